Source: an optimization exercise on an open RTL-to-GDS flow (aim: small area). Production flows keep margins and buffers that such runs may drop. Where RTL was checked, it was by simulation tests only, not by an equivalence proof against the original. The runs stand in the order in which they began. Some may have run side by side, so a run need not build on the results above it, and the first need not be the original design. Some runs may be left out. An edit can pass the tests and still lose a function that they never use. Function not checked in runs 5 and 12: the RTL went through the layout flow alone. Power figures rest on the tool's default switching activity, not on a simulated workload.

File: flow/config.mk
export PLATFORM = sky130hd
export DESIGN_NAME = sha1_byte_stream_hasher
export DESIGN_NICKNAME = sha1_byte_stream_hasher
export VERILOG_FILES = /design/flow/design.v
export SDC_FILE = /design/flow/constraint.sdc
export NUM_CORES = 4
export LEC_CHECK = 0
export CAP_MARGIN = 20
export CORE_MARGIN = 2
export CORE_UTILIZATION = 40
export PLACE_DENSITY = 0.6
export SLEW_MARGIN = 20
File: flow/constraint.sdc
create_clock -name core_clock -period 7.0 [get_ports {aclk}]
set_input_delay 1.4000 -clock core_clock [delete_from_list [all_inputs] [get_ports {aclk}]]
set_output_delay 1.4000 -clock core_clock [all_outputs]
set_load 0.01 [all_outputs]
File: flow/design.v
    localparam logic [159:0] H_INIT = {
        32'hc3d2e1f0, 32'h10325476, 32'h98badcfe, 32'hefcdab89, 32'h67452301
    };
    localparam logic [2:0] ST_ABS  = 3'd0;   
    localparam logic [2:0] ST_PADW = 3'd1;   
    localparam logic [2:0] ST_PAD  = 3'd2;   
    localparam logic [2:0] ST_COMP = 3'd3;   
    localparam logic [2:0] ST_EMIT = 3'd4;   
    localparam logic [1:0] ES_ADD  = 2'd0;   
    localparam logic [1:0] ES_WAIT = 2'd1;   
    localparam logic [1:0] ES_LOAD = 2'd2;   
    localparam logic [1:0] ES_SHOW = 2'd3;   
`default_nettype none
module sha1_byte_stream_hasher (
    input  logic        aclk,
    input  logic        aresetn,
    input  logic        s_tvalid,
    output logic        s_tready,
    input  logic [7:0]  s_tdata,    
    input  logic        s_tuser,    
    output logic        m_tvalid,
    input  logic        m_tready,
    output logic [39:0] m_tdata,    
    output logic        m_tlast     
);
    localparam logic [159:0] H_INIT = {
        32'hc3d2e1f0, 32'h10325476, 32'h98badcfe, 32'hefcdab89, 32'h67452301
    };
    localparam logic [2:0] ST_ABS  = 3'd0;   
    localparam logic [2:0] ST_PADW = 3'd1;   
    localparam logic [2:0] ST_PAD  = 3'd2;   
    localparam logic [2:0] ST_COMP = 3'd3;   
    localparam logic [2:0] ST_EMIT = 3'd4;   
    localparam logic [1:0] ES_ADD  = 2'd0;   
    localparam logic [1:0] ES_WAIT = 2'd1;   
    localparam logic [1:0] ES_LOAD = 2'd2;   
    localparam logic [1:0] ES_SHOW = 2'd3;   
    logic [6:0] ph;
    logic [2:0] st;
    logic [2:0] rev;       
    logic [5:0] mfill;     
    logic       first;     
    logic       addrev;    
    logic       clr;       
    logic       msgblk;    
    logic       fin;       
    logic       pad1;      
    logic       lenblk;    
    logic [1:0] es;        
    logic [4:0] ec;        
    logic [2:0] widx;      
    wire [2:0] k    = ph[2:0];
    wire [3:0] beat = ph[6:3];
    logic [511:0] wr;
    logic [159:0] cq;
    logic [159:0] hq;
    logic [63:0]  lr;
    logic [2:0]   tc;      
    logic         hc;      
    logic         lc;      
    logic         xs;      
    logic [1:0]   bs;      
    function automatic logic [3:0] wn(input logic [511:0] v, input integer p);
        wn = v[4*p +: 4];
    endfunction
    function automatic logic [3:0] cn(input logic [159:0] v, input integer p);
        cn = v[4*p +: 4];
    endfunction
    wire comp   = (st == ST_COMP);
    wire emit   = (st == ST_EMIT);
    wire addnow = addrev && (beat < 4'd5);
    wire loadnow = !comp && !emit && (beat >= 4'd11);
    wire split  = (beat >= 4'd5) && (beat <= 4'd10);
    wire r4     = emit && ((es == ES_SHOW) || (es == ES_WAIT && ec != 5'd16));
    wire [6:0] rnd = {rev, beat};
    logic [1:0] grp;
    always_comb begin
        if (rnd < 7'd20)      grp = 2'd0;
        else if (rnd < 7'd40) grp = 2'd1;
        else if (rnd < 7'd60) grp = 2'd2;
        else                  grp = 2'd3;
    end
    logic [31:0] kw;
    always_comb begin
        case (grp)
            2'd0: kw = 32'h5a827999;
            2'd1: kw = 32'h6ed9eba1;
            2'd2: kw = 32'h8f1bbcdc;
            default: kw = 32'hca62c1d6;
        endcase
    end
    wire [3:0] kn = kw[4*k +: 4];
    wire [3:0] bn = cn(cq, 24);
    wire [3:0] cc = cn(cq, 16);
    wire [3:0] dn = cn(cq, 8);
    wire [3:0] en = cn(cq, 0);
    logic [3:0] fn;
    always_comb begin
        case (grp)
            2'd0: fn = dn ^ (bn & (cc ^ dn));
            2'd2: fn = (bn & cc) | (dn & (bn | cc));
            default: fn = bn ^ cc ^ dn;
        endcase
    end
    wire [3:0] q31 = cn(cq, 31);
    wire [3:0] q30 = cn(cq, 30);
    wire [3:0] q39 = cn(cq, 39);
    wire [3:0] q38 = cn(cq, 38);
    wire [3:0] ra  = {(k == 3'd0) ? q39[2:0] : q31[2:0],
                      (k <= 3'd1) ? q38[3]   : q30[3]};
    wire [2:0] tcin = (k == 3'd0) ? 3'd0 : tc;
    wire [6:0] tsum = ra + fn + en + kn + wn(wr, 0) + tcin;
    wire [3:0] q25 = cn(cq, 25);
    wire [3:0] rb  = {(k == 3'd7) ? bs : q25[1:0], bn[3:2]};
    wire [3:0] wx  = wn(wr, 0) ^ wn(wr, 16) ^ wn(wr, 64) ^ wn(wr, 104);
    wire       x31 = wr[4*7+3] ^ wr[4*23+3] ^ wr[4*71+3] ^ wr[4*111+3];
    wire [3:0] wnew = {wx[2:0], (k == 3'd0) ? x31 : xs};
    wire [2:0] hw = (beat < 4'd5) ? (3'd4 - beat[2:0]) : (3'd4 - (beat[2:0] - 3'd3));
    logic [3:0] hinit;
    always_comb begin
        case (hw)
            3'd0: hinit = H_INIT[0*32 + 4*k +: 4];
            3'd1: hinit = H_INIT[1*32 + 4*k +: 4];
            3'd2: hinit = H_INIT[2*32 + 4*k +: 4];
            3'd3: hinit = H_INIT[3*32 + 4*k +: 4];
            default: hinit = H_INIT[4*32 + 4*k +: 4];
        endcase
    end
    wire [3:0] hop  = first ? hinit : hq[3:0];
    wire       hcin = (k == 3'd0) ? 1'b0 : hc;
    wire [4:0] hsum = hop + cq[3:0] + hcin;
    wire [3:0] lni  = {~ph[3], ph[2:0]};           
    wire       lwin = (ph >= 7'd8) && (ph < 7'd24);
    wire       ladd_blk = comp && (rev == 3'd0) && msgblk;
    wire       ladd_len = (st == ST_PAD) && lenblk;
    logic [3:0] laddend;
    always_comb begin
        laddend = 4'd0;
        if (ladd_blk) begin
            if (lni == 4'd2) laddend = 4'b0010;
        end else if (ladd_len) begin
            case (lni)
                4'd0: laddend = {mfill[0], 3'b000};
                4'd1: laddend = mfill[4:1];
                4'd2: laddend = {3'b000, mfill[5]};
                default: laddend = 4'd0;
            endcase
        end
    end
    wire       lcin = (lni == 4'd0) ? 1'b0 : lc;
    wire [4:0] lsum = lr[3:0] + laddend + lcin;
    logic [3:0] ltail;
    always_comb begin
        if (clr && lwin)       ltail = 4'd0;
        else if (lwin)         ltail = lsum[3:0];
        else                   ltail = lr[3:0];
    end
    wire [5:0] pj   = {ph[6:3], 2'd3 - ph[2:1]};    
    wire       pwr  = !pad1 || (pj >= mfill);
    wire [3:0] pval = (pad1 && pj == mfill) ? {ph[0], 3'b000}
                    : ((lenblk && ph[6:4] == 3'b111) ? lr[3:0] : 4'd0);
    logic [3:0] wtail;
    always_comb begin
        if (comp)                         wtail = wnew;
        else if (st == ST_PAD && pwr)     wtail = pval;
        else                              wtail = wn(wr, 0);
    end
    assign s_tready = (st == ST_ABS) && ph[0] && (ph[6:1] == mfill);
    wire take  = s_tvalid && s_tready;
    wire tbyte = take && !s_tuser;
    logic [511:0] wr_n;
    logic [159:0] cq_n;
    logic [159:0] hq_n;
    always_comb begin
        wr_n = {wtail, wr[511:4]};
        if (tbyte) begin
            case (mfill[1:0])
                2'd0: begin wr_n[4*4 +: 4]   = s_tdata[3:0]; wr_n[4*5 +: 4]   = s_tdata[7:4]; end
                2'd1: begin wr_n[4*0 +: 4]   = s_tdata[3:0]; wr_n[4*1 +: 4]   = s_tdata[7:4]; end
                2'd2: begin wr_n[4*124 +: 4] = s_tdata[3:0]; wr_n[4*125 +: 4] = s_tdata[7:4]; end
                default: begin wr_n[4*120 +: 4] = s_tdata[3:0]; wr_n[4*121 +: 4] = s_tdata[7:4]; end
            endcase
        end
        cq_n = {cq[3:0], cq[159:4]};
        if (comp) begin
            cq_n[4*39 +: 4] = tsum[3:0];
            cq_n[4*23 +: 4] = rb;
        end else if (addnow) begin
            cq_n[4*39 +: 4] = hsum[3:0];
        end else if (loadnow) begin
            cq_n[4*39 +: 4] = hop;
        end else if (r4) begin
            cq_n[31:0]      = cq[31:0];
            cq_n[4*39 +: 4] = cq[4*8 +: 4];
        end
        hq_n = {hq[3:0], hq[159:4]};
        if (split) begin
            hq_n[4*15 +: 4] = hq[3:0];
            hq_n[4*39 +: 4] = hq[4*16 +: 4];
        end else if (addnow) begin
            hq_n[4*39 +: 4] = hsum[3:0];
        end
    end
    always_ff @(posedge aclk) begin
        wr <= wr_n;
        cq <= cq_n;
        hq <= hq_n;
        lr <= {ltail, lr[63:4]};
        tc <= tsum[6:4];
        hc <= hsum[4];
        lc <= lsum[4];
        xs <= wx[3];
        if (k == 3'd0) bs <= bn[1:0];
    end
    always_ff @(posedge aclk) begin
        if (!aresetn) begin
            ph     <= 7'd0;
            st     <= ST_ABS;
            rev    <= 3'd0;
            mfill  <= 6'd0;
            first  <= 1'b1;
            addrev <= 1'b0;
            clr    <= 1'b1;
            msgblk <= 1'b0;
            fin    <= 1'b0;
            pad1   <= 1'b0;
            lenblk <= 1'b0;
            es     <= ES_ADD;
            ec     <= 5'd0;
            widx   <= 3'd0;
        end else begin
            ph <= ph + 7'd1;
            if (ph == 7'd23) clr <= 1'b0;
            if (ph == 7'd39) begin
                if (addrev) first <= 1'b0;
                addrev <= 1'b0;
            end
            case (st)
                ST_ABS: begin
                    if (take) begin
                        if (s_tuser) begin
                            pad1   <= 1'b1;
                            lenblk <= (mfill <= 6'd55);
                            st     <= (ph == 7'd127) ? ST_PAD : ST_PADW;
                        end else begin
                            mfill <= mfill + 6'd1;
                            if (mfill == 6'd63) begin
                                st     <= ST_COMP;
                                rev    <= 3'd0;
                                msgblk <= 1'b1;
                                fin    <= 1'b0;
                            end
                        end
                    end
                end
                ST_PADW: begin
                    if (ph == 7'd127) st <= ST_PAD;
                end
                ST_PAD: begin
                    if (ph == 7'd127) begin
                        st     <= ST_COMP;
                        rev    <= 3'd0;
                        msgblk <= 1'b0;
                        fin    <= lenblk;
                        if (lenblk) begin
                            clr   <= 1'b1;
                            mfill <= 6'd0;
                        end
                    end
                end
                ST_COMP: begin
                    if (ph == 7'd127) begin
                        rev <= rev + 3'd1;
                        if (rev == 3'd4) begin
                            addrev <= 1'b1;
                            if (fin) begin
                                st <= ST_EMIT;
                                es <= ES_ADD;
                            end else if (pad1) begin
                                st     <= ST_PAD;
                                pad1   <= 1'b0;
                                lenblk <= 1'b1;
                            end else begin
                                st <= ST_ABS;
                            end
                        end
                    end
                end
                ST_EMIT: begin
                    case (es)
                        ES_ADD: begin
                            if (ph == 7'd39) begin
                                es   <= ES_WAIT;
                                ec   <= 5'd24;
                                widx <= 3'd0;
                            end
                        end
                        ES_WAIT: begin
                            ec <= ec + 5'd1;
                            if (ec == 5'd16) es <= ES_LOAD;
                        end
                        ES_LOAD: begin
                            ec <= ec + 5'd1;
                            if (ec == 5'd23) begin
                                es <= ES_SHOW;
                                ec <= 5'd0;
                            end
                        end
                        default: begin
                            ec <= ec + 5'd1;
                            if (m_tready) begin
                                if (widx == 3'd4) begin
                                    st    <= ST_ABS;
                                    first <= 1'b1;
                                    pad1  <= 1'b0;
                                end else begin
                                    widx <= widx + 3'd1;
                                    es   <= ES_WAIT;
                                end
                            end
                        end
                    endcase
                end
                default: st <= ST_ABS;
            endcase
        end
    end
    assign m_tvalid = emit && (es == ES_SHOW);
    assign m_tdata  = {5'b00000, widx, cq[31:0]};
    assign m_tlast  = (widx == 3'd4);
endmodule
`default_nettype wire
File: flow/run.sh
#!/bin/bash
# synth_recipe.tcl (not shown) runs the flow's synth.tcl, then flattens the netlist and writes it again
# the make line also repeats each setting of config.mk as NAME=value (left out here)
make -C /OpenROAD-flow-scripts/flow DESIGN_CONFIG=/design/flow/config.mk WORK_HOME=/design/flow/orfs CLKGATE_MAP_FILE= SYNTH_SCRIPT=/design/flow/synth_recipe.tcl finish
==> results.yml, run 1 <==
status:
  outcome: "finished clean"
critical_path:
  cp-start-kind: "flop"
  cp.arrival_ns: 6.06
  cp_max_fo: 18
  critical_path_required_ns: 7.51
  cp-end-kind: "flop"
  critical_path_class: "flop to flop"
global_route:
  grt_pass1_wl_um: 60310
  grt_pass1_vias: 11140
  grt_overflow: 0
  antenna_found_initial: 0
  grt_max_degree: 33
  grt_usage_pct: 12.22
power:
  p_seq_share_pct: 53.0
  pwr_density_cell_nw_per_um2: 368.1
  p_sw_share_pct: 20.37
  clkPwrFrac_pct: 45.2
  p_total_mw: 10.35
  intPower_mw: 8.244
  combPwrFrac_pct: 1.8
  p_sw_mw: 2.109
  vdd_drop_max_uv: 182.3
  p_leak_nw: 11.35
synthesis:
  synth_ff_type: "dfxtp_1"
  yosys.area.top_type: "dfxtp_1"
  synthCells: 1623
  yosys_warnings: 1
  synth_compound_area_share_pct: 4.567
  synth_cell_type_count: 78
  synthXorXnorAreaFrac_pct: 1.311
  synth_area_um2: 24050
  synth-edff-count: 34
  synth-seq-cells: 940
  synth_commonest_cells: "906 x dfxtp_1, 66 x nand2_1, 65 x inv_1, 56 x ha_1, 50 x nor2_1"
  synth_comb_area_leader: "simple AND/OR/NAND/NOR gates"
  muxShareOfSynthArea_pct: 2.455
  synth_fa_ha_area_share_pct: 4.541
  yosysTopAreaCellShare_pct: 75.41
  synth_simple_gate_area_share_pct: 4.697
  yosys-top-cells-area: "dfxtp_1 75%, edfxtp_1 4.2%, ha_1 2.9%, mux2_2 1.8%, fa_1 1.6%"
  postSynth.asyncResetShare_pct: 0
  yosysMostFrequentCell: "dfxtp_1"
  avgSynthCellArea_um2: 14.82
  seq_area_frac_synth_pct: 79.65
die:
  core_um2: 59240
  start_util_pct: 40.60
  num_io_pins: 56
  die_h_um: 249.2
  rows: 89
  die_area_um2: 62110
  die-width_um: 249.2
sta:
  fin_tns_setup_ns: 0
  hold_viol: 0
  slew_headroom_pct: 34.25
  final.period_utilization_pct: 79.23
  min_period_ns: 5.546
  skew_ns: 0.04176
  setup_ws_ns: 1.454
  rsz0062_at_grt: "false"
  worst_pin_slew_ns: 0.9787
  whs_ns: 0.2866
  fmax_mhz: 180.3
  setup_violations: 0
  slew_violations: 0
clock_network:
  clk_pin_slew_worst_paths_ns: 0.07
  clock_sink_count: 940
  clk_latency_ns: 0.64
  cts_tree: "done"
  post_cts_resized: 0
  numCtsBuffers: 87
  cts-root-buf: "clkbuf_16"
  cts_max_level: 3
  cts_max_path_buffers: 3
  post_cts_buffers: 0
  hold_buffers: 0
job:
  cap_viol_max_count: 0
final_layout:
  num_antenna_cells: 0
  nets: 1790
  fin_cells: 2545
  syn2layout_area_growth_pct: 16.94
  drive_gt1_share_pct: 11.57
detailed_routing:
  wl_per_cell_um: 14.59
  drt-initial-drc-count: 513
  ant_nets: 0
  via_count: 11039
  wirelength_um: 37120
  vias_per_cell: 4.338
  dr.pass1.iters: 6
  drc_errors: 0
place:
  hpwl_um: 23170
  dp_cells: 2386
  globalplace.congestion: 0.8237
  numPortBuffers: 50
  post-place-ws_ns: 1.504
min_path:
  worstHoldPathType: "flop to flop"
-- registers in the layout, indices dropped and copies added (netlist names), 2 cells and up --
| register | cells |
|---|---|
| bs | 2 |
| cq | 160 |
| ec | 5 |
| es | 2 |
| hq | 160 |
| lr | 64 |
| mfill | 6 |
| ph | 7 |
| rev | 3 |
| st | 3 |
| tc | 3 |
| widx | 3 |
| wr | 512 |
-- critical path, cell delays in order, from the launching register on --
cell and delay, ns:
dfxtp_1 0.72, nor2_1 0.15, o21bai_1 0.57, inv_1 0.23, ha_1 0.35, nand2b_1 0.21
o22ai_1 0.16, a311oi_1 0.07, a21oi_1 0.31, fa_1 0.44, inv_1 0.08, fa_1 0.43
fa_1 0.54, inv_1 0.04, ha_1 0.22, fa_1 0.45, a22o_1 0.22, a211o_1 0.22
-- stage by stage --
step / instance area (µm²) / utilization (%)
after floorplan: 24070 / -
after global placement: 25160 / 42.47
after detailed placement: 25160 / 42.47
after CTS: 28130 / 47.48
after global routing: 28130 / 47.48
final: 28130 / 47.48
-- routing by layer --
| layer | up-vias | part of all wire [%] | GRT usage, % | wire length [µm] |
|---|---|---|---|---|
| met5 | - | 0 | 0 | 0 |
| met4 | 0 | 3.2 | 5.766 | 1204 |
| met3 | 86 | 4.9 | 2.821 | 1809 |
| met2 | 243 | 42 | 17.96 | 15500 |
| met1 | 5209 | 50 | 17.04 | 18600 |
| li1 | 5501 | - | - | - |
-- path summary, 6_finish.rpt --
path                            endpoint  slack (ns)  startpoint  cells after the start
worst min register to register   cq[118]        0.29     cq[122]                      0
worst max-delay path             cq[159]        1.45       ph[6]                     17
worst max register to register   cq[159]        1.45       ph[6]                     17
worst min-delay path             cq[118]        0.29     cq[122]                      0
-- cell usage in the layout, fill, tap and decap left out, drive strengths merged, types with 9 or more instances in the layout --
master and count:
nor2b 11, edfxtp 34, nand2 68, mux2 38, mux2i 14, o21ai 26, clkinv 29, dfxtp 906
a21oi 35, nand3 17, nand4 11, xnor2 23, fa 19, inv 69, xor2 13, nand2b 9
clkdlybuf4s50 50, clkbuf 119, ha 56, nor2 50, nor3 12
-- power groups by stage --
| stage | clock [mW] | sequential [mW] | combinational (mW) |
|---|---|---|---|
| 2_1_floorplan | 0 | 5.58 | 0.147 |
| 3_3_place_gp | 0 | 5.60 | 0.190 |
| 3_5_place_dp | 0 | 5.60 | 0.192 |
| 4_1_cts | 4.81 | 5.49 | 0.192 |
| 5_1_grt | 5.05 | 5.49 | 0.220 |
| 6_report | 4.68 | 5.49 | 0.187 |
-- cell families (layout without fill, tap and decap cells) --
kind of cell / count (synthesis) / in the layout
flip-flops: 940 / 940
AND/OR/NAND/NOR: 225 / 225
AO/OA/AOI/OAI: 156 / 156
buffers and inverters: 136 / 281
adder cells (fa/ha/maj): 76 / 76
multiplexers: 53 / 53
XOR/XNOR: 36 / 36
other: 1 / 5
-- final cells by class --
cell class	count	area, µm²
Fill cell	5066	31120
Multi-Input combinational cell	551	4245
Clock buffer	119	2482
Timing Repair Buffer	55	538.0
Inverter	67	251.5
Clock inverter	40	483.0
Sequential cell	940	19160
Tap cell	773	967.2
==> inputs of run 2 (changes only) <==
--- a/flow/config.mk
+++ b/flow/config.mk
@@ -9,4 +9,7 @@
 export CORE_MARGIN = 2
-export CORE_UTILIZATION = 40
-export PLACE_DENSITY = 0.6
+export CORE_UTILIZATION = 60
+export CTS_BUF_LIST = sky130_fd_sc_hd__clkbuf_8
+export CTS_CLUSTER_DIAMETER = 60
+export CTS_CLUSTER_SIZE = 20
+export PLACE_DENSITY = 0.75
 export SLEW_MARGIN = 20
==> run 2 against run 1 <==
Still clean on timing, DRC and antenna. Utilization grew 18 points. Power shrank 23%. Clock skew grew 0.0067 ns. Hold slack gained 0.019 ns. Sequential power is essentially flat. Cell count shrank 13%. Setup slack lost 0.061 ns. Non-clock buffer count shrank 1. Design area shrank 8.3%. Via count shrank 3.0%. Clock-buffer cell count shrank 61. Area after synthesis is the same. Critical endpoint unchanged. Largest cell class unchanged. Highest routed layer unchanged.
==> results.yml, run 2 <==
status:
  outcome: "finished clean"
die:
  die_area_um2: 41700
  start_util_pct: 60.67
  die-width_um: 204.2
  die_h_um: 204.2
  rows: 73
  core_um2: 39640
  num_io_pins: 56
job:
  cap_viol_max_count: 0
synthesis:
  synth-seq-cells: 940
  yosys-top-cells-area: "dfxtp_1 75%, edfxtp_1 4.2%, ha_1 2.9%, mux2_2 1.8%, fa_1 1.6%"
  yosysTopAreaCellShare_pct: 75.41
  yosys_warnings: 1
  synth_area_um2: 24050
  synth_ff_type: "dfxtp_1"
  synthCells: 1623
  postSynth.asyncResetShare_pct: 0
  yosys.area.top_type: "dfxtp_1"
  avgSynthCellArea_um2: 14.82
  yosysMostFrequentCell: "dfxtp_1"
  synth_cell_type_count: 78
  seq_area_frac_synth_pct: 79.65
  synth_commonest_cells: "906 x dfxtp_1, 66 x nand2_1, 65 x inv_1, 56 x ha_1, 50 x nor2_1"
  synth-edff-count: 34
critical_path:
  crit_chain: "nor2_1 > o21bai_1 > inv_1 > ha_1 > nand2b_1 > a311oi_1 > a21oi_1 > fa_1 > inv_1 > fa_1 > fa_1 > inv_1 > ha_1 > fa_1 > a22o_1 > a211o_1"
  critical_path_required_ns: 7.56
  critical_path_class: "flop to flop"
  cp_max_fo: 18
  cp-end-kind: "flop"
  slowest_delay_ns: 0.73
  timing.critical_path.mode_cell: "fa_1"
  cp-start-kind: "flop"
  cp.arrival_ns: 6.16
  cpMaxStageDelayCell: "dfxtp_1"
clock_network:
  cts_max_level: 2
  cts_max_path_buffers: 3
  cts-root-buf: "clkbuf_8"
  post_cts_resized: 0
  clk_latency_ns: 0.70
  clock_sink_count: 940
  hold_buffers: 0
  cts_tree: "done"
  numCtsBuffers: 55
  clk_pin_slew_worst_paths_ns: 0.11
  post_cts_buffers: 0
final_layout:
  finalCoreUtilization_pct: 65.04
  fillCellCount: 2832
  final_cell_mix: "906 x dfxtp_1, 72 x inv_1, 66 x nand2_1"
  stdcell_area_um2: 25780
  drive_gt1_share_pct: 7.478
  largest_reg_flops: 512
  syn2layout_area_growth_pct: 7.189
  fin_cells: 2210
  reg.largest.list: "wr x512, cq x160, hq x160"
  num_antenna_cells: 0
  nets: 1757
  mostFrequentLayoutCell: "dfxtp_1"
  regMostFlops: "wr"
detailed_routing:
  drc_errors: 0
  dr.pass1.iters: 5
  wl_per_cell_um: 16.12
  drt-initial-drc-count: 597
  ant_nets: 0
  wirelength_um: 35620
  via_count: 10710
  vias_per_cell: 4.846
place:
  hpwl_um: 23060
  globalplace.congestion: 0.8743
  dp_cells: 2137
  numPortBuffers: 50
  post-place-ws_ns: 1.451
  place_area_um2: 24850
global_route:
  antenna_found_initial: 0
  grt_usage_pct: 17.63
  grt_pass1_vias: 10804
  grt_pass1_wl_um: 57390
  grt_overflow: 0
  grt_max_degree: 33
sta:
  hold_viol: 0
  skew_ns: 0.04843
  slew_headroom_pct: 34.81
  setup_violations: 0
  rsz0062_at_grt: "false"
  fin_tns_setup_ns: 0
  whs_ns: 0.3052
  setup_ws_ns: 1.393
  min_period_ns: 5.607
  fmax_mhz: 178.3
  worst_pin_slew_ns: 0.9705
  slew_violations: 0
  final.period_utilization_pct: 80.10
power:
  clkPwrFrac_pct: 28.7
  p_leak_nw: 10.40
  combPwrFrac_pct: 2.4
  p_total_mw: 7.954
  p_sw_share_pct: 20.61
  intPower_mw: 6.314
  p_sw_mw: 1.640
  p_seq_share_pct: 68.9
  vdd_drop_max_uv: 339.0
  pwr_density_cell_nw_per_um2: 308.5
min_path:
  worstHoldPathType: "flop to flop"
==> run 2: cells by family (layout without fill, tap and decap cells) <==
logic type	after synthesis	after routing	share of synthesized area (%)
buffers and inverters	136	194	2.757
xor gates and xnor gates	36	36	1.311
AOI/OAI and AO/OA	156	156	4.568
adders and majority gates	76	76	4.541
muxes	53	53	2.455
and+or+nand+nor	225	225	4.698
other	1	5	0.01559
DFF	940	940	79.65
==> run 2: worst max-delay path, delay by kind of cell, from the launching register on <==
kind                     cells  cell delay (ns)
flip-flops                   1             0.73
AND/OR/NAND/NOR              2             0.35
adder cells (fa/ha/maj)      6             2.58
buffers and inverters        3             0.33
AO/OA/AOI/OAI                5             1.47
==> run 2: cell type report <==
class	count	area, µm²	area share (%)
multi-input cells	551	4252	16.49
repair buffers	54	530.5	2.058
clock inverters	15	133.9	0.5193
flip-flops and latches	940	19160	74.31
clock buffers	58	798.3	3.096
well taps	525	656.9	2.548
inverters	67	251.5	0.9755
==> run 2: layer usage <==
layer	GRT usage, %	share of wire (%)
met1	25.30	50
met5	0	0
met2	27.41	45
met4	5.745	1.9
met3	3.045	4.0
==> run 2: worst paths after layout <==
| check | from | to | slack (ns) | cells after the start |
|---|---|---|---|---|
| setup / recovery | ph[6] | cq[159] | 1.39 | 16 |
| hold / removal | wr[81] | wr[77] | 0.31 | 0 |
| setup reg to reg | ph[6] | cq[159] | 1.39 | 16 |
| hold reg to reg | wr[81] | wr[77] | 0.31 | 0 |
==> run 2: power groups by stage <==
stage | sequential (mW) | combinational (mW) | clock (mW)
6_report | 5.48 | 0.188 | 2.29
5_1_grt | 5.49 | 0.218 | 2.56
4_1_cts | 5.48 | 0.190 | 2.38
3_5_place_dp | 5.60 | 0.189 | 0
3_3_place_gp | 5.60 | 0.187 | 0
2_1_floorplan | 5.58 | 0.147 | 0
==> inputs of run 3 (changes only) <==
--- a/flow/config.mk
+++ b/flow/config.mk
@@ -9,7 +9,7 @@
 export CORE_MARGIN = 2
-export CORE_UTILIZATION = 60
+export CORE_UTILIZATION = 70
 export CTS_BUF_LIST = sky130_fd_sc_hd__clkbuf_8
-export CTS_CLUSTER_DIAMETER = 60
+export CTS_CLUSTER_DIAMETER = 50
 export CTS_CLUSTER_SIZE = 20
-export PLACE_DENSITY = 0.75
+export PLACE_DENSITY = 0.8
 export SLEW_MARGIN = 20
==> run 3 against run 2 <==
Die area down 14%. Sequential share of layout area up 0.22 points. Clock skew down 0.0013 ns. Non-clock buffer count unchanged. Fmax up 3.2%. First-iteration DRC count up 9.9%. Cell count down 3.4%. Critical endpoint unchanged. Largest cell class unchanged.
==> results.yml, run 3 <==
die:
  die_area_um2: 35860
  start_util_pct: 71.37
  die-width_um: 189.4
  num_io_pins: 56
  core_um2: 33700
  rows: 67
  die_h_um: 189.4
sta:
  slew_headroom_pct: 37.81
  hold_viol: 0
  final.period_utilization_pct: 77.59
  fin_tns_setup_ns: 0
  setup_ws_ns: 1.569
  slew_violations: 0
  skew_ns: 0.04715
  worst_pin_slew_ns: 0.9258
  setup_violations: 0
  rsz0062_at_grt: "false"
  fmax_mhz: 184.1
  min_period_ns: 5.431
detailed_routing:
  drc_errors: 0
  ant_nets: 0
  dr.pass1.iters: 6
  wl_per_cell_um: 17.56
  drt-initial-drc-count: 656
  vias_per_cell: 5.074
  via_count: 10828
  wirelength_um: 37470
status:
  outcome: "finished clean"
global_route:
  antenna_found_initial: 0
  grt_overflow: 0
  grt_usage_pct: 21.51
  grt_pass1_wl_um: 60020
  grt_pass1_vias: 11063
  grt_max_degree: 33
synthesis:
  synth_ff_type: "dfxtp_1"
  synth_commonest_cells: "906 x dfxtp_1, 66 x nand2_1, 65 x inv_1, 56 x ha_1, 50 x nor2_1"
  postSynth.asyncResetShare_pct: 0
  synth_cell_type_count: 78
  yosysMostFrequentCell: "dfxtp_1"
  yosys.area.top_type: "dfxtp_1"
  synth-seq-cells: 940
  avgSynthCellArea_um2: 14.82
  yosys_warnings: 1
  yosys-top-cells-area: "dfxtp_1 75%, edfxtp_1 4.2%, ha_1 2.9%, mux2_2 1.8%, fa_1 1.6%"
  yosysTopAreaCellShare_pct: 75.41
  synthCells: 1623
  seq_area_frac_synth_pct: 79.65
  synth_area_um2: 24050
  synth-edff-count: 34
critical_path:
  r2r.worst_path.cells: 17
  cp-start-kind: "flop"
  regToRegSetupSlack_ns: 1.57
  reg2reg_to: "cq[159]"
  cp.arrival_ns: 5.98
  cp-end-kind: "flop"
  critical_path_required_ns: 7.55
  cp_max_fo: 18
  critical_path_class: "flop to flop"
  r2r-start: "ph[6]"
final_layout:
  num_antenna_cells: 0
  syn2layout_area_growth_pct: 6.867
  mostFrequentLayoutCell: "dfxtp_1"
  regMostFlops: "wr"
  nets: 1758
  largest_reg_flops: 512
  final_cell_mix: "906 x dfxtp_1, 70 x inv_1, 66 x nand2_1"
  drive_gt1_share_pct: 7.651
  reg.largest.list: "wr x512, cq x160, hq x160"
clock_network:
  clk_latency_ns: 0.66
  post_cts_buffers: 0
  cts_max_level: 2
  cts-root-buf: "clkbuf_8"
  hold_buffers: 0
  clock_sink_count: 940
  clk_pin_slew_worst_paths_ns: 0.11
  cts_tree: "done"
  numCtsBuffers: 56
  post_cts_resized: 0
  cts_max_path_buffers: 3
min_path:
  hp-start: "hq[93]"
  holdPathStages: 0
  hold_end: "hq[89]"
  worstHoldPathType: "flop to flop"
place:
  globalplace.congestion: 0.8643
  post-place-ws_ns: 1.564
  numPortBuffers: 50
  hpwl_um: 24610
power:
  vdd_drop_max_uv: 248.6
  p_leak_nw: 10.40
  pwr_density_cell_nw_per_um2: 310.9
job:
  cap_viol_max_count: 0
-- run 3: changes by cell type in the layout (fill, tap and decap cells not counted), sizes merged --
cell	change
clkinv	+2
clkinvlp	+1
inv	-2
-- run 3: logic make-up after synthesis --
logic type	Yosys count	share of synthesized area, %
simple gates	225	4.698
other cells	1	0.01559
buf+inv	136	2.757
fa+ha+maj	76	4.541
xor+xnor	36	1.311
flops	940	79.65
compound gates	156	4.568
mux	53	2.455
-- run 3: final cells by class --
cell class,count,area [µm²]
Multi-Input combinational cell,551,4252
Inverter,67,251.5
Timing Repair Buffer,54,530.5
Tap cell,448,560.5
Clock inverter,16,152.6
Fill cell,1936,7996
Clock buffer,58,798.3
Sequential cell,940,19160
-- run 3: how the worst max path moves through the flow --
stage	from	to	cells past startpoint
2_1_floorplan	rev[1]	cq[159]	19
4_1_cts	ph[6]	cq[159]	16
3_5_place_dp	ph[6]	cq[159]	16
3_3_place_gp	ph[6]	cq[159]	16
5_1_grt	ph[6]	cq[159]	17
6_report	ph[6]	cq[159]	17
-- run 3: worst max-delay path: stages (launching register included) --
cell	delay [ns]
dfxtp_1	0.74
nor2_1	0.15
o21bai_1	0.57
inv_1	0.22
ha_1	0.34
nand2_1	0.12
o22ai_1	0.08
a311oi_1	0.25
a21oi_1	0.12
fa_1	0.56
inv_1	0.05
fa_1	0.47
fa_1	0.55
inv_1	0.05
ha_1	0.22
fa_1	0.45
a22o_1	0.22
a211o_1	0.21
-- run 3: routing by layer --
| metal | GRT usage, % | routed length [µm] |
|---|---|---|
| met1 | 30.30 | 17640 |
| met2 | 35.18 | 17320 |
| met3 | 3.429 | 1695 |
| met4 | 5.725 | 812 |
| met5 | 0 | 0 |
-- run 3: power by group --
| group | total (mW) | leakage [nW] | internal (mW) | switching, mW |
|---|---|---|---|---|
| logic | 0.187 | 2.17 | 0.0833 | 0.103 |
| registers | 5.48 | 7.73 | 5.45 | 0.0355 |
| clock network | 2.32 | 0.504 | 0.790 | 1.53 |
-- run 3: through the flow --
| step | instance area, µm² | hold WS [ns] | utilization, % | power (mW) | instances |
|---|---|---|---|---|---|
| after floorplan | 24070 | 0.3096 | - | 5.731 | 1627 |
| after global placement | 24750 | 0.3096 | 73.43 | 5.788 | 2060 |
| after detailed placement | 24750 | 0.3121 | 73.43 | 5.794 | 2060 |
| after CTS | 25700 | 0.3184 | 76.25 | 8.049 | 2134 |
| after global routing | 25700 | 0.3230 | 76.27 | 8.268 | 2134 |
| final | 25700 | 0.3244 | 76.27 | 7.991 | 2134 |
==> inputs of run 4 (changes only) <==
--- a/flow/config.mk
+++ b/flow/config.mk
@@ -10,5 +10,5 @@
 export CORE_UTILIZATION = 70
-export CTS_BUF_LIST = sky130_fd_sc_hd__clkbuf_8
-export CTS_CLUSTER_DIAMETER = 50
-export CTS_CLUSTER_SIZE = 20
+export CTS_BUF_LIST = sky130_fd_sc_hd__clkbuf_16
+export CTS_CLUSTER_DIAMETER = 60
+export CTS_CLUSTER_SIZE = 36
 export PLACE_DENSITY = 0.8
==> run 4 against run 3 <==
Die area did not move. Design area grew 1.8%. Combinational power up 5%. Critical path type unchanged. Largest cell class unchanged. Largest power group unchanged. Highest routed layer unchanged.
==> results.yml, run 4 <==
critical_path:
  critical_path_class: "flop to flop"
  r2r.worst_path.cells: 17
  r2r-start: "ph[6]"
  cp.arrival_ns: 5.92
  crit_path_start: "ph[6]"
  setup.worst_path.end: "cq[159]"
  cp_max_fo: 18
  regToRegSetupSlack_ns: 1.52
  cp-end-kind: "flop"
  critical_path_required_ns: 7.44
  cp-start-kind: "flop"
  reg2reg_to: "cq[159]"
clock_network:
  numCtsBuffers: 38
  cts-root-buf: "clkbuf_16"
  clk_pin_slew_worst_paths_ns: 0.12
  cts_tree: "done"
  cts_max_path_buffers: 3
  clock_sink_count: 940
  hold_buffers: 0
  post_cts_buffers: 0
  post_cts_resized: 0
  cts_max_level: 2
  clk_latency_ns: 0.58
global_route:
  grt_pass1_wl_um: 63700
  grt_max_degree: 38
  grt_usage_pct: 23.21
  grt_pass1_vias: 11148
  antenna_found_initial: 0
  grt_overflow: 0
detailed_routing:
  wirelength_um: 40640
  vias_per_cell: 5.142
  drt-initial-drc-count: 708
  via_count: 10932
  ant_nets: 0
  wl_per_cell_um: 19.12
  drc_errors: 0
  dr.pass1.iters: 5
synthesis:
  synthCells: 1623
  synth_cell_type_count: 78
  yosysTopAreaCellShare_pct: 75.41
  synth_area_um2: 24050
  seq_area_frac_synth_pct: 79.65
  yosys-top-cells-area: "dfxtp_1 75%, edfxtp_1 4.2%, ha_1 2.9%, mux2_2 1.8%, fa_1 1.6%"
  yosysMostFrequentCell: "dfxtp_1"
  yosys.area.top_type: "dfxtp_1"
  synth_ff_type: "dfxtp_1"
  postSynth.asyncResetShare_pct: 0
  synth-seq-cells: 940
  yosys_warnings: 1
  avgSynthCellArea_um2: 14.82
  synth-edff-count: 34
  synth_commonest_cells: "906 x dfxtp_1, 66 x nand2_1, 65 x inv_1, 56 x ha_1, 50 x nor2_1"
final_layout:
  drive_gt1_share_pct: 7.151
  fillCellCount: 1843
  fin_cells: 2126
  final_cell_mix: "906 x dfxtp_1, 68 x inv_1, 66 x nand2_1"
  multi_input_area_um2: 4252
  syn2layout_area_growth_pct: 8.786
  largest_reg_flops: 512
  regMostFlops: "wr"
  finalCoreUtilization_pct: 77.64
  mostFrequentLayoutCell: "dfxtp_1"
  reg.largest.list: "wr x512, cq x160, hq x160"
  num_antenna_cells: 0
  nets: 1740
  regArea_um2: 19160
power:
  intPower_mw: 6.795
  p_sw_mw: 1.822
  p_sw_share_pct: 21.14
  vdd_drop_max_uv: 353.5
  p_seq_share_pct: 63.7
  p_total_mw: 8.617
  pwr_density_cell_nw_per_um2: 329.3
  combPwrFrac_pct: 2.3
  clkPwrFrac_pct: 34.0
  p_leak_nw: 10.58
sta:
  rsz0062_at_grt: "false"
  worst_pin_slew_ns: 0.9445
  final.period_utilization_pct: 78.23
  fin_tns_setup_ns: 0
  setup_violations: 0
  min_period_ns: 5.476
  slew_violations: 0
  hold_viol: 0
  fmax_mhz: 182.6
  slew_headroom_pct: 36.55
  skew_ns: 0.04261
job:
  cap_viol_max_count: 0
die:
  rows: 67
  num_io_pins: 56
  die_area_um2: 35860
  start_util_pct: 71.37
  core_um2: 33700
  die_h_um: 189.4
  die-width_um: 189.4
min_path:
  worstHoldPathType: "flop to flop"
  holdPathStages: 0
status:
  outcome: "finished clean"
place:
  hpwl_um: 24610
  globalplace.congestion: 0.8643
  dp_cells: 2060
  numPortBuffers: 50
-- run 4: cell counts after synthesis --
Identical to the previous run, type by type.
-- run 4: layer usage --
| metal | wire, µm | share of wire, % | track usage, % |
|---|---|---|---|
| met1 | 18260 | 45 | 32.19 |
| met5 | 0 | 0 | 0 |
| met3 | 1864 | 4.6 | 3.262 |
| met2 | 19810 | 49 | 39.34 |
| met4 | 711 | 1.7 | 5.188 |
-- run 4: worst min-delay path by stage --
stage	slack, ns	endpoint	startpoint
after floorplan	0.31	cq[100]	cq[104]
after global placement	0.31	cq[43]	cq[47]
after detailed placement	0.31	hq[24]	hq[28]
after CTS	0.31	cq[78]	cq[82]
after global routing	0.32	cq[100]	cq[104]
final	0.31	cq[78]	cq[82]
-- run 4: power by group through the flow --
stage                     clock (mW)  combinational, mW  sequential, mW
final                           2.93              0.197            5.49
after global routing            3.14              0.219            5.50
after CTS                       2.98              0.198            5.49
after detailed placement           0              0.189            5.60
after global placement             0              0.186            5.60
after floorplan                    0              0.147            5.58
-- run 4: cell families after synthesis --
family | count (synthesis) | synth area share [%]
muxes | 53 | 2.455
AOI/OAI and AO/OA | 156 | 4.568
DFF | 940 | 79.65
and+or+nand+nor | 225 | 4.698
adders and majority gates | 76 | 4.541
xor gates and xnor gates | 36 | 1.311
other | 1 | 0.01559
buffers and inverters | 136 | 2.757
-- run 4: cell type report --
cell class	count	area share, %
timing repair buffer	54	2.028
clock buffer	39	3.730
multi-input combinational	551	16.25
sequential	940	73.22
tap	448	2.142
inverter	67	0.9612
clock inverter	27	1.669
-- run 4: through the flow --
step                worst slack [ns]  hold slack [ns]  instance area (µm²)
global placement               1.570           0.3096                24750
floorplan                      1.996           0.3096                24070
global route                   1.161           0.3162                26170
detailed placement             1.564           0.3121                24750
finish                         1.524           0.3062                26170
CTS                            1.523           0.3117                26160
-- run 4: worst max-delay path, cell delays in order (launching register included) --
cell and delay, ns:
dfxtp_1 0.71, nor2_1 0.14, o21bai_1 0.57, inv_1 0.22, ha_1 0.34, nand2_1 0.12
o22ai_1 0.08, a311oi_1 0.25, a21oi_1 0.12, fa_1 0.56, inv_1 0.05, fa_1 0.47
fa_1 0.55, inv_1 0.04, ha_1 0.23, fa_1 0.45, a22o_1 0.22, a211o_1 0.22
==> inputs of run 5 (changes only) <==
==> flow/design.v (replaced) <==
    localparam logic [159:0] H_INIT = {
        32'hc3d2e1f0, 32'h10325476, 32'h98badcfe, 32'hefcdab89, 32'h67452301
    };
    localparam logic [1:0] ES_ADD  = 2'd0;   
    localparam logic [1:0] ES_WAIT = 2'd1;   
    localparam logic [1:0] ES_LOAD = 2'd2;   
    localparam logic [1:0] ES_SHOW = 2'd3;   
`default_nettype none
module sha1_byte_stream_hasher (
    input  logic        aclk,
    input  logic        aresetn,
    input  logic        s_tvalid,
    output logic        s_tready,
    input  logic [7:0]  s_tdata,    
    input  logic        s_tuser,    
    output logic        m_tvalid,
    input  logic        m_tready,
    output logic [39:0] m_tdata,    
    output logic        m_tlast     
);
    localparam logic [159:0] H_INIT = {
        32'hc3d2e1f0, 32'h10325476, 32'h98badcfe, 32'hefcdab89, 32'h67452301
    };
    localparam logic [1:0] ES_ADD  = 2'd0;   
    localparam logic [1:0] ES_WAIT = 2'd1;   
    localparam logic [1:0] ES_LOAD = 2'd2;   
    localparam logic [1:0] ES_SHOW = 2'd3;   
    logic [6:0] ph;
    logic       comp;      
    logic       emit;      
    logic [2:0] cnt;       
    logic [5:0] mfill;     
    logic       first;     
    logic       addrev;    
    logic       init;      
    logic       done;      
    logic       msgblk;    
    logic       fin;       
    logic       lenblk;    
    logic [1:0] es;        
    wire [2:0] k    = ph[2:0];
    wire [3:0] beat = ph[6:3];
    logic [511:0] wr;
    logic [159:0] cq;
    logic [159:0] hq;
    logic [63:0]  lr;
    logic         c1f, c2f, c3f, rcf;   
    logic         hc;      
    logic         lc;      
    logic         xs;      
    logic [1:0]   bs;      
    function automatic logic [3:0] wn(input logic [511:0] v, input integer p);
        wn = v[4*p +: 4];
    endfunction
    function automatic logic [3:0] cn(input logic [159:0] v, input integer p);
        cn = v[4*p +: 4];
    endfunction
    wire absb   = !comp && !emit;
    wire [2:0] rev = cnt;
    wire addnow = addrev && (beat < 4'd5);
    wire loadnow = !comp && !emit && (beat >= 4'd11);
    wire split  = (beat >= 4'd5) && (beat <= 4'd10);
    wire [1:0] ldslot = 2'd0 - cnt[1:0];
    wire ldgo   = (k == 3'd0) && (ph[4:3] == ldslot);
    wire r4     = emit && ((es == ES_SHOW) || (es == ES_WAIT && !ldgo));
    wire [6:0] rnd = {rev, beat};
    logic [1:0] grp;
    always_comb begin
        if (rnd < 7'd20)      grp = 2'd0;
        else if (rnd < 7'd40) grp = 2'd1;
        else if (rnd < 7'd60) grp = 2'd2;
        else                  grp = 2'd3;
    end
    logic [31:0] kw;
    always_comb begin
        case (grp)
            2'd0: kw = 32'h5a827999;
            2'd1: kw = 32'h6ed9eba1;
            2'd2: kw = 32'h8f1bbcdc;
            default: kw = 32'hca62c1d6;
        endcase
    end
    wire [3:0] kn = kw[4*k +: 4];
    wire [3:0] bn = cn(cq, 24);
    wire [3:0] cc = cn(cq, 16);
    wire [3:0] dn = cn(cq, 8);
    wire [3:0] en = cn(cq, 0);
    logic [3:0] fn;
    always_comb begin
        case (grp)
            2'd0: fn = dn ^ (bn & (cc ^ dn));
            2'd2: fn = (bn & cc) | (dn & (bn | cc));
            default: fn = bn ^ cc ^ dn;
        endcase
    end
    wire [3:0] q31 = cn(cq, 31);
    wire [3:0] q30 = cn(cq, 30);
    wire [3:0] q39 = cn(cq, 39);
    wire [3:0] q38 = cn(cq, 38);
    wire [3:0] ra  = {(k == 3'd0) ? q39[2:0] : q31[2:0],
                      (k <= 3'd1) ? q38[3]   : q30[3]};
    wire       kz  = (k == 3'd0);
    wire [3:0] s1  = ra ^ fn ^ en;
    wire [3:0] c1  = (ra & fn) | (ra & en) | (fn & en);
    wire [3:0] w0  = wn(wr, 0);
    wire [3:0] s2  = s1 ^ kn ^ w0;
    wire [3:0] c2  = (s1 & kn) | (s1 & w0) | (kn & w0);
    wire [3:0] c1s = {c1[2:0], c1f & !kz};
    wire [3:0] c2s = {c2[2:0], c2f & !kz};
    wire [3:0] s3  = s2 ^ c1s ^ c2s;
    wire [3:0] c3  = (s2 & c1s) | (s2 & c2s) | (c1s & c2s);
    wire [3:0] c3s = {c3[2:0], c3f & !kz};
    wire [4:0] tsum = s3 + c3s + (rcf & !kz);
    wire [3:0] q25 = cn(cq, 25);
    wire [3:0] rb  = {(k == 3'd7) ? bs : q25[1:0], bn[3:2]};
    wire [3:0] wx  = wn(wr, 0) ^ wn(wr, 16) ^ wn(wr, 64) ^ wn(wr, 104);
    wire       x31 = wr[4*7+3] ^ wr[4*23+3] ^ wr[4*71+3] ^ wr[4*111+3];
    wire [3:0] wnew = {wx[2:0], (k == 3'd0) ? x31 : xs};
    wire [2:0] hw = (beat < 4'd5) ? (3'd4 - beat[2:0]) : (3'd4 - (beat[2:0] - 3'd3));
    logic [3:0] hinit;
    always_comb begin
        case (hw)
            3'd0: hinit = H_INIT[0*32 + 4*k +: 4];
            3'd1: hinit = H_INIT[1*32 + 4*k +: 4];
            3'd2: hinit = H_INIT[2*32 + 4*k +: 4];
            3'd3: hinit = H_INIT[3*32 + 4*k +: 4];
            default: hinit = H_INIT[4*32 + 4*k +: 4];
        endcase
    end
    wire [3:0] hop  = first ? hinit : hq[3:0];
    wire       hcin = (k == 3'd0) ? 1'b0 : hc;
    wire [3:0] hadd = addnow ? cq[3:0] : 4'd0;
    wire [4:0] hsum = hop + hadd + hcin;
    wire [3:0] lni  = {~ph[3], ph[2:0]};           
    wire       lwin = (ph >= 7'd8) && (ph < 7'd24);
    wire       lclr = lwin && (init || (comp && (rev == 3'd0) && fin));
    wire       linc = lwin && comp && (rev == 3'd0) && msgblk;
    wire [1:0] ladd = !linc ? 2'b00 : (lni == 4'd2) ? 2'b10 : (lni[3:1] == 3'd0) ? 2'b00 : {1'b0, lc};
    wire [4:0] lsum = lr[3:0] + ladd;
    logic [3:0] ltail;
    always_comb begin
        if (lclr)      ltail = 4'd0;
        else           ltail = lsum[3:0];
    end
    logic [3:0] lfill;
    always_comb begin
        case (ph[2:0])
            3'd0: lfill = {mfill[0], 3'b000};
            3'd1: lfill = mfill[4:1];
            3'd2: lfill = {3'b000, mfill[5]};
            default: lfill = 4'd0;
        endcase
        if (ph[3] == 1'b0) lfill = 4'd0;
    end
    wire       lwrite = absb && done && lenblk && (ph[6:4] == 3'b111);
    wire wzero = init || (comp && (rev == 3'd4));
    logic [3:0] wtail;
    always_comb begin
        if (wzero)             wtail = 4'd0;
        else if (comp)         wtail = wnew;
        else if (lwrite)       wtail = lr[3:0] | lfill;
        else                   wtail = wn(wr, 0);
    end
    assign s_tready = absb && !done && !init && ph[0] && (ph[6:1] == mfill);
    wire take  = s_tvalid && s_tready;
    wire tbyte = take && !s_tuser;
    wire tfin  = take && s_tuser;
    wire [7:0] ind = s_tuser ? 8'h80 : s_tdata;
    logic [511:0] wr_n;
    logic [159:0] cq_n;
    logic [159:0] hq_n;
    always_comb begin
        wr_n = {wtail, wr[511:4]};
        if (take) begin
            case (mfill[1:0])
                2'd0: begin wr_n[4*4 +: 4]   = ind[3:0]; wr_n[4*5 +: 4]   = ind[7:4]; end
                2'd1: begin wr_n[4*0 +: 4]   = ind[3:0]; wr_n[4*1 +: 4]   = ind[7:4]; end
                2'd2: begin wr_n[4*124 +: 4] = ind[3:0]; wr_n[4*125 +: 4] = ind[7:4]; end
                default: begin wr_n[4*120 +: 4] = ind[3:0]; wr_n[4*121 +: 4] = ind[7:4]; end
            endcase
        end
        cq_n = {cq[3:0], cq[159:4]};
        if (comp) begin
            cq_n[4*39 +: 4] = tsum[3:0];
            cq_n[4*23 +: 4] = rb;
        end else if (addnow || loadnow) begin
            cq_n[4*39 +: 4] = hsum[3:0];
        end else if (r4) begin
            cq_n[31:0]      = cq[31:0];
            cq_n[4*39 +: 4] = cq[4*8 +: 4];
        end
        hq_n = {hq[3:0], hq[159:4]};
        if (split) begin
            hq_n[4*15 +: 4] = hq[3:0];
            hq_n[4*39 +: 4] = hq[4*16 +: 4];
        end else if (addnow) begin
            hq_n[4*39 +: 4] = hsum[3:0];
        end
    end
    always_ff @(posedge aclk) begin
        wr <= wr_n;
        cq <= cq_n;
        hq <= hq_n;
        lr <= {ltail, lr[63:4]};
        c1f <= c1[3];
        c2f <= c2[3];
        c3f <= c3[3];
        rcf <= tsum[4];
        hc <= hsum[4];
        lc <= lsum[4];
        xs <= wx[3];
        if (k == 3'd0) bs <= bn[1:0];
    end
    wire blkend = (ph == 7'd127) && absb &&
                  (done || tfin || (tbyte && mfill == 6'd63));
    always_ff @(posedge aclk) begin
        if (!aresetn) begin
            ph     <= 7'd0;
            comp   <= 1'b0;
            emit   <= 1'b0;
            cnt    <= 3'd0;
            mfill  <= 6'd0;
            first  <= 1'b1;
            addrev <= 1'b0;
            init   <= 1'b1;
            msgblk <= 1'b0;
            fin    <= 1'b0;
            done   <= 1'b0;
            lenblk <= 1'b0;
            es     <= ES_ADD;
        end else begin
            ph <= ph + 7'd1;
            if (ph == 7'd127) init <= 1'b0;
            if (ph == 7'd39) begin
                if (addrev) first <= 1'b0;
                addrev <= 1'b0;
            end
            if (tbyte) mfill <= mfill + 6'd1;
            if (tfin) begin
                done   <= 1'b1;
                lenblk <= (mfill <= 6'd55);
            end
            if (blkend) begin
                comp   <= 1'b1;
                cnt    <= 3'd0;
                msgblk <= !done && !tfin;
                fin    <= done && lenblk;
                if (done && lenblk) mfill <= 6'd0;
            end
            if (comp && ph == 7'd127) begin
                cnt <= cnt + 3'd1;
                if (cnt == 3'd4) begin
                    comp   <= 1'b0;
                    addrev <= 1'b1;
                    if (fin) begin
                        emit <= 1'b1;
                        es   <= ES_ADD;
                    end else if (done) begin
                        lenblk <= 1'b1;   
                    end
                end
            end
            if (emit) begin
                case (es)
                    ES_ADD: begin
                        if (ph == 7'd39) begin
                            es  <= ES_WAIT;
                            cnt <= 3'd0;
                        end
                    end
                    ES_WAIT: begin
                        if (ldgo) es <= ES_LOAD;
                    end
                    ES_LOAD: begin
                        if (k == 3'd7) es <= ES_SHOW;
                    end
                    default: begin
                        if (m_tready) begin
                            if (cnt == 3'd4) begin
                                emit  <= 1'b0;
                                first <= 1'b1;
                                done  <= 1'b0;
                            end else begin
                                cnt <= cnt + 3'd1;
                                es  <= ES_WAIT;
                            end
                        end
                    end
                endcase
            end
        end
    end
    assign m_tvalid = emit && (es == ES_SHOW);
    assign m_tdata  = {5'b00000, cnt, cq[31:0]};
    assign m_tlast  = (cnt == 3'd4);
endmodule
`default_nettype wire
--- a/flow/config.mk
+++ b/flow/config.mk
@@ -10,5 +10,5 @@
 export CORE_UTILIZATION = 70
-export CTS_BUF_LIST = sky130_fd_sc_hd__clkbuf_16
-export CTS_CLUSTER_DIAMETER = 60
-export CTS_CLUSTER_SIZE = 36
+export CTS_BUF_LIST = sky130_fd_sc_hd__clkbuf_8
+export CTS_CLUSTER_DIAMETER = 50
+export CTS_CLUSTER_SIZE = 20
 export PLACE_DENSITY = 0.8
==> run 5 against run 4 <==
Die area down 3.1%. Setup slack better by 0.26 ns. Design area down 4.5%. Critical path type unchanged. Largest cell class unchanged.
==> results.yml, run 5 <==
sta:
  worst_pin_slew_ns: 1.003
  final.period_utilization_pct: 74.54
  slew_headroom_pct: 32.89
  min_period_ns: 5.217
  setup_violations: 0
  hold_viol: 0
  slew_violations: 0
  rsz0062_at_grt: "false"
  fmax_mhz: 191.7
  skew_ns: 0.02010
  fin_tns_setup_ns: 0
clock_network:
  numCtsBuffers: 57
  cts_max_path_buffers: 3
  post_cts_buffers: 0
  cts-root-buf: "clkbuf_8"
  cts_tree: "done"
  clk_latency_ns: 0.66
  hold_buffers: 0
  cts_max_level: 2
  clk_pin_slew_worst_paths_ns: 0.11
  clock_sink_count: 932
  post_cts_resized: 0
critical_path:
  critical_path_class: "flop to flop"
  cp_max_fo: 20
  critical_path_required_ns: 7.57
  cp-end-kind: "flop"
  regToRegSetupSlack_ns: 1.78
  reg2reg_to: "cq[158]"
  r2r.worst_path.cells: 15
  r2r-start: "ph[1]"
  cp-start-kind: "flop"
  cp.arrival_ns: 5.78
die:
  core_um2: 32620
  die_area_um2: 34760
  die_h_um: 186.4
  start_util_pct: 71.42
  num_io_pins: 56
  die-width_um: 186.4
  rows: 66
synthesis:
  yosys.area.top_type: "dfxtp_1"
  yosys-top-cells-area: "dfxtp_1 77%, edfxtp_1 4.4%, ha_1 2.3%, mux2_2 1.7%, fa_1 1.5%"
  synth-edff-count: 34
  synth_area_um2: 23300
  synth_commonest_cells: "898 x dfxtp_1, 55 x nor2_1, 51 x inv_1, 43 x ha_1, 39 x nand2_1"
  synthCells: 1527
  seq_area_frac_synth_pct: 81.55
  synth_cell_type_count: 67
  synth-seq-cells: 932
  avgSynthCellArea_um2: 15.26
  yosysTopAreaCellShare_pct: 77.16
  yosys_warnings: 1
  synth_ff_type: "dfxtp_1"
  postSynth.asyncResetShare_pct: 0
  yosysMostFrequentCell: "dfxtp_1"
final_layout:
  finalCoreUtilization_pct: 76.58
  final_cell_mix: "898 x dfxtp_1, 60 x clkbuf_8, 55 x inv_1, 55 x nor2_1, 50 x clkdlybuf4s50_1"
  nets: 1648
  largest_reg_flops: 512
  regMostFlops: "wr"
  reg.largest.list: "wr x512, cq x160, hq x160"
  fillCellCount: 1839
  mostFrequentLayoutCell: "dfxtp_1"
  fin_cells: 2033
  num_antenna_cells: 0
  syn2layout_area_growth_pct: 7.218
  drive_gt1_share_pct: 7.605
min_path:
  hold_end: "wr[316]"
  hp-start: "wr[320]"
  worstHoldPathType: "flop to flop"
  holdPathStages: 0
power:
  vdd_drop_max_uv: 298.5
  pwr_density_cell_nw_per_um2: 313.4
  p_total_mw: 7.828
  p_leak_nw: 10.20
detailed_routing:
  via_count: 9934
  drc_errors: 0
  wirelength_um: 33680
  wl_per_cell_um: 16.57
  dr.pass1.iters: 4
  vias_per_cell: 4.886
  ant_nets: 0
  drt-initial-drc-count: 467
global_route:
  grt_overflow: 0
  grt_pass1_vias: 10203
  grt_max_degree: 33
  grt_usage_pct: 19.96
  grt_pass1_wl_um: 54490
  antenna_found_initial: 1
place:
  dp_cells: 1958
  hpwl_um: 22280
  globalplace.congestion: 0.8686
  numPortBuffers: 50
job:
  cap_viol_max_count: 0
status:
  outcome: "finished clean"
## run 5: final cells by class
class,instances,area (µm²),area share (%)
timing repair buffer,51,508.0,2.034
tap,442,553.0,2.214
clock buffer,60,825.8,3.306
clock inverter,15,177.7,0.7113
sequential,932,19000,76.06
inverter,52,195.2,0.7814
multi-input combinational,481,3721,14.90
## run 5: how the worst max path moves through the flow
stage | end | start | slack [ns] | cells past startpoint
2_1_floorplan | cq[158] | ph[6] | 2.17 | 19
3_3_place_gp | cq[158] | ph[1] | 1.90 | 15
3_5_place_dp | cq[158] | ph[1] | 1.87 | 15
4_1_cts | cq[158] | ph[1] | 1.84 | 15
5_1_grt | cq[158] | ph[6] | 1.48 | 17
6_report | cq[158] | ph[1] | 1.78 | 15
## run 5: metal layers
metal	vias up	track usage (%)	part of all wire (%)
met2	186	32.30	46
met4	0	5.600	2.2
met3	61	3.442	4.1
met1	4717	28.14	48
li1	4970	-	-
met5	-	0	0
## run 5: kinds of logic after synthesis
logic type | synth area share [%]
buffers and inverters | 2.546
DFF | 81.55
muxes | 2.755
adders and majority gates | 3.813
and+or+nand+nor | 4.216
xor gates and xnor gates | 1.692
other | 0.01610
AOI/OAI and AO/OA | 3.416
## run 5: metrics by stage
step / hold slack [ns] / instance area, µm² / worst slack (ns)
detailed placement: 0.3121 / 23980 / 1.873
floorplan: 0.3096 / 23310 / 2.166
finish: 0.3177 / 24980 / 1.783
CTS: 0.3212 / 24980 / 1.838
global placement: 0.3097 / 23980 / 1.898
global route: 0.3147 / 24980 / 1.478
## run 5: where the power goes
group,internal (mW),switching (mW),total [mW]
clock network,0.824,1.53,2.35
registers,5.34,0.0138,5.36
logic,0.0532,0.0683,0.122
## run 5: critical path, stage by stage, from the launching register on
cell and delay (ns):
dfxtp_1 0.80, inv_1 0.38, ha_1 0.37, a21oi_1 0.15, nor2_1 0.08, mux2_2 0.33, fa_1 0.50, inv_1 0.05
fa_1 0.50, fa_1 0.54, inv_1 0.05, fa_1 0.45, fa_1 0.42, xnor2_1 0.15, a22o_1 0.18, a211oi_1 0.18
==> inputs of run 6 (changes only) <==
--- a/flow/design.v
+++ b/flow/design.v
@@ -36,4 +36,2 @@
     logic       done;      
-    logic       msgblk;    
-    logic       fin;       
     logic       lenblk;    
@@ -87,2 +85,3 @@
     wire [3:0] en = cn(cq, 0);
+    wire [3:0] bxc = bn ^ cc;
     logic [3:0] fn;
@@ -90,5 +89,5 @@
         case (grp)
-            2'd0: fn = dn ^ (bn & (cc ^ dn));
-            2'd2: fn = (bn & cc) | (dn & (bn | cc));
-            default: fn = bn ^ cc ^ dn;
+            2'd0: fn = (bn & cc) | (~bn & dn);
+            2'd2: fn = (bxc & dn) | (~bxc & bn);
+            default: fn = bxc ^ dn;
         endcase
@@ -118,13 +117,6 @@
     wire [3:0] wnew = {wx[2:0], (k == 3'd0) ? x31 : xs};
-    wire [2:0] hw = (beat < 4'd5) ? (3'd4 - beat[2:0]) : (3'd4 - (beat[2:0] - 3'd3));
-    logic [3:0] hinit;
-    always_comb begin
-        case (hw)
-            3'd0: hinit = H_INIT[0*32 + 4*k +: 4];
-            3'd1: hinit = H_INIT[1*32 + 4*k +: 4];
-            3'd2: hinit = H_INIT[2*32 + 4*k +: 4];
-            3'd3: hinit = H_INIT[3*32 + 4*k +: 4];
-            default: hinit = H_INIT[4*32 + 4*k +: 4];
-        endcase
-    end
+    wire [2:0] hu   = (beat < 4'd5) ? beat[2:0] : (beat[2:0] - 3'd3);
+    wire [2:0] hj   = {k[2:1], ~k[0]} ^ {3{hu[0] ^ hu[1]}};
+    wire [3:0] hinit = (hu == 3'd0) ? {k[0], k[0], k[2] ^ k[0], k[1] ^ k[0]}
+                                    : {hu[1], hj};
     wire [3:0] hop  = first ? hinit : hq[3:0];
@@ -135,4 +127,4 @@
     wire       lwin = (ph >= 7'd8) && (ph < 7'd24);
-    wire       lclr = lwin && (init || (comp && (rev == 3'd0) && fin));
-    wire       linc = lwin && comp && (rev == 3'd0) && msgblk;
+    wire       lclr = lwin && (init || (comp && (rev == 3'd0) && done && lenblk));
+    wire       linc = lwin && comp && (rev == 3'd0) && !done;
     wire [1:0] ladd = !linc ? 2'b00 : (lni == 4'd2) ? 2'b10 : (lni[3:1] == 3'd0) ? 2'b00 : {1'b0, lc};
@@ -225,4 +217,2 @@
             init   <= 1'b1;
-            msgblk <= 1'b0;
-            fin    <= 1'b0;
             done   <= 1'b0;
@@ -245,4 +235,2 @@
                 cnt    <= 3'd0;
-                msgblk <= !done && !tfin;
-                fin    <= done && lenblk;
                 if (done && lenblk) mfill <= 6'd0;
@@ -254,3 +242,3 @@
                     addrev <= 1'b1;
-                    if (fin) begin
+                    if (done && lenblk) begin
                         emit <= 1'b1;
--- a/flow/config.mk
+++ b/flow/config.mk
@@ -7,2 +7,3 @@
 export LEC_CHECK = 0
+export ABC_AREA = 1
 export CAP_MARGIN = 20
==> run 6 against run 5 <==
Synthesized cell count increased by 11%. Still clean. Flip-flop and latch count fell by 2. Largest power group unchanged. Utilization down 0.12 points. Global-route usage up 1.3 points. Non-clock buffer count rose by 1. Critical path depth increased by 3. Largest cell class unchanged. Fmax grew 3.9%. Sequential power hardly changed. Area after synthesis hardly changed.
==> results.yml, run 6 <==
status:
  outcome: "finished clean"
clock_network:
  clk_latency_ns: 0.65
  numCtsBuffers: 56
  cts-root-buf: "clkbuf_8"
  cts_tree: "done"
  cts_max_level: 2
  hold_buffers: 0
  post_cts_resized: 0
  clock_sink_count: 930
  clk_pin_slew_worst_paths_ns: 0.11
  post_cts_buffers: 0
  cts_max_path_buffers: 3
synthesis:
  avgSynthCellArea_um2: 13.71
  synth_ff_type: "dfxtp_1"
  synth_area_um2: 23300
  synth_commonest_cells: "896 x dfxtp_1, 203 x nand2_1, 105 x inv_1, 71 x nor2_1, 48 x o21ai_0"
  postSynth.asyncResetShare_pct: 0
  seq_area_frac_synth_pct: 81.38
  synth_cell_type_count: 47
  yosysMostFrequentCell: "dfxtp_1"
  synth-seq-cells: 930
  synthCells: 1699
  yosysTopAreaCellShare_pct: 77.00
  synth-edff-count: 34
  yosys-top-cells-area: "dfxtp_1 77%, edfxtp_1 4.4%, nand2_1 3.3%, ha_1 1.9%, inv_1 1.7%"
  yosys_warnings: 1
  yosys.area.top_type: "dfxtp_1"
detailed_routing:
  drt-initial-drc-count: 702
  drc_errors: 0
  via_count: 10771
  wirelength_um: 36140
  ant_nets: 0
  vias_per_cell: 4.856
  dr.pass1.iters: 5
  wl_per_cell_um: 16.29
critical_path:
  regToRegSetupSlack_ns: 1.98
  r2r.worst_path.cells: 18
  cp_max_fo: 15
  crit_path_start: "ph[6]"
  reg2reg_to: "cq[158]"
  critical_path_class: "flop to flop"
  r2r-start: "ph[6]"
  cp.arrival_ns: 5.53
  critical_path_required_ns: 7.51
  setup.worst_path.end: "cq[158]"
  cp-start-kind: "flop"
  cp-end-kind: "flop"
place:
  numPortBuffers: 50
  globalplace.congestion: 0.8755
  hpwl_um: 23180
  place_area_um2: 24000
power:
  p_sw_share_pct: 20.88
  pwr_density_cell_nw_per_um2: 314.4
  vdd_drop_max_uv: 244.0
  combPwrFrac_pct: 2.3
  intPower_mw: 6.203
  p_seq_share_pct: 68.4
  p_leak_nw: 10.38
  clkPwrFrac_pct: 29.3
  p_sw_mw: 1.637
  p_total_mw: 7.840
global_route:
  use_met1_pct: 29.45
  met2_usage_pct: 34.54
  grt_max_degree: 37
  grt_pass1_vias: 10973
  met3_usage_pct: 3.799
  grt_pass1_wl_um: 58250
  busiest_layer: "met2"
  antenna_found_initial: 0
  grt_usage_pct: 21.28
  grt_overflow: 0
die:
  core_um2: 32620
  die-width_um: 186.4
  rows: 66
  die_area_um2: 34760
  start_util_pct: 71.42
  num_io_pins: 56
  die_h_um: 186.4
final_layout:
  largest_reg_flops: 512
  nets: 1823
  syn2layout_area_growth_pct: 7.052
  regArea_um2: 18960
  num_antenna_cells: 0
  stdcell_area_um2: 24940
  drive_gt1_share_pct: 5.800
  regMostFlops: "wr"
  mostFrequentLayoutCell: "dfxtp_1"
  multi_input_area_um2: 3532
  final_cell_mix: "896 x dfxtp_1, 203 x nand2_1, 115 x inv_1"
  fillCellCount: 1899
  reg.largest.list: "wr x512, cq x160, hq x160"
min_path:
  worstHoldPathType: "flop to flop"
  holdPathStages: 0
sta:
  final.period_utilization_pct: 71.74
  whs_ns: 0.3194
  slew_headroom_pct: 27.93
  min_period_ns: 5.022
  worst_pin_slew_ns: 1.079
  slew_violations: 0
  fmax_mhz: 199.1
  skew_ns: 0.03730
  setup_violations: 0
  fin_tns_setup_ns: 0
  hold_viol: 0
  rsz0062_at_grt: "false"
job:
  cap_viol_max_count: 0
## run 6: cell count changes in the layout (fill, tap and decap cells not counted), moves of 13 or more
| cell | change |
|---|---|
| nand2_1 | +164 |
| inv_1 | +60 |
| mux2_2 | -34 |
| o21ai_1 | +28 |
| o21ai_0 | +27 |
| nand3_1 | +24 |
| xnor2_1 | -18 |
| nor2_1 | +16 |
| nor2b_1 | -16 |
| mux2i_1 | -15 |
| o211ai_1 | +13 |
## run 6: cell families (layout without fill, tap and decap cells)
logic type | Yosys count | after routing | synth area share, %
buf+inv | 172 | 245 | 3.523
mux | 5 | 5 | 0.2256
simple gates | 347 | 347 | 6.354
other cells | 1 | 5 | 0.01610
fa+ha+maj | 53 | 53 | 3.394
flops | 930 | 930 | 81.38
compound gates | 156 | 156 | 3.792
xor+xnor | 35 | 35 | 1.316
## run 6: layer usage
| layer | vias to the layer above | wire length (µm) |
|---|---|---|
| li1 | 5397 | - |
| met1 | 5079 | 16920 |
| met2 | 226 | 16780 |
| met3 | 69 | 1488 |
| met4 | 0 | 948 |
| met5 | - | 0 |
## run 6: power groups by stage
| stage | clock [mW] | combinational (mW) | sequential (mW) |
|---|---|---|---|
| after floorplan | 0 | 0.140 | 5.48 |
| after global placement | 0 | 0.174 | 5.49 |
| after detailed placement | 0 | 0.177 | 5.49 |
| after CTS | 2.36 | 0.181 | 5.37 |
| after global routing | 2.54 | 0.206 | 5.37 |
| final | 2.30 | 0.179 | 5.37 |
## run 6: area by class of cell
cell class,count,area share (%)
Clock buffer,57,3.146
Clock inverter,20,0.6321
Inverter,116,1.756
Multi-Input combinational cell,601,14.16
Sequential cell,930,76.02
Tap cell,442,2.218
Timing Repair Buffer,52,2.067
## run 6: through the flow
step	worst slack, ns	util, %	cells
finish	1.978	76.46	2218
global route	1.701	76.46	2218
CTS	1.946	76.46	2218
detailed placement	1.981	73.57	2141
global placement	2.042	73.57	2141
floorplan	2.476	-	1703
## run 6: how the worst min path moves through the flow
stage | start | to
6_report | cq[63] | cq[59]
2_1_floorplan | cq[104] | cq[100]
5_1_grt | wr[397] | wr[393]
3_3_place_gp | cq[149] | cq[145]
4_1_cts | wr[493] | wr[489]
3_5_place_dp | hq[46] | hq[42]
## run 6: worst max-delay path, stage by stage (launching register included)
cell and delay [ns]:
dfxtp_1 0.51, o21ai_0 0.14, nand2_1 0.21, nand2_1 0.08, nand2_1 0.38, ha_1 0.37
o21ai_0 0.12, a21oi_1 0.15, nand2_1 0.06, o21ai_0 0.15, fa_1 0.47, inv_1 0.09
fa_1 0.45, fa_1 0.54, inv_1 0.05, fa_1 0.46, fa_1 0.42, xnor2_1 0.17
o21ai_0 0.09
==> inputs of run 7 (changes only) <==
==> flow/flow/run.sh (new file) <==
#!/bin/bash
# Standard ORFS layout (standard.sh) with three changes:
#  - the half-adder cell is not used, so synthesis leaves half adders to abc
#    (the same registers come out; only gates differ),
#  - ports are buffered with the smallest buffer, sky130_fd_sc_hd__buf_1,
#  - clock tree synthesis adds no dummy loads.
# All make output goes to flow.log; ORFS keeps each step's log under orfs/logs.
set -euo pipefail
DU=" sky130_fd_sc_hd__probe_p_8 sky130_fd_sc_hd__probec_p_8 sky130_fd_sc_hd__lpflow_bleeder_1 sky130_fd_sc_hd__lpflow_clkbufkapwr_1 sky130_fd_sc_hd__lpflow_clkbufkapwr_16 sky130_fd_sc_hd__lpflow_clkbufkapwr_2 sky130_fd_sc_hd__lpflow_clkbufkapwr_4 sky130_fd_sc_hd__lpflow_clkbufkapwr_8 sky130_fd_sc_hd__lpflow_clkinvkapwr_1 sky130_fd_sc_hd__lpflow_clkinvkapwr_16 sky130_fd_sc_hd__lpflow_clkinvkapwr_2 sky130_fd_sc_hd__lpflow_clkinvkapwr_4 sky130_fd_sc_hd__lpflow_clkinvkapwr_8 sky130_fd_sc_hd__lpflow_decapkapwr_12 sky130_fd_sc_hd__lpflow_decapkapwr_3 sky130_fd_sc_hd__lpflow_decapkapwr_4 sky130_fd_sc_hd__lpflow_decapkapwr_6 sky130_fd_sc_hd__lpflow_decapkapwr_8 sky130_fd_sc_hd__lpflow_inputiso0n_1 sky130_fd_sc_hd__lpflow_inputiso0p_1 sky130_fd_sc_hd__lpflow_inputiso1n_1 sky130_fd_sc_hd__lpflow_inputiso1p_1 sky130_fd_sc_hd__lpflow_inputisolatch_1 sky130_fd_sc_hd__lpflow_isobufsrc_1 sky130_fd_sc_hd__lpflow_isobufsrc_16 sky130_fd_sc_hd__lpflow_isobufsrc_2 sky130_fd_sc_hd__lpflow_isobufsrc_4 sky130_fd_sc_hd__lpflow_isobufsrc_8 sky130_fd_sc_hd__lpflow_isobufsrckapwr_16 sky130_fd_sc_hd__lpflow_lsbuf_lh_hl_isowell_tap_1 sky130_fd_sc_hd__lpflow_lsbuf_lh_hl_isowell_tap_2 sky130_fd_sc_hd__lpflow_lsbuf_lh_hl_isowell_tap_4 sky130_fd_sc_hd__lpflow_lsbuf_lh_isowell_4 sky130_fd_sc_hd__lpflow_lsbuf_lh_isowell_tap_1 sky130_fd_sc_hd__lpflow_lsbuf_lh_isowell_tap_2 sky130_fd_sc_hd__lpflow_lsbuf_lh_isowell_tap_4 sky130_fd_sc_hd__ha_1"
CTS="-sink_clustering_enable -repair_clock_nets -sink_clustering_size 20 -sink_clustering_max_diameter 50 -buf_list sky130_fd_sc_hd__clkbuf_8 -dont_use_dummy_load"
bash standard.sh "DONT_USE_CELLS=$DU" "BUFFER_PORTS_ARGS=-buffer_cell sky130_fd_sc_hd__buf_1" "CTS_ARGS=$CTS" finish > flow.log 2>&1
==> flow/standard.sh (new file) <==
#!/bin/bash
# synth_recipe.tcl (not shown) runs the flow's synth.tcl, then flattens the netlist and writes it again
# the make line also repeats each setting of config.mk as NAME=value (left out here)
make -C /OpenROAD-flow-scripts/flow DESIGN_CONFIG=/design/flow/config.mk WORK_HOME=/design/flow/orfs CLKGATE_MAP_FILE= SYNTH_SCRIPT=/design/flow/synth_recipe.tcl "${@:-finish}"
removed: flow/run.sh
==> run 7 against run 6 <==
Hold slack worse by 0.069 ns. Fmax is 1.4% lower. Critical path depth shrank 2. Clock skew grew 0.056 ns. Via count is 2.7% lower. Non-clock buffer count down 2. Clock power decreased by 7%. First-iteration DRC count increased by 7.1%. Critical endpoint unchanged. Largest power group unchanged.
==> results.yml, run 7 <==
sta:
  rsz0062_at_grt: "false"
  setup_violations: 0
  fmax_mhz: 196.3
  final.period_utilization_pct: 72.76
  min_period_ns: 5.093
  slew_violations: 0
  whs_ns: 0.2504
  setup_ws_ns: 1.907
  slew_headroom_pct: 43.32
  skew_ns: 0.09285
  worst_pin_slew_ns: 0.8431
  hold_viol: 0
  fin_tns_setup_ns: 0
global_route:
  grt_usage_pct: 21.34
  grt_overflow: 0
  grt_max_degree: 33
  grt_pass1_vias: 10352
  grt_pass1_wl_um: 55200
  antenna_found_initial: 0
place:
  hpwl_um: 24170
  place_area_um2: 23170
  globalplace.congestion: 0.8848
  post-place-ws_ns: 1.993
  numPortBuffers: 50
critical_path:
  cp.arrival_ns: 5.59
  critical_path_class: "flop to flop"
  cp-end-kind: "flop"
  cp-start-kind: "flop"
  cp_max_fo: 13
  critical_path_required_ns: 7.50
  crit_path_start: "ph[6]"
  r2r-start: "ph[6]"
detailed_routing:
  drc_errors: 0
  vias_per_cell: 4.864
  wirelength_um: 35340
  ant_nets: 0
  via_count: 10482
  drt-initial-drc-count: 752
  wl_per_cell_um: 16.40
  dr.pass1.iters: 5
final_layout:
  multi_input_area_um2: 3024
  finalCoreUtilization_pct: 74.20
  largest_reg_flops: 512
  syn2layout_area_growth_pct: 5.168
  num_antenna_cells: 0
  regArea_um2: 18960
  reg.largest.list: "wr x512, cq x160, hq x160"
  final_cell_mix: "896 x dfxtp_1, 192 x nand2_1, 104 x inv_1"
  mostFrequentLayoutCell: "dfxtp_1"
  drive_gt1_share_pct: 5.954
  regMostFlops: "wr"
  nets: 1745
  stdcell_area_um2: 23960
  fillCellCount: 1955
clock_network:
  clk_pin_slew_worst_paths_ns: 0.11
  numCtsBuffers: 57
  clk_latency_ns: 0.64
  hold_buffers: 0
  cts_max_path_buffers: 3
  clock_sink_count: 930
  post_cts_buffers: 0
  cts-root-buf: "clkbuf_8"
  post_cts_resized: 0
  cts_max_level: 2
  cts_tree: "done"
status:
  outcome: "finished clean"
synthesis:
  synthCells: 1656
  synth-seq-cells: 930
  seq_area_frac_synth_pct: 83.22
  yosys_warnings: 1
  synth-edff-count: 34
  synth_ff_type: "dfxtp_1"
  yosysMostFrequentCell: "dfxtp_1"
  postSynth.asyncResetShare_pct: 0
  synth_cell_type_count: 48
  synth_area_um2: 22780
  avgSynthCellArea_um2: 13.76
  yosys-top-cells-area: "dfxtp_1 79%, edfxtp_1 4.5%, nand2_1 3.2%, inv_1 1.7%, fa_1 1.5%"
  yosysTopAreaCellShare_pct: 78.74
  yosys.area.top_type: "dfxtp_1"
  synth_commonest_cells: "896 x dfxtp_1, 192 x nand2_1, 104 x inv_1, 68 x nor2_1, 47 x a21oi_1"
power:
  vdd_drop_max_uv: 264.7
  pwr_density_cell_nw_per_um2: 319.3
  p_leak_nw: 9.839
die:
  num_io_pins: 56
  die_h_um: 184.4
  rows: 66
  core_um2: 32290
  start_util_pct: 70.55
  die_area_um2: 34000
  die-width_um: 184.4
min_path:
  hp-start: "cq[151]"
  worstHoldPathType: "flop to flop"
job:
  cap_viol_max_count: 0
-- run 7: cell types whose count changed in the layout (fill, tap and decap cells not counted), sizes merged, moves of 7 or more --
| cell | before | now |
|---|---|---|
| a21oi | 36 | 49 |
| clkdlybuf4s50 | 50 | 0 |
| ha | 36 | 0 |
| o211ai | 16 | 3 |
| nand4 | 5 | 13 |
| nand2 | 206 | 199 |
| inv | 131 | 119 |
| buf | 2 | 50 |
| xor2 | 21 | 11 |
-- run 7: critical path, stage by stage (launching register included) --
cell	delay, ns
dfxtp_1	0.61
inv_1	0.17
o21ai_0	0.44
nand2_1	0.25
nand2_1	0.26
a21oi_1	0.08
a221oi_1	0.28
fa_1	0.48
inv_1	0.09
fa_1	0.45
fa_1	0.54
inv_1	0.05
fa_1	0.47
fa_1	0.40
or2_2	0.30
nand3_1	0.06
nand2_1	0.07
-- run 7: area by class of cell --
cell class | instances | area share, %
flip-flops and latches | 930 | 79.13
multi-input cells | 556 | 12.62
well taps | 442 | 2.308
repair buffers | 50 | 0.7834
clock buffers | 57 | 3.274
inverters | 120 | 1.880
-- run 7: cell families (layout without fill, tap and decap cells) --
kind of cell,after synthesis,count (layout),synth area share [%]
multiplexers,4,4,0.1813
XOR/XNOR,22,22,0.8458
buffers and inverters,174,227,3.592
AO/OA/AOI/OAI,153,153,3.762
other,1,5,0.01646
flip-flops,930,930,83.22
adder cells (fa/ha/maj),17,17,1.494
AND/OR/NAND/NOR,355,355,6.887
-- run 7: power breakdown --
| group | leakage (nW) | switching [mW] | internal (mW) |
|---|---|---|---|
| Sequential | 7.66 | 0.0243 | 5.37 |
| Combinational | 1.77 | 0.0822 | 0.0457 |
| Clock | 0.410 | 1.40 | 0.731 |
-- run 7: layer usage --
| layer | vias up | wire length [µm] | global-route usage (%) |
|---|---|---|---|
| li1 | 5261 | - | - |
| met1 | 4920 | 16930 | 30.50 |
| met2 | 254 | 15830 | 33.38 |
| met3 | 47 | 1918 | 4.386 |
| met4 | 0 | 651 | 6.144 |
| met5 | - | 0 | 0 |
-- run 7: stage by stage --
step / power, mW / cells
finish: 7.650 / 2155
detailed placement: 5.643 / 2098
CTS: 7.704 / 2155
global route: 7.918 / 2155
floorplan: 5.604 / 1660
global placement: 5.639 / 2098
-- run 7: final timing paths --
check	endpoint	slack, ns	depth (start not counted)
min reg2reg	cq[147]	0.25	0
max	cq[158]	1.91	16
max reg2reg	cq[158]	1.91	16
min	cq[147]	0.25	0
==> inputs of run 8 (changes only) <==
--- a/flow/config.mk
+++ b/flow/config.mk
@@ -10,3 +10,3 @@
 export CORE_MARGIN = 2
-export CORE_UTILIZATION = 70
+export CORE_UTILIZATION = 82
 export CTS_BUF_LIST = sky130_fd_sc_hd__clkbuf_8
@@ -14,3 +14,3 @@
 export CTS_CLUSTER_SIZE = 20
-export PLACE_DENSITY = 0.8
+export PLACE_DENSITY = 0.9
 export SLEW_MARGIN = 20
==> run 8 against run 7 <==
Still clean. Global-route usage is 12 points higher. Cell count shrank 3.0%. First-iteration DRC count up 90%. Wire length increased by 34%. Fmax down 6.6%. Critical path type unchanged. Largest power group unchanged. Highest routed layer unchanged.
==> results.yml, run 8 <==
critical_path:
  cp-end-kind: "flop"
  crit_family: "adder cells"
  slowest_delay_ns: 0.63
  cpMaxStageDelayCell: "dfxtp_1"
  timing.critical_path.mode_cell: "fa_1"
  cp-start-kind: "flop"
  critical_path_class: "flop to flop"
  regToRegSetupSlack_ns: 1.55
  reg2reg_to: "cq[159]"
  r2r.worst_path.cells: 17
  path_buf_inv: 3
  crit_chain: "inv_1 > o21ai_0 > nand2_1 > nand2_1 > a21oi_1 > a221oi_1 > fa_1 > inv_1 > fa_1 > fa_1 > inv_1 > fa_1 > o21ai_0 > a31o_2 > a21oi_1 > o21ai_0 > nand2_1"
  cp_max_fo: 13
  r2r-start: "ph[6]"
  critical_path_required_ns: 7.50
  cp.arrival_ns: 5.96
clock_network:
  numCtsBuffers: 54
  clk_latency_ns: 0.64
  clk_pin_slew_worst_paths_ns: 0.12
  cts_max_path_buffers: 3
  clock_sink_count: 930
  cts-root-buf: "clkbuf_8"
  post_cts_resized: 0
  post_cts_buffers: 0
  hold_buffers: 0
  cts_tree: "done"
  cts_max_level: 2
die:
  start_util_pct: 82.68
  num_io_pins: 56
  die_area_um2: 29130
  rows: 61
  die_h_um: 170.7
  die-width_um: 170.7
  core_um2: 27550
detailed_routing:
  ant_nets: 0
  via_count: 11916
  drt-initial-drc-count: 1427
  wl_per_cell_um: 22.68
  drc_errors: 0
  dr.pass1.iters: 5
  vias_per_cell: 5.701
  wirelength_um: 47410
final_layout:
  syn2layout_area_growth_pct: 4.679
  nets: 1743
  fillCellCount: 1071
  drive_gt1_share_pct: 5.845
  mostFrequentLayoutCell: "dfxtp_1"
  final_cell_mix: "896 x dfxtp_1, 192 x nand2_1, 104 x inv_1"
  stdcell_area_um2: 23850
  largest_reg_flops: 512
  fin_cells: 2090
  reg.largest.list: "wr x512, cq x160, hq x160"
  regMostFlops: "wr"
  finalCoreUtilization_pct: 86.55
status:
  outcome: "finished clean"
place:
  globalplace.congestion: 0.8662
  dp_cells: 2035
  numPortBuffers: 50
  place_area_um2: 23100
  hpwl_um: 30390
synthesis:
  yosys_warnings: 1
  synth_commonest_cells: "896 x dfxtp_1, 192 x nand2_1, 104 x inv_1, 68 x nor2_1, 47 x a21oi_1"
  yosys-top-cells-area: "dfxtp_1 79%, edfxtp_1 4.5%, nand2_1 3.2%, inv_1 1.7%, fa_1 1.5%"
  yosys.area.top_type: "dfxtp_1"
  synthCells: 1656
  yosysTopAreaCellShare_pct: 78.74
  avgSynthCellArea_um2: 13.76
  synth_cell_type_count: 48
  postSynth.asyncResetShare_pct: 0
  synth_ff_type: "dfxtp_1"
  synth-seq-cells: 930
  synth-edff-count: 34
  yosysMostFrequentCell: "dfxtp_1"
  seq_area_frac_synth_pct: 83.22
  synth_area_um2: 22780
min_path:
  hold_end: "wr[246]"
  worstHoldPathType: "flop to flop"
  hp-start: "wr[250]"
  holdPathStages: 0
global_route:
  grt_pass1_wl_um: 70660
  grt_max_degree: 33
  grt_overflow: 0
  grt_pass1_vias: 12275
  antenna_found_initial: 0
  grt_usage_pct: 32.98
sta:
  skew_ns: 0.08603
  fmax_mhz: 183.4
  setup_violations: 0
  slew_violations: 0
  rsz0062_at_grt: "false"
  hold_viol: 0
  final.period_utilization_pct: 77.89
  worst_pin_slew_ns: 0.8712
  fin_tns_setup_ns: 0
  min_period_ns: 5.452
  slew_headroom_pct: 41.30
power:
  p_leak_nw: 9.823
  vdd_drop_max_uv: 282.4
  pwr_density_cell_nw_per_um2: 323.8
job:
  cap_viol_max_count: 0
[run 8: cell counts after synthesis]
Identical to the previous run, type by type.
[run 8: layout make-up]
cell class / count / area [µm²] / share of cell area (%)
Sequential cell: 930 / 18960 / 79.50
Multi-Input combinational cell: 556 / 3024 / 12.68
Clock buffer: 54 / 743.2 / 3.117
Tap cell: 378 / 473.0 / 1.983
Inverter: 120 / 450.4 / 1.889
Timing Repair Buffer: 51 / 195.2 / 0.8185
Antenna cell: 1 / 2.502 / 0.01049
[run 8: how the worst max path moves through the flow]
| stage | start | slack (ns) | to | cells past startpoint |
|---|---|---|---|---|
| after floorplan | ph[6] | 2.66 | cq[158] | 18 |
| after detailed placement | ph[6] | 1.96 | cq[158] | 16 |
| after CTS | ph[6] | 1.79 | cq[159] | 17 |
| final | ph[6] | 1.55 | cq[159] | 17 |
| after global placement | ph[6] | 2.13 | cq[158] | 16 |
| after global routing | ph[6] | 1.49 | cq[159] | 17 |
[run 8: metal layers]
| layer | up-vias | global-route usage [%] | wire length [µm] |
|---|---|---|---|
| met2 | 724 | 56.56 | 23330 |
| met5 | - | 0 | 0 |
| met4 | 0 | 14.31 | 2227 |
| met1 | 5727 | 41.19 | 18330 |
| li1 | 5264 | - | - |
| met3 | 201 | 6.315 | 3529 |
[run 8: power breakdown]
| part | total (mW) | internal, mW | switching, mW |
|---|---|---|---|
| registers | 5.40 | 5.37 | 0.0319 |
| logic | 0.168 | 0.0519 | 0.116 |
| clock network | 2.15 | 0.697 | 1.45 |
| total | 7.72 | 6.12 | 1.60 |
[run 8: kinds of logic (layout without fill, tap and decap cells)]
logic type	after synthesis	after routing	synth area share (%)
AO/OA/AOI/OAI	153	153	3.762
XOR/XNOR	22	22	0.8458
adder cells (fa/ha/maj)	17	17	1.494
buffers and inverters	174	225	3.592
flip-flops	930	930	83.22
multiplexers	4	4	0.1813
other	1	6	0.01646
AND/OR/NAND/NOR	355	355	6.887
[run 8: per-stage QoR]
| stage | worst slack, ns | hold WS, ns | total power [mW] |
|---|---|---|---|
| after floorplan | 2.657 | 0.3096 | 5.604 |
| after global placement | 2.127 | 0.3095 | 5.639 |
| after detailed placement | 1.957 | 0.3121 | 5.661 |
| after CTS | 1.786 | 0.2505 | 7.722 |
| after global routing | 1.494 | 0.2551 | 7.920 |
| final | 1.548 | 0.2490 | 7.721 |
==> inputs of run 9 (changes only) <==
--- a/flow/flow/run.sh
+++ b/flow/flow/run.sh
@@ -9,3 +9,3 @@
 DU=" sky130_fd_sc_hd__probe_p_8 sky130_fd_sc_hd__probec_p_8 sky130_fd_sc_hd__lpflow_bleeder_1 sky130_fd_sc_hd__lpflow_clkbufkapwr_1 sky130_fd_sc_hd__lpflow_clkbufkapwr_16 sky130_fd_sc_hd__lpflow_clkbufkapwr_2 sky130_fd_sc_hd__lpflow_clkbufkapwr_4 sky130_fd_sc_hd__lpflow_clkbufkapwr_8 sky130_fd_sc_hd__lpflow_clkinvkapwr_1 sky130_fd_sc_hd__lpflow_clkinvkapwr_16 sky130_fd_sc_hd__lpflow_clkinvkapwr_2 sky130_fd_sc_hd__lpflow_clkinvkapwr_4 sky130_fd_sc_hd__lpflow_clkinvkapwr_8 sky130_fd_sc_hd__lpflow_decapkapwr_12 sky130_fd_sc_hd__lpflow_decapkapwr_3 sky130_fd_sc_hd__lpflow_decapkapwr_4 sky130_fd_sc_hd__lpflow_decapkapwr_6 sky130_fd_sc_hd__lpflow_decapkapwr_8 sky130_fd_sc_hd__lpflow_inputiso0n_1 sky130_fd_sc_hd__lpflow_inputiso0p_1 sky130_fd_sc_hd__lpflow_inputiso1n_1 sky130_fd_sc_hd__lpflow_inputiso1p_1 sky130_fd_sc_hd__lpflow_inputisolatch_1 sky130_fd_sc_hd__lpflow_isobufsrc_1 sky130_fd_sc_hd__lpflow_isobufsrc_16 sky130_fd_sc_hd__lpflow_isobufsrc_2 sky130_fd_sc_hd__lpflow_isobufsrc_4 sky130_fd_sc_hd__lpflow_isobufsrc_8 sky130_fd_sc_hd__lpflow_isobufsrckapwr_16 sky130_fd_sc_hd__lpflow_lsbuf_lh_hl_isowell_tap_1 sky130_fd_sc_hd__lpflow_lsbuf_lh_hl_isowell_tap_2 sky130_fd_sc_hd__lpflow_lsbuf_lh_hl_isowell_tap_4 sky130_fd_sc_hd__lpflow_lsbuf_lh_isowell_4 sky130_fd_sc_hd__lpflow_lsbuf_lh_isowell_tap_1 sky130_fd_sc_hd__lpflow_lsbuf_lh_isowell_tap_2 sky130_fd_sc_hd__lpflow_lsbuf_lh_isowell_tap_4 sky130_fd_sc_hd__ha_1"
-CTS="-sink_clustering_enable -repair_clock_nets -sink_clustering_size 20 -sink_clustering_max_diameter 50 -buf_list sky130_fd_sc_hd__clkbuf_8 -dont_use_dummy_load"
+CTS="-sink_clustering_enable -repair_clock_nets -sink_clustering_size 14 -sink_clustering_max_diameter 40 -buf_list {sky130_fd_sc_hd__clkbuf_4 sky130_fd_sc_hd__clkbuf_8} -dont_use_dummy_load"
 bash standard.sh "DONT_USE_CELLS=$DU" "BUFFER_PORTS_ARGS=-buffer_cell sky130_fd_sc_hd__buf_1" "CTS_ARGS=$CTS" finish > flow.log 2>&1
--- a/flow/config.mk
+++ b/flow/config.mk
@@ -10,3 +10,3 @@
 export CORE_MARGIN = 2
-export CORE_UTILIZATION = 82
+export CORE_UTILIZATION = 70
 export CTS_BUF_LIST = sky130_fd_sc_hd__clkbuf_8
@@ -14,3 +14,3 @@
 export CTS_CLUSTER_SIZE = 20
-export PLACE_DENSITY = 0.9
+export PLACE_DENSITY = 0.8
 export SLEW_MARGIN = 20
==> run 9 against run 8 <==
Global-route usage shrank 11 points. Flip-flop and latch count unchanged. Clock skew is 0.0022 ns higher. Power is 3.7% higher. Non-clock buffer count shrank 1. Sequential share of layout area decreased by 1.4 points. Synthesized cell count is the same. Largest power group unchanged. Critical path depth down 1. Still clean. Highest routed layer is now met5. Clock power grew 16%.
==> results.yml, run 9 <==
power:
  vdd_drop_max_uv: 218.5
  combPwrFrac_pct: 1.6
  clkPwrFrac_pct: 31.1
  p_leak_nw: 10.00
  p_sw_share_pct: 19.66
  intPower_mw: 6.434
  p_seq_share_pct: 67.3
  p_total_mw: 8.009
  p_sw_mw: 1.575
  pwr_density_cell_nw_per_um2: 329.9
final_layout:
  drive_gt1_share_pct: 7.200
  mostFrequentLayoutCell: "dfxtp_1"
  regMostFlops: "wr"
  reg.largest.list: "wr x512, cq x160, hq x160"
  nets: 1768
  syn2layout_area_growth_pct: 6.558
  num_antenna_cells: 0
  stdcell_area_um2: 24270
  final_cell_mix: "896 x dfxtp_1, 192 x nand2_1, 104 x inv_1"
  largest_reg_flops: 512
critical_path:
  slowest_delay_ns: 0.60
  crit_chain: "inv_1 > o21ai_0 > nand2_1 > nand2_1 > a21oi_1 > a221oi_1 > fa_1 > inv_1 > fa_1 > fa_1 > inv_1 > fa_1 > fa_1 > or2_2 > nand3_1 > nand2_1"
  cp_max_fo: 13
  cpMaxStageDelayCell: "dfxtp_1"
  critical_path_required_ns: 7.51
  cp-start-kind: "flop"
  cp.arrival_ns: 5.56
  cp-end-kind: "flop"
  critical_path_class: "flop to flop"
  timing.critical_path.mode_cell: "fa_1"
synthesis:
  yosysMostFrequentCell: "dfxtp_1"
  synth_simple_gate_area_share_pct: 6.887
  synth_ff_type: "dfxtp_1"
  synth-seq-cells: 930
  synth_fa_ha_area_share_pct: 1.494
  yosys.area.top_type: "dfxtp_1"
  yosysTopAreaCellShare_pct: 78.74
  synth_compound_area_share_pct: 3.762
  synth_commonest_cells: "896 x dfxtp_1, 192 x nand2_1, 104 x inv_1, 68 x nor2_1, 47 x a21oi_1"
  yosys-top-cells-area: "dfxtp_1 79%, edfxtp_1 4.5%, nand2_1 3.2%, inv_1 1.7%, fa_1 1.5%"
  synth_comb_area_leader: "simple AND/OR/NAND/NOR gates"
  synthCells: 1656
  yosys_warnings: 1
  muxShareOfSynthArea_pct: 0.1812
  synth_cell_type_count: 48
  avgSynthCellArea_um2: 13.76
  synth_area_um2: 22780
  synthXorXnorAreaFrac_pct: 0.8458
  seq_area_frac_synth_pct: 83.22
  postSynth.asyncResetShare_pct: 0
  synth-edff-count: 34
place:
  globalplace.congestion: 0.8848
  hpwl_um: 24170
  place_area_um2: 23170
  post-place-ws_ns: 1.993
  numPortBuffers: 50
clock_network:
  clock_sink_count: 930
  clk_pin_slew_worst_paths_ns: 0.08
  cts-root-buf: "clkbuf_8"
  cts_tree: "done"
  post_cts_resized: 0
  clk_latency_ns: 0.64
  cts_max_level: 3
  post_cts_buffers: 0
  numCtsBuffers: 80
  hold_buffers: 0
  cts_max_path_buffers: 3
detailed_routing:
  wl_met3_um: 1995
  met1_length_um: 17020
  wirelength_um: 36580
  wl_per_cell_um: 16.79
  ant_nets: 0
  via_count: 10667
  dr.pass1.iters: 5
  top_layer: "met5"
  vias_per_cell: 4.898
  drc_errors: 0
  routed-wl-met2_um: 16610
  drt-initial-drc-count: 786
sta:
  fmax_mhz: 197.9
  hold_viol: 0
  slew_headroom_pct: 41.57
  setup_ws_ns: 1.947
  slew_violations: 0
  final.period_utilization_pct: 72.18
  setup_violations: 0
  rsz0062_at_grt: "false"
  min_period_ns: 5.053
  skew_ns: 0.08819
  worst_pin_slew_ns: 0.8692
  fin_tns_setup_ns: 0
global_route:
  grt_pass1_wl_um: 57190
  grt_max_degree: 33
  grt_pass1_vias: 10697
  antenna_found_initial: 1
  grt_usage_pct: 22.44
  grt_overflow: 0
die:
  start_util_pct: 70.55
  die_area_um2: 34000
  rows: 66
  die-width_um: 184.4
  num_io_pins: 56
  die_h_um: 184.4
  core_um2: 32290
min_path:
  worstHoldPathType: "flop to flop"
job:
  cap_viol_max_count: 0
status:
  outcome: "finished clean"
## run 9: changes by cell type in the layout (fill, tap and decap cells not counted), sizes merged
cell,previous run,this run
clkbuf,54,80
buf,51,50
diode,1,0
## run 9: area by class of cell
| cell class | count | area [µm²] |
|---|---|---|
| timing repair buffer | 50 | 187.7 |
| clock buffer | 80 | 1101 |
| inverter | 120 | 450.4 |
| fill | 1899 | 8014 |
| tap | 442 | 553.0 |
| sequential | 930 | 18960 |
| multi-input combinational | 556 | 3024 |
## run 9: through the flow
stage	hold WS (ns)	cells	utilization (%)
6_report	0.2583	2178	75.18
3_5_place_dp	0.3121	2098	71.77
3_3_place_gp	0.3096	2098	71.77
5_1_grt	0.2674	2178	75.18
2_1_floorplan	0.3096	1660	-
4_1_cts	0.2602	2178	75.18
## run 9: power groups by stage
stage	clock network (mW)	logic, mW	registers (mW)
2_1_floorplan	0	0.102	5.50
3_3_place_gp	0	0.126	5.51
3_5_place_dp	0	0.127	5.52
4_1_cts	2.56	0.128	5.39
5_1_grt	2.76	0.150	5.40
6_report	2.49	0.128	5.39
## run 9: worst paths after layout
kind	start	end	slack, ns	cells after the start
setup reg to reg	ph[6]	cq[158]	1.95	16
hold / removal	wr[509]	wr[505]	0.26	0
setup / recovery	ph[6]	cq[158]	1.95	16
hold reg to reg	wr[509]	wr[505]	0.26	0
## run 9: kinds of logic after synthesis
logic type / count (synthesis)
fa+ha+maj: 17
compound gates: 153
mux: 4
xor+xnor: 22
buf+inv: 174
flops: 930
simple gates: 355
other cells: 1
## run 9: routing by layer
layer	vias up	global-route usage (%)
met3	69	5.552
met4	2	8.064
met5	-	0
met2	272	34.89
met1	5009	30.94
li1	5315	-
## run 9: critical path: cells and delay by family, from the launching register on
family / cells / cell delay (ns)
compound gates: 3 / 0.80
fa+ha+maj: 5 / 2.33
buf+inv: 3 / 0.31
flops: 1 / 0.60
simple gates: 5 / 0.94
==> inputs of run 10 (changes only) <==
==> flow/flow/run.sh (replaced) <==
#!/bin/bash
# Standard ORFS layout (standard.sh) with these changes:
#  - synthesis maps with a deeper area-oriented abc script (flow/abc_area_deep.script)
#    in place of ORFS's abc_area.script; everything else in synthesis is the standard flow's
#    synth_recipe.tcl and ORFS's synth.tcl, so the same registers come out,
#  - the half-adder cell is not used, so half adders are left to abc,
#  - ports are buffered with the smallest buffer, sky130_fd_sc_hd__buf_1,
#  - clock tree synthesis adds no dummy loads.
# make's output goes to flow.log; ORFS keeps each step's log under orfs/logs.
set -euo pipefail
HERE=$(pwd)
sed '/^source $::env(SCRIPTS_DIR)\/synth_preamble.tcl$/a if { [info exists ::env(MY_ABC_SCRIPT)] } { lset abc_args 1 $::env(MY_ABC_SCRIPT) }' "$FLOW_HOME/scripts/synth.tcl" > "$HERE/my_synth.tcl"
grep -q MY_ABC_SCRIPT "$HERE/my_synth.tcl"
sed "s|source \$::env(SCRIPTS_DIR)/synth.tcl|source $HERE/my_synth.tcl|" synth_recipe.tcl > "$HERE/my_synth_recipe.tcl"
grep -q my_synth.tcl "$HERE/my_synth_recipe.tcl"
export MY_ABC_SCRIPT="$HERE/flow/abc_area_deep.script"
DU=" sky130_fd_sc_hd__probe_p_8 sky130_fd_sc_hd__probec_p_8 sky130_fd_sc_hd__lpflow_bleeder_1 sky130_fd_sc_hd__lpflow_clkbufkapwr_1 sky130_fd_sc_hd__lpflow_clkbufkapwr_16 sky130_fd_sc_hd__lpflow_clkbufkapwr_2 sky130_fd_sc_hd__lpflow_clkbufkapwr_4 sky130_fd_sc_hd__lpflow_clkbufkapwr_8 sky130_fd_sc_hd__lpflow_clkinvkapwr_1 sky130_fd_sc_hd__lpflow_clkinvkapwr_16 sky130_fd_sc_hd__lpflow_clkinvkapwr_2 sky130_fd_sc_hd__lpflow_clkinvkapwr_4 sky130_fd_sc_hd__lpflow_clkinvkapwr_8 sky130_fd_sc_hd__lpflow_decapkapwr_12 sky130_fd_sc_hd__lpflow_decapkapwr_3 sky130_fd_sc_hd__lpflow_decapkapwr_4 sky130_fd_sc_hd__lpflow_decapkapwr_6 sky130_fd_sc_hd__lpflow_decapkapwr_8 sky130_fd_sc_hd__lpflow_inputiso0n_1 sky130_fd_sc_hd__lpflow_inputiso0p_1 sky130_fd_sc_hd__lpflow_inputiso1n_1 sky130_fd_sc_hd__lpflow_inputiso1p_1 sky130_fd_sc_hd__lpflow_inputisolatch_1 sky130_fd_sc_hd__lpflow_isobufsrc_1 sky130_fd_sc_hd__lpflow_isobufsrc_16 sky130_fd_sc_hd__lpflow_isobufsrc_2 sky130_fd_sc_hd__lpflow_isobufsrc_4 sky130_fd_sc_hd__lpflow_isobufsrc_8 sky130_fd_sc_hd__lpflow_isobufsrckapwr_16 sky130_fd_sc_hd__lpflow_lsbuf_lh_hl_isowell_tap_1 sky130_fd_sc_hd__lpflow_lsbuf_lh_hl_isowell_tap_2 sky130_fd_sc_hd__lpflow_lsbuf_lh_hl_isowell_tap_4 sky130_fd_sc_hd__lpflow_lsbuf_lh_isowell_4 sky130_fd_sc_hd__lpflow_lsbuf_lh_isowell_tap_1 sky130_fd_sc_hd__lpflow_lsbuf_lh_isowell_tap_2 sky130_fd_sc_hd__lpflow_lsbuf_lh_isowell_tap_4 sky130_fd_sc_hd__ha_1"
CTS="-sink_clustering_enable -repair_clock_nets -sink_clustering_size 20 -sink_clustering_max_diameter 50 -buf_list sky130_fd_sc_hd__clkbuf_8 -dont_use_dummy_load"
bash standard.sh "SYNTH_SCRIPT=$HERE/my_synth_recipe.tcl" "DONT_USE_CELLS=$DU" "BUFFER_PORTS_ARGS=-buffer_cell sky130_fd_sc_hd__buf_1" "CTS_ARGS=$CTS" finish > flow.log 2>&1
==> flow/flow/abc_area_deep.script (new file) <==
&get -n
&st
&dc2
&dch -f
&nf -R 1000 -p
&put
mfs2 -a
&get -n
&st
&dc2
&dch -f
&nf -R 1000 -p
&put
mfs2 -a
&get -n
&st
&dch -f
&nf -R 1000 -p
&put
topo
dnsize
==> run 10 against run 9 <==
Global-route usage shrank 2.9 points. Design area shrank 3.8%. Largest cell class unchanged. Largest power group unchanged. Clock-buffer cell count shrank 25.
==> results.yml, run 10 <==
final_layout:
  reg.largest.list: "wr x512, cq x160, hq x160"
  largest_reg_flops: 512
  regArea_um2: 18960
  mostFrequentLayoutCell: "dfxtp_1"
  stdcell_area_um2: 23350
  num_antenna_cells: 0
  regMostFlops: "wr"
  finalCoreUtilization_pct: 74.57
  fillCellCount: 1884
  final_cell_mix: "896 x dfxtp_1, 92 x nor2_1, 81 x a21oi_1"
  fin_cells: 1942
  syn2layout_area_growth_pct: 5.477
  multi_input_area_um2: 2809
  nets: 1572
  drive_gt1_share_pct: 3.831
die:
  start_util_pct: 70.70
  core_um2: 31310
  rows: 65
  die_area_um2: 33060
  num_io_pins: 56
  die_h_um: 181.8
  die-width_um: 181.8
sta:
  min_period_ns: 5.201
  slew_violations: 0
  hold_viol: 0
  fmax_mhz: 192.3
  fin_tns_setup_ns: 0
  final.period_utilization_pct: 74.30
  setup_ws_ns: 1.799
  skew_ns: 0.06301
  slew_headroom_pct: 28.28
  setup_violations: 0
  worst_pin_slew_ns: 1.069
  rsz0062_at_grt: "false"
  whs_ns: 0.2730
clock_network:
  clk_pin_slew_worst_paths_ns: 0.11
  post_cts_resized: 0
  post_cts_buffers: 0
  clk_latency_ns: 0.62
  cts_max_path_buffers: 3
  numCtsBuffers: 55
  cts_max_level: 2
  cts-root-buf: "clkbuf_8"
  hold_buffers: 0
  cts_tree: "done"
  clock_sink_count: 930
global_route:
  grt_overflow: 0
  antenna_found_initial: 0
  grt_pass1_vias: 9618
  grt_pass1_wl_um: 50560
  grt_max_degree: 33
  grt_usage_pct: 19.52
synthesis:
  synth_commonest_cells: "896 x dfxtp_1, 92 x nor2_1, 81 x a21oi_1, 64 x nand2_1, 45 x o21ai_0"
  synth_ff_type: "dfxtp_1"
  synth_area_um2: 22140
  yosys.area.top_type: "dfxtp_1"
  seq_area_frac_synth_pct: 85.64
  postSynth.asyncResetShare_pct: 0
  synth-seq-cells: 930
  synthCells: 1465
  avgSynthCellArea_um2: 15.11
  synth-edff-count: 34
  synth_cell_type_count: 45
  yosysTopAreaCellShare_pct: 81.03
  yosysMostFrequentCell: "dfxtp_1"
  yosys_warnings: 1
  yosys-top-cells-area: "dfxtp_1 81%, edfxtp_1 4.6%, a21oi_1 1.8%, nor2_1 1.6%, fa_1 1.5%"
detailed_routing:
  drt-initial-drc-count: 506
  via_count: 9616
  dr.pass1.iters: 4
  wirelength_um: 31470
  drc_errors: 0
  vias_per_cell: 4.952
  ant_nets: 0
  wl_per_cell_um: 16.21
critical_path:
  critical_path_class: "flop to flop"
  timing.critical_path.mode_cell: "fa_1"
  cp-start-kind: "flop"
  r2r.worst_path.cells: 15
  crit_cells: 15
  crit_family: "adder cells"
  path_buf_inv: 2
  cp.arrival_ns: 5.73
  cp_max_fo: 11
  r2r-start: "ph[6]"
  slowest_delay_ns: 0.84
  reg2reg_to: "cq[158]"
  critical_path_required_ns: 7.53
  regToRegSetupSlack_ns: 1.80
  crit_chain: "o21ai_0 > a311oi_1 > nor2_1 > a211oi_1 > a21oi_1 > fa_1 > clkinv_1 > fa_1 > fa_1 > clkinv_1 > fa_1 > fa_1 > o21ai_0 > a21oi_1 > a21oi_1"
  cpMaxStageDelayCell: "a311oi_1"
  cp-end-kind: "flop"
min_path:
  worstHoldPathType: "flop to flop"
  holdPathStages: 0
  hold_end: "cq[150]"
  hp-start: "cq[154]"
status:
  outcome: "finished clean"
place:
  dp_cells: 1887
  hpwl_um: 20220
  place_area_um2: 22590
  post-place-ws_ns: 1.807
  numPortBuffers: 50
  globalplace.congestion: 0.8064
power:
  vdd_drop_max_uv: 331.2
  p_leak_nw: 9.178
  p_total_mw: 7.541
  pwr_density_cell_nw_per_um2: 323.0
job:
  cap_viol_max_count: 0
## run 10: final cells by class
cell class | instances | share of cell area (%)
clock buffer | 55 | 3.242
sequential | 930 | 81.19
tap | 402 | 2.154
multi-input combinational | 472 | 12.03
timing repair buffer | 53 | 0.9002
inverter | 30 | 0.4823
## run 10: cell families after synthesis
group	after synthesis	share of synthesized area (%)
xor+xnor	38	1.503
compound gates	164	4.137
buf+inv	67	1.763
simple gates	235	4.782
other cells	1	0.01694
mux	13	0.6217
fa+ha+maj	17	1.537
flops	930	85.64
## run 10: worst max-delay path by stage
stage | from | to | slack (ns)
6_report | ph[6] | cq[158] | 1.80
5_1_grt | ph[6] | cq[158] | 1.39
4_1_cts | ph[6] | cq[158] | 1.82
3_5_place_dp | ph[6] | cq[158] | 1.81
3_3_place_gp | ph[6] | cq[158] | 1.98
2_1_floorplan | cnt[0] | cq[158] | 2.43
## run 10: per-layer routing
metal  global-route usage [%]  vias up  wire length [µm]
li1                         -     4822                 -
met1                    28.17     4533             15310
met2                    30.80      203             14070
met3                    3.329       58              1349
met4                    5.919        0               744
met5                        0        -                 0
## run 10: power by group
| part | internal (mW) | switching, mW | total (mW) |
|---|---|---|---|
| registers | 5.34 | 0.0153 | 5.36 |
| logic | 0.0316 | 0.0558 | 0.0875 |
| clock network | 0.708 | 1.39 | 2.09 |
==> inputs of run 11 (changes only) <==
--- a/flow/flow/run.sh
+++ b/flow/flow/run.sh
@@ -17,3 +17,3 @@
 DU=" sky130_fd_sc_hd__probe_p_8 sky130_fd_sc_hd__probec_p_8 sky130_fd_sc_hd__lpflow_bleeder_1 sky130_fd_sc_hd__lpflow_clkbufkapwr_1 sky130_fd_sc_hd__lpflow_clkbufkapwr_16 sky130_fd_sc_hd__lpflow_clkbufkapwr_2 sky130_fd_sc_hd__lpflow_clkbufkapwr_4 sky130_fd_sc_hd__lpflow_clkbufkapwr_8 sky130_fd_sc_hd__lpflow_clkinvkapwr_1 sky130_fd_sc_hd__lpflow_clkinvkapwr_16 sky130_fd_sc_hd__lpflow_clkinvkapwr_2 sky130_fd_sc_hd__lpflow_clkinvkapwr_4 sky130_fd_sc_hd__lpflow_clkinvkapwr_8 sky130_fd_sc_hd__lpflow_decapkapwr_12 sky130_fd_sc_hd__lpflow_decapkapwr_3 sky130_fd_sc_hd__lpflow_decapkapwr_4 sky130_fd_sc_hd__lpflow_decapkapwr_6 sky130_fd_sc_hd__lpflow_decapkapwr_8 sky130_fd_sc_hd__lpflow_inputiso0n_1 sky130_fd_sc_hd__lpflow_inputiso0p_1 sky130_fd_sc_hd__lpflow_inputiso1n_1 sky130_fd_sc_hd__lpflow_inputiso1p_1 sky130_fd_sc_hd__lpflow_inputisolatch_1 sky130_fd_sc_hd__lpflow_isobufsrc_1 sky130_fd_sc_hd__lpflow_isobufsrc_16 sky130_fd_sc_hd__lpflow_isobufsrc_2 sky130_fd_sc_hd__lpflow_isobufsrc_4 sky130_fd_sc_hd__lpflow_isobufsrc_8 sky130_fd_sc_hd__lpflow_isobufsrckapwr_16 sky130_fd_sc_hd__lpflow_lsbuf_lh_hl_isowell_tap_1 sky130_fd_sc_hd__lpflow_lsbuf_lh_hl_isowell_tap_2 sky130_fd_sc_hd__lpflow_lsbuf_lh_hl_isowell_tap_4 sky130_fd_sc_hd__lpflow_lsbuf_lh_isowell_4 sky130_fd_sc_hd__lpflow_lsbuf_lh_isowell_tap_1 sky130_fd_sc_hd__lpflow_lsbuf_lh_isowell_tap_2 sky130_fd_sc_hd__lpflow_lsbuf_lh_isowell_tap_4 sky130_fd_sc_hd__ha_1"
-CTS="-sink_clustering_enable -repair_clock_nets -sink_clustering_size 20 -sink_clustering_max_diameter 50 -buf_list sky130_fd_sc_hd__clkbuf_8 -dont_use_dummy_load"
+CTS="-sink_clustering_enable -repair_clock_nets -sink_clustering_size 32 -sink_clustering_max_diameter 60 -buf_list sky130_fd_sc_hd__clkbuf_16 -dont_use_dummy_load"
 bash standard.sh "SYNTH_SCRIPT=$HERE/my_synth_recipe.tcl" "DONT_USE_CELLS=$DU" "BUFFER_PORTS_ARGS=-buffer_cell sky130_fd_sc_hd__buf_1" "CTS_ARGS=$CTS" finish > flow.log 2>&1
==> run 11 against run 10 <==
Critical path depth did not move. Area after synthesis did not move. Synthesized cell count did not move. Setup slack improved by 0.0046 ns. Flip-flop and latch count did not move. Via count fell by 0.42%. Clock-buffer cell count fell by 17. Clock skew rose by 0.034 ns. Critical path type unchanged. Sequential power barely moved. Sequential share of layout area fell by 0.67 points. Still clean. First-iteration DRC count fell by 4.9%.
==> results.yml, run 11 <==
sta:
  min_period_ns: 5.197
  slew_violations: 0
  slew_headroom_pct: 25.09
  worst_pin_slew_ns: 1.116
  setup_violations: 0
  fin_tns_setup_ns: 0
  hold_viol: 0
  rsz0062_at_grt: "false"
  fmax_mhz: 192.4
  skew_ns: 0.09669
  final.period_utilization_pct: 74.24
final_layout:
  reg.largest.list: "wr x512, cq x160, hq x160"
  nets: 1555
  mostFrequentLayoutCell: "dfxtp_1"
  num_antenna_cells: 0
  drive_gt1_share_pct: 2.758
  regMostFlops: "wr"
  syn2layout_area_growth_pct: 6.353
  final_cell_mix: "896 x dfxtp_1, 92 x nor2_1, 81 x a21oi_1"
  largest_reg_flops: 512
power:
  clkPwrFrac_pct: 30.5
  combPwrFrac_pct: 1.1
  p_sw_share_pct: 18.94
  p_leak_nw: 9.251
  p_total_mw: 7.843
  p_seq_share_pct: 68.4
  intPower_mw: 6.358
  pwr_density_cell_nw_per_um2: 333.1
  p_sw_mw: 1.485
  vdd_drop_max_uv: 319.5
synthesis:
  synth_ff_type: "dfxtp_1"
  synth_area_um2: 22140
  synth-seq-cells: 930
  yosysMostFrequentCell: "dfxtp_1"
  synthCells: 1465
  synth_cell_type_count: 45
  avgSynthCellArea_um2: 15.11
  yosys_warnings: 1
  yosys-top-cells-area: "dfxtp_1 81%, edfxtp_1 4.6%, a21oi_1 1.8%, nor2_1 1.6%, fa_1 1.5%"
  yosys.area.top_type: "dfxtp_1"
  yosysTopAreaCellShare_pct: 81.03
  seq_area_frac_synth_pct: 85.64
  postSynth.asyncResetShare_pct: 0
  synth_commonest_cells: "896 x dfxtp_1, 92 x nor2_1, 81 x a21oi_1, 64 x nand2_1, 45 x o21ai_0"
  synth-edff-count: 34
critical_path:
  cp-end-kind: "flop"
  crit_family: "adder cells"
  critical_path_required_ns: 7.47
  crit_chain: "o21ai_0 > a311oi_1 > nor2_1 > a211oi_1 > a21oi_1 > fa_1 > clkinv_1 > fa_1 > fa_1 > clkinv_1 > fa_1 > fa_1 > o21ai_0 > a21oi_1 > a21oi_1"
  slowest_delay_ns: 0.87
  regToRegSetupSlack_ns: 1.80
  path_buf_inv: 2
  cp_max_fo: 11
  cp.arrival_ns: 5.67
  critical_path_class: "flop to flop"
  timing.critical_path.mode_cell: "fa_1"
  cp-start-kind: "flop"
  cpMaxStageDelayCell: "a311oi_1"
clock_network:
  post_cts_buffers: 0
  post_cts_resized: 0
  cts_tree: "done"
  cts_max_path_buffers: 3
  cts-root-buf: "clkbuf_16"
  hold_buffers: 0
  clk_latency_ns: 0.57
  cts_max_level: 2
  clock_sink_count: 930
  numCtsBuffers: 38
  clk_pin_slew_worst_paths_ns: 0.11
detailed_routing:
  ant_nets: 0
  vias_per_cell: 4.975
  via_count: 9576
  drc_errors: 0
  wirelength_um: 32280
  drt-initial-drc-count: 481
  dr.pass1.iters: 5
  wl_per_cell_um: 16.77
global_route:
  grt_max_degree: 33
  grt_overflow: 0
  grt_pass1_wl_um: 51560
  grt_pass1_vias: 9631
  grt_usage_pct: 19.98
  antenna_found_initial: 0
place:
  numPortBuffers: 50
  globalplace.congestion: 0.8064
  hpwl_um: 20220
status:
  outcome: "finished clean"
die:
  die_h_um: 181.8
  die-width_um: 181.8
  core_um2: 31310
  num_io_pins: 56
  rows: 65
  start_util_pct: 70.70
  die_area_um2: 33060
min_path:
  worstHoldPathType: "flop to flop"
job:
  cap_viol_max_count: 0
==> run 11: worst paths after layout <==
| path | cells past startpoint | start | to |
|---|---|---|---|
| max | 15 | ph[6] | cq[158] |
| min | 0 | cq[106] | cq[102] |
| max reg2reg | 15 | ph[6] | cq[158] |
| min reg2reg | 0 | cq[106] | cq[102] |
==> run 11: cell type report <==
cell class	count	area [µm²]
sequential	930	18960
timing repair buffer	53	210.2
clock buffer	38	950.9
fill	1857	7767
multi-input combinational	472	2809
inverter	30	112.6
tap	402	503.0
==> run 11: through the flow <==
stage / instance area [µm²] / worst slack [ns] / utilization, % / hold slack (ns) / std cells
6_report: 23540 / 1.803 / 75.19 / 0.2489 / 1925
5_1_grt: 23540 / 1.422 / 75.19 / 0.2548 / 1925
4_1_cts: 23540 / 1.859 / 75.19 / 0.2466 / 1925
3_5_place_dp: 22590 / 1.807 / 72.16 / 0.3121 / 1887
3_3_place_gp: 22590 / 1.977 / 72.16 / 0.3100 / 1887
2_1_floorplan: 22150 / 2.431 / - / 0.3096 / 1469
==> run 11: cells by family (layout without fill, tap and decap cells) <==
| kind of cell | count (synthesis) | in the layout | synth area share [%] |
|---|---|---|---|
| other cells | 1 | 5 | 0.01694 |
| buf+inv | 67 | 121 | 1.763 |
| xor+xnor | 38 | 38 | 1.503 |
| mux | 13 | 13 | 0.6217 |
| flops | 930 | 930 | 85.64 |
| compound gates | 164 | 164 | 4.137 |
| simple gates | 235 | 235 | 4.782 |
| fa+ha+maj | 17 | 17 | 1.537 |
==> run 11: routing by layer <==
layer | up-vias | track usage (%) | wire, µm
met5 | - | 0 | 0
met4 | 0 | 5.398 | 724
met3 | 55 | 2.768 | 1379
met2 | 199 | 32.35 | 14590
met1 | 4530 | 28.79 | 15580
li1 | 4792 | - | -
==> run 11: power by group through the flow <==
stage | sequential (mW) | clock, mW | combinational [mW]
floorplan | 5.47 | 0 | 0.0659
global placement | 5.48 | 0 | 0.0840
detailed placement | 5.48 | 0 | 0.0869
CTS | 5.36 | 2.44 | 0.0877
global route | 5.37 | 2.61 | 0.100
finish | 5.36 | 2.39 | 0.0879
==> inputs of run 12 (changes only) <==
--- a/flow/design.v
+++ b/flow/design.v
@@ -45,3 +45,2 @@
     logic         c1f, c2f, c3f, rcf;   
-    logic         hc;      
     logic         lc;      
@@ -101,7 +100,11 @@
     wire       kz  = (k == 3'd0);
-    wire [3:0] s1  = ra ^ fn ^ en;
-    wire [3:0] c1  = (ra & fn) | (ra & en) | (fn & en);
-    wire [3:0] w0  = wn(wr, 0);
-    wire [3:0] s2  = s1 ^ kn ^ w0;
-    wire [3:0] c2  = (s1 & kn) | (s1 & w0) | (kn & w0);
+    wire [3:0] ra_ = comp ? ra : 4'd0;
+    wire [3:0] fn_ = comp ? fn : 4'd0;
+    wire [3:0] kn_ = comp ? kn : 4'd0;
+    wire [3:0] en_ = (comp || addnow) ? en : 4'd0;
+    wire [3:0] w0  = comp ? wn(wr, 0) : hop;
+    wire [3:0] s1  = ra_ ^ fn_ ^ en_;
+    wire [3:0] c1  = (ra_ & fn_) | (ra_ & en_) | (fn_ & en_);
+    wire [3:0] s2  = s1 ^ kn_ ^ w0;
+    wire [3:0] c2  = (s1 & kn_) | (s1 & w0) | (kn_ & w0);
     wire [3:0] c1s = {c1[2:0], c1f & !kz};
@@ -122,5 +125,2 @@
     wire [3:0] hop  = first ? hinit : hq[3:0];
-    wire       hcin = (k == 3'd0) ? 1'b0 : hc;
-    wire [3:0] hadd = addnow ? cq[3:0] : 4'd0;
-    wire [4:0] hsum = hop + hadd + hcin;
     wire [3:0] lni  = {~ph[3], ph[2:0]};           
@@ -178,3 +178,3 @@
         end else if (addnow || loadnow) begin
-            cq_n[4*39 +: 4] = hsum[3:0];
+            cq_n[4*39 +: 4] = tsum[3:0];
         end else if (r4) begin
@@ -188,3 +188,3 @@
         end else if (addnow) begin
-            hq_n[4*39 +: 4] = hsum[3:0];
+            hq_n[4*39 +: 4] = tsum[3:0];
         end
@@ -200,3 +200,2 @@
         rcf <= tsum[4];
-        hc <= hsum[4];
         lc <= lsum[4];
--- a/flow/flow/run.sh
+++ b/flow/flow/run.sh
@@ -17,3 +17,3 @@
 DU=" sky130_fd_sc_hd__probe_p_8 sky130_fd_sc_hd__probec_p_8 sky130_fd_sc_hd__lpflow_bleeder_1 sky130_fd_sc_hd__lpflow_clkbufkapwr_1 sky130_fd_sc_hd__lpflow_clkbufkapwr_16 sky130_fd_sc_hd__lpflow_clkbufkapwr_2 sky130_fd_sc_hd__lpflow_clkbufkapwr_4 sky130_fd_sc_hd__lpflow_clkbufkapwr_8 sky130_fd_sc_hd__lpflow_clkinvkapwr_1 sky130_fd_sc_hd__lpflow_clkinvkapwr_16 sky130_fd_sc_hd__lpflow_clkinvkapwr_2 sky130_fd_sc_hd__lpflow_clkinvkapwr_4 sky130_fd_sc_hd__lpflow_clkinvkapwr_8 sky130_fd_sc_hd__lpflow_decapkapwr_12 sky130_fd_sc_hd__lpflow_decapkapwr_3 sky130_fd_sc_hd__lpflow_decapkapwr_4 sky130_fd_sc_hd__lpflow_decapkapwr_6 sky130_fd_sc_hd__lpflow_decapkapwr_8 sky130_fd_sc_hd__lpflow_inputiso0n_1 sky130_fd_sc_hd__lpflow_inputiso0p_1 sky130_fd_sc_hd__lpflow_inputiso1n_1 sky130_fd_sc_hd__lpflow_inputiso1p_1 sky130_fd_sc_hd__lpflow_inputisolatch_1 sky130_fd_sc_hd__lpflow_isobufsrc_1 sky130_fd_sc_hd__lpflow_isobufsrc_16 sky130_fd_sc_hd__lpflow_isobufsrc_2 sky130_fd_sc_hd__lpflow_isobufsrc_4 sky130_fd_sc_hd__lpflow_isobufsrc_8 sky130_fd_sc_hd__lpflow_isobufsrckapwr_16 sky130_fd_sc_hd__lpflow_lsbuf_lh_hl_isowell_tap_1 sky130_fd_sc_hd__lpflow_lsbuf_lh_hl_isowell_tap_2 sky130_fd_sc_hd__lpflow_lsbuf_lh_hl_isowell_tap_4 sky130_fd_sc_hd__lpflow_lsbuf_lh_isowell_4 sky130_fd_sc_hd__lpflow_lsbuf_lh_isowell_tap_1 sky130_fd_sc_hd__lpflow_lsbuf_lh_isowell_tap_2 sky130_fd_sc_hd__lpflow_lsbuf_lh_isowell_tap_4 sky130_fd_sc_hd__ha_1"
-CTS="-sink_clustering_enable -repair_clock_nets -sink_clustering_size 32 -sink_clustering_max_diameter 60 -buf_list sky130_fd_sc_hd__clkbuf_16 -dont_use_dummy_load"
+CTS="-sink_clustering_enable -repair_clock_nets -sink_clustering_size 20 -sink_clustering_max_diameter 50 -buf_list sky130_fd_sc_hd__clkbuf_8 -dont_use_dummy_load"
 bash standard.sh "SYNTH_SCRIPT=$HERE/my_synth_recipe.tcl" "DONT_USE_CELLS=$DU" "BUFFER_PORTS_ARGS=-buffer_cell sky130_fd_sc_hd__buf_1" "CTS_ARGS=$CTS" finish > flow.log 2>&1
==> run 12 against run 11 <==
Cell count up 0.83%. Flip-flop and latch count down 1. Non-clock buffer count grew 4. Via count increased by 2.4%. Sequential share of layout area up 0.57 points. Critical endpoint is now hq[158]. Largest power group unchanged.
==> results.yml, run 12 <==
clock_network:
  clk_latency_ns: 0.62
  clock_sink_count: 929
  post_cts_resized: 0
  cts_max_path_buffers: 3
  clk_pin_slew_worst_paths_ns: 0.11
  cts-root-buf: "clkbuf_8"
  cts_tree: "done"
  post_cts_buffers: 0
  hold_buffers: 0
  numCtsBuffers: 56
  cts_max_level: 2
critical_path:
  reg2reg_to: "hq[158]"
  cp-end-kind: "flop"
  r2r-start: "ph[6]"
  cp_max_fo: 13
  cp.arrival_ns: 6.09
  critical_path_class: "flop to flop"
  regToRegSetupSlack_ns: 1.45
  cp-start-kind: "flop"
  critical_path_required_ns: 7.54
  r2r.worst_path.cells: 18
status:
  outcome: "finished clean"
synthesis:
  synth_ff_type: "dfxtp_1"
  yosys-top-cells-area: "dfxtp_1 81%, edfxtp_1 4.6%, a21oi_1 1.7%, nor2_1 1.5%, fa_1 1.4%"
  synth-seq-cells: 929
  yosysTopAreaCellShare_pct: 81.07
  synthCells: 1459
  yosys_warnings: 1
  yosys.area.top_type: "dfxtp_1"
  yosysMostFrequentCell: "dfxtp_1"
  synth_area_um2: 22100
  synth_commonest_cells: "895 x dfxtp_1, 90 x nor2_1, 73 x a21oi_1, 57 x nand2_1, 52 x o21ai_0"
  postSynth.asyncResetShare_pct: 0
  avgSynthCellArea_um2: 15.15
  synth-edff-count: 34
  seq_area_frac_synth_pct: 85.69
  synth_cell_type_count: 46
place:
  numPortBuffers: 50
  hpwl_um: 21190
  place_area_um2: 22580
  globalplace.congestion: 0.8290
min_path:
  holdPathStages: 0
  hp-start: "cq[56]"
  hold_end: "cq[52]"
  worstHoldPathType: "flop to flop"
sta:
  hold_viol: 0
  slew_headroom_pct: 37.93
  rsz0062_at_grt: "false"
  slew_violations: 0
  min_period_ns: 5.550
  setup_violations: 0
  worst_pin_slew_ns: 0.9213
  skew_ns: 0.06085
  fin_tns_setup_ns: 0
  fmax_mhz: 180.2
  final.period_utilization_pct: 79.29
final_layout:
  regMostFlops: "wr"
  num_antenna_cells: 0
  final_cell_mix: "895 x dfxtp_1, 89 x nor2_1, 73 x a21oi_1"
  drive_gt1_share_pct: 4.159
  mostFrequentLayoutCell: "dfxtp_1"
  syn2layout_area_growth_pct: 5.673
  nets: 1569
  largest_reg_flops: 512
  finalCoreUtilization_pct: 74.59
  reg.largest.list: "wr x512, cq x160, hq x160"
  stdcell_area_um2: 23350
detailed_routing:
  vias_per_cell: 5.053
  dr.pass1.iters: 5
  wl_per_cell_um: 17.50
  ant_nets: 0
  wirelength_um: 33970
  via_count: 9807
  drc_errors: 0
  drt-initial-drc-count: 512
die:
  rows: 65
  num_io_pins: 56
  die_h_um: 181.7
  start_util_pct: 70.58
  core_um2: 31310
  die-width_um: 181.7
  die_area_um2: 33010
global_route:
  grt_pass1_vias: 10041
  grt_max_degree: 33
  antenna_found_initial: 1
  grt_pass1_wl_um: 53850
  grt_overflow: 0
  grt_usage_pct: 21.09
power:
  vdd_drop_max_uv: 333.4
  pwr_density_cell_nw_per_um2: 322.9
  p_leak_nw: 9.186
job:
  cap_viol_max_count: 0
[run 12: cell types whose count changed after synthesis, moves of 6 or more]
| cell | change |
|---|---|
| a21oi_1 | -8 |
| nand2_1 | -7 |
| nand2b_1 | +6 |
| o21ai_0 | +7 |
| o22ai_1 | +9 |
[run 12: area by class of cell]
cell class / instances / area [µm²]
well taps: 402 / 503.0
multi-input cells: 472 / 2808
inverters: 25 / 93.84
repair buffers: 57 / 240.2
fillers: 1835 / 7958
flip-flops and latches: 929 / 18940
clock buffers: 56 / 770.7
[run 12: worst max-delay path by stage]
stage | start | end | slack, ns | cells after the start
floorplan | cnt[0] | hq[158] | 1.72 | 17
global placement | ph[6] | hq[158] | 1.62 | 18
detailed placement | ph[6] | hq[158] | 1.54 | 18
CTS | ph[6] | hq[158] | 1.48 | 18
global route | ph[6] | hq[159] | 0.96 | 19
finish | ph[6] | hq[158] | 1.45 | 18
[run 12: cells by family (layout without fill, tap and decap cells)]
| kind of cell | Yosys count | in the layout | share of synthesized area (%) |
|---|---|---|---|
| DFF | 929 | 929 | 85.69 |
| and+or+nand+nor | 234 | 234 | 4.858 |
| AOI/OAI and AO/OA | 167 | 167 | 4.246 |
| buffers and inverters | 62 | 138 | 1.681 |
| xor gates and xnor gates | 37 | 37 | 1.466 |
| adders and majority gates | 15 | 15 | 1.359 |
| muxes | 14 | 14 | 0.6794 |
| other | 1 | 5 | 0.01697 |
[run 12: layer usage]
metal	global-route usage [%]	wire (µm)	up-vias
met5	0	13	-
met4	5.691	724	2
met3	3.410	1427	66
met2	34.11	15440	205
met1	30.14	16360	4701
li1	-	-	4833
[run 12: worst max-delay path: stages, from the launching register on]
cell      delay [ns]
dfxtp_1         0.60
o21ai_0         0.19
a311oi_1        0.27
buf_4           0.21
nand2b_1        0.40
o22ai_1         0.12
nand2_1         0.09
o311ai_0        0.18
fa_1            0.55
clkinv_1        0.08
fa_1            0.58
clkinv_1        0.10
fa_1            0.54
clkinv_1        0.08
fa_1            0.47
fa_1            0.42
xnor2_1         0.16
mux2_1          0.28
a21oi_1         0.15
[run 12: power breakdown]
group / total [mW] / internal [mW] / switching (mW) / leakage [nW]
combinational: 0.0549 / 0.0188 / 0.0361 / 1.15
clock: 2.13 / 0.721 / 1.41 / 0.403
sequential: 5.36 / 5.34 / 0.0158 / 7.64
total: 7.54 / 6.08 / 1.46 / 9.19
[run 12: through the flow]
stage               worst slack, ns  hold WS, ns  total power, mW  cells
floorplan                     1.720       0.3096            5.509   1463
CTS                           1.479       0.2585            7.595   1941
global route                 0.9555       0.2493            7.775   1941
global placement              1.623       0.3098            5.529   1885
finish                        1.450       0.2654            7.540   1941
detailed placement            1.537       0.3121            5.531   1885
==> inputs of run 13 (changes only) <==
--- a/flow/design.v
+++ b/flow/design.v
@@ -45,2 +45,3 @@
     logic         c1f, c2f, c3f, rcf;   
+    logic         hc;      
     logic         lc;      
@@ -100,11 +101,7 @@
     wire       kz  = (k == 3'd0);
-    wire [3:0] ra_ = comp ? ra : 4'd0;
-    wire [3:0] fn_ = comp ? fn : 4'd0;
-    wire [3:0] kn_ = comp ? kn : 4'd0;
-    wire [3:0] en_ = (comp || addnow) ? en : 4'd0;
-    wire [3:0] w0  = comp ? wn(wr, 0) : hop;
-    wire [3:0] s1  = ra_ ^ fn_ ^ en_;
-    wire [3:0] c1  = (ra_ & fn_) | (ra_ & en_) | (fn_ & en_);
-    wire [3:0] s2  = s1 ^ kn_ ^ w0;
-    wire [3:0] c2  = (s1 & kn_) | (s1 & w0) | (kn_ & w0);
+    wire [3:0] s1  = ra ^ fn ^ en;
+    wire [3:0] c1  = (ra & fn) | (ra & en) | (fn & en);
+    wire [3:0] w0  = wn(wr, 0);
+    wire [3:0] s2  = s1 ^ kn ^ w0;
+    wire [3:0] c2  = (s1 & kn) | (s1 & w0) | (kn & w0);
     wire [3:0] c1s = {c1[2:0], c1f & !kz};
@@ -125,2 +122,5 @@
     wire [3:0] hop  = first ? hinit : hq[3:0];
+    wire       hcin = (k == 3'd0) ? 1'b0 : hc;
+    wire [3:0] hadd = addnow ? cq[3:0] : 4'd0;
+    wire [4:0] hsum = hop + hadd + hcin;
     wire [3:0] lni  = {~ph[3], ph[2:0]};           
@@ -178,3 +178,3 @@
         end else if (addnow || loadnow) begin
-            cq_n[4*39 +: 4] = tsum[3:0];
+            cq_n[4*39 +: 4] = hsum[3:0];
         end else if (r4) begin
@@ -188,3 +188,3 @@
         end else if (addnow) begin
-            hq_n[4*39 +: 4] = tsum[3:0];
+            hq_n[4*39 +: 4] = hsum[3:0];
         end
@@ -200,2 +200,3 @@
         rcf <= tsum[4];
+        hc <= hsum[4];
         lc <= lsum[4];
--- a/flow/flow/run.sh
+++ b/flow/flow/run.sh
@@ -17,3 +17,3 @@
 DU=" sky130_fd_sc_hd__probe_p_8 sky130_fd_sc_hd__probec_p_8 sky130_fd_sc_hd__lpflow_bleeder_1 sky130_fd_sc_hd__lpflow_clkbufkapwr_1 sky130_fd_sc_hd__lpflow_clkbufkapwr_16 sky130_fd_sc_hd__lpflow_clkbufkapwr_2 sky130_fd_sc_hd__lpflow_clkbufkapwr_4 sky130_fd_sc_hd__lpflow_clkbufkapwr_8 sky130_fd_sc_hd__lpflow_clkinvkapwr_1 sky130_fd_sc_hd__lpflow_clkinvkapwr_16 sky130_fd_sc_hd__lpflow_clkinvkapwr_2 sky130_fd_sc_hd__lpflow_clkinvkapwr_4 sky130_fd_sc_hd__lpflow_clkinvkapwr_8 sky130_fd_sc_hd__lpflow_decapkapwr_12 sky130_fd_sc_hd__lpflow_decapkapwr_3 sky130_fd_sc_hd__lpflow_decapkapwr_4 sky130_fd_sc_hd__lpflow_decapkapwr_6 sky130_fd_sc_hd__lpflow_decapkapwr_8 sky130_fd_sc_hd__lpflow_inputiso0n_1 sky130_fd_sc_hd__lpflow_inputiso0p_1 sky130_fd_sc_hd__lpflow_inputiso1n_1 sky130_fd_sc_hd__lpflow_inputiso1p_1 sky130_fd_sc_hd__lpflow_inputisolatch_1 sky130_fd_sc_hd__lpflow_isobufsrc_1 sky130_fd_sc_hd__lpflow_isobufsrc_16 sky130_fd_sc_hd__lpflow_isobufsrc_2 sky130_fd_sc_hd__lpflow_isobufsrc_4 sky130_fd_sc_hd__lpflow_isobufsrc_8 sky130_fd_sc_hd__lpflow_isobufsrckapwr_16 sky130_fd_sc_hd__lpflow_lsbuf_lh_hl_isowell_tap_1 sky130_fd_sc_hd__lpflow_lsbuf_lh_hl_isowell_tap_2 sky130_fd_sc_hd__lpflow_lsbuf_lh_hl_isowell_tap_4 sky130_fd_sc_hd__lpflow_lsbuf_lh_isowell_4 sky130_fd_sc_hd__lpflow_lsbuf_lh_isowell_tap_1 sky130_fd_sc_hd__lpflow_lsbuf_lh_isowell_tap_2 sky130_fd_sc_hd__lpflow_lsbuf_lh_isowell_tap_4 sky130_fd_sc_hd__ha_1"
-CTS="-sink_clustering_enable -repair_clock_nets -sink_clustering_size 20 -sink_clustering_max_diameter 50 -buf_list sky130_fd_sc_hd__clkbuf_8 -dont_use_dummy_load"
+CTS="-sink_clustering_enable -repair_clock_nets -sink_clustering_size 22 -sink_clustering_max_diameter 40 -buf_list sky130_fd_sc_hd__clkbuf_8 -dont_use_dummy_load"
 bash standard.sh "SYNTH_SCRIPT=$HERE/my_synth_recipe.tcl" "DONT_USE_CELLS=$DU" "BUFFER_PORTS_ARGS=-buffer_cell sky130_fd_sc_hd__buf_1" "CTS_ARGS=$CTS" finish > flow.log 2>&1
--- a/flow/config.mk
+++ b/flow/config.mk
@@ -12,5 +12,5 @@
 export CTS_BUF_LIST = sky130_fd_sc_hd__clkbuf_8
-export CTS_CLUSTER_DIAMETER = 50
-export CTS_CLUSTER_SIZE = 20
-export PLACE_DENSITY = 0.8
+export CTS_CLUSTER_DIAMETER = 40
+export CTS_CLUSTER_SIZE = 22
+export PLACE_DENSITY = 0.85
 export SLEW_MARGIN = 20
==> run 13 against run 12 <==
Still clean on timing, DRC and antenna. Register-to-register slack better by 0.59 ns. Design area up 0.69%. Clock skew up 0.059 ns. Critical endpoint is now cq[158].
==> results.yml, run 13 <==
status:
  outcome: "finished clean"
critical_path:
  regToRegSetupSlack_ns: 2.04
  cp-start-kind: "flop"
  critical_path_required_ns: 7.55
  r2r-start: "ph[6]"
  cp-end-kind: "flop"
  cp_max_fo: 11
  cp.arrival_ns: 5.51
  path_buf_inv: 2
  slowest_delay_ns: 0.75
  r2r.worst_path.cells: 15
  crit_chain: "o21ai_0 > a311oi_1 > nor2_1 > a211oi_1 > a21oi_1 > fa_1 > clkinv_1 > fa_1 > fa_1 > clkinv_1 > fa_1 > fa_1 > o21ai_0 > a21oi_1 > a21oi_1"
  crit_family: "adder cells"
  timing.critical_path.mode_cell: "fa_1"
  critical_path_class: "flop to flop"
  cpMaxStageDelayCell: "a311oi_1"
  reg2reg_to: "cq[158]"
die:
  num_io_pins: 56
  core_um2: 31310
  die_area_um2: 33060
  die_h_um: 181.8
  start_util_pct: 70.70
  die-width_um: 181.8
  rows: 65
global_route:
  antenna_found_initial: 0
  grt_max_degree: 33
  grt_pass1_vias: 9947
  grt_usage_pct: 20.78
  grt_overflow: 0
  grt_pass1_wl_um: 52850
detailed_routing:
  wl_met3_um: 1485
  wl_per_cell_um: 17.20
  ant_nets: 0
  drc_errors: 0
  drt-initial-drc-count: 666
  routed-wl-met2_um: 15490
  dr.pass1.iters: 5
  met1_length_um: 15660
  via_count: 9748
  vias_per_cell: 4.991
  top_layer: "met4"
  wirelength_um: 33580
final_layout:
  finalCoreUtilization_pct: 75.10
  fin_cells: 1953
  reg.largest.list: "wr x512, cq x160, hq x160"
  drive_gt1_share_pct: 4.513
  num_antenna_cells: 0
  regMostFlops: "wr"
  syn2layout_area_growth_pct: 6.217
  final_cell_mix: "896 x dfxtp_1, 92 x nor2_1, 81 x a21oi_1"
  nets: 1583
  largest_reg_flops: 512
  mostFrequentLayoutCell: "dfxtp_1"
power:
  p_sw_share_pct: 19.47
  p_sw_mw: 1.509
  p_leak_nw: 9.256
  vdd_drop_max_uv: 286.6
  p_total_mw: 7.749
  pwr_density_cell_nw_per_um2: 329.5
  clkPwrFrac_pct: 29.7
  combPwrFrac_pct: 1.1
  intPower_mw: 6.240
  p_seq_share_pct: 69.2
sta:
  fmax_mhz: 201.6
  setup_violations: 0
  worst_pin_slew_ns: 0.9921
  fin_tns_setup_ns: 0
  slew_violations: 0
  slew_headroom_pct: 33.61
  hold_viol: 0
  rsz0062_at_grt: "false"
  skew_ns: 0.1198
  final.period_utilization_pct: 70.88
  min_period_ns: 4.961
synthesis:
  yosysMostFrequentCell: "dfxtp_1"
  synth-edff-count: 34
  yosysTopAreaCellShare_pct: 81.03
  synth_cell_type_count: 45
  yosys_warnings: 1
  postSynth.asyncResetShare_pct: 0
  synth-seq-cells: 930
  synth_commonest_cells: "896 x dfxtp_1, 92 x nor2_1, 81 x a21oi_1, 64 x nand2_1, 45 x o21ai_0"
  seq_area_frac_synth_pct: 85.64
  avgSynthCellArea_um2: 15.11
  synth_area_um2: 22140
  synthCells: 1465
  yosys.area.top_type: "dfxtp_1"
  yosys-top-cells-area: "dfxtp_1 81%, edfxtp_1 4.6%, a21oi_1 1.8%, nor2_1 1.6%, fa_1 1.5%"
  synth_ff_type: "dfxtp_1"
clock_network:
  cts_max_level: 3
  numCtsBuffers: 67
  cts_tree: "done"
  clk_pin_slew_worst_paths_ns: 0.12
  hold_buffers: 0
  clock_sink_count: 930
  cts-root-buf: "clkbuf_8"
  cts_max_path_buffers: 3
  post_cts_buffers: 0
  clk_latency_ns: 0.63
  post_cts_resized: 0
min_path:
  worstHoldPathType: "flop to flop"
  holdPathStages: 0
  hold_end: "wr[43]"
  hp-start: "wr[47]"
place:
  dp_cells: 1886
  hpwl_um: 21100
  numPortBuffers: 50
  globalplace.congestion: 0.8490
job:
  cap_viol_max_count: 0
run 13: worst max path at each step:
stage,cells after the start,from,endpoint,slack (ns)
floorplan,15,cnt[0],cq[158],2.43
global placement,15,ph[6],cq[158],2.09
detailed placement,15,ph[6],cq[158],2.00
CTS,15,ph[6],cq[158],2.08
global route,15,ph[6],cq[158],1.68
finish,15,ph[6],cq[158],2.04
run 13: logic make-up after synthesis:
logic type | count (synthesis) | share of synthesized area, %
flops | 930 | 85.64
simple gates | 235 | 4.782
compound gates | 164 | 4.137
buf+inv | 67 | 1.763
xor+xnor | 38 | 1.503
fa+ha+maj | 17 | 1.537
mux | 13 | 0.6217
other cells | 1 | 0.01694
run 13: stage by stage:
step	hold WS, ns	instance area (µm²)	setup WS [ns]
final	0.2396	23510	2.039
after global routing	0.2386	23510	1.682
after CTS	0.2436	23510	2.078
after detailed placement	0.3121	22590	1.997
after global placement	0.3097	22590	2.087
after floorplan	0.3096	22150	2.431
run 13: power groups by stage:
stage          sequential [mW]  combinational, mW  clock, mW
2_1_floorplan             5.47             0.0659          0
3_3_place_gp              5.48             0.0836          0
3_5_place_dp              5.48             0.0874          0
4_1_cts                   5.36             0.0883       2.35
5_1_grt                   5.37             0.0996       2.53
6_report                  5.36             0.0882       2.30
run 13: layer usage:
| metal | GRT usage, % | vias up |
|---|---|---|
| li1 | - | 4832 |
| met1 | 28.76 | 4619 |
| met2 | 33.64 | 218 |
| met3 | 3.610 | 79 |
| met4 | 7.252 | 0 |
| met5 | 0 | - |
run 13: layout make-up:
| type | count | area, µm² |
|---|---|---|
| Clock buffer | 67 | 922.1 |
| Fill cell | 1799 | 7797 |
| Inverter | 30 | 112.6 |
| Multi-Input combinational cell | 472 | 2815 |
| Sequential cell | 930 | 18960 |
| Tap cell | 402 | 503.0 |
| Timing Repair Buffer | 52 | 202.7 |
==> inputs of run 14 (changes only) <==
--- a/flow/flow/run.sh
+++ b/flow/flow/run.sh
@@ -17,3 +17,3 @@
 DU=" sky130_fd_sc_hd__probe_p_8 sky130_fd_sc_hd__probec_p_8 sky130_fd_sc_hd__lpflow_bleeder_1 sky130_fd_sc_hd__lpflow_clkbufkapwr_1 sky130_fd_sc_hd__lpflow_clkbufkapwr_16 sky130_fd_sc_hd__lpflow_clkbufkapwr_2 sky130_fd_sc_hd__lpflow_clkbufkapwr_4 sky130_fd_sc_hd__lpflow_clkbufkapwr_8 sky130_fd_sc_hd__lpflow_clkinvkapwr_1 sky130_fd_sc_hd__lpflow_clkinvkapwr_16 sky130_fd_sc_hd__lpflow_clkinvkapwr_2 sky130_fd_sc_hd__lpflow_clkinvkapwr_4 sky130_fd_sc_hd__lpflow_clkinvkapwr_8 sky130_fd_sc_hd__lpflow_decapkapwr_12 sky130_fd_sc_hd__lpflow_decapkapwr_3 sky130_fd_sc_hd__lpflow_decapkapwr_4 sky130_fd_sc_hd__lpflow_decapkapwr_6 sky130_fd_sc_hd__lpflow_decapkapwr_8 sky130_fd_sc_hd__lpflow_inputiso0n_1 sky130_fd_sc_hd__lpflow_inputiso0p_1 sky130_fd_sc_hd__lpflow_inputiso1n_1 sky130_fd_sc_hd__lpflow_inputiso1p_1 sky130_fd_sc_hd__lpflow_inputisolatch_1 sky130_fd_sc_hd__lpflow_isobufsrc_1 sky130_fd_sc_hd__lpflow_isobufsrc_16 sky130_fd_sc_hd__lpflow_isobufsrc_2 sky130_fd_sc_hd__lpflow_isobufsrc_4 sky130_fd_sc_hd__lpflow_isobufsrc_8 sky130_fd_sc_hd__lpflow_isobufsrckapwr_16 sky130_fd_sc_hd__lpflow_lsbuf_lh_hl_isowell_tap_1 sky130_fd_sc_hd__lpflow_lsbuf_lh_hl_isowell_tap_2 sky130_fd_sc_hd__lpflow_lsbuf_lh_hl_isowell_tap_4 sky130_fd_sc_hd__lpflow_lsbuf_lh_isowell_4 sky130_fd_sc_hd__lpflow_lsbuf_lh_isowell_tap_1 sky130_fd_sc_hd__lpflow_lsbuf_lh_isowell_tap_2 sky130_fd_sc_hd__lpflow_lsbuf_lh_isowell_tap_4 sky130_fd_sc_hd__ha_1"
-CTS="-sink_clustering_enable -repair_clock_nets -sink_clustering_size 22 -sink_clustering_max_diameter 40 -buf_list sky130_fd_sc_hd__clkbuf_8 -dont_use_dummy_load"
+CTS="-sink_clustering_enable -repair_clock_nets -sink_clustering_size 18 -sink_clustering_max_diameter 45 -buf_list sky130_fd_sc_hd__clkbuf_8 -dont_use_dummy_load"
 bash standard.sh "SYNTH_SCRIPT=$HERE/my_synth_recipe.tcl" "DONT_USE_CELLS=$DU" "BUFFER_PORTS_ARGS=-buffer_cell sky130_fd_sc_hd__buf_1" "CTS_ARGS=$CTS" finish > flow.log 2>&1
--- a/flow/config.mk
+++ b/flow/config.mk
@@ -12,5 +12,5 @@
 export CTS_BUF_LIST = sky130_fd_sc_hd__clkbuf_8
-export CTS_CLUSTER_DIAMETER = 40
-export CTS_CLUSTER_SIZE = 22
-export PLACE_DENSITY = 0.85
+export CTS_CLUSTER_DIAMETER = 50
+export CTS_CLUSTER_SIZE = 20
+export PLACE_DENSITY = 0.8
 export SLEW_MARGIN = 20
==> run 14 against run 13 <==
Sequential share of layout area is essentially flat. Via count shrank 0.48%. Hold slack gained 0.0011 ns. Setup slack lost 0.23 ns. Die area is the same. Highest routed layer unchanged. Fmax shrank 4.3%. Area after synthesis is the same. Clock skew shrank 0.040 ns. Flip-flop and latch count is the same. Clock-buffer cell count shrank 1. Non-clock buffer count grew 1. Power shrank 0.22%.
==> results.yml, run 14 <==
status:
  outcome: "finished clean"
die:
  rows: 65
  die_area_um2: 33060
  core_um2: 31310
  die_h_um: 181.8
  die-width_um: 181.8
  num_io_pins: 56
  start_util_pct: 70.70
clock_network:
  clock_sink_count: 930
  cts_tree: "done"
  numCtsBuffers: 66
  cts_max_path_buffers: 3
  hold_buffers: 0
  cts_max_level: 3
  post_cts_buffers: 0
  post_cts_resized: 0
  cts-root-buf: "clkbuf_8"
  clk_latency_ns: 0.60
  clk_pin_slew_worst_paths_ns: 0.10
power:
  p_sw_share_pct: 19.47
  combPwrFrac_pct: 1.1
  clkPwrFrac_pct: 29.6
  pwr_density_cell_nw_per_um2: 329.0
  p_sw_mw: 1.505
  vdd_drop_max_uv: 238.5
  p_leak_nw: 9.257
  intPower_mw: 6.226
  p_seq_share_pct: 69.3
sta:
  slew_violations: 0
  skew_ns: 0.07928
  final.period_utilization_pct: 74.09
  hold_viol: 0
  min_period_ns: 5.187
  setup_violations: 0
  rsz0062_at_grt: "false"
  worst_pin_slew_ns: 1.083
  slew_headroom_pct: 27.33
  fin_tns_setup_ns: 0
  fmax_mhz: 192.8
  setup_ws_ns: 1.813
synthesis:
  seq_area_frac_synth_pct: 85.64
  yosys.area.top_type: "dfxtp_1"
  yosysTopAreaCellShare_pct: 81.03
  avgSynthCellArea_um2: 15.11
  synth-edff-count: 34
  synth_commonest_cells: "896 x dfxtp_1, 92 x nor2_1, 81 x a21oi_1, 64 x nand2_1, 45 x o21ai_0"
  yosys-top-cells-area: "dfxtp_1 81%, edfxtp_1 4.6%, a21oi_1 1.8%, nor2_1 1.6%, fa_1 1.5%"
  synth_area_um2: 22140
  synth-seq-cells: 930
  yosysMostFrequentCell: "dfxtp_1"
  postSynth.asyncResetShare_pct: 0
  synthCells: 1465
  synth_ff_type: "dfxtp_1"
  synth_cell_type_count: 45
  yosys_warnings: 1
final_layout:
  final_cell_mix: "896 x dfxtp_1, 92 x nor2_1, 81 x a21oi_1"
  fillCellCount: 1864
  syn2layout_area_growth_pct: 6.161
  fin_cells: 1953
  regMostFlops: "wr"
  drive_gt1_share_pct: 4.513
  reg.largest.list: "wr x512, cq x160, hq x160"
  num_antenna_cells: 0
  nets: 1583
  largest_reg_flops: 512
  mostFrequentLayoutCell: "dfxtp_1"
place:
  post-place-ws_ns: 1.807
  hpwl_um: 20220
  dp_cells: 1887
  globalplace.congestion: 0.8064
  numPortBuffers: 50
detailed_routing:
  wl_per_cell_um: 16.44
  ant_nets: 0
  drc_errors: 0
  via_count: 9701
  dr.pass1.iters: 5
  wirelength_um: 32110
  vias_per_cell: 4.967
  drt-initial-drc-count: 512
global_route:
  grt_max_degree: 33
  met3_usage_pct: 3.650
  busiest_layer: "met2"
  grt_overflow: 0
  grt_pass1_vias: 9890
  use_met1_pct: 28.18
  grt_pass1_wl_um: 51520
  grt_usage_pct: 20.04
  met2_usage_pct: 31.31
  antenna_found_initial: 0
critical_path:
  cp-end-kind: "flop"
  critical_path_required_ns: 7.51
  cp_max_fo: 11
  cp.arrival_ns: 5.69
  critical_path_class: "flop to flop"
  cp-start-kind: "flop"
job:
  cap_viol_max_count: 0
min_path:
  worstHoldPathType: "flop to flop"
==> run 14: through the flow <==
| step | power, mW | area [µm²] | util (%) | hold slack (ns) |
|---|---|---|---|---|
| global route | 7.989 | 23500 | 75.06 | 0.2269 |
| finish | 7.732 | 23500 | 75.06 | 0.2407 |
| detailed placement | 5.569 | 22590 | 72.16 | 0.3121 |
| floorplan | 5.540 | 22150 | - | 0.3096 |
| global placement | 5.565 | 22590 | 72.16 | 0.3100 |
| CTS | 7.796 | 23500 | 75.06 | 0.2332 |
==> run 14: final cells by class <==
| type | count | area (µm²) | share of cell area [%] |
|---|---|---|---|
| timing repair buffer | 53 | 210.2 | 0.8944 |
| tap | 402 | 503.0 | 2.140 |
| clock buffer | 66 | 908.4 | 3.865 |
| multi-input combinational | 472 | 2809 | 11.95 |
| sequential | 930 | 18960 | 80.67 |
| inverter | 30 | 112.6 | 0.4792 |
==> run 14: path summary, 6_finish.rpt <==
kind / start / end / slack, ns / cells after the start
max: ph[6] / cq[158] / 1.81 / 15
min: lr[7] / lr[3] / 0.24 / 0
max reg2reg: ph[6] / cq[158] / 1.81 / 15
min reg2reg: lr[7] / lr[3] / 0.24 / 0
==> run 14: worst max-delay path, cell delays in order (launching register included) <==
cell	delay, ns
dfxtp_1	0.51
o21ai_0	0.17
a311oi_1	0.85
nor2_1	0.28
a211oi_1	0.29
a21oi_1	0.08
fa_1	0.50
clkinv_1	0.08
fa_1	0.49
fa_1	0.56
clkinv_1	0.08
fa_1	0.47
fa_1	0.44
o21ai_0	0.18
a21oi_1	0.06
a21oi_1	0.11
==> run 14: logic make-up after synthesis <==
family          count (synthesis)  share of synthesized area [%]
flops                         930                          85.64
simple gates                  235                          4.782
compound gates                164                          4.137
buf+inv                        67                          1.763
xor+xnor                       38                          1.503
fa+ha+maj                      17                          1.537
mux                            13                         0.6217
other cells                     1                        0.01694
==> run 14: per-layer routing <==
metal  wire [µm]  share of wire (%)  vias up
met4         991                3.1        0
met1       15470                 48     4572
met5           0                  0        -
li1            -                  -     4834
met2       14180                 44      222
met3        1473                4.6       73
==> run 14: power by group through the flow <==
| stage | Clock (mW) | Combinational [mW] | Sequential [mW] |
|---|---|---|---|
| 6_report | 2.29 | 0.0876 | 5.36 |
| 3_3_place_gp | 0 | 0.0840 | 5.48 |
| 2_1_floorplan | 0 | 0.0659 | 5.47 |
| 4_1_cts | 2.35 | 0.0875 | 5.36 |
| 5_1_grt | 2.53 | 0.100 | 5.36 |
| 3_5_place_dp | 0 | 0.0869 | 5.48 |
==> inputs of run 15 (changes only) <==
--- a/flow/flow/run.sh
+++ b/flow/flow/run.sh
@@ -17,3 +17,3 @@
 DU=" sky130_fd_sc_hd__probe_p_8 sky130_fd_sc_hd__probec_p_8 sky130_fd_sc_hd__lpflow_bleeder_1 sky130_fd_sc_hd__lpflow_clkbufkapwr_1 sky130_fd_sc_hd__lpflow_clkbufkapwr_16 sky130_fd_sc_hd__lpflow_clkbufkapwr_2 sky130_fd_sc_hd__lpflow_clkbufkapwr_4 sky130_fd_sc_hd__lpflow_clkbufkapwr_8 sky130_fd_sc_hd__lpflow_clkinvkapwr_1 sky130_fd_sc_hd__lpflow_clkinvkapwr_16 sky130_fd_sc_hd__lpflow_clkinvkapwr_2 sky130_fd_sc_hd__lpflow_clkinvkapwr_4 sky130_fd_sc_hd__lpflow_clkinvkapwr_8 sky130_fd_sc_hd__lpflow_decapkapwr_12 sky130_fd_sc_hd__lpflow_decapkapwr_3 sky130_fd_sc_hd__lpflow_decapkapwr_4 sky130_fd_sc_hd__lpflow_decapkapwr_6 sky130_fd_sc_hd__lpflow_decapkapwr_8 sky130_fd_sc_hd__lpflow_inputiso0n_1 sky130_fd_sc_hd__lpflow_inputiso0p_1 sky130_fd_sc_hd__lpflow_inputiso1n_1 sky130_fd_sc_hd__lpflow_inputiso1p_1 sky130_fd_sc_hd__lpflow_inputisolatch_1 sky130_fd_sc_hd__lpflow_isobufsrc_1 sky130_fd_sc_hd__lpflow_isobufsrc_16 sky130_fd_sc_hd__lpflow_isobufsrc_2 sky130_fd_sc_hd__lpflow_isobufsrc_4 sky130_fd_sc_hd__lpflow_isobufsrc_8 sky130_fd_sc_hd__lpflow_isobufsrckapwr_16 sky130_fd_sc_hd__lpflow_lsbuf_lh_hl_isowell_tap_1 sky130_fd_sc_hd__lpflow_lsbuf_lh_hl_isowell_tap_2 sky130_fd_sc_hd__lpflow_lsbuf_lh_hl_isowell_tap_4 sky130_fd_sc_hd__lpflow_lsbuf_lh_isowell_4 sky130_fd_sc_hd__lpflow_lsbuf_lh_isowell_tap_1 sky130_fd_sc_hd__lpflow_lsbuf_lh_isowell_tap_2 sky130_fd_sc_hd__lpflow_lsbuf_lh_isowell_tap_4 sky130_fd_sc_hd__ha_1"
-CTS="-sink_clustering_enable -repair_clock_nets -sink_clustering_size 18 -sink_clustering_max_diameter 45 -buf_list sky130_fd_sc_hd__clkbuf_8 -dont_use_dummy_load"
+CTS="-sink_clustering_enable -repair_clock_nets -sink_clustering_size 20 -sink_clustering_max_diameter 70 -buf_list sky130_fd_sc_hd__clkbuf_8 -dont_use_dummy_load"
 bash standard.sh "SYNTH_SCRIPT=$HERE/my_synth_recipe.tcl" "DONT_USE_CELLS=$DU" "BUFFER_PORTS_ARGS=-buffer_cell sky130_fd_sc_hd__buf_1" "CTS_ARGS=$CTS" finish > flow.log 2>&1
==> run 15 against run 14 <==
Still clean. Utilization fell by 0.53 points. Fmax fell by 1.1%. Non-clock buffer count did not move. Combinational power fell by 0.5%. Clock-buffer cell count fell by 12. Clock skew rose by 0.014 ns. Critical path depth did not move. Largest power group unchanged.
==> results.yml, run 15 <==
status:
  outcome: "finished clean"
clock_network:
  numCtsBuffers: 54
  cts-root-buf: "clkbuf_8"
  hold_buffers: 0
  clock_sink_count: 930
  cts_max_level: 2
  cts_tree: "done"
  cts_max_path_buffers: 3
  post_cts_buffers: 0
  clk_latency_ns: 0.62
  post_cts_resized: 0
  clk_pin_slew_worst_paths_ns: 0.12
die:
  die-width_um: 181.8
  start_util_pct: 70.70
  core_um2: 31310
  die_area_um2: 33060
  num_io_pins: 56
  die_h_um: 181.8
  rows: 65
synthesis:
  synth-seq-cells: 930
  synth_area_um2: 22140
  synth_cell_type_count: 45
  synthCells: 1465
  synth-edff-count: 34
  yosysMostFrequentCell: "dfxtp_1"
  synth_commonest_cells: "896 x dfxtp_1, 92 x nor2_1, 81 x a21oi_1, 64 x nand2_1, 45 x o21ai_0"
  yosys-top-cells-area: "dfxtp_1 81%, edfxtp_1 4.6%, a21oi_1 1.8%, nor2_1 1.6%, fa_1 1.5%"
  yosys_warnings: 1
  avgSynthCellArea_um2: 15.11
  postSynth.asyncResetShare_pct: 0
  seq_area_frac_synth_pct: 85.64
  yosysTopAreaCellShare_pct: 81.03
  synth_ff_type: "dfxtp_1"
  yosys.area.top_type: "dfxtp_1"
final_layout:
  drive_gt1_share_pct: 3.769
  final_cell_mix: "896 x dfxtp_1, 92 x nor2_1, 81 x a21oi_1"
  regMostFlops: "wr"
  largest_reg_flops: 512
  fillCellCount: 1893
  mostFrequentLayoutCell: "dfxtp_1"
  syn2layout_area_growth_pct: 5.414
  reg.largest.list: "wr x512, cq x160, hq x160"
  finalCoreUtilization_pct: 74.53
  num_antenna_cells: 0
  nets: 1571
global_route:
  grt_pass1_wl_um: 50470
  grt_overflow: 0
  grt_pass1_vias: 9631
  grt_usage_pct: 19.47
  antenna_found_initial: 0
  grt_max_degree: 33
critical_path:
  cp-start-kind: "flop"
  cpMaxStageDelayCell: "a311oi_1"
  crit_chain: "o21ai_0 > a311oi_1 > nor2_1 > a211oi_1 > a21oi_1 > fa_1 > clkinv_1 > fa_1 > fa_1 > clkinv_1 > fa_1 > fa_1 > o21ai_0 > a21oi_1 > a21oi_1"
  cp_max_fo: 11
  cp.arrival_ns: 5.73
  slowest_delay_ns: 0.84
  path_buf_inv: 2
  timing.critical_path.mode_cell: "fa_1"
  cp-end-kind: "flop"
  critical_path_class: "flop to flop"
  crit_family: "adder cells"
  critical_path_required_ns: 7.49
power:
  vdd_drop_max_uv: 327.8
  p_leak_nw: 9.171
  pwr_density_cell_nw_per_um2: 322.5
sta:
  setup_violations: 0
  final.period_utilization_pct: 74.95
  slew_headroom_pct: 27.53
  worst_pin_slew_ns: 1.080
  skew_ns: 0.09317
  whs_ns: 0.2468
  hold_viol: 0
  fmax_mhz: 190.6
  rsz0062_at_grt: "false"
  min_period_ns: 5.246
  slew_violations: 0
  fin_tns_setup_ns: 0
place:
  globalplace.congestion: 0.8064
  numPortBuffers: 50
  hpwl_um: 20220
job:
  cap_viol_max_count: 0
detailed_routing:
  via_count: 9567
  ant_nets: 0
  dr.pass1.iters: 5
  wl_per_cell_um: 16.14
  wirelength_um: 31330
  drc_errors: 0
  drt-initial-drc-count: 469
  vias_per_cell: 4.929
min_path:
  worstHoldPathType: "flop to flop"
## run 15: cell counts after synthesis
Identical to the previous run, type by type.
## run 15: layout make-up
| cell class | instances | area [µm²] | share of cell area, % |
|---|---|---|---|
| sequential | 930 | 18960 | 81.24 |
| inverter | 30 | 112.6 | 0.4825 |
| clock buffer | 54 | 743.2 | 3.185 |
| timing repair buffer | 53 | 210.2 | 0.9008 |
| tap | 402 | 503.0 | 2.155 |
| multi-input combinational | 472 | 2809 | 12.04 |
## run 15: worst register-to-register path, cell delays in order (launching register included)
cell	delay, ns
dfxtp_1	0.52
o21ai_0	0.17
a311oi_1	0.84
nor2_1	0.28
a211oi_1	0.30
a21oi_1	0.09
fa_1	0.50
clkinv_1	0.08
fa_1	0.49
fa_1	0.56
clkinv_1	0.08
fa_1	0.47
fa_1	0.44
o21ai_0	0.18
a21oi_1	0.06
a21oi_1	0.11
## run 15: final timing paths
| check | end | depth (start not counted) | startpoint | slack (ns) |
|---|---|---|---|---|
| min | cq[88] | 0 | cq[92] | 0.25 |
| max reg2reg | cq[158] | 15 | ph[6] | 1.75 |
| min reg2reg | cq[88] | 0 | cq[92] | 0.25 |
| max | cq[158] | 15 | ph[6] | 1.75 |
## run 15: per-layer routing
metal | GRT usage (%) | wire (µm)
met5 | 0 | 0
met4 | 5.691 | 714
met3 | 3.169 | 1274
met2 | 30.73 | 14000
met1 | 28.29 | 15340
## run 15: where the power goes
part	internal, mW	switching (mW)	total (mW)
Sequential	5.34	0.0152	5.36
Clock	0.696	1.38	2.08
Combinational	0.0315	0.0556	0.0872
Total	6.07	1.45	7.53
## run 15: logic make-up (layout without fill, tap and decap cells)
family	count (synthesis)	after routing	synth area share [%]
mux	13	13	0.6217
flops	930	930	85.64
compound gates	164	164	4.137
xor+xnor	38	38	1.503
buf+inv	67	137	1.763
other cells	1	5	0.01694
simple gates	235	235	4.782
fa+ha+maj	17	17	1.537
## run 15: through the flow
stage | std cells | worst slack [ns] | cell area, µm² | power [mW]
floorplan | 1469 | 2.431 | 22150 | 5.540
global placement | 1887 | 1.977 | 22590 | 5.565
detailed placement | 1887 | 1.807 | 22590 | 5.569
CTS | 1941 | 1.796 | 23340 | 7.590
global route | 1941 | 1.349 | 23340 | 7.778
finish | 1941 | 1.754 | 23340 | 7.526
==> inputs of run 16 (changes only) <==
--- a/flow/flow/run.sh
+++ b/flow/flow/run.sh
@@ -17,3 +17,3 @@
 DU=" sky130_fd_sc_hd__probe_p_8 sky130_fd_sc_hd__probec_p_8 sky130_fd_sc_hd__lpflow_bleeder_1 sky130_fd_sc_hd__lpflow_clkbufkapwr_1 sky130_fd_sc_hd__lpflow_clkbufkapwr_16 sky130_fd_sc_hd__lpflow_clkbufkapwr_2 sky130_fd_sc_hd__lpflow_clkbufkapwr_4 sky130_fd_sc_hd__lpflow_clkbufkapwr_8 sky130_fd_sc_hd__lpflow_clkinvkapwr_1 sky130_fd_sc_hd__lpflow_clkinvkapwr_16 sky130_fd_sc_hd__lpflow_clkinvkapwr_2 sky130_fd_sc_hd__lpflow_clkinvkapwr_4 sky130_fd_sc_hd__lpflow_clkinvkapwr_8 sky130_fd_sc_hd__lpflow_decapkapwr_12 sky130_fd_sc_hd__lpflow_decapkapwr_3 sky130_fd_sc_hd__lpflow_decapkapwr_4 sky130_fd_sc_hd__lpflow_decapkapwr_6 sky130_fd_sc_hd__lpflow_decapkapwr_8 sky130_fd_sc_hd__lpflow_inputiso0n_1 sky130_fd_sc_hd__lpflow_inputiso0p_1 sky130_fd_sc_hd__lpflow_inputiso1n_1 sky130_fd_sc_hd__lpflow_inputiso1p_1 sky130_fd_sc_hd__lpflow_inputisolatch_1 sky130_fd_sc_hd__lpflow_isobufsrc_1 sky130_fd_sc_hd__lpflow_isobufsrc_16 sky130_fd_sc_hd__lpflow_isobufsrc_2 sky130_fd_sc_hd__lpflow_isobufsrc_4 sky130_fd_sc_hd__lpflow_isobufsrc_8 sky130_fd_sc_hd__lpflow_isobufsrckapwr_16 sky130_fd_sc_hd__lpflow_lsbuf_lh_hl_isowell_tap_1 sky130_fd_sc_hd__lpflow_lsbuf_lh_hl_isowell_tap_2 sky130_fd_sc_hd__lpflow_lsbuf_lh_hl_isowell_tap_4 sky130_fd_sc_hd__lpflow_lsbuf_lh_isowell_4 sky130_fd_sc_hd__lpflow_lsbuf_lh_isowell_tap_1 sky130_fd_sc_hd__lpflow_lsbuf_lh_isowell_tap_2 sky130_fd_sc_hd__lpflow_lsbuf_lh_isowell_tap_4 sky130_fd_sc_hd__ha_1"
-CTS="-sink_clustering_enable -repair_clock_nets -sink_clustering_size 20 -sink_clustering_max_diameter 70 -buf_list sky130_fd_sc_hd__clkbuf_8 -dont_use_dummy_load"
+CTS="-sink_clustering_enable -repair_clock_nets -sink_clustering_size 20 -sink_clustering_max_diameter 50 -buf_list sky130_fd_sc_hd__clkbuf_8 -dont_use_dummy_load"
 bash standard.sh "SYNTH_SCRIPT=$HERE/my_synth_recipe.tcl" "DONT_USE_CELLS=$DU" "BUFFER_PORTS_ARGS=-buffer_cell sky130_fd_sc_hd__buf_1" "CTS_ARGS=$CTS" finish > flow.log 2>&1
--- a/flow/config.mk
+++ b/flow/config.mk
@@ -10,3 +10,3 @@
 export CORE_MARGIN = 2
-export CORE_UTILIZATION = 70
+export CORE_UTILIZATION = 60
 export CTS_BUF_LIST = sky130_fd_sc_hd__clkbuf_8
@@ -14,3 +14,3 @@
 export CTS_CLUSTER_SIZE = 20
-export PLACE_DENSITY = 0.8
+export PLACE_DENSITY = 0.7
 export SLEW_MARGIN = 20
==> run 16 against run 15 <==
Area after synthesis unchanged. Register-to-register slack better by 0.20 ns. Synthesized cell count unchanged. First-iteration DRC count grew 9.0%. Combinational power hardly changed. Clock skew fell by 0.010 ns. Sequential share of layout area is 0.36 points lower. Cell count increased by 3.5%. Global-route usage fell by 2.8 points. Non-clock buffer count shrank 1. Utilization is 10 points lower. Clock power barely moved. Largest cell class unchanged.
==> results.yml, run 16 <==
sta:
  setup_violations: 0
  slew_headroom_pct: 32.11
  rsz0062_at_grt: "false"
  skew_ns: 0.08281
  fmax_mhz: 198.0
  slew_violations: 0
  final.period_utilization_pct: 72.14
  min_period_ns: 5.050
  whs_ns: 0.2882
  worst_pin_slew_ns: 1.015
  fin_tns_setup_ns: 0
  hold_viol: 0
die:
  die_h_um: 196.1
  start_util_pct: 60.76
  num_io_pins: 56
  die_area_um2: 38450
  rows: 70
  die-width_um: 196.1
  core_um2: 36430
clock_network:
  numCtsBuffers: 56
  clk_latency_ns: 0.66
  clk_pin_slew_worst_paths_ns: 0.10
  cts-root-buf: "clkbuf_8"
  cts_max_path_buffers: 3
  cts_max_level: 2
  post_cts_resized: 0
  hold_buffers: 0
  clock_sink_count: 930
  post_cts_buffers: 0
  cts_tree: "done"
status:
  outcome: "finished clean"
detailed_routing:
  via_count: 9529
  vias_per_cell: 4.746
  wl_per_cell_um: 15.46
  wirelength_um: 31050
  drt-initial-drc-count: 511
  dr.pass1.iters: 5
  drc_errors: 0
  ant_nets: 0
final_layout:
  drive_gt1_share_pct: 3.831
  largest_reg_flops: 512
  nets: 1572
  syn2layout_area_growth_pct: 5.878
  regMostFlops: "wr"
  reg.largest.list: "wr x512, cq x160, hq x160"
  num_antenna_cells: 0
  mostFrequentLayoutCell: "dfxtp_1"
  final_cell_mix: "896 x dfxtp_1, 92 x nor2_1, 81 x a21oi_1"
  fillCellCount: 2691
  finalCoreUtilization_pct: 64.33
power:
  p_leak_nw: 9.179
  vdd_drop_max_uv: 219.5
  pwr_density_cell_nw_per_um2: 322.6
global_route:
  grt_overflow: 0
  grt_pass1_wl_um: 49960
  antenna_found_initial: 0
  grt_max_degree: 33
  grt_pass1_vias: 9503
  grt_usage_pct: 16.69
critical_path:
  cp-start-kind: "flop"
  critical_path_required_ns: 7.55
  cp_max_fo: 11
  critical_path_class: "flop to flop"
  cp-end-kind: "flop"
  cp.arrival_ns: 5.60
synthesis:
  yosysMostFrequentCell: "dfxtp_1"
  seq_area_frac_synth_pct: 85.64
  synth-edff-count: 34
  synth_ff_type: "dfxtp_1"
  yosys.area.top_type: "dfxtp_1"
  yosys_warnings: 1
  yosysTopAreaCellShare_pct: 81.03
  synth_commonest_cells: "896 x dfxtp_1, 92 x nor2_1, 81 x a21oi_1, 64 x nand2_1, 45 x o21ai_0"
  synth_cell_type_count: 45
  synth_area_um2: 22140
  synthCells: 1465
  synth-seq-cells: 930
  yosys-top-cells-area: "dfxtp_1 81%, edfxtp_1 4.6%, a21oi_1 1.8%, nor2_1 1.6%, fa_1 1.5%"
  postSynth.asyncResetShare_pct: 0
  avgSynthCellArea_um2: 15.11
min_path:
  worstHoldPathType: "flop to flop"
place:
  hpwl_um: 19590
  globalplace.congestion: 0.8290
  numPortBuffers: 50
job:
  cap_viol_max_count: 0
run 16: cell type report:
class                           count  area (µm²)  area share, %
Clock buffer                       56       770.7          3.288
Inverter                           30       112.6         0.4804
Multi-Input combinational cell    472        2809          11.98
Sequential cell                   930       18960          80.88
Tap cell                          468       585.6          2.498
Timing Repair Buffer               52       202.7         0.8648
run 16: cell families after synthesis:
| logic type | share of synthesized area (%) |
|---|---|
| compound gates | 4.137 |
| buf+inv | 1.763 |
| flops | 85.64 |
| other cells | 0.01694 |
| fa+ha+maj | 1.537 |
| simple gates | 4.782 |
| xor+xnor | 1.503 |
| mux | 0.6217 |
run 16: routing by layer:
| layer | wire length, µm | share of wire [%] | track usage, % | vias to the layer above |
|---|---|---|---|---|
| met5 | 0 | 0 | 0 | - |
| met4 | 830 | 2.7 | 5.836 | 0 |
| met2 | 12940 | 42 | 24.82 | 188 |
| met1 | 15790 | 51 | 24.31 | 4464 |
| met3 | 1485 | 4.8 | 3.765 | 67 |
| li1 | - | - | - | 4810 |
run 16: worst paths after layout:
path	start	endpoint	slack, ns	cells after the start
min	cq[138]	cq[134]	0.29	0
max reg2reg	ph[6]	cq[158]	1.95	15
min reg2reg	cq[138]	cq[134]	0.29	0
max	ph[6]	cq[158]	1.95	15
run 16: critical path: stages (launching register included):
cell and delay, ns:
dfxtp_1 0.51, o21ai_0 0.17, a311oi_1 0.79, nor2_1 0.24
a211oi_1 0.27, a21oi_1 0.09, fa_1 0.50, clkinv_1 0.08
fa_1 0.48, fa_1 0.55, clkinv_1 0.08, fa_1 0.47
fa_1 0.43, o21ai_0 0.17, a21oi_1 0.06, a21oi_1 0.10
run 16: metrics by stage:
step / area [µm²] / setup slack, ns / power (mW) / std cells
floorplan: 22150 / 2.431 / 5.540 / 1469
global placement: 22670 / 2.078 / 5.568 / 1952
detailed placement: 22670 / 1.952 / 5.570 / 1952
CTS: 23440 / 1.958 / 7.659 / 2008
global route: 23440 / 1.587 / 7.850 / 2008
finish: 23440 / 1.950 / 7.560 / 2008
run 16: power breakdown:
part / leakage [nW] / internal (mW) / switching, mW
Clock: 0.403 / 0.719 / 1.39
Combinational: 1.14 / 0.0313 / 0.0558
Sequential: 7.64 / 5.34 / 0.0160
Total: 9.18 / 6.09 / 1.47
==> inputs of run 17 (changes only) <==
--- a/flow/config.mk
+++ b/flow/config.mk
@@ -10,3 +10,3 @@
 export CORE_MARGIN = 2
-export CORE_UTILIZATION = 60
+export CORE_UTILIZATION = 70
 export CTS_BUF_LIST = sky130_fd_sc_hd__clkbuf_8
@@ -14,3 +14,4 @@
 export CTS_CLUSTER_SIZE = 20
-export PLACE_DENSITY = 0.7
+export GPL_TIMING_DRIVEN = 0
+export PLACE_DENSITY = 0.9
 export SLEW_MARGIN = 20
==> run 17 against run 16 <==
Combinational power increased by 6.2%. Design area grew 0.94%. Utilization grew 11 points. Wire length grew 6.2%. Non-clock buffer count grew 38. Via count increased by 3.8%.
==> results.yml, run 17 <==
global_route:
  grt_pass1_vias: 10243
  grt_pass1_wl_um: 53160
  antenna_found_initial: 0
  grt_max_degree: 28
  grt_usage_pct: 20.63
  grt_overflow: 0
clock_network:
  cts_max_path_buffers: 3
  cts_max_level: 2
  clock_sink_count: 930
  cts_tree: "done"
  clk_pin_slew_worst_paths_ns: 0.11
  clk_latency_ns: 0.64
  numCtsBuffers: 56
  cts-root-buf: "clkbuf_8"
  hold_buffers: 0
  post_cts_buffers: 0
  post_cts_resized: 0
detailed_routing:
  vias_per_cell: 4.997
  ant_nets: 0
  wirelength_um: 32990
  dr.pass1.iters: 6
  drt-initial-drc-count: 586
  via_count: 9894
  wl_per_cell_um: 16.66
  drc_errors: 0
critical_path:
  critical_path_class: "flop to flop"
  cp_max_fo: 11
  critical_path_required_ns: 7.50
  cp-end-kind: "flop"
  cp.arrival_ns: 5.68
  cp-start-kind: "flop"
status:
  outcome: "finished clean"
power:
  p_seq_share_pct: 70.8
  clkPwrFrac_pct: 28.0
  p_sw_share_pct: 19.44
  pwr_density_cell_nw_per_um2: 320.0
  p_leak_nw: 9.392
  combPwrFrac_pct: 1.2
  vdd_drop_max_uv: 269.6
  p_sw_mw: 1.472
  intPower_mw: 6.099
final_layout:
  regArea_um2: 18960
  mostFrequentLayoutCell: "dfxtp_1"
  largest_reg_flops: 512
  regMostFlops: "wr"
  fin_cells: 1980
  syn2layout_area_growth_pct: 6.873
  stdcell_area_um2: 23660
  finalCoreUtilization_pct: 75.56
  fillCellCount: 1745
  final_cell_mix: "896 x dfxtp_1, 92 x nor2_1, 81 x a21oi_1"
  reg.largest.list: "wr x512, cq x160, hq x160"
  drive_gt1_share_pct: 6.210
  multi_input_area_um2: 2815
  num_antenna_cells: 0
  nets: 1610
sta:
  rsz0062_at_grt: "false"
  setup_violations: 0
  fin_tns_setup_ns: 0
  worst_pin_slew_ns: 1.047
  min_period_ns: 5.183
  slew_headroom_pct: 29.95
  final.period_utilization_pct: 74.04
  fmax_mhz: 192.9
  hold_viol: 0
  skew_ns: 0.08846
  slew_violations: 0
synthesis:
  seq_area_frac_synth_pct: 85.64
  synthCells: 1465
  yosysMostFrequentCell: "dfxtp_1"
  synth_commonest_cells: "896 x dfxtp_1, 92 x nor2_1, 81 x a21oi_1, 64 x nand2_1, 45 x o21ai_0"
  yosysTopAreaCellShare_pct: 81.03
  yosys_warnings: 1
  synth-seq-cells: 930
  yosys-top-cells-area: "dfxtp_1 81%, edfxtp_1 4.6%, a21oi_1 1.8%, nor2_1 1.6%, fa_1 1.5%"
  postSynth.asyncResetShare_pct: 0
  synth_cell_type_count: 45
  synth_area_um2: 22140
  avgSynthCellArea_um2: 15.11
  synth_ff_type: "dfxtp_1"
  synth-edff-count: 34
  yosys.area.top_type: "dfxtp_1"
job:
  cap_viol_max_count: 0
place:
  hpwl_um: 21510
  numPortBuffers: 50
  dp_cells: 1924
  globalplace.congestion: 0.8803
  place_area_um2: 22880
die:
  num_io_pins: 56
  die_area_um2: 33060
  die-width_um: 181.8
  die_h_um: 181.8
  rows: 65
  start_util_pct: 70.70
  core_um2: 31310
min_path:
  worstHoldPathType: "flop to flop"
==> run 17: cell counts after synthesis <==
Identical to the previous run, type by type.
==> run 17: worst paths after layout <==
kind	startpoint	endpoint	slack [ns]	cells past startpoint
max	ph[6]	cq[158]	1.82	15
min	wr[136]	wr[132]	0.25	0
max reg2reg	ph[6]	cq[158]	1.82	15
min reg2reg	wr[136]	wr[132]	0.25	0
==> run 17: cell type report <==
| cell class | instances | area share (%) |
|---|---|---|
| Tap cell | 402 | 2.126 |
| Clock buffer | 56 | 3.258 |
| Inverter | 30 | 0.4760 |
| Multi-Input combinational cell | 472 | 11.90 |
| Timing Repair Buffer | 53 | 0.9361 |
| Buffer | 37 | 1.174 |
| Sequential cell | 930 | 80.13 |
==> run 17: metal layers <==
layer | vias to the layer above | part of all wire (%) | global-route usage, %
met5 | - | 0 | 0
met2 | 303 | 47 | 34.02
met3 | 70 | 5.4 | 4.112
met4 | 0 | 2.4 | 6.504
li1 | 4884 | - | -
met1 | 4637 | 45 | 27.92
==> run 17: kinds of logic after synthesis <==
group | count (synthesis) | share of synthesized area [%]
compound gates | 164 | 4.137
other cells | 1 | 0.01694
xor+xnor | 38 | 1.503
fa+ha+maj | 17 | 1.537
flops | 930 | 85.64
simple gates | 235 | 4.782
buf+inv | 67 | 1.763
mux | 13 | 0.6217
==> run 17: stage by stage <==
stage | total power [mW] | hold slack, ns | worst slack (ns)
after floorplan | 5.540 | 0.3096 | 2.431
after global placement | 5.566 | 0.3097 | 1.799
after detailed placement | 5.572 | 0.3121 | 1.656
after CTS | 7.628 | 0.2521 | 1.578
after global routing | 7.823 | 0.2507 | 1.468
final | 7.571 | 0.2485 | 1.817
==> run 17: critical path, stage by stage (launching register included) <==
cell,delay [ns]
dfxtp_1,0.57
o21ai_0,0.21
a311oi_2,0.67
nor2_1,0.24
a211oi_1,0.27
a21oi_1,0.10
fa_1,0.52
clkinv_1,0.08
fa_1,0.49
fa_1,0.56
clkinv_1,0.09
fa_1,0.48
fa_1,0.44
o21ai_0,0.17
a21oi_1,0.07
a21oi_1,0.11
==> run 17: power groups by stage <==
stage	Sequential, mW	Combinational [mW]	Clock (mW)
finish	5.36	0.0925	2.12
global route	5.36	0.104	2.35
CTS	5.36	0.0919	2.18
detailed placement	5.48	0.0912	0
global placement	5.48	0.0868	0
floorplan	5.47	0.0659	0

[static timing again, ports no longer ideal]
The results above use ideal ports. As a check the final layouts listed here were re-extracted and re-timed, cells and wires unchanged.
Step 1 sets driving cells, clkbuf_16 on the clock port and buf_2 on the other inputs (assumed; they add their load-dependent delay and slew).
Step 2 times the ports against the registers' clock, not the clock port: input delays grow and output delays shrink by t, the midpoint of the rising clock arrivals with the driver on.
Slacks: ideal ports / drivers / drivers and shift; pairs: ideal ports / drivers.
run	shift t [ns]	setup WS [ns]	worst slew at a driven data input, ns
run 1	0.672	1.454 / 1.454 / 1.454	0.06
run 2	0.722	1.393 / 1.393 / 1.393	0.05
run 3	0.689	1.569 / 1.569 / 1.569	0.05
run 4	0.615	1.524 / 1.524 / 1.524	0.06
run 5	0.690	1.783 / 1.783 / 1.783	0.06
run 6	0.683	1.978 / 1.978 / 1.978	0.04
run 7	0.641	1.907 / 1.907 / 1.907	0.06
run 8	0.646	1.548 / 1.548 / 1.548	0.06
run 9	0.645	1.947 / 1.947 / 1.947	0.07
run 10	0.637	1.799 / 1.799 / 1.799	0.03
run 11	0.576	1.803 / 1.803 / 1.803	0.04
run 12	0.633	1.450 / 1.450 / 1.450	0.06
run 13	0.612	2.039 / 2.039 / 2.039	0.04
run 14	0.614	1.813 / 1.813 / 1.813	0.03
run 15	0.627	1.754 / 1.754 / 1.754	0.03
run 16	0.673	1.950 / 1.950 / 1.950	0.04
run 17	0.639	1.817 / 1.817 / 1.817	0.04
After both steps setup and hold are still met in every run listed.
